What follows belongs to an exercise in optimizing a design on an open flow for small area, a short achievable clock period and few clock cycles; a production flow would make more cautious choices.
RTL that was checked went through simulation tests only; none was proved equivalent to the original.
Order is by start time. A run may have started before the one above it ended, and the first run may already hold edits.
Not every run is shown, and edits may drop behaviour that the tests do not exercise.
No functional check of the RTL was part of runs 2, 3, 7, 8, 11 to 15, 19 and 27 to 29.
No activity file was given, so power comes from the tool's default toggle rates.

File: design/flow/config.mk
export PLATFORM = sky130hd
export DESIGN_NAME = write_batch_record_parser
export DESIGN_NICKNAME = write_batch_record_parser
export VERILOG_FILES = /design/flow/design.v
export SDC_FILE = /design/flow/constraint.sdc
export NUM_CORES = 4
export LEC_CHECK = 0
export CAP_MARGIN = 20
export CORE_MARGIN = 2
export CORE_UTILIZATION = 40
export SLEW_MARGIN = 20
File: design/flow/constraint.sdc
create_clock -name core_clock -period 7.0 [get_ports {clk_i}]
set_input_delay 1.4000 -clock core_clock [delete_from_list [all_inputs] [get_ports {clk_i}]]
set_output_delay 1.4000 -clock core_clock [all_outputs]
set_load 0.01 [all_outputs]
File: design/flow/design.v
`timescale 1ns / 1ps
module write_batch_record_parser (
  input  logic                clk_i,
  input  logic                rst_ni,
  input  logic                in_valid_i,
  output logic                in_ready_o,
  input  logic [41:0]         in_data_i,
  output logic                out_valid_o,
  input  logic                out_ready_i,
  output logic [143:0]        out_data_o,
  input  logic                cfg_valid_i,
  output logic                cfg_ready_o,
  input  logic                cfg_index_i,
  input  logic [31:0]         cfg_data_i
);
  localparam logic [2:0] PhHeader = 3'd0;
  localparam logic [2:0] PhTag    = 3'd1;
  localparam logic [2:0] PhKeyLen = 3'd2;
  localparam logic [2:0] PhValLen = 3'd3;
  localparam logic [2:0] PhKey    = 3'd4;
  localparam logic [2:0] PhVal    = 3'd5;
  localparam logic [2:0] PhErrTag = 3'd6;
  localparam logic [2:0] PhErrLen = 3'd7;
  logic [7:0]  b;
  logic        bf, bl;
  logic [31:0] sp;
  assign b  = in_data_i[41:34];
  assign bf = in_data_i[33];
  assign bl = in_data_i[32];
  assign sp = in_data_i[31:0];
  logic [2:0]  phase_q, phase_d, ph_e;
  logic        idle_q;
  logic [3:0]  cnt_q, cnt_d, cnt_e;
  logic [31:0] len_q, len_d;
  logic [31:0] diff_q, diff_d;
  logic [63:0] rseq_q;
  logic [31:0] pos_q, pos_d;
  logic [31:0] rs_q;
  logic        del_q, del_d;
  logic        vp_q;
  logic [31:0] file_q;
  logic        hd_q, hn_q, hs_q;
  logic [7:0]  byte_q;
  logic        fe_q, dk_q;
  logic        in_fire, upd, single, pop_done;
  logic        emit_data, do_finish, do_after_key, hdr_end, len_wr, seq_wr;
  logic [31:0] len_new;
  logic        len_new_zero, len_one;
  logic [2:0]  code;
  assign cfg_ready_o = 1'b1;
  assign out_valid_o = hd_q | hn_q | hs_q;
  assign single      = hd_q ? !(hn_q | hs_q) : (hn_q ? !hs_q : 1'b1);
  assign in_ready_o  = !out_valid_o || (out_ready_i && single);
  assign in_fire     = in_valid_i && in_ready_o;
  assign upd         = in_fire && (bf || !idle_q);
  assign pop_done    = out_ready_i && !hd_q && hn_q;
  always_comb begin
    for (int i = 0; i < 32; i++) begin
      if (cnt_e == 4'(i / 7)) len_new[i] = b[i % 7];
      else if (cnt_e == 4'd0) len_new[i] = 1'b0;
      else len_new[i] = len_q[i];
    end
  end
  assign len_new_zero = (len_new == 32'd0);
  assign len_one      = (len_q == 32'd1);
  always_comb begin
    ph_e  = bf ? PhHeader : phase_q;
    cnt_e = bf ? 4'd0 : cnt_q;
    pos_d = (bf ? sp : pos_q) + 32'd1;
    phase_d = ph_e;
    cnt_d   = cnt_e;
    del_d   = del_q;
    diff_d  = diff_q;
    len_d   = len_q;
    len_wr  = 1'b0;
    seq_wr  = 1'b0;
    hdr_end = 1'b0;
    emit_data    = 1'b0;
    do_finish    = 1'b0;
    do_after_key = 1'b0;
    case (ph_e)
      PhHeader: begin
        cnt_d = cnt_e + 4'd1;
        if (cnt_e[3]) diff_d[{cnt_e[1:0], 3'b000} +: 8] = b;
        else seq_wr = 1'b1;
        if (cnt_e == 4'd11) begin
          hdr_end = 1'b1;
          cnt_d   = 4'd0;
          phase_d = PhTag;
        end
      end
      PhTag: begin
        if (b[7:1] == 7'd0) begin
          del_d   = !b[0];
          phase_d = PhKeyLen;
        end else begin
          phase_d = PhErrTag;
        end
      end
      PhKeyLen, PhValLen: begin
        len_d = len_new;
        cnt_d = cnt_e + 4'd1;
        if (b[7]) begin
          if (cnt_e == 4'd4) phase_d = PhErrLen;
        end else begin
          cnt_d = 4'd0;
          if (ph_e == PhKeyLen) begin
            if (len_new_zero) do_after_key = 1'b1;
            else phase_d = PhKey;
          end else begin
            if (len_new_zero) do_finish = 1'b1;
            else phase_d = PhVal;
          end
        end
      end
      PhKey: begin
        emit_data = 1'b1;
        len_d = len_q - 32'd1;
        if (len_one) do_after_key = 1'b1;
      end
      PhVal: begin
        emit_data = !vp_q;
        len_d = len_q - 32'd1;
        if (len_one) do_finish = 1'b1;
      end
      default: ;
    endcase
    if (do_after_key) begin
      if (del_q) do_finish = 1'b1;
      else phase_d = PhValLen;
    end
    if (do_finish) begin
      diff_d  = diff_q - 32'd1;
      len_d   = (vp_q && !del_q) ? file_q : 32'd0;
      phase_d = PhTag;
    end
  end
  always_ff @(posedge clk_i or negedge rst_ni) begin
    if (!rst_ni) begin
      phase_q <= PhHeader;
      idle_q  <= 1'b0;
      cnt_q   <= '0;
      pos_q   <= '0;
      rs_q    <= '0;
      vp_q    <= 1'b0;
      file_q  <= '0;
      hd_q    <= 1'b0;
      hn_q    <= 1'b0;
      hs_q    <= 1'b0;
    end else begin
      if (cfg_valid_i) begin
        if (cfg_index_i) file_q <= cfg_data_i;
        else vp_q <= cfg_data_i[0];
      end
      if (upd) begin
        phase_q <= phase_d;
        idle_q  <= bl;
        cnt_q   <= cnt_d;
        pos_q   <= pos_d;
        hd_q    <= emit_data;
        hn_q    <= do_finish;
        hs_q    <= bl;
      end else if (out_ready_i) begin
        if (hd_q) hd_q <= 1'b0;
        else if (hn_q) hn_q <= 1'b0;
        else hs_q <= 1'b0;
      end
      if (upd && bf) rs_q <= sp;
      else if (upd && hdr_end) rs_q <= pos_d;
      else if (pop_done) rs_q <= pos_q;
    end
  end
  always_ff @(posedge clk_i) begin
    if (upd) begin
      len_q  <= len_d;
      diff_q <= diff_d;
      del_q  <= del_d;
    end
    if (upd && emit_data) begin
      byte_q <= b;
      fe_q   <= len_one;
      dk_q   <= (ph_e == PhVal);
    end
    if (upd && seq_wr) begin
      rseq_q[{cnt_e[2:0], 3'b000} +: 8] <= b;
    end else if (pop_done) begin
      rseq_q <= rseq_q + 64'd1;
    end
  end
  always_comb begin
    case (phase_q)
      PhErrTag: code = 3'd4;
      PhHeader: code = 3'd1;
      PhTag:    code = (diff_q == 32'd0) ? 3'd0 : 3'd5;
      default:  code = del_q ? 3'd3 : 3'd2;
    endcase
  end
  logic head_done, head_status;
  assign head_done   = !hd_q && hn_q;
  assign head_status = !hd_q && !hn_q;
  assign out_data_o[143]     = !hd_q;
  assign out_data_o[142]     = hd_q ? dk_q : !hn_q;
  assign out_data_o[141:134] = hd_q ? byte_q : 8'd0;
  assign out_data_o[133]     = hd_q && fe_q;
  assign out_data_o[132]     = (hd_q || hn_q) && del_q;
  assign out_data_o[131:68]  = head_done ? rseq_q : 64'd0;
  assign out_data_o[67:36]   = hd_q ? 32'd0 : rs_q;
  assign out_data_o[35:4]    = head_done ? len_q : 32'd0;
  assign out_data_o[3:1]     = head_status ? code : 3'd0;
  assign out_data_o[0]       = single;
endmodule
File: design/flow/run.sh
#!/bin/bash
# synth_recipe.tcl (not shown) runs the flow's synth.tcl, then flattens the netlist and writes it again
# the make line also repeats each setting of config.mk as NAME=value (left out here)
make -C /OpenROAD-flow-scripts/flow DESIGN_CONFIG=/design/flow/config.mk WORK_HOME=/design/flow/orfs CLKGATE_MAP_FILE= SYNTH_SCRIPT=/design/flow/synth_recipe.tcl finish
==> results.cfg, run 1 <==
[die]
fp.coreArea_mm2 = 0.04289
rows = 76
start_util_pct = 40.38
boundaryPins = 227
die_y_um = 212.1
die_area_mm2 = 0.04497
die_x_um = 212.1

[drt]
drt-total-wl_mm = 60.68
route.antenna.remaining_nets = 0
drc = 0
wire_per_inst_um = 21.14
dr.pass1.iters = 6
first_iter_violations = 1883
via_per_inst = 6.043
vias = 17342

[synthesis]
post-synth-top-count-cell = nand2_1
yosysWarnings = 1
syn-cell-area_mm2 = 0.01732
yosys.area.top_type = edfxtp_1
synth_edf_count = 139
synth_top_area_share_pct = 24.10
synthTopCellsByCount = nand2_1, nor2_1, o21ai_0, edfxtp_1
avgSynthCellArea_um2 = 8.262
ys_ff_latch = 247
synth_fp_nets = 2187
synth-main-ff-cell = edfxtp_1
synth.distinct_cells = 81
synth_area_leaders = edfxtp_1, dfrtp_1, nand2_1
ys_seq_area_share_pct = 39.71
async_flop_share_pct = 43.72
syn_inst = 2096

[clock_network]
cts_max_level = 1
clk_pin_slew_ns = 0.06
tritoncts = done
cts_num_sinks = 247
hold_buffers = 0
cts_buffers = 30
post_cts_buffers = 0
cts_resized = 0
clkLatencyLatePin_ns = 0.58
cts.path.max_buffers = 3
cts-root-buf = clkbuf_16

[sta]
finalCritPeriodShare_pct = 77.67
period_needed_ns = 5.437
finClkSkew_ns = 0.01280
max_freq_mhz = 183.9
hold_viol = 0
relSlewSlack_pct = 29.83
setup_viol = 0
rsz0062_at_grt = false
drv_slew = 0
tns_ns = 0
tightestPinTransition_ns = 1.047

[critical_path]
path_buf_inv = 6
slowest_stage = a21o_2
path_max_fanout = 43
worst_path_most_repeated_cell = buf_4
cp-end-kind = flip-flop
critPathLaunchType = primary input
crit_start = in_data_i[33]
critPathCapture = len_q[26]
r2r-end = len_q[26]
crit_cells = 15
crit_chain = buf_4, inv_1, buf_4, nand2_1, inv_1, ha_1, or3b_2, o221ai_1, a2111oi_0, and4_1, a21o_2, buf_4, buf_4, a21oi_1, a31o_2
rrSetupSlack_ns = 2.35
r2r_cells = 12
crit_required_ns = 7.33
critPathKind = in -> reg
crit_family = compound AO/OA/AOI/OAI gates
cp.arrival_ns = 5.77
r2r_start = cnt_q[0]
slowest_delay_ns = 0.60

[place]
dp_hpwl_mm = 41.84
gp_congestion = 0.8872
placed_cells = 2812
numPortBuffers = 225

[power_and_ir_drop]
irDropWorstVdd_mv = 0.1686
leakagePower_nw = 7.648
powerDensity_mw_per_mm2 = 231.8
total_power_mw = 4.894

[global_route]
global_route.usage.total_pct = 26.23
grt_util_met1_pct = 37.83
grtUsageMet2_pct = 41.23
grt_pass1_wl_mm = 92.94
grt_overflow = 0
antenna_found_initial = 0
gr-usage-met3_pct = 3.900
grt_max_degree = 78
grt_busiest_layer = met2
first_global_vias = 15950

[status]
status = timing/DRC/antenna clean

[finish]
nets = 2351
areaGrowthSynthToFinish_pct = 21.96
layout-drive-gt1-share_pct = 7.793
final-instance-count-excl-fill = 2870
final_util_pct = 49.24

[hold_path]
hold_class = reg -> reg

[flow_run]
maxCapViolations = 0
## how the worst min path moves through the flow
stage / from / to / slack, ns / cells after the start
final: rs_q[17] / rs_q[17] / 0.47 / 2
after global routing: file_q[23] / file_q[23] / 0.51 / 1
after CTS: rs_q[17] / rs_q[17] / 0.47 / 2
after detailed placement: rs_q[17] / rs_q[17] / 0.46 / 2
after global placement: rs_q[13] / rs_q[13] / 0.46 / 2
after floorplan: rs_q[13] / rs_q[13] / 0.44 / 2
## state kept, by name, summed over array words and instances (netlist names)
signal,flops
len_q,32
rseq_q,64
byte_q,8
rs_q,32
hn_q,1
dk_q,1
del_q,1
phase_q,3
vp_q,1
hs_q,1
file_q,32
cnt_q,4
pos_q,32
fe_q,1
idle_q,1
hd_q,1
diff_q,32
## cell type report
class,instances,area [um2]
multi-input combinational,1667,9772
tap,585,732.0
sequential,247,6878
clock buffer,45,889.6
clock inverter,11,77.57
antenna,1,2.502
timing repair buffer,274,2618
inverter,40,150.1
fill,4079,21770
## report_power, final
part	switching (mW)	leakage (nW)	internal, mW
Clock	0.649	0.474	0.907
Combinational	0.789	4.59	0.554
Sequential	0.213	2.58	1.78
Total	1.65	7.65	3.24
## tightest hold or removal path: stages, from the launching register on
cell	delay, ns
dfrtp_1	0.33
nand2_1	0.05
o31ai_1	0.05
## cell usage in the layout, fill, tap and decap left out, drive strengths merged, types with 11 or more instances in the layout
cell	synthesis	layout
a21o	12	12
a21oi	88	88
a221o	11	11
a221oi	25	25
a22oi	22	22
a31oi	36	36
and2	115	115
and3	26	26
buf	26	53
clkbuf	116	45
clkdlybuf4s50	0	221
dfrtp	108	108
edfxtp	139	139
ha	11	11
inv	40	40
mux2	37	37
mux2i	16	16
nand2	300	300
nand3	116	116
nand4	26	26
nor2	184	184
nor2b	45	45
nor3	82	82
nor4	29	29
o211ai	31	31
o21ai	168	168
o22ai	15	15
o311ai	20	20
o31ai	11	11
or2	12	12
or3	21	21
xnor2	24	24
xor2	29	29
## through the flow
stage,setup WS (ns),hold slack [ns],instance area [um2]
2_1_floorplan,0.8039,0.4407,17320
3_3_place_gp,1.215,0.4593,20130
3_5_place_dp,1.090,0.4588,20130
4_1_cts,1.693,0.4720,21090
5_1_grt,1.216,0.5136,21120
6_report,1.563,0.4665,21120
## routing by layer
| layer | share of wire, % | vias up | wire length, um |
|---|---|---|---|
| li1 | - | 8061 | - |
| met1 | 44 | 8369 | 26850 |
| met2 | 45 | 819 | 27450 |
| met3 | 8.2 | 93 | 4970 |
| met4 | 2.3 | 0 | 1412 |
| met5 | 0 | - | 0 |
## cell families (layout without fill, tap and decap cells)
group           count (synthesis)  in the layout  share of synthesized area, %
compound gates                542            542                         20.64
xor+xnor                       53             53                         2.681
fa+ha+maj                      12             12                        0.8526
buf+inv                       182            370                         4.191
flops                         247            247                         39.71
mux                            53             53                         3.331
other cells                     1              2                       0.02166
simple gates                 1006           1006                         28.57
Testbench counts, summed over its fixed seeds: cycles 79,980.
==> run 2, diff against run 1 <==
==> design/flow/design.v (replaced) <==
`timescale 1ns / 1ps
module write_batch_record_parser (
  input  logic                clk_i,
  input  logic                rst_ni,
  input  logic                in_valid_i,
  output logic                in_ready_o,
  input  logic [41:0]         in_data_i,
  output logic                out_valid_o,
  input  logic                out_ready_i,
  output logic [143:0]        out_data_o,
  input  logic                cfg_valid_i,
  output logic                cfg_ready_o,
  input  logic                cfg_index_i,
  input  logic [31:0]         cfg_data_i
);
  localparam logic [2:0] PhHeader = 3'd0;
  localparam logic [2:0] PhTag    = 3'd1;
  localparam logic [2:0] PhKeyLen = 3'd2;
  localparam logic [2:0] PhValLen = 3'd3;
  localparam logic [2:0] PhKey    = 3'd4;
  localparam logic [2:0] PhVal    = 3'd5;
  localparam logic [2:0] PhErrTag = 3'd6;
  localparam logic [2:0] PhErrLen = 3'd7;
  logic [7:0]  b;
  logic        bf, bl;
  logic [31:0] sp;
  assign b  = in_data_i[41:34];
  assign bf = in_data_i[33];
  assign bl = in_data_i[32];
  assign sp = in_data_i[31:0];
  logic [2:0]  phase_q, phase_n;
  logic        idle_q;
  logic [3:0]  cnt_q, cnt_n;
  logic [31:0] len_q, len_n;
  logic [31:0] diff_q, diff_n;
  logic [63:0] rseq_q;
  logic [31:0] pos_q, pos_n;
  logic        lag_q;
  logic [31:0] rs_q;
  logic        del_q, del_n, ddel_q;
  logic        vp_q;
  logic [31:0] file_q;
  logic        hd_q, hn_q, hs_q;
  logic        sep_q;   
  logic [7:0]  byte_q;
  logic        fe_q, dk_q;
  logic        in_fire, upd, single, pop_done, behind;
  logic        emit_data, do_finish, do_after_key, hdr_end, seq_wr;
  logic [31:0] len_new;
  logic        len_new_zero, len_one, grp_zero;
  logic [2:0]  code;
  assign cfg_ready_o = 1'b1;
  assign out_valid_o = hd_q | hn_q | hs_q;
  assign single      = hd_q ? !(hn_q | hs_q) : (hn_q ? !hs_q : 1'b1);
  assign behind      = hd_q && hn_q && !hs_q;
  assign in_ready_o  = !out_valid_o || (out_ready_i && (single || (behind && !bf)));
  assign in_fire     = in_valid_i && in_ready_o;
  assign upd         = in_fire && (bf || !idle_q);
  assign pop_done    = out_ready_i && !hd_q && hn_q;
  always_comb begin
    for (int i = 0; i < 32; i++) begin
      if (cnt_q == 4'(i / 7)) len_new[i] = b[i % 7];
      else if (cnt_q == 4'd0) len_new[i] = 1'b0;
      else len_new[i] = len_q[i];
    end
  end
  assign grp_zero     = (cnt_q == 4'd4) ? (b[3:0] == 4'd0) : (b[6:0] == 7'd0);
  assign len_new_zero = grp_zero && ((cnt_q == 4'd0) || (len_q == 32'd0));
  assign len_one      = (len_q == 32'd1);
  always_comb begin
    phase_n = phase_q;
    cnt_n   = cnt_q;
    del_n   = del_q;
    diff_n  = diff_q;
    len_n   = len_q;
    seq_wr  = 1'b0;
    hdr_end = 1'b0;
    emit_data    = 1'b0;
    do_finish    = 1'b0;
    do_after_key = 1'b0;
    case (phase_q)
      PhHeader: begin
        cnt_n = cnt_q + 4'd1;
        if (cnt_q[3]) diff_n[{cnt_q[1:0], 3'b000} +: 8] = b;
        else seq_wr = 1'b1;
        if (cnt_q == 4'd11) begin
          hdr_end = 1'b1;
          cnt_n   = 4'd0;
          phase_n = PhTag;
        end
      end
      PhTag: begin
        if (b[7:1] == 7'd0) begin
          del_n   = !b[0];
          phase_n = PhKeyLen;
        end else begin
          phase_n = PhErrTag;
        end
      end
      PhKeyLen, PhValLen: begin
        len_n = len_new;
        cnt_n = cnt_q + 4'd1;
        if (b[7]) begin
          if (cnt_q == 4'd4) phase_n = PhErrLen;
        end else begin
          cnt_n = 4'd0;
          if (phase_q == PhKeyLen) begin
            if (len_new_zero) do_after_key = 1'b1;
            else phase_n = PhKey;
          end else begin
            if (len_new_zero) do_finish = 1'b1;
            else phase_n = PhVal;
          end
        end
      end
      PhKey: begin
        emit_data = 1'b1;
        len_n = len_q - 32'd1;
        if (len_one) do_after_key = 1'b1;
      end
      PhVal: begin
        emit_data = !vp_q;
        len_n = len_q - 32'd1;
        if (len_one) do_finish = 1'b1;
      end
      default: ;
    endcase
    if (do_after_key) begin
      if (del_q) do_finish = 1'b1;
      else phase_n = PhValLen;
    end
    if (do_finish) begin
      diff_n  = diff_q - 32'd1;
      len_n   = (vp_q && !del_q) ? file_q : 32'd0;
      phase_n = PhTag;
    end
  end
  assign pos_n = pos_q + (lag_q ? 32'd2 : 32'd1);
  always_ff @(posedge clk_i or negedge rst_ni) begin
    if (!rst_ni) begin
      phase_q <= PhHeader;
      idle_q  <= 1'b0;
      cnt_q   <= '0;
      pos_q   <= '0;
      lag_q   <= 1'b0;
      rs_q    <= '0;
      vp_q    <= 1'b0;
      file_q  <= '0;
      hd_q    <= 1'b0;
      hn_q    <= 1'b0;
      hs_q    <= 1'b0;
      sep_q   <= 1'b0;
    end else begin
      if (cfg_valid_i) begin
        if (cfg_index_i) file_q <= cfg_data_i;
        else vp_q <= cfg_data_i[0];
      end
      if (upd) begin
        idle_q <= bl;
        hs_q   <= bl;
        sep_q  <= behind && !bf;
        if (bf) begin
          phase_q <= PhHeader;
          cnt_q   <= 4'd1;
          pos_q   <= sp + 32'd1;
          lag_q   <= 1'b0;
          hd_q    <= 1'b0;
          hn_q    <= 1'b0;
        end else begin
          phase_q <= phase_n;
          cnt_q   <= cnt_n;
          if (behind) begin
            lag_q <= 1'b1;
          end else begin
            pos_q <= pos_n;
            lag_q <= 1'b0;
          end
          hd_q    <= emit_data;
          hn_q    <= do_finish || behind;
        end
      end else if (out_ready_i) begin
        if (hd_q) hd_q <= 1'b0;
        else if (hn_q) hn_q <= 1'b0;
        else hs_q <= 1'b0;
      end
      if (upd && bf) rs_q <= sp;
      else if (upd && hdr_end) rs_q <= pos_n;
      else if (pop_done) rs_q <= pos_q;
    end
  end
  always_ff @(posedge clk_i) begin
    if (upd && !bf) begin
      len_q  <= len_n;
      diff_q <= diff_n;
      del_q  <= del_n;
    end
    if (upd && !bf && do_finish) ddel_q <= del_q;
    if (upd && !bf && emit_data) begin
      byte_q <= b;
      fe_q   <= len_one;
      dk_q   <= phase_q[0];
    end
    if (upd && (bf || seq_wr)) begin
      rseq_q[{bf ? 3'd0 : cnt_q[2:0], 3'b000} +: 8] <= b;
    end else if (pop_done) begin
      rseq_q <= rseq_q + 64'd1;
    end
  end
  always_comb begin
    case (phase_q)
      PhErrTag: code = 3'd4;
      PhHeader: code = 3'd1;
      PhTag:    code = (diff_q == 32'd0) ? 3'd0 : 3'd5;
      default:  code = del_q ? 3'd3 : 3'd2;
    endcase
  end
  logic head_done, head_status;
  assign head_done   = !hd_q && hn_q;
  assign head_status = !hd_q && !hn_q;
  assign out_data_o[143]     = !hd_q;
  assign out_data_o[142]     = hd_q ? dk_q : !hn_q;
  assign out_data_o[141:134] = hd_q ? byte_q : 8'd0;
  assign out_data_o[133]     = hd_q && fe_q;
  assign out_data_o[132]     = hd_q ? del_q : (hn_q && ddel_q);
  assign out_data_o[131:68]  = head_done ? rseq_q : 64'd0;
  assign out_data_o[67:36]   = hd_q ? 32'd0 : rs_q;
  assign out_data_o[35:4]    = head_done ? len_q : 32'd0;
  assign out_data_o[3:1]     = head_status ? code : 3'd0;
  assign out_data_o[0]       = hd_q ? !(hn_q | hs_q) : (!hn_q || !hs_q || sep_q);
endmodule
==> results.cfg, run 2 <==
[critical_path]
crit_required_ns = 5.60
crit_chain = inv_1, ha_1, or4b_4, nor4_4, and3_1, nand2_1, o31a_1, clkdlybuf4s50_1
r2r_cells = 7
r2r_start = phase_q[2]
rrSetupSlack_ns = 3.10
r2r-end = diff_q[21]
crit_start = diff_q[0]
slowest_delay_ns = 0.53
cp.arrival_ns = 3.66
cp-end-kind = output port
slowest_stage = or4b_4
critPathLaunchType = flip-flop
critPathKind = reg -> out
path_max_fanout = 7

[hold_path]
hold_class = reg -> reg
hold_path_end = rs_q[9]
holdPathStages = 2
min_from = rs_q[9]

[sta]
hold_slack_ns = 0.4879
hold_viol = 0
finalCritPeriodShare_pct = 72.25
max_freq_mhz = 197.7
period_needed_ns = 5.058
rsz0062_at_grt = false
finClkSkew_ns = 0.01306
setup_viol = 0
drv_slew = 0
tightestPinTransition_ns = 1.065
tns_ns = 0
relSlewSlack_pct = 28.54

[synthesis]
yosys.area.top_type = edfxtp_1
synth.distinct_cells = 95
async_flop_share_pct = 43.78
synth_mux_area_share_pct = 2.707
synth_comb_area_leader = simple AND/OR/NAND/NOR gates
syn-cell-area_mm2 = 0.01701
synth_fp_nets = 2057
synthTopCellsByCount = nand2_1, a21oi_1, nor2_1, edfxtp_1, and3_1
syn_inst = 1959
ys_ff_latch = 249
avgSynthCellArea_um2 = 8.683
synth-adder-area-share_pct = 1.368
synth-xor-area-share_pct = 4.119
synth-main-ff-cell = edfxtp_1
ys_seq_area_share_pct = 40.75
synth_area_leaders = edfxtp_1, dfrtp_1, a21oi_1
yosysWarnings = 1
synth_edf_count = 140
post-synth-top-count-cell = nand2_1
synth_top_area_share_pct = 24.71
synth_simple_gate_area_share_pct = 27.36
synth_compound_gate_area_share_pct = 19.53

[power_and_ir_drop]
total_power_mw = 4.861
powerDensity_mw_per_mm2 = 235.2
leakagePower_nw = 7.664
irDropWorstVdd_mv = 0.2279

[clock_network]
tritoncts = done
cts-root-buf = clkbuf_16
clk_pin_slew_ns = 0.06
cts_buffers = 30
cts_num_sinks = 249
cts_resized = 0
post_cts_buffers = 0
cts_max_level = 1
hold_buffers = 0
clkLatencyLatePin_ns = 0.58
cts.path.max_buffers = 3

[place]
placed_area_mm2 = 0.01965
numPortBuffers = 225
dp_hpwl_mm = 39.56
gp_congestion = 0.8972

[finish]
layout_common_cells = clkdlybuf4s50_1, nand2_1, a21oi_1
antenna_cells = 0
design_area_mm2 = 0.02066
fillers = 3949
largest-register = rseq_q
nets = 2214
final_util_pct = 49.26
final_common_cell = clkdlybuf4s50_1
areaGrowthSynthToFinish_pct = 21.48
largest_register_ffs = 64
layout-drive-gt1-share_pct = 7.617

[flow_run]
maxCapViolations = 0

[die]
boundaryPins = 227
fp.coreArea_mm2 = 0.04195
die_area_mm2 = 0.04419
start_util_pct = 40.55
die_y_um = 210.2
die_x_um = 210.2
rows = 75

[global_route]
first_global_vias = 15489
global_route.usage.total_pct = 24.94
antenna_found_initial = 1
grt_overflow = 0
grt_pass1_wl_mm = 88.23
grt_max_degree = 89

[drt]
wire_per_inst_um = 21.15
drt-total-wl_mm = 56.65
drc = 0
vias = 16437
via_per_inst = 6.135
route.antenna.remaining_nets = 0
first_iter_violations = 1368
dr.pass1.iters = 6

[status]
status = timing/DRC/antenna clean
-- run 2: cells by family after synthesis --
| group | count (synthesis) |
|---|---|
| buffers and inverters | 176 |
| AO/OA/AOI/OAI | 518 |
| adder cells (fa/ha/maj) | 18 |
| other | 1 |
| AND/OR/NAND/NOR | 876 |
| multiplexers | 41 |
| XOR/XNOR | 80 |
| flip-flops | 249 |
-- run 2: stage by stage --
step | setup slack [ns] | cells
6_report | 1.942 | 2679
5_1_grt | 1.778 | 2679
4_1_cts | 1.921 | 2678
3_5_place_dp | 1.945 | 2622
3_3_place_gp | 2.041 | 2622
2_1_floorplan | 1.922 | 1959
-- run 2: layout make-up --
type                            instances  area, um2  area share (%)
Inverter                               47      176.4          0.8538
Timing Repair Buffer                  254       2467           11.94
Tap cell                              539      674.4           3.264
Sequential cell                       249       6934           33.56
Clock buffer                           47      949.7           4.596
Clock inverter                          9      51.30          0.2483
Multi-Input combinational cell       1534       9410           45.54
-- run 2: worst max-delay path by stage --
stage / cells after the start / to / slack, ns
6_report: 8 / out_data_o[1] / 1.94
5_1_grt: 8 / out_data_o[1] / 1.78
4_1_cts: 8 / out_data_o[1] / 1.92
3_5_place_dp: 8 / diff_q[21] / 1.94
3_3_place_gp: 13 / rseq_q[54] / 2.04
2_1_floorplan: 8 / diff_q[0] / 1.92
-- run 2: routing by layer --
layer / vias up / wire length (um) / share of wire, % / GRT usage [%]
met5: - / 13 / 0.023 / 0
met4: 2 / 1494 / 2.6 / 7.850
met3: 109 / 4423 / 7.8 / 3.591
met2: 729 / 26140 / 46 / 40.36
met1: 7940 / 24580 / 43 / 34.54
li1: 7657 / - / - / -
-- run 2: power breakdown --
group	switching, mW	internal [mW]
Combinational	0.720	0.532
Sequential	0.224	1.79
Clock	0.666	0.929
-- run 2: critical path, delay by kind of cell (launching register included) --
family,cells,cell delay (ns)
fa+ha+maj,1,0.19
simple gates,4,1.50
compound gates,1,0.37
flops,1,0.43
buf+inv,2,0.59
==> run 3, diff against run 2 <==
--- a/design/flow/design.v
+++ b/design/flow/design.v
@@ -163,6 +163,6 @@
           phase_q <= PhHeader;
           cnt_q   <= 4'd1;
-          pos_q   <= sp + 32'd1;
-          lag_q   <= 1'b0;
+          pos_q   <= sp;
+          lag_q   <= 1'b1;
           hd_q    <= 1'b0;
           hn_q    <= 1'b0;
--- a/design/flow/config.mk
+++ b/design/flow/config.mk
@@ -9,3 +9,4 @@
 export CORE_MARGIN = 2
 export CORE_UTILIZATION = 40
+export SETUP_SLACK_MARGIN = 3.7
 export SLEW_MARGIN = 20
==> results.cfg, run 3 <==
[synthesis]
ys_seq_area_share_pct = 42.52
synth_edf_count = 140
post-synth-top-count-cell = nand2_1
synth_fp_nets = 1966
synth.distinct_cells = 81
yosysWarnings = 1
synth-main-ff-cell = edfxtp_1
async_flop_share_pct = 44.00
syn-cell-area_mm2 = 0.01636
synth_top_area_share_pct = 25.69
synth_area_leaders = edfxtp_1, dfrtp_1, and3_1
syn_inst = 1869
yosys.area.top_type = edfxtp_1
avgSynthCellArea_um2 = 8.754
synthTopCellsByCount = nand2_1, nor2_1, edfxtp_1, a21oi_1, and3_1
ys_ff_latch = 250

[critical_path]
critPathLaunchType = flip-flop
cp-end-kind = output port
slowest_stage = or4_4
crit_chain = or4_4, or4_4, or4_4, or3_4, o21ai_2, a21boi_2, buf_2
worst_path_most_repeated_cell = or4_4
critPathKind = reg -> out
path_max_fanout = 3
crit_family = simple AND/OR/NAND/NOR gates
cp.arrival_ns = 3.30
slowest_delay_ns = 0.56
crit_required_ns = 5.60
path_buf_inv = 1

[drt]
first_iter_violations = 1854
dr.pass1.iters = 6
route.antenna.remaining_nets = 0
wire_per_inst_um = 22.92
drc = 0
drt-total-wl_mm = 62.62
vias = 16669
via_per_inst = 6.101

[sta]
tightestPinTransition_ns = 0.8734
relSlewSlack_pct = 41.65
finClkSkew_ns = 0.01808
rsz0062_at_grt = true
hold_viol = 0
setup_viol = 0
tns_ns = 0
max_freq_mhz = 212.6
drv_slew = 0
finalCritPeriodShare_pct = 67.18
period_needed_ns = 4.703

[clock_network]
clkLatencyLatePin_ns = 0.57
cts_max_level = 1
cts-root-buf = clkbuf_16
cts_buffers = 29
tritoncts = done
cts_num_sinks = 250
cts.path.max_buffers = 3
clk_pin_slew_ns = 0.06

[power_and_ir_drop]
p_sw_mw = 1.719
swShare_pct = 34.14
p_int_mw = 3.315
clockPowerShare_pct = 30.1
leakagePower_nw = 9.063
combPwrFrac_pct = 29.8
irDropWorstVdd_mv = 0.1771
seq_power_share_pct = 40.1
powerDensity_mw_per_mm2 = 219.7

[global_route]
antenna_found_initial = 1
grt_max_degree = 61
global_route.usage.total_pct = 28.03
grt_overflow = 0
first_global_vias = 15660
grt_pass1_wl_mm = 92.43

[die]
start_util_pct = 40.25
boundaryPins = 227
die_y_um = 206.3
die_area_mm2 = 0.04254
die_x_um = 206.3
rows = 74
fp.coreArea_mm2 = 0.04065

[place]
numPortBuffers = 225
placed_area_mm2 = 0.01953
gp_congestion = 0.8922
dp_hpwl_mm = 37.05
placed_cells = 2525

[finish]
final-instance-count-excl-fill = 2732
areaGrowthSynthToFinish_pct = 40.03
largest-register = rseq_q
layout-drive-gt1-share_pct = 28.65
final_util_pct = 56.37
final_common_cell = nand2_1
largest_register_ffs = 64
layout_common_cells = nand2_1, edfxtp_1, nor2_1
nets = 2274
design_area_mm2 = 0.02291

[hold_path]
hold_class = reg -> reg

[status]
status = timing/DRC/antenna clean

[flow_run]
maxCapViolations = 0
run 3: cell count changes in the layout (fill, tap and decap cells not counted), sizes merged, moves of 16 or more:
| cell | change |
|---|---|
| o31ai | +16 |
| clkbuf | +50 |
| buf | +208 |
| clkdlybuf4s50 | -156 |
| dlygate4sd2 | +32 |
| o21ai | +16 |
| nand4 | -20 |
| nor2 | -21 |
| a21oi | -58 |
run 3: worst paths after layout:
kind                            cells after the start  startpoint       endpoint  slack, ns
worst min-delay path                                2    rs_q[17]       rs_q[17]       0.48
min in group asynchronous                           1      rst_ni     file_q[17]       0.92
worst min register to register                      2    rs_q[17]       rs_q[17]       0.48
max in group asynchronous                           2      rst_ni           hn_q       4.71
worst max-delay path                                7  diff_q[13]  out_data_o[3]       2.30
worst max register to register                     11    cnt_q[0]     diff_q[18]       3.53
run 3: worst reg2reg max path: cells and delay by family (launching register included):
family                   cells  cell delay [ns]
flip-flops                   1             0.54
AND/OR/NAND/NOR              2             0.68
adder cells (fa/ha/maj)      1             0.30
buffers and inverters        3             0.56
AO/OA/AOI/OAI                5             1.12
run 3: logic make-up (layout without fill, tap and decap cells):
family,count (synthesis),in the layout,synth area share (%)
AND/OR/NAND/NOR,825,826,26.02
buffers and inverters,175,500,4.244
multiplexers,42,42,2.837
other,1,2,0.02292
flip-flops,250,250,42.52
XOR/XNOR,70,70,3.747
AO/OA/AOI/OAI,489,493,19.27
adder cells (fa/ha/maj),17,17,1.346
run 3: per-stage QoR:
stage | power, mW | setup slack, ns | hold slack, ns
2_1_floorplan | 2.896 | 2.835 | 0.4231
3_3_place_gp | 3.346 | 1.707 | 0.4667
3_5_place_dp | 3.374 | 1.641 | 0.4634
4_1_cts | 4.941 | 2.249 | 0.4797
5_1_grt | 5.251 | 2.241 | 0.5083
6_report | 5.034 | 2.297 | 0.4762
run 3: cell type report:
| type | count | area, um2 |
|---|---|---|
| clock buffers | 40 | 839.6 |
| well taps | 532 | 665.6 |
| clock inverters | 13 | 91.34 |
| repair inverters | 2 | 20.02 |
| multi-input cells | 1449 | 10130 |
| inverters | 44 | 200.2 |
| fillers | 3548 | 17730 |
| flip-flops and latches | 250 | 6962 |
| repair buffers | 401 | 4001 |
| diodes | 1 | 2.502 |
run 3: repair_timing:
action,4_1_cts,5_1_grt
cloned,16,9
gates resized for setup,460,354
endpoints found under the setup margin,461,323
hold buffers,0,0
setup buffers,78,50
pin swaps,21,38
run 3: per-layer routing:
| layer | vias up | GRT usage, % | wire length (um) |
|---|---|---|---|
| met3 | 131 | 3.800 | 5140 |
| li1 | 7638 | - | - |
| met4 | 2 | 10.77 | 2375 |
| met5 | - | 0 | 13 |
| met1 | 8062 | 39.52 | 26800 |
| met2 | 836 | 43.71 | 28290 |
run 3: power groups by stage:
stage / clock network [mW] / registers, mW / logic (mW)
4_1_cts: 1.53 / 2.01 / 1.40
3_3_place_gp: 0 / 2.03 / 1.31
5_1_grt: 1.58 / 2.04 / 1.62
2_1_floorplan: 0 / 1.95 / 0.945
6_report: 1.52 / 2.02 / 1.50
3_5_place_dp: 0 / 2.03 / 1.34
==> run 4, diff against run 3 <==
--- a/design/flow/design.v
+++ b/design/flow/design.v
@@ -33,5 +33,6 @@
   logic [3:0]  cnt_q, cnt_n;
   logic [31:0] len_q, len_n;
-  logic [31:0] diff_q, diff_n;
+  logic [31:0] diff_q;
+  logic        dz_q;
   logic [63:0] rseq_q;
   logic [31:0] pos_q, pos_n;
@@ -41,20 +42,22 @@
   logic        vp_q;
   logic [31:0] file_q;
+  logic        fzero_q, fresh_q;
   logic        hd_q, hn_q, hs_q;
   logic        sep_q;   
+  logic        hd_d, hn_d, hs_d;
+  logic        empty_q, single_q, behind_q;
   logic [7:0]  byte_q;
   logic        fe_q, dk_q;
-  logic        in_fire, upd, single, pop_done, behind;
-  logic        emit_data, do_finish, do_after_key, hdr_end, seq_wr;
+  logic        in_fire, upd, pop, pop_done;
+  logic        emit_data, do_finish, do_after_key, hdr_end, seq_wr, cnt_wr;
   logic [31:0] len_new;
   logic        len_new_zero, len_one, grp_zero;
   logic [2:0]  code;
   assign cfg_ready_o = 1'b1;
-  assign out_valid_o = hd_q | hn_q | hs_q;
-  assign single      = hd_q ? !(hn_q | hs_q) : (hn_q ? !hs_q : 1'b1);
-  assign behind      = hd_q && hn_q && !hs_q;
-  assign in_ready_o  = !out_valid_o || (out_ready_i && (single || (behind && !bf)));
+  assign out_valid_o = !empty_q;
+  assign in_ready_o  = empty_q || (out_ready_i && (single_q || (behind_q && !bf)));
   assign in_fire     = in_valid_i && in_ready_o;
   assign upd         = in_fire && (bf || !idle_q);
+  assign pop         = out_ready_i && !empty_q;
   assign pop_done    = out_ready_i && !hd_q && hn_q;
   always_comb begin
@@ -72,7 +75,7 @@
     cnt_n   = cnt_q;
     del_n   = del_q;
-    diff_n  = diff_q;
     len_n   = len_q;
     seq_wr  = 1'b0;
+    cnt_wr  = 1'b0;
     hdr_end = 1'b0;
     emit_data    = 1'b0;
@@ -82,5 +85,5 @@
       PhHeader: begin
         cnt_n = cnt_q + 4'd1;
-        if (cnt_q[3]) diff_n[{cnt_q[1:0], 3'b000} +: 8] = b;
+        if (cnt_q[3]) cnt_wr = 1'b1;
         else seq_wr = 1'b1;
         if (cnt_q == 4'd11) begin
@@ -131,33 +134,55 @@
     end
     if (do_finish) begin
-      diff_n  = diff_q - 32'd1;
-      len_n   = (vp_q && !del_q) ? file_q : 32'd0;
+      len_n   = (vp_q && !del_q && !fzero_q) ? file_q : 32'd0;
       phase_n = PhTag;
     end
   end
   assign pos_n = pos_q + (lag_q ? 32'd2 : 32'd1);
+  always_comb begin
+    hd_d = hd_q;
+    hn_d = hn_q;
+    hs_d = hs_q;
+    if (upd) begin
+      hs_d = bl;
+      hd_d = !bf && emit_data;
+      hn_d = !bf && (do_finish || behind_q);
+    end else if (pop) begin
+      if (hd_q) hd_d = 1'b0;
+      else if (hn_q) hn_d = 1'b0;
+      else hs_d = 1'b0;
+    end
+  end
   always_ff @(posedge clk_i or negedge rst_ni) begin
     if (!rst_ni) begin
-      phase_q <= PhHeader;
-      idle_q  <= 1'b0;
-      cnt_q   <= '0;
-      pos_q   <= '0;
-      lag_q   <= 1'b0;
-      rs_q    <= '0;
-      vp_q    <= 1'b0;
-      file_q  <= '0;
-      hd_q    <= 1'b0;
-      hn_q    <= 1'b0;
-      hs_q    <= 1'b0;
-      sep_q   <= 1'b0;
+      phase_q  <= PhHeader;
+      idle_q   <= 1'b0;
+      cnt_q    <= '0;
+      pos_q    <= '0;
+      lag_q    <= 1'b0;
+      vp_q     <= 1'b0;
+      fzero_q  <= 1'b1;
+      fresh_q  <= 1'b1;
+      hd_q     <= 1'b0;
+      hn_q     <= 1'b0;
+      hs_q     <= 1'b0;
+      sep_q    <= 1'b0;
+      empty_q  <= 1'b1;
+      single_q <= 1'b0;
+      behind_q <= 1'b0;
     end else begin
       if (cfg_valid_i) begin
-        if (cfg_index_i) file_q <= cfg_data_i;
+        if (cfg_index_i) fzero_q <= 1'b0;
         else vp_q <= cfg_data_i[0];
       end
+      if (upd && (bf || hdr_end)) fresh_q <= 1'b0;
+      hd_q     <= hd_d;
+      hn_q     <= hn_d;
+      hs_q     <= hs_d;
+      empty_q  <= !(hd_d || hn_d || hs_d);
+      single_q <= hd_d ? !(hn_d || hs_d) : (hn_d != hs_d);
+      behind_q <= hd_d && hn_d && !hs_d;
       if (upd) begin
         idle_q <= bl;
-        hs_q   <= bl;
-        sep_q  <= behind && !bf;
+        sep_q  <= behind_q && !bf;
         if (bf) begin
           phase_q <= PhHeader;
@@ -165,10 +190,8 @@
           pos_q   <= sp;
           lag_q   <= 1'b1;
-          hd_q    <= 1'b0;
-          hn_q    <= 1'b0;
         end else begin
           phase_q <= phase_n;
           cnt_q   <= cnt_n;
-          if (behind) begin
+          if (behind_q) begin
             lag_q <= 1'b1;
           end else begin
@@ -176,22 +199,16 @@
             lag_q <= 1'b0;
           end
-          hd_q    <= emit_data;
-          hn_q    <= do_finish || behind;
-        end
-      end else if (out_ready_i) begin
-        if (hd_q) hd_q <= 1'b0;
-        else if (hn_q) hn_q <= 1'b0;
-        else hs_q <= 1'b0;
-      end
-      if (upd && bf) rs_q <= sp;
-      else if (upd && hdr_end) rs_q <= pos_n;
-      else if (pop_done) rs_q <= pos_q;
+        end
+      end
     end
   end
   always_ff @(posedge clk_i) begin
+    if (cfg_valid_i && cfg_index_i) file_q <= cfg_data_i;
+    if (upd && bf) rs_q <= sp;
+    else if (upd && hdr_end) rs_q <= pos_n;
+    else if (pop_done) rs_q <= pos_q;
     if (upd && !bf) begin
-      len_q  <= len_n;
-      diff_q <= diff_n;
-      del_q  <= del_n;
+      len_q <= len_n;
+      del_q <= del_n;
     end
     if (upd && !bf && do_finish) ddel_q <= del_q;
@@ -206,4 +223,11 @@
       rseq_q <= rseq_q + 64'd1;
     end
+    if (upd && !bf && cnt_wr) begin
+      diff_q[{cnt_q[1:0], 3'b000} +: 8] <= b;
+      dz_q <= (b == 8'd0) && (diff_q[23:0] == 24'd0);
+    end else if (pop_done) begin
+      diff_q <= diff_q - 32'd1;
+      dz_q   <= (diff_q == 32'd1);
+    end
   end
   always_comb begin
@@ -211,5 +235,5 @@
       PhErrTag: code = 3'd4;
       PhHeader: code = 3'd1;
-      PhTag:    code = (diff_q == 32'd0) ? 3'd0 : 3'd5;
+      PhTag:    code = dz_q ? 3'd0 : 3'd5;
       default:  code = del_q ? 3'd3 : 3'd2;
     endcase
@@ -224,7 +248,7 @@
   assign out_data_o[132]     = hd_q ? del_q : (hn_q && ddel_q);
   assign out_data_o[131:68]  = head_done ? rseq_q : 64'd0;
-  assign out_data_o[67:36]   = hd_q ? 32'd0 : rs_q;
+  assign out_data_o[67:36]   = (hd_q || fresh_q) ? 32'd0 : rs_q;
   assign out_data_o[35:4]    = head_done ? len_q : 32'd0;
   assign out_data_o[3:1]     = head_status ? code : 3'd0;
-  assign out_data_o[0]       = hd_q ? !(hn_q | hs_q) : (!hn_q || !hs_q || sep_q);
+  assign out_data_o[0]       = hd_q ? !(hn_q || hs_q) : (!hn_q || !hs_q || sep_q);
 endmodule
==> design/flow/flow/run.sh (new file) <==
#!/bin/bash
# The standard layout, with the port buffers made of buf_1 cells instead of the
# cell buffer_ports picks by itself (a delay cell four times the area).
set -euo pipefail
export BUFFER_PORTS_ARGS="-buffer_cell sky130_fd_sc_hd__buf_1"
bash standard.sh > standard.log 2>&1
==> design/flow/standard.sh (new file) <==
#!/bin/bash
# synth_recipe.tcl (not shown) runs the flow's synth.tcl, then flattens the netlist and writes it again
# the make line also repeats each setting of config.mk as NAME=value (left out here)
make -C /OpenROAD-flow-scripts/flow DESIGN_CONFIG=/design/flow/config.mk WORK_HOME=/design/flow/orfs CLKGATE_MAP_FILE= SYNTH_SCRIPT=/design/flow/synth_recipe.tcl "${@:-finish}"
--- a/design/flow/config.mk
+++ b/design/flow/config.mk
@@ -9,4 +9,4 @@
 export CORE_MARGIN = 2
 export CORE_UTILIZATION = 40
-export SETUP_SLACK_MARGIN = 3.7
+export SETUP_SLACK_MARGIN = 3.0
 export SLEW_MARGIN = 20
removed: design/flow/run.sh
==> results.cfg, run 4 <==
[status]
status = timing/DRC/antenna clean

[drt]
vias = 15226
drt-total-wl_mm = 52.75
dr.pass1.iters = 9
via_per_inst = 6.071
route.antenna.remaining_nets = 0
wire_per_inst_um = 21.03
first_iter_violations = 1512
drc = 0

[finish]
final_common_cell = buf_1
layout-drive-gt1-share_pct = 8.249
largest_register_ffs = 64
antenna_cells = 0
largest-register = rseq_q
areaGrowthSynthToFinish_pct = 14.18
fillers = 3955
layout_common_cells = buf_1, edfxtp_1, nand2_1
nets = 2053

[critical_path]
slowest_stage = nor2b_4
critPathKind = in -> out
path_max_fanout = 29
crit_chain = buf_1, buf_4, nor2b_4, o21ai_0, nand2_1, buf_1
worst_path_most_repeated_cell = buf_1
critPathLaunchType = primary input
path_buf_inv = 3
crit_family = buffers and inverters
cp.arrival_ns = 2.48
slowest_delay_ns = 0.27
crit_required_ns = 5.60
cp-end-kind = output port

[synthesis]
ys_ff_latch = 256
post-synth-top-count-cell = edfxtp_1
synthTopCellsByCount = edfxtp_1, nand2_1, and2_1, nor2_1, o21ai_0
avgSynthCellArea_um2 = 9.282
synth_top_area_share_pct = 37.39
synth_edf_count = 205
synth-main-ff-cell = edfxtp_1
yosysWarnings = 1
syn_inst = 1774
yosys.area.top_type = edfxtp_1
synth_area_leaders = edfxtp_1, dfrtp_1, and2_1
ys_seq_area_share_pct = 45.16
async_flop_share_pct = 19.92
syn-cell-area_mm2 = 0.01647
synth.distinct_cells = 89
synth_fp_nets = 1875

[sta]
setup_viol = 0
period_needed_ns = 3.878
drv_slew = 0
hold_slack_ns = 0.4936
tns_ns = 0
max_freq_mhz = 257.9
tightestPinTransition_ns = 1.129
finClkSkew_ns = 0.02646
hold_viol = 0
relSlewSlack_pct = 24.14
finalCritPeriodShare_pct = 55.40
rsz0062_at_grt = true

[clock_network]
cts_buffers = 31
clk_pin_slew_ns = 0.06
cts_max_level = 1
cts-root-buf = clkbuf_16
tritoncts = done
clkLatencyLatePin_ns = 0.59
cts_num_sinks = 256
hold_buffers = 0
cts.path.max_buffers = 3

[global_route]
global_route.usage.total_pct = 24.20
grt_pass1_wl_mm = 81.31
antenna_found_initial = 0
first_global_vias = 14107
grt_max_degree = 66
grt_overflow = 0

[place]
dp_hpwl_mm = 36.07
gp_congestion = 0.8916
numPortBuffers = 225

[die]
boundaryPins = 227
start_util_pct = 40.42
die_x_um = 206.9
die_y_um = 206.9
rows = 74
die_area_mm2 = 0.04280
fp.coreArea_mm2 = 0.04074

[hold_path]
hold_class = reg -> reg

[power_and_ir_drop]
powerDensity_mw_per_mm2 = 295.3
leakagePower_nw = 6.340
irDropWorstVdd_mv = 0.1665
total_power_mw = 5.552

[flow_run]
maxCapViolations = 0
==> run 4: path summary, 6_finish.rpt <==
kind                          startpoint    endpoint  slack [ns]  cells past startpoint
max                        in_data_i[33]  in_ready_o        3.12                      6
min                              fresh_q     fresh_q        0.49                      1
max reg2reg                     cnt_q[0]    len_q[8]        3.65                      7
min reg2reg                      fresh_q     fresh_q        0.49                      1
max in group asynchronous         rst_ni        hd_q        5.49                      2
min in group asynchronous         rst_ni   pos_q[16]        0.97                      2
==> run 4: stage by stage <==
| stage | worst slack (ns) | util [%] | instance area [um2] | cells |
|---|---|---|---|---|
| global route | 2.960 | 46.15 | 18800 | 2508 |
| detailed placement | 2.310 | 43.65 | 17780 | 2449 |
| CTS | 3.002 | 46.04 | 18760 | 2508 |
| floorplan | 3.097 | - | 16480 | 1774 |
| finish | 3.122 | 46.15 | 18800 | 2508 |
| global placement | 2.438 | 43.65 | 17780 | 2449 |
==> run 4: cell type report <==
class,count,area [um2],share of cell area [%]
flip-flops and latches,256,7437,39.56
clock buffers,43,820.8,4.366
inverters,37,138.9,0.7387
multi-input cells,1367,8509,45.26
repair buffers,259,1101,5.857
well taps,532,665.6,3.541
clock inverters,14,127.6,0.6788
==> run 4: power breakdown <==
part	leakage (nW)	switching, mW	internal [mW]
combinational	3.34	0.987	0.579
clock	0.464	0.662	0.889
sequential	2.54	0.389	2.05
total	6.34	2.04	3.51
==> run 4: cells by family after synthesis <==
kind of cell / after synthesis / share of synthesized area, %
AO/OA/AOI/OAI: 493 / 20.54
other: 1 / 0.02277
AND/OR/NAND/NOR: 793 / 25.72
XOR/XNOR: 44 / 2.340
flip-flops: 256 / 45.16
adder cells (fa/ha/maj): 21 / 1.641
multiplexers: 14 / 0.8663
buffers and inverters: 152 / 3.708
==> run 4: layer usage <==
layer  up-vias  GRT usage, %  wire [um]  part of all wire [%]
met5         -             0          0                     0
met4         0         7.345       1425                   2.7
met3        86         4.254       4444                   8.4
met2       710         38.14      24210                    46
met1      7341         33.99      22670                    43
li1       7089             -          -                     -
==> run 4: worst reg2reg max path, delay by kind of cell, from the launching register on <==
family / cells / cell delay [ns]
AO/OA/AOI/OAI: 3 / 0.97
AND/OR/NAND/NOR: 2 / 0.72
flip-flops: 1 / 0.58
adder cells (fa/ha/maj): 1 / 0.42
buffers and inverters: 1 / 0.30
==> run 4: repair_timing <==
item                                    4_1_cts  5_1_grt
cloned                                        1        0
setup buffers                                 1        0
gates resized for setup                       3        8
endpoints found under the setup margin       72       50
pin swaps                                     0        0
Testbench counts for the RTL of run 4, summed over its fixed seeds: cycles 79,187.
==> run 5, diff against run 4 <==
--- a/design/flow/config.mk
+++ b/design/flow/config.mk
@@ -9,4 +9,4 @@
 export CORE_MARGIN = 2
 export CORE_UTILIZATION = 40
-export SETUP_SLACK_MARGIN = 3.0
+export SETUP_SLACK_MARGIN = 3.7
 export SLEW_MARGIN = 20
==> results.cfg, run 5 <==
[critical_path]
cp-end-kind = output port
crit_required_ns = 5.60
r2r_start = cnt_q[0]
slowest_stage = clkbuf_16
cp.arrival_ns = 1.98
r2r-end = single_q
rrSetupSlack_ns = 3.84
r2r_cells = 9
crit_chain = clkbuf_16, nor2b_4, o21ai_1, nand2_1, buf_6
slowest_delay_ns = 0.14
path_max_fanout = 5
critPathKind = in -> out
critPathLaunchType = primary input

[synthesis]
synthTopCellsByCount = edfxtp_1, nand2_1, and2_1, nor2_1, o21ai_0
synth_top_area_share_pct = 37.39
yosysWarnings = 1
synth.distinct_cells = 89
syn_inst = 1774
synth_area_leaders = edfxtp_1, dfrtp_1, and2_1
synth_edf_count = 205
synth_fp_nets = 1875
yosys.area.top_type = edfxtp_1
synth_mux_area_share_pct = 0.8663
synth-main-ff-cell = edfxtp_1
avgSynthCellArea_um2 = 9.282
syn-cell-area_mm2 = 0.01647
post-synth-top-count-cell = edfxtp_1
ys_seq_area_share_pct = 45.16
ys_ff_latch = 256
synth-adder-area-share_pct = 1.641
synth_simple_gate_area_share_pct = 25.72
synth_compound_gate_area_share_pct = 20.54
async_flop_share_pct = 19.92
synth_comb_area_leader = simple AND/OR/NAND/NOR gates
synth-xor-area-share_pct = 2.340

[sta]
relSlewSlack_pct = 38.36
max_freq_mhz = 295.6
period_needed_ns = 3.383
finalCritPeriodShare_pct = 48.33
tns_ns = 0
rsz0062_at_grt = true
setup_viol = 0
hold_viol = 0
finClkSkew_ns = 0.008440
hold_slack_ns = 0.5114
tightestPinTransition_ns = 0.9222
drv_slew = 0

[die]
boundaryPins = 227
fp.coreArea_mm2 = 0.04074
die_y_um = 206.9
die_area_mm2 = 0.04280
rows = 74
start_util_pct = 40.42
die_x_um = 206.9

[finish]
antenna_cells = 0
fillers = 3871
final-instance-count-excl-fill = 2550
layout_common_cells = edfxtp_1, nand2_1, buf_1
nets = 2098
multiInputGateArea_mm2 = 0.008875
regArea_mm2 = 0.007447
largest-register = rseq_q
largest_register_ffs = 64
final_common_cell = edfxtp_1
layout-drive-gt1-share_pct = 18.68
areaGrowthSynthToFinish_pct = 22.04

[global_route]
first_global_vias = 14144
grt_pass1_wl_mm = 82.51
antenna_found_initial = 4
grt_overflow = 0
grt_max_degree = 65
global_route.usage.total_pct = 24.55

[drt]
wire_per_inst_um = 21.80
first_iter_violations = 1537
route.antenna.remaining_nets = 0
drc = 0
drt-total-wl_mm = 55.58
vias = 15538
dr.pass1.iters = 5
via_per_inst = 6.093

[place]
numPortBuffers = 225
dp_hpwl_mm = 35.64
gp_congestion = 0.8939
placed_cells = 2442

[power_and_ir_drop]
powerDensity_mw_per_mm2 = 285.2
p_int_mw = 3.627
total_power_mw = 5.732
seq_power_share_pct = 42.6
swShare_pct = 36.73
p_sw_mw = 2.105
irDropWorstVdd_mv = 0.1771
leakagePower_nw = 7.153
combPwrFrac_pct = 30.1
clockPowerShare_pct = 27.4

[clock_network]
clk_pin_slew_ns = 0.06
cts_buffers = 31
cts-root-buf = clkbuf_16
cts.path.max_buffers = 3
cts_num_sinks = 256
cts_max_level = 1
clkLatencyLatePin_ns = 0.57
tritoncts = done

[hold_path]
hold_path_end = fzero_q
holdPathStages = 1
hold_class = reg -> reg
min_from = fzero_q

[status]
status = timing/DRC/antenna clean

[flow_run]
maxCapViolations = 0
[run 5: cell count changes in the layout (fill, tap and decap cells not counted), moves of 25 or more]
| cell | previous run | this run |
|---|---|---|
| buf_6 | 0 | 26 |
| buf_2 | 0 | 26 |
| buf_1 | 224 | 134 |
| and2_4 | 0 | 26 |
| and2_1 | 153 | 128 |
| clkbuf_2 | 1 | 42 |
[run 5: worst max-delay path by stage]
stage / from / end / slack (ns) / cells past startpoint
final: in_data_i[33] / in_ready_o / 3.62 / 5
after global routing: hd_q / out_data_o[7] / 3.58 / 6
after CTS: hd_q / out_data_o[2] / 3.61 / 3
after detailed placement: in_data_i[33] / rseq_q[31] / 1.88 / 7
after global placement: in_data_i[33] / rseq_q[31] / 2.06 / 7
after floorplan: in_data_i[33] / rseq_q[60] / 3.52 / 14
[run 5: what timing repair did]
| item | 4_1_cts | 5_1_grt |
|---|---|---|
| gates cloned | 6 | 9 |
| setup buffers | 24 | 15 |
| setup endpoints to repair | 437 | 243 |
| gates resized for setup | 61 | 162 |
| pin swaps | 5 | 7 |
| hold buffers | 0 | 0 |
[run 5: per-layer routing]
layer	wire length (um)	vias to the layer above	share of wire [%]	GRT usage, %
li1	-	7195	-	-
met1	24580	7533	44	35.66
met2	25280	700	45	38.29
met3	4266	108	7.7	3.171
met4	1441	2	2.6	7.194
met5	13	-	0.023	0
[run 5: area by class of cell]
cell class | count | share of cell area [%]
sequential | 256 | 37.06
clock buffer | 44 | 4.620
tap | 532 | 3.312
multi-input combinational | 1369 | 44.16
clock inverter | 10 | 0.2241
inverter | 37 | 0.7409
timing repair buffer | 302 | 9.881
[run 5: kinds of logic after synthesis]
| group | Yosys count |
|---|---|
| simple gates | 793 |
| flops | 256 |
| buf+inv | 152 |
| mux | 14 |
| other cells | 1 |
| compound gates | 493 |
| xor+xnor | 44 |
| fa+ha+maj | 21 |
[run 5: stage by stage]
step	setup WS, ns	area (um2)	utilization (%)
4_1_cts	3.611	19420	47.67
3_5_place_dp	1.884	17960	44.08
3_3_place_gp	2.058	17950	44.07
6_report	3.617	20100	49.33
2_1_floorplan	3.520	16760	-
5_1_grt	3.583	20100	49.33
[run 5: power groups by stage]
stage / Sequential (mW) / Clock [mW] / Combinational (mW)
floorplan: 2.27 / 0 / 1.29
global route: 2.48 / 1.65 / 1.90
detailed placement: 2.45 / 0 / 1.62
CTS: 2.42 / 1.60 / 1.64
finish: 2.44 / 1.57 / 1.72
global placement: 2.44 / 0 / 1.57
[run 5: critical path: cells and delay by family]
family          cells  cell delay, ns
buf+inv             2            0.28
simple gates        2            0.23
compound gates      1            0.06
==> run 6, diff against run 5 <==
--- a/design/flow/config.mk
+++ b/design/flow/config.mk
@@ -8,5 +8,7 @@
 export CAP_MARGIN = 20
 export CORE_MARGIN = 2
-export CORE_UTILIZATION = 40
+export CORE_UTILIZATION = 55
+export CTS_BUF_LIST = sky130_fd_sc_hd__clkbuf_8
+export CTS_CLUSTER_SIZE = 30
 export SETUP_SLACK_MARGIN = 3.7
 export SLEW_MARGIN = 20
==> results.cfg, run 6 <==
[critical_path]
critPathKind = in -> out
r2r_cells = 6
cp.arrival_ns = 2.10
crit_start = in_data_i[33]
r2r_start = cnt_q[1]
r2r-end = rs_q[0]
rrSetupSlack_ns = 3.80
path_max_fanout = 6
cp-end-kind = output port
crit_required_ns = 5.60
critPathLaunchType = primary input

[drt]
dr.pass1.iters = 8
route.antenna.remaining_nets = 0
via_per_inst = 6.552
drt-total-wl_mm = 54.58
vias = 15973
first_iter_violations = 1846
wire_per_inst_um = 22.39
drc = 0

[clock_network]
tritoncts = done
clkLatencyLatePin_ns = 0.58
cts_max_level = 2
cts_buffers = 46
cts-root-buf = clkbuf_8
cts_num_sinks = 256
cts.path.max_buffers = 3
clk_pin_slew_ns = 0.06
hold_buffers = 0

[finish]
layout_common_cells = edfxtp_1, nand2_1, buf_1
largest_register_ffs = 64
antenna_cells = 0
final_common_cell = edfxtp_1
layout-drive-gt1-share_pct = 22.27
multiInputGateArea_mm2 = 0.009046
regArea_mm2 = 0.007446
nets = 2117
fillers = 2279
areaGrowthSynthToFinish_pct = 23.53
largest-register = rseq_q

[synthesis]
ys_ff_latch = 256
async_flop_share_pct = 19.92
syn-cell-area_mm2 = 0.01647
synthTopCellsByCount = edfxtp_1, nand2_1, and2_1, nor2_1, o21ai_0
synth_top_area_share_pct = 37.39
ys_seq_area_share_pct = 45.16
synth.distinct_cells = 89
synth_edf_count = 205
avgSynthCellArea_um2 = 9.282
synth_area_leaders = edfxtp_1, dfrtp_1, and2_1
post-synth-top-count-cell = edfxtp_1
yosysWarnings = 1
synth_fp_nets = 1875
yosys.area.top_type = edfxtp_1
syn_inst = 1774
synth-main-ff-cell = edfxtp_1

[power_and_ir_drop]
total_power_mw = 5.510
irDropWorstVdd_mv = 0.1676
powerDensity_mw_per_mm2 = 270.9
leakagePower_nw = 7.335

[global_route]
first_global_vias = 14619
grt_max_degree = 65
grt_overflow = 0
antenna_found_initial = 0
global_route.usage.total_pct = 32.94
grt_pass1_wl_mm = 81.43

[die]
die_y_um = 177.0
fp.coreArea_mm2 = 0.02956
die_area_mm2 = 0.03134
start_util_pct = 55.70
die_x_um = 177.0
boundaryPins = 227
rows = 63

[sta]
hold_viol = 0
finClkSkew_ns = 0.02642
finalCritPeriodShare_pct = 49.98
drv_slew = 0
tns_ns = 0
fin_ws_ns = 3.501
period_needed_ns = 3.499
rsz0062_at_grt = true
max_freq_mhz = 285.8
relSlewSlack_pct = 38.36
tightestPinTransition_ns = 0.9212
setup_viol = 0

[status]
status = timing/DRC/antenna clean

[place]
gp_congestion = 0.9159
dp_hpwl_mm = 33.69
post-place-ws_ns = 2.174
numPortBuffers = 225

[flow_run]
maxCapViolations = 0

[hold_path]
holdPathStages = 1
min_from = fzero_q
hold_class = reg -> reg
hold_path_end = fzero_q
[run 6: cell types whose count changed in the layout (fill, tap and decap cells not counted), sizes merged]
cell,previous run,this run
nor2b,12,11
nor2,128,129
buf,253,278
clkinv,10,23
bufbuf,0,1
clkbuf,93,73
inv,37,48
[run 6: where the power goes]
part           internal, mW  total [mW]  switching [mW]  leakage [nW]
sequential             2.05        2.45           0.405          2.53
clock                 0.611        1.26           0.652         0.443
combinational         0.724        1.80            1.07          4.36
[run 6: area by class of cell]
| type | count | area share [%] |
|---|---|---|
| clock buffers | 46 | 3.113 |
| clock inverters | 34 | 0.7013 |
| inverters | 37 | 0.7320 |
| multi-input cells | 1369 | 44.48 |
| flip-flops and latches | 256 | 36.61 |
| well taps | 390 | 2.399 |
| repair buffers | 306 | 11.97 |
[run 6: what timing repair did]
item                                    4_1_cts  5_1_grt
setup buffers                                33       11
resized for setup                            59      345
endpoints found under the setup margin      401      277
endpoints found under the hold margin         0        0
pin swaps                                     6        8
gates cloned                                  7        8
[run 6: critical path: stages]
cell     delay (ns)
buf_8          0.10
buf_12         0.13
nor2b_4        0.15
o21ai_1        0.08
nand2_1        0.11
buf_6          0.12
[run 6: cells by family after synthesis]
family / after synthesis / synth area share [%]
DFF: 256 / 45.16
xor gates and xnor gates: 44 / 2.340
AOI/OAI and AO/OA: 493 / 20.54
and+or+nand+nor: 793 / 25.72
buffers and inverters: 152 / 3.708
muxes: 14 / 0.8663
adders and majority gates: 21 / 1.641
other: 1 / 0.02277
[run 6: routing by layer]
layer / global-route usage [%] / part of all wire, % / up-vias
li1: - / - / 7228
met1: 46.11 / 41 / 7687
met2: 51.20 / 46 / 894
met3: 5.412 / 9.2 / 164
met4: 13.09 / 3.9 / 0
met5: 0 / 0 / -
[run 6: how the worst max path moves through the flow]
stage | cells past startpoint | end | slack [ns]
final | 6 | in_ready_o | 3.50
after floorplan | 14 | rseq_q[60] | 3.52
after global placement | 9 | rs_q[16] | 2.21
after global routing | 6 | in_ready_o | 3.48
after detailed placement | 8 | rseq_q[24] | 2.17
after CTS | 6 | in_ready_o | 3.50
[run 6: stage by stage]
stage | utilization, % | std cells | hold WS (ns) | area, um2
after floorplan | - | 1774 | 0.4676 | 16760
after CTS | 64.71 | 2418 | 0.4916 | 19130
after detailed placement | 60.10 | 2298 | 0.4822 | 17770
final | 68.81 | 2438 | 0.5075 | 20340
after global placement | 60.08 | 2298 | 0.4808 | 17760
after global routing | 68.81 | 2438 | 0.5147 | 20340
==> run 7, diff against run 6 <==
--- a/design/flow/design.v
+++ b/design/flow/design.v
@@ -32,5 +32,5 @@
   logic        idle_q;
   logic [3:0]  cnt_q, cnt_n;
-  logic [31:0] len_q, len_n;
+  logic [31:0] len_q;
   logic [31:0] diff_q;
   logic        dz_q;
@@ -49,7 +49,8 @@
   logic [7:0]  byte_q;
   logic        fe_q, dk_q;
-  logic        in_fire, upd, pop, pop_done;
+  logic        in_fire, upd, pop, pop_done, pos_mv;
   logic        emit_data, do_finish, do_after_key, hdr_end, seq_wr, cnt_wr;
-  logic [31:0] len_new;
+  logic [31:0] len_new, len_pf;
+  logic        len_ph;
   logic        len_new_zero, len_one, grp_zero;
   logic [2:0]  code;
@@ -61,4 +62,5 @@
   assign pop         = out_ready_i && !empty_q;
   assign pop_done    = out_ready_i && !hd_q && hn_q;
+  assign pos_mv      = upd && !bf && !behind_q;
   always_comb begin
     for (int i = 0; i < 32; i++) begin
@@ -71,9 +73,10 @@
   assign len_new_zero = grp_zero && ((cnt_q == 4'd0) || (len_q == 32'd0));
   assign len_one      = (len_q == 32'd1);
+  assign len_ph       = (phase_q == PhKeyLen) || (phase_q == PhValLen);
+  assign len_pf       = (vp_q && !del_q && !fzero_q) ? file_q : 32'd0;
   always_comb begin
     phase_n = phase_q;
     cnt_n   = cnt_q;
     del_n   = del_q;
-    len_n   = len_q;
     seq_wr  = 1'b0;
     cnt_wr  = 1'b0;
@@ -102,5 +105,4 @@
       end
       PhKeyLen, PhValLen: begin
-        len_n = len_new;
         cnt_n = cnt_q + 4'd1;
         if (b[7]) begin
@@ -119,10 +121,8 @@
       PhKey: begin
         emit_data = 1'b1;
-        len_n = len_q - 32'd1;
         if (len_one) do_after_key = 1'b1;
       end
       PhVal: begin
         emit_data = !vp_q;
-        len_n = len_q - 32'd1;
         if (len_one) do_finish = 1'b1;
       end
@@ -134,9 +134,13 @@
     end
     if (do_finish) begin
-      len_n   = (vp_q && !del_q && !fzero_q) ? file_q : 32'd0;
       phase_n = PhTag;
     end
   end
   assign pos_n = pos_q + (lag_q ? 32'd2 : 32'd1);
+  logic [63:0] rseq_inc;
+  logic [31:0] diff_dec, pos_step;
+  assign rseq_inc = rseq_q + {63'd0, pop_done};
+  assign diff_dec = diff_q - {31'd0, pop_done};
+  assign pos_step = pos_q + {30'd0, pos_mv && lag_q, pos_mv && !lag_q};
   always_comb begin
     hd_d = hd_q;
@@ -176,4 +180,5 @@
       end
       if (upd && (bf || hdr_end)) fresh_q <= 1'b0;
+      pos_q <= (upd && bf) ? sp : pos_step;
       hd_q     <= hd_d;
       hn_q     <= hn_d;
@@ -188,15 +193,9 @@
           phase_q <= PhHeader;
           cnt_q   <= 4'd1;
-          pos_q   <= sp;
           lag_q   <= 1'b1;
         end else begin
           phase_q <= phase_n;
           cnt_q   <= cnt_n;
-          if (behind_q) begin
-            lag_q <= 1'b1;
-          end else begin
-            pos_q <= pos_n;
-            lag_q <= 1'b0;
-          end
+          lag_q <= behind_q;
         end
       end
@@ -208,8 +207,8 @@
     else if (upd && hdr_end) rs_q <= pos_n;
     else if (pop_done) rs_q <= pos_q;
-    if (upd && !bf) begin
-      len_q <= len_n;
-      del_q <= del_n;
-    end
+    if (upd && !bf && do_finish) len_q <= len_pf;
+    else if (upd && !bf && len_ph) len_q <= len_new;
+    else len_q <= len_q - {31'd0, upd && !bf && (phase_q == PhKey || phase_q == PhVal)};
+    if (upd && !bf) del_q <= del_n;
     if (upd && !bf && do_finish) ddel_q <= del_q;
     if (upd && !bf && emit_data) begin
@@ -218,15 +217,16 @@
       dk_q   <= phase_q[0];
     end
-    if (upd && (bf || seq_wr)) begin
-      rseq_q[{bf ? 3'd0 : cnt_q[2:0], 3'b000} +: 8] <= b;
-    end else if (pop_done) begin
-      rseq_q <= rseq_q + 64'd1;
+    for (int k = 0; k < 8; k++) begin
+      rseq_q[8*k +: 8] <= (upd && (bf ? (k == 0) : (seq_wr && cnt_q[2:0] == 3'(k))))
+                          ? b : rseq_inc[8*k +: 8];
+    end
+    for (int k = 0; k < 4; k++) begin
+      diff_q[8*k +: 8] <= (upd && !bf && cnt_wr && cnt_q[1:0] == 2'(k))
+                          ? b : diff_dec[8*k +: 8];
     end
     if (upd && !bf && cnt_wr) begin
-      diff_q[{cnt_q[1:0], 3'b000} +: 8] <= b;
       dz_q <= (b == 8'd0) && (diff_q[23:0] == 24'd0);
     end else if (pop_done) begin
-      diff_q <= diff_q - 32'd1;
-      dz_q   <= (diff_q == 32'd1);
+      dz_q <= (diff_q == 32'd1);
     end
   end
--- a/design/flow/config.mk
+++ b/design/flow/config.mk
@@ -8,7 +8,5 @@
 export CAP_MARGIN = 20
 export CORE_MARGIN = 2
-export CORE_UTILIZATION = 55
-export CTS_BUF_LIST = sky130_fd_sc_hd__clkbuf_8
-export CTS_CLUSTER_SIZE = 30
+export CORE_UTILIZATION = 40
 export SETUP_SLACK_MARGIN = 3.7
 export SLEW_MARGIN = 20
==> results.cfg, run 7 <==
[finish]
layout-drive-gt1-share_pct = 14.38
final_util_pct = 50.63
regArea_mm2 = 0.006481
nets = 1948
layout_common_cells = buf_1, nor2_1, nand2_1
design_area_mm2 = 0.01801
largest_register_ffs = 64
multiInputGateArea_mm2 = 0.008174
antenna_cells = 0
areaGrowthSynthToFinish_pct = 24.50
fillers = 3390
final-instance-count-excl-fill = 2332
largest-register = rseq_q
final_common_cell = buf_1

[die]
boundaryPins = 227
fp.coreArea_mm2 = 0.03557
die_x_um = 194.2
rows = 69
die_y_um = 194.2
start_util_pct = 40.67
die_area_mm2 = 0.03770

[clock_network]
cts-root-buf = clkbuf_16
tritoncts = done
cts_buffers = 30
clk_pin_slew_ns = 0.06
clkLatencyLatePin_ns = 0.56
cts.path.max_buffers = 3
cts_max_level = 1
cts_num_sinks = 256

[synthesis]
syn-cell-area_mm2 = 0.01447
async_flop_share_pct = 19.92
synth_edf_count = 109
synth.distinct_cells = 69
ys_ff_latch = 256
synthTopCellsByCount = nor2_1, nand2_1, and2_1, a21oi_1, edfxtp_1
avgSynthCellArea_um2 = 9.013
yosys.area.top_type = edfxtp_1
synth_area_leaders = edfxtp_1, dfxtp_1, dfrtp_1
synth-main-ff-cell = edfxtp_1
yosysWarnings = 1
syn_inst = 1605
ys_seq_area_share_pct = 44.76
synth_top_area_share_pct = 22.63
synth_fp_nets = 1705
post-synth-top-count-cell = nor2_1

[hold_path]
holdPathStages = 1
hold_class = reg -> reg

[sta]
fin_ws_ns = 3.431
relSlewSlack_pct = 35.01
setup_viol = 0
drv_slew = 0
hold_slack_ns = 0.5035
rsz0062_at_grt = true
max_freq_mhz = 280.2
hold_viol = 0
finClkSkew_ns = 0.01691
period_needed_ns = 3.569
tns_ns = 0
finalCritPeriodShare_pct = 50.98
tightestPinTransition_ns = 0.9713

[critical_path]
cp.arrival_ns = 3.87
r2r-end = single_q
slowest_delay_ns = 0.32
rrSetupSlack_ns = 3.76
crit_required_ns = 7.30
r2r_start = len_q[24]
slowest_stage = a221oi_4
crit_start = in_data_i[33]
critPathLaunchType = primary input
cp-end-kind = flip-flop
critPathKind = in -> reg
r2r_cells = 7
critPathCapture = len_q[28]
path_max_fanout = 5
crit_chain = buf_12, nand2b_4, a221oi_4, nand2_4, buf_12, nor3_4, ha_4, ha_4, nor4b_4, nand3_2, buf_6, nor4_4, xor2_1, a21oi_1, mux2i_1

[place]
placed_cells = 2217
post-place-ws_ns = 2.018
dp_hpwl_mm = 28.69
gp_congestion = 0.8507
numPortBuffers = 225
placed_area_mm2 = 0.01590

[global_route]
global_route.usage.total_pct = 22.49
antenna_found_initial = 0
first_global_vias = 12314
grt_max_degree = 94
grt_pass1_wl_mm = 68.75
grt_overflow = 0

[drt]
vias = 12614
dr.pass1.iters = 6
first_iter_violations = 979
route.antenna.remaining_nets = 0
drt-total-wl_mm = 43.87
drc = 0
wire_per_inst_um = 18.81
via_per_inst = 5.409

[flow_run]
maxCapViolations = 0

[status]
status = timing/DRC/antenna clean

[power_and_ir_drop]
leakagePower_nw = 6.664
irDropWorstVdd_mv = 0.2120
powerDensity_mw_per_mm2 = 341.8
total_power_mw = 6.156
==> run 7: cell count changes after synthesis, moves of 33 or more <==
| cell | change |
|---|---|
| a21oi_1 | +51 |
| dfxtp_1 | +96 |
| edfxtp_1 | -96 |
| nor2_1 | +40 |
| o211ai_1 | -33 |
| o21ai_0 | -66 |
| o22ai_1 | -41 |
| xnor2_1 | +44 |
| xor2_1 | +91 |
==> run 7: worst min-delay path by stage <==
stage / slack [ns] / from / end
6_report: 0.50 / fzero_q / fzero_q
5_1_grt: 0.51 / fzero_q / fzero_q
4_1_cts: 0.50 / fzero_q / fzero_q
3_5_place_dp: 0.49 / fzero_q / fzero_q
3_3_place_gp: 0.49 / fzero_q / fzero_q
2_1_floorplan: 0.42 / phase_q[0] / dk_q
==> run 7: final cells by class <==
class / count / area share [%]
inverter: 32 / 0.6878
sequential: 256 / 35.99
tap: 461 / 3.203
clock buffer: 44 / 4.995
timing repair buffer: 302 / 9.157
multi-input combinational: 1226 / 45.39
clock inverter: 11 / 0.5836
==> run 7: critical path: cells and delay by family <==
kind | cells | cell delay [ns]
muxes | 1 | 0.09
buffers and inverters | 3 | 0.42
xor gates and xnor gates | 1 | 0.11
AOI/OAI and AO/OA | 2 | 0.48
adders and majority gates | 2 | 0.31
and+or+nand+nor | 6 | 1.05
==> run 7: kinds of logic after synthesis <==
kind of cell / Yosys count / synth area share [%]
and+or+nand+nor: 746 / 26.61
DFF: 256 / 44.76
AOI/OAI and AO/OA: 240 / 9.489
xor gates and xnor gates: 179 / 10.84
buffers and inverters: 123 / 3.616
muxes: 40 / 2.828
adders and majority gates: 20 / 1.834
other: 1 / 0.02592
==> run 7: timing repair <==
action | 4_1_cts | 5_1_grt
setup buffers | 33 | 23
pin swaps | 23 | 36
gates resized for setup | 64 | 77
cloned | 3 | 1
hold buffers | 0 | 0
hold endpoints to repair | 0 | 0
setup endpoints to repair | 280 | 232
==> run 7: routing by layer <==
metal	vias up	routed length (um)	global-route usage (%)
met5	-	0	0
met3	79	2418	2.853
met2	415	20930	37.85
met1	6032	19350	30.24
li1	6088	-	-
met4	0	1179	6.734
==> run 7: where the power goes <==
| group | switching [mW] | internal (mW) | total, mW |
|---|---|---|---|
| Clock | 0.637 | 0.957 | 1.59 |
| Combinational | 1.09 | 0.783 | 1.87 |
| Sequential | 0.599 | 2.09 | 2.69 |
| Total | 2.33 | 3.83 | 6.16 |
==> run 8, diff against run 7 <==
--- a/design/flow/config.mk
+++ b/design/flow/config.mk
@@ -9,4 +9,4 @@
 export CORE_MARGIN = 2
 export CORE_UTILIZATION = 40
-export SETUP_SLACK_MARGIN = 3.7
+export SETUP_SLACK_MARGIN = 4.0
 export SLEW_MARGIN = 20
==> results.cfg, run 8 <==
[synthesis]
synth_fp_nets = 1705
async_flop_share_pct = 19.92
synth-main-ff-cell = edfxtp_1
yosysWarnings = 1
synth_edf_count = 109
synth_top_area_share_pct = 22.63
syn_inst = 1605
synthTopCellsByCount = nor2_1, nand2_1, and2_1, a21oi_1, edfxtp_1
syn-cell-area_mm2 = 0.01447
ys_ff_latch = 256
ys_seq_area_share_pct = 44.76
synth.distinct_cells = 69
yosys.area.top_type = edfxtp_1
synth_area_leaders = edfxtp_1, dfxtp_1, dfrtp_1
avgSynthCellArea_um2 = 9.013
post-synth-top-count-cell = nor2_1

[power_and_ir_drop]
powerDensity_mw_per_mm2 = 304.7
total_power_mw = 6.392
irDropWorstVdd_mv = 0.2238
leakagePower_nw = 8.198

[clock_network]
cts_num_sinks = 256
hold_buffers = 0
clk_pin_slew_ns = 0.06
clkLatencyLatePin_ns = 0.56
cts_buffers = 29
cts_max_level = 1
cts.path.max_buffers = 3
cts-root-buf = clkbuf_16
tritoncts = done

[finish]
nets = 2054
antenna_cells = 0
final-instance-count-excl-fill = 2437
areaGrowthSynthToFinish_pct = 45.00
final_common_cell = buf_6
layout-drive-gt1-share_pct = 33.25
final_util_pct = 58.97
largest_register_ffs = 64
layout_common_cells = buf_6, nor2_1, a21oi_1
largest-register = rseq_q

[sta]
setup_viol = 0
relSlewSlack_pct = 28.35
hold_viol = 0
max_freq_mhz = 293.8
finalCritPeriodShare_pct = 48.62
rsz0062_at_grt = true
drv_slew = 0
period_needed_ns = 3.403
tns_ns = 0
tightestPinTransition_ns = 1.072
fin_ws_ns = 3.597
finClkSkew_ns = 0.01796

[place]
gp_congestion = 0.8670
placed_cells = 2217
dp_hpwl_mm = 28.44
post-place-ws_ns = 1.939
numPortBuffers = 225

[global_route]
first_global_vias = 13011
antenna_found_initial = 1
grt_overflow = 0
grt_max_degree = 59
global_route.usage.total_pct = 24.12
grt_pass1_wl_mm = 73.06

[drt]
first_iter_violations = 1176
route.antenna.remaining_nets = 0
wire_per_inst_um = 20.72
dr.pass1.iters = 7
drc = 0
vias = 13468
drt-total-wl_mm = 50.49
via_per_inst = 5.526

[critical_path]
path_max_fanout = 6
critPathLaunchType = flip-flop
crit_required_ns = 5.60
cp.arrival_ns = 2.00
cp-end-kind = output port
critPathKind = reg -> out

[die]
rows = 69
boundaryPins = 227
die_area_mm2 = 0.03770
die_x_um = 194.2
die_y_um = 194.2
start_util_pct = 40.67
fp.coreArea_mm2 = 0.03557

[hold_path]
hold_class = reg -> reg

[flow_run]
maxCapViolations = 0

[status]
status = timing/DRC/antenna clean
run 8: cell counts after synthesis:
Identical to the previous run, type by type.
run 8: area by class of cell:
cell class / count / area, um2
multi-input cells: 1228 / 9057
clock inverters: 17 / 177.7
repair buffers: 407 / 3790
flip-flops and latches: 256 / 6486
fillers: 2976 / 14590
clock buffers: 36 / 752.0
inverters: 32 / 135.1
well taps: 461 / 576.8
run 8: cell families (layout without fill, tap and decap cells):
| family | Yosys count | after routing | share of synthesized area [%] |
|---|---|---|---|
| other cells | 1 | 1 | 0.02592 |
| fa+ha+maj | 20 | 20 | 1.834 |
| compound gates | 240 | 240 | 9.489 |
| flops | 256 | 256 | 44.76 |
| buf+inv | 123 | 492 | 3.616 |
| simple gates | 746 | 748 | 26.61 |
| mux | 40 | 40 | 2.828 |
| xor+xnor | 179 | 179 | 10.84 |
run 8: path summary, 6_finish.rpt:
check / from / endpoint / slack, ns / cells past startpoint
min in group asynchronous: rst_ni / pos_q[18] / 0.98 / 2
max in group asynchronous: rst_ni / phase_q[1] / 5.44 / 2
worst max-delay path: hd_q / out_data_o[128] / 3.60 / 7
worst min-delay path: fzero_q / fzero_q / 0.49 / 1
worst min register to register: fzero_q / fzero_q / 0.49 / 1
worst max register to register: empty_q / len_q[20] / 3.96 / 13
run 8: where the power goes:
group          leakage (nW)  switching (mW)  internal [mW]
clock                 0.459           0.631          0.902
combinational          5.28            1.24          0.909
sequential             2.46           0.624           2.09
total                  8.20            2.49           3.90
run 8: routing by layer:
layer  track usage [%]  wire (um)  vias up  part of all wire, %
met3             3.427       3345      135                  6.6
met2             40.27      23890      544                   47
met4             8.866       2325        0                  4.6
li1                  -          -     6313                    -
met1             31.84      20920     6476                   41
met5                 0          0        -                    0
run 8: per-stage QoR:
step | hold WS (ns) | area (um2)
floorplan | 0.4231 | 15170
global placement | 0.4788 | 16250
detailed placement | 0.4832 | 16250
CTS | 0.4944 | 19240
global route | 0.5097 | 20980
finish | 0.4933 | 20980
run 8: what timing repair did:
| action | CTS | global route |
|---|---|---|
| setup endpoints to repair | 402 | 326 |
| pin swaps | 53 | 77 |
| gates resized for setup | 334 | 283 |
| cloned | 14 | 11 |
| setup buffers | 83 | 59 |
run 8: worst max-delay path, cell delays in order (launching register included):
cell and delay (ns):
dfrtp_4 0.51, nor2b_4 0.17, buf_6 0.15, buf_12 0.15
buf_6 0.12, buf_16 0.11, and2_4 0.14, buf_6 0.10
==> run 9, diff against run 8 <==
--- a/design/flow/design.v
+++ b/design/flow/design.v
@@ -47,4 +47,7 @@
   logic        hd_d, hn_d, hs_d;
   logic        empty_q, single_q, behind_q;
+  logic        rip_q;     
+  logic        hdone_q;   
+  logic        b0p_q;     
   logic [7:0]  byte_q;
   logic        fe_q, dk_q;
@@ -57,5 +60,5 @@
   assign cfg_ready_o = 1'b1;
   assign out_valid_o = !empty_q;
-  assign in_ready_o  = empty_q || (out_ready_i && (single_q || (behind_q && !bf)));
+  assign in_ready_o  = empty_q || (out_ready_i && rip_q);
   assign in_fire     = in_valid_i && in_ready_o;
   assign upd         = in_fire && (bf || !idle_q);
@@ -139,8 +142,7 @@
   assign pos_n = pos_q + (lag_q ? 32'd2 : 32'd1);
   logic [63:0] rseq_inc;
-  logic [31:0] diff_dec, pos_step;
+  logic [31:0] diff_dec;
   assign rseq_inc = rseq_q + {63'd0, pop_done};
   assign diff_dec = diff_q - {31'd0, pop_done};
-  assign pos_step = pos_q + {30'd0, pos_mv && lag_q, pos_mv && !lag_q};
   always_comb begin
     hd_d = hd_q;
@@ -150,5 +152,5 @@
       hs_d = bl;
       hd_d = !bf && emit_data;
-      hn_d = !bf && (do_finish || behind_q);
+      hn_d = behind_q || (!bf && do_finish);
     end else if (pop) begin
       if (hd_q) hd_d = 1'b0;
@@ -174,4 +176,7 @@
       single_q <= 1'b0;
       behind_q <= 1'b0;
+      rip_q    <= 1'b0;
+      hdone_q  <= 1'b0;
+      b0p_q    <= 1'b0;
     end else begin
       if (cfg_valid_i) begin
@@ -180,5 +185,6 @@
       end
       if (upd && (bf || hdr_end)) fresh_q <= 1'b0;
-      pos_q <= (upd && bf) ? sp : pos_step;
+      if (upd && bf) pos_q <= sp;
+      else if (pos_mv) pos_q <= pos_n;
       hd_q     <= hd_d;
       hn_q     <= hn_d;
@@ -187,7 +193,11 @@
       single_q <= hd_d ? !(hn_d || hs_d) : (hn_d != hs_d);
       behind_q <= hd_d && hn_d && !hs_d;
+      rip_q    <= hd_d ? !hs_d : (hn_d != hs_d);
+      hdone_q  <= !hd_d && hn_d;
+      if (upd && bf && behind_q) b0p_q <= 1'b1;
+      else if (pop_done) b0p_q <= 1'b0;
       if (upd) begin
         idle_q <= bl;
-        sep_q  <= behind_q && !bf;
+        sep_q  <= behind_q;
         if (bf) begin
           phase_q <= PhHeader;
@@ -204,21 +214,26 @@
   always_ff @(posedge clk_i) begin
     if (cfg_valid_i && cfg_index_i) file_q <= cfg_data_i;
-    if (upd && bf) rs_q <= sp;
+    if (upd && bf && !behind_q) rs_q <= sp;
     else if (upd && hdr_end) rs_q <= pos_n;
     else if (pop_done) rs_q <= pos_q;
-    if (upd && !bf && do_finish) len_q <= len_pf;
-    else if (upd && !bf && len_ph) len_q <= len_new;
-    else len_q <= len_q - {31'd0, upd && !bf && (phase_q == PhKey || phase_q == PhVal)};
+    if (upd && !bf) begin
+      if (do_finish) len_q <= len_pf;
+      else if (len_ph) len_q <= len_new;
+      else if (phase_q == PhKey || phase_q == PhVal) len_q <= len_q - 32'd1;
+    end
     if (upd && !bf) del_q <= del_n;
     if (upd && !bf && do_finish) ddel_q <= del_q;
-    if (upd && !bf && emit_data) begin
+    if ((upd && !bf && emit_data) || (upd && bf && behind_q)) begin
       byte_q <= b;
       fe_q   <= len_one;
       dk_q   <= phase_q[0];
     end
-    for (int k = 0; k < 8; k++) begin
-      rseq_q[8*k +: 8] <= (upd && (bf ? (k == 0) : (seq_wr && cnt_q[2:0] == 3'(k))))
+    for (int k = 1; k < 8; k++) begin
+      rseq_q[8*k +: 8] <= (upd && !bf && seq_wr && cnt_q[2:0] == 3'(k))
                           ? b : rseq_inc[8*k +: 8];
     end
+    if (upd && (bf ? !behind_q : (seq_wr && cnt_q[2:0] == 3'd0))) rseq_q[7:0] <= b;
+    else if (b0p_q && pop_done) rseq_q[7:0] <= byte_q;
+    else rseq_q[7:0] <= rseq_inc[7:0];
     for (int k = 0; k < 4; k++) begin
       diff_q[8*k +: 8] <= (upd && !bf && cnt_wr && cnt_q[1:0] == 2'(k))
@@ -247,7 +262,8 @@
   assign out_data_o[133]     = hd_q && fe_q;
   assign out_data_o[132]     = hd_q ? del_q : (hn_q && ddel_q);
-  assign out_data_o[131:68]  = head_done ? rseq_q : 64'd0;
+  assign out_data_o[131:100] = hdone_q ? rseq_q[63:32] : 32'd0;
+  assign out_data_o[99:68]   = head_done ? rseq_q[31:0] : 32'd0;
   assign out_data_o[67:36]   = (hd_q || fresh_q) ? 32'd0 : rs_q;
-  assign out_data_o[35:4]    = head_done ? len_q : 32'd0;
+  assign out_data_o[35:4]    = hdone_q ? len_q : 32'd0;
   assign out_data_o[3:1]     = head_status ? code : 3'd0;
   assign out_data_o[0]       = hd_q ? !(hn_q || hs_q) : (!hn_q || !hs_q || sep_q);
--- a/design/flow/config.mk
+++ b/design/flow/config.mk
@@ -9,4 +9,5 @@
 export CORE_MARGIN = 2
 export CORE_UTILIZATION = 40
-export SETUP_SLACK_MARGIN = 4.0
+export SETUP_SLACK_MARGIN = 3.7
 export SLEW_MARGIN = 20
+export TNS_END_PERCENT = 10
==> results.cfg, run 9 <==
[status]
status = timing/DRC/antenna clean

[drt]
via_per_inst = 5.468
dr.pass1.iters = 6
vias = 12964
drc = 0
drt-total-wl_mm = 43.27
wire_per_inst_um = 18.25
first_iter_violations = 1048
route.antenna.remaining_nets = 0

[clock_network]
clk_pin_slew_ns = 0.06
cts_num_sinks = 258
cts_buffers = 31
cts-root-buf = clkbuf_16
hold_buffers = 0
clkLatencyLatePin_ns = 0.58
tritoncts = done
cts_max_level = 1
cts.path.max_buffers = 3

[critical_path]
critPathKind = in -> reg
r2r_cells = 8
crit_required_ns = 7.21
cp.arrival_ns = 3.54
slowest_stage = a31oi_2
r2r-end = len_q[6]
crit_chain = buf_1, buf_4, nor3_1, o21ai_0, o22ai_2, a32oi_1, a31oi_2
critPathLaunchType = primary input
path_max_fanout = 18
path_buf_inv = 2
crit_family = compound AO/OA/AOI/OAI gates
r2r_start = cnt_q[0]
rrSetupSlack_ns = 3.71
slowest_delay_ns = 0.57
cp-end-kind = flip-flop

[die]
rows = 70
die_y_um = 196.6
start_util_pct = 40.62
die_x_um = 196.6
fp.coreArea_mm2 = 0.03652
die_area_mm2 = 0.03864
boundaryPins = 227

[finish]
areaGrowthSynthToFinish_pct = 16.67
antenna_cells = 0
fillers = 3528
final_common_cell = buf_1
regArea_mm2 = 0.006533
layout-drive-gt1-share_pct = 7.304
multiInputGateArea_mm2 = 0.007904
design_area_mm2 = 0.01731
layout_common_cells = buf_1, nand2_1, nor2_1
nets = 1974
largest_register_ffs = 64
final-instance-count-excl-fill = 2371
largest-register = rseq_q
final_util_pct = 47.39

[hold_path]
min_from = sep_q
hold_class = reg -> reg
hold_path_end = sep_q
holdPathStages = 2

[power_and_ir_drop]
leakagePower_nw = 6.226
powerDensity_mw_per_mm2 = 287.6
irDropWorstVdd_mv = 0.1787

[place]
numPortBuffers = 225
dp_hpwl_mm = 30.26
placed_area_mm2 = 0.01608
gp_congestion = 0.9212
placed_cells = 2304

[synthesis]
avgSynthCellArea_um2 = 8.721
synth_top_area_share_pct = 22.06
ys_seq_area_share_pct = 43.99
synthTopCellsByCount = nand2_1, nor2_1, and2_1, edfxtp_1, a21oi_1
synth.distinct_cells = 73
async_flop_share_pct = 20.54
yosysWarnings = 1
syn_inst = 1701
synth_edf_count = 109
synth-main-ff-cell = edfxtp_1
ys_ff_latch = 258
synth_fp_nets = 1797
post-synth-top-count-cell = nand2_1
syn-cell-area_mm2 = 0.01483
synth_area_leaders = edfxtp_1, dfxtp_1, dfrtp_1
yosys.area.top_type = edfxtp_1

[global_route]
grt_overflow = 0
antenna_found_initial = 0
grt_pass1_wl_mm = 67.83
global_route.usage.total_pct = 21.93
first_global_vias = 12457
grt_max_degree = 55

[sta]
relSlewSlack_pct = 37.79
finalCritPeriodShare_pct = 47.52
drv_slew = 0
tns_ns = 0
max_freq_mhz = 300.6
hold_viol = 0
rsz0062_at_grt = true
tightestPinTransition_ns = 0.9269
period_needed_ns = 3.326
setup_viol = 0
finClkSkew_ns = 0.01869

[flow_run]
maxCapViolations = 0
run 9: cell count changes after synthesis, moves of 10 or more:
cell and change:
o21ai_0 +50, a21oi_1 -33, clkbuf_1 +23, nand2_1 +41
a221o_1 +14, xor2_1 -39, a22oi_1 -10
run 9: timing repair:
action,CTS,global route
gates resized for setup,28,1
endpoints found under the setup margin,216,127
pin swaps,3,0
setup buffers,8,0
gates cloned,0,0
run 9: worst register-to-register path, delay by kind of cell (launching register included):
kind | cells | cell delay [ns]
AOI/OAI and AO/OA | 3 | 1.07
and+or+nand+nor | 2 | 0.78
DFF | 1 | 0.40
adders and majority gates | 1 | 0.34
muxes | 1 | 0.33
buffers and inverters | 1 | 0.12
run 9: worst max-delay path by stage:
| stage | start | to | slack [ns] | cells past startpoint |
|---|---|---|---|---|
| after CTS | in_data_i[33] | rs_q[17] | 3.59 | 5 |
| after floorplan | out_ready_i | diff_q[16] | 3.48 | 10 |
| after global placement | out_ready_i | rseq_q[62] | 2.68 | 11 |
| after global routing | hn_q | rseq_q[63] | 3.46 | 12 |
| after detailed placement | out_ready_i | rseq_q[58] | 2.59 | 11 |
| final | in_data_i[35] | len_q[12] | 3.67 | 7 |
run 9: cell type report:
cell class | count | area share [%]
Timing Repair Buffer | 255 | 6.413
Sequential cell | 258 | 37.75
Inverter | 38 | 0.8386
Tap cell | 468 | 3.383
Clock inverter | 15 | 0.6579
Multi-Input combinational cell | 1294 | 45.67
Clock buffer | 43 | 5.292
run 9: kinds of logic (layout without fill, tap and decap cells):
family,Yosys count,after routing,share of synthesized area (%)
simple gates,785,785,26.86
compound gates,312,312,12.75
flops,258,258,43.99
buf+inv,149,351,3.973
xor+xnor,147,147,8.679
mux,33,33,2.320
fa+ha+maj,16,16,1.400
other cells,1,1,0.02528
run 9: routing by layer:
layer,up-vias,wire length (um),GRT usage (%)
met1,6092,19290,29.98
met4,0,1588,7.742
li1,6334,-,-
met5,-,0,0
met3,93,2609,3.166
met2,445,19780,35.59
run 9: metrics by stage:
stage	hold WS [ns]	worst slack [ns]	total power [mW]
2_1_floorplan	0.4477	3.481	2.994
3_3_place_gp	0.4666	2.678	3.314
3_5_place_dp	0.4649	2.595	3.344
4_1_cts	0.4808	3.587	4.995
5_1_grt	0.5002	3.457	5.256
6_report	0.4794	3.674	4.978
run 9: power breakdown:
part           switching (mW)  total, mW  leakage, nW  internal [mW]
clock network           0.671       1.62        0.522          0.952
logic                   0.617       1.08         3.23          0.463
registers               0.365       2.27         2.47           1.91
total                    1.65       4.98         6.23           3.32
Testbench counts for the RTL of run 9, summed over its fixed seeds: cycles 79,187.
==> run 10, diff against run 9 <==
--- a/design/flow/config.mk
+++ b/design/flow/config.mk
@@ -11,3 +11,2 @@
 export SETUP_SLACK_MARGIN = 3.7
 export SLEW_MARGIN = 20
-export TNS_END_PERCENT = 10
==> results.cfg, run 10 <==
[die]
start_util_pct = 40.62
rows = 70
die_y_um = 196.6
die_x_um = 196.6
fp.coreArea_mm2 = 0.03652
die_area_mm2 = 0.03864
boundaryPins = 227

[clock_network]
tritoncts = done
cts_buffers = 29
hold_buffers = 0
cts-root-buf = clkbuf_16
clk_pin_slew_ns = 0.06
clkLatencyLatePin_ns = 0.57
cts_num_sinks = 258
cts_max_level = 1
cts.path.max_buffers = 3

[finish]
layout-drive-gt1-share_pct = 9.219
largest_register_ffs = 64
final_common_cell = buf_1
layout_common_cells = buf_1, nand2_1, nor2_1
fillers = 3482
areaGrowthSynthToFinish_pct = 18.35
final-instance-count-excl-fill = 2388
final_util_pct = 48.07
antenna_cells = 0
nets = 1993
largest-register = rseq_q

[synthesis]
synth_top_area_share_pct = 22.06
yosys.area.top_type = edfxtp_1
post-synth-top-count-cell = nand2_1
avgSynthCellArea_um2 = 8.721
synth_area_leaders = edfxtp_1, dfxtp_1, dfrtp_1
synthTopCellsByCount = nand2_1, nor2_1, and2_1, edfxtp_1, a21oi_1
yosysWarnings = 1
synth-main-ff-cell = edfxtp_1
ys_ff_latch = 258
synth.distinct_cells = 73
async_flop_share_pct = 20.54
ys_seq_area_share_pct = 43.99
syn-cell-area_mm2 = 0.01483
synth_edf_count = 109
synth_fp_nets = 1797
syn_inst = 1701

[sta]
relSlewSlack_pct = 39.02
period_needed_ns = 3.331
setup_viol = 0
finalCritPeriodShare_pct = 47.58
tns_ns = 0
rsz0062_at_grt = true
drv_slew = 0
max_freq_mhz = 300.2
tightestPinTransition_ns = 0.9071
hold_slack_ns = 0.4884
hold_viol = 0
finClkSkew_ns = 0.008186

[place]
placed_cells = 2302
numPortBuffers = 225
gp_congestion = 0.8796
dp_hpwl_mm = 30.14

[global_route]
grt_overflow = 0
global_route.usage.total_pct = 22.15
grt_max_degree = 65
first_global_vias = 12449
antenna_found_initial = 0
grt_pass1_wl_mm = 68.28

[critical_path]
critPathLaunchType = flip-flop
cp-end-kind = output port
cp.arrival_ns = 1.93
path_max_fanout = 3
crit_required_ns = 5.60
rrSetupSlack_ns = 3.83
critPathKind = reg -> out

[drt]
dr_wl_met3_mm = 2.479
drt-total-wl_mm = 44.23
dr.pass1.iters = 5
maxUsedRoutingLayer = met4
wl_met2_mm = 20.66
wl_met1_mm = 19.80
route.antenna.remaining_nets = 0
drc = 0
first_iter_violations = 1080
wire_per_inst_um = 18.52
via_per_inst = 5.514
vias = 13167

[power_and_ir_drop]
irDropWorstVdd_mv = 0.1692
total_power_mw = 4.867
powerDensity_mw_per_mm2 = 277.3
leakagePower_nw = 6.326

[hold_path]
hold_class = reg -> reg

[status]
status = timing/DRC/antenna clean

[flow_run]
maxCapViolations = 0
[run 10: cell counts after synthesis]
No cell type changed its count.
[run 10: area by class of cell]
cell class                 instances  area (um2)  share of cell area (%)
clock buffer                      35       758.2                   4.319
clock inverter                    19       152.6                  0.8695
inverter                          38       145.1                  0.8267
multi-input combinational       1295        8014                   45.65
sequential                       258        6534                   37.22
tap                              468       585.6                   3.335
timing repair buffer             275        1366                   7.783
[run 10: through the flow]
stage                     worst slack (ns)  instance area [um2]
after CTS                            3.581                17290
after global placement               2.732                16140
after global routing                 3.636                17560
final                                3.669                17560
after detailed placement             2.684                16140
after floorplan                      3.481                15000
[run 10: repair_timing]
| item | CTS | global route |
|---|---|---|
| setup buffers | 12 | 16 |
| endpoints found under the setup margin | 171 | 88 |
| gates cloned | 1 | 2 |
| gates resized for setup | 36 | 20 |
| pin swaps | 4 | 6 |
[run 10: cells by family after synthesis]
group / Yosys count / share of synthesized area (%)
other cells: 1 / 0.02528
fa+ha+maj: 16 / 1.400
compound gates: 312 / 12.75
simple gates: 785 / 26.86
buf+inv: 149 / 3.973
flops: 258 / 43.99
mux: 33 / 2.320
xor+xnor: 147 / 8.679
[run 10: critical path, stage by stage, from the launching register on]
cell,delay [ns]
dfrtp_4,0.48
buf_4,0.15
nor2_4,0.11
nand2_2,0.07
a311oi_2,0.34
buf_2,0.20
[run 10: path summary, 6_finish.rpt]
path | from | endpoint | depth (start not counted)
max in group asynchronous | rst_ni | hd_q | 2
setup / recovery | hd_q | out_data_o[1] | 5
setup reg to reg | hd_q | diff_q[16] | 13
min in group asynchronous | rst_ni | pos_q[16] | 2
hold / removal | fzero_q | fzero_q | 1
hold reg to reg | fzero_q | fzero_q | 1
[run 10: metal layers]
layer  global-route usage [%]  up-vias
met3                    2.892       78
li1                         -     6396
met4                    7.073        0
met1                    30.33     6271
met5                        0        -
met2                    36.50      422
[run 10: where the power goes]
group          internal (mW)  total [mW]  switching, mW
clock network          0.843        1.48          0.642
registers               1.91        2.28          0.371
logic                  0.465        1.10          0.637
total                   3.22        4.87           1.65
==> run 11, diff against run 10 <==
--- a/design/flow/design.v
+++ b/design/flow/design.v
@@ -48,5 +48,5 @@
   logic        empty_q, single_q, behind_q;
   logic        rip_q;     
-  logic        hdone_q;   
+  logic        hdone_q, lpz_q, hst_q, rl_q;
   logic        b0p_q;     
   logic [7:0]  byte_q;
@@ -178,4 +178,7 @@
       rip_q    <= 1'b0;
       hdone_q  <= 1'b0;
+      lpz_q    <= 1'b1;
+      hst_q    <= 1'b1;
+      rl_q     <= 1'b1;
       b0p_q    <= 1'b0;
     end else begin
@@ -195,4 +198,7 @@
       rip_q    <= hd_d ? !hs_d : (hn_d != hs_d);
       hdone_q  <= !hd_d && hn_d;
+      lpz_q    <= hd_d || (fresh_q && !(upd && (bf || hdr_end)));
+      hst_q    <= !hd_d && !hn_d;
+      rl_q     <= hd_d ? !(hn_d || hs_d) : (!hn_d || !hs_d || (upd ? behind_q : sep_q));
       if (upd && bf && behind_q) b0p_q <= 1'b1;
       else if (pop_done) b0p_q <= 1'b0;
@@ -254,7 +260,6 @@
     endcase
   end
-  logic head_done, head_status;
-  assign head_done   = !hd_q && hn_q;
-  assign head_status = !hd_q && !hn_q;
+  logic head_done;
+  assign head_done   = !hd_q && !hst_q;
   assign out_data_o[143]     = !hd_q;
   assign out_data_o[142]     = hd_q ? dk_q : !hn_q;
@@ -264,7 +269,7 @@
   assign out_data_o[131:100] = hdone_q ? rseq_q[63:32] : 32'd0;
   assign out_data_o[99:68]   = head_done ? rseq_q[31:0] : 32'd0;
-  assign out_data_o[67:36]   = (hd_q || fresh_q) ? 32'd0 : rs_q;
+  assign out_data_o[67:36]   = lpz_q ? 32'd0 : rs_q;
   assign out_data_o[35:4]    = hdone_q ? len_q : 32'd0;
-  assign out_data_o[3:1]     = head_status ? code : 3'd0;
-  assign out_data_o[0]       = hd_q ? !(hn_q || hs_q) : (!hn_q || !hs_q || sep_q);
+  assign out_data_o[3:1]     = hst_q ? code : 3'd0;
+  assign out_data_o[0]       = rl_q;
 endmodule
==> results.cfg, run 11 <==
[synthesis]
synth_simple_gate_area_share_pct = 27.69
ys_ff_latch = 261
synth_mux_area_share_pct = 2.523
synth-adder-area-share_pct = 1.569
post-synth-top-count-cell = nand2_1
yosysWarnings = 1
synth_area_leaders = edfxtp_1, dfxtp_1, dfrtp_1
synth-xor-area-share_pct = 8.447
synth_compound_gate_area_share_pct = 11.73
avgSynthCellArea_um2 = 8.774
synth_edf_count = 109
synth_comb_area_leader = simple AND/OR/NAND/NOR gates
synth.distinct_cells = 75
synth-main-ff-cell = edfxtp_1
yosys.area.top_type = edfxtp_1
syn_inst = 1690
synth_top_area_share_pct = 22.07
syn-cell-area_mm2 = 0.01483
async_flop_share_pct = 21.46
synth_fp_nets = 1788
synthTopCellsByCount = nand2_1, nor2_1, and2_1, edfxtp_1
ys_seq_area_share_pct = 44.54

[critical_path]
cp.arrival_ns = 1.88
critPathKind = in -> out
path_max_fanout = 4
crit_required_ns = 5.60
critPathLaunchType = primary input
cp-end-kind = output port
r2r_cells = 10
crit_start = out_ready_i
r2r_start = lag_q

[finish]
fillers = 3463
layout-drive-gt1-share_pct = 8.873
areaGrowthSynthToFinish_pct = 18.83
final_common_cell = nand2_1
nets = 1992
design_area_mm2 = 0.01762
largest_register_ffs = 64
layout_common_cells = nand2_1, buf_1, nor2_1
multiInputGateArea_mm2 = 0.008026
regArea_mm2 = 0.006613
largest-register = rseq_q
final_util_pct = 48.25

[sta]
tns_ns = 0
relSlewSlack_pct = 10.75
rsz0062_at_grt = false
setup_viol = 0
finalCritPeriodShare_pct = 46.90
hold_viol = 0
max_freq_mhz = 304.6
finClkSkew_ns = 0.01709
drv_slew = 0
period_needed_ns = 3.283
tightestPinTransition_ns = 1.325
hold_slack_ns = 0.4924

[clock_network]
clk_pin_slew_ns = 0.06
cts_buffers = 29
cts_max_level = 1
cts_num_sinks = 261
cts-root-buf = clkbuf_16
cts.path.max_buffers = 3
hold_buffers = 0
tritoncts = done
clkLatencyLatePin_ns = 0.56

[global_route]
grt_overflow = 0
antenna_found_initial = 3
grt_max_degree = 66
grt_pass1_wl_mm = 68.03
global_route.usage.total_pct = 22.04
first_global_vias = 12474

[flow_run]
maxCapViolations = 0

[power_and_ir_drop]
clockPowerShare_pct = 31.9
p_int_mw = 3.394
combPwrFrac_pct = 21.4
seq_power_share_pct = 46.7
leakagePower_nw = 6.305
swShare_pct = 32.95
irDropWorstVdd_mv = 0.1946
p_sw_mw = 1.668
powerDensity_mw_per_mm2 = 287.3

[place]
dp_hpwl_mm = 29.91
gp_congestion = 0.8859
numPortBuffers = 225
placed_area_mm2 = 0.01618

[die]
fp.coreArea_mm2 = 0.03652
start_util_pct = 40.60
die_area_mm2 = 0.03863
rows = 70
die_y_um = 196.5
die_x_um = 196.5
boundaryPins = 227

[drt]
wire_per_inst_um = 18.33
drc = 0
route.antenna.remaining_nets = 0
drt-total-wl_mm = 43.71
first_iter_violations = 980
vias = 13092
dr.pass1.iters = 5
via_per_inst = 5.489

[status]
status = timing/DRC/antenna clean

[hold_path]
min_from = sep_q
holdPathStages = 1
hold_class = reg -> reg
-- run 11: cell type report --
cell class              count  share of cell area [%]
inverters                  28                  0.5965
repair buffers            276                   7.349
clock buffers              41                   4.601
well taps                 468                   3.323
flip-flops and latches    261                   37.53
clock inverters            12                   1.037
multi-input cells        1298                   45.55
diodes                      1                 0.01420
-- run 11: path summary, 6_finish.rpt --
kind / to / slack [ns]
min in group asynchronous: pos_q[25] / 1.01
worst min register to register: sep_q / 0.49
worst min-delay path: sep_q / 0.49
worst max register to register: rs_q[30] / 3.89
max in group asynchronous: hd_q / 5.42
worst max-delay path: in_ready_o / 3.72
-- run 11: metal layers --
metal	part of all wire, %	track usage (%)
met2	45	34.78
met1	46	31.00
met4	2.5	7.015
met3	6.7	3.508
met5	0.059	0
-- run 11: power groups by stage --
stage / Clock [mW] / Sequential (mW) / Combinational (mW)
after floorplan: 0 / 2.22 / 0.821
after global placement: 0 / 2.37 / 1.02
after detailed placement: 0 / 2.38 / 1.05
after CTS: 1.65 / 2.35 / 1.07
after global routing: 1.70 / 2.41 / 1.22
final: 1.61 / 2.37 / 1.08
-- run 11: timing repair --
action | 4_1_cts | 5_1_grt
setup buffers | 13 | 15
pin swaps | 5 | 6
setup endpoints to repair | 151 | 157
cloned | 1 | 0
gates resized for setup | 17 | 31
-- run 11: critical path, stage by stage --
cell	delay, ns
buf_6	0.10
a21o_1	0.23
buf_6	0.15
-- run 11: through the flow --
stage	instances	setup slack (ns)	power, mW
2_1_floorplan	1690	3.560	3.041
3_3_place_gp	2301	2.680	3.384
3_5_place_dp	2301	2.518	3.425
4_1_cts	2368	3.700	5.070
5_1_grt	2385	3.699	5.333
6_report	2385	3.717	5.062
-- run 11: logic make-up (layout without fill, tap and decap cells) --
family | count (synthesis) | count (layout)
other cells | 1 | 2
buf+inv | 132 | 357
flops | 261 | 261
simple gates | 808 | 809
compound gates | 290 | 290
fa+ha+maj | 18 | 18
xor+xnor | 143 | 143
mux | 37 | 37
==> run 12, diff against run 11 <==
--- a/design/flow/config.mk
+++ b/design/flow/config.mk
@@ -8,5 +8,5 @@
 export CAP_MARGIN = 20
 export CORE_MARGIN = 2
-export CORE_UTILIZATION = 40
+export CORE_UTILIZATION = 60
 export SETUP_SLACK_MARGIN = 3.7
 export SLEW_MARGIN = 20
==> results.cfg, run 12 <==
[finish]
regArea_mm2 = 0.006613
antenna_cells = 0
final-instance-count-excl-fill = 2226
nets = 1979
multiInputGateArea_mm2 = 0.008034
layout_common_cells = nand2_1, buf_1, nor2_1
final_util_pct = 71.21
fillers = 2012
final_common_cell = nand2_1
largest-register = rseq_q
layout-drive-gt1-share_pct = 8.149
areaGrowthSynthToFinish_pct = 16.80
largest_register_ffs = 64

[power_and_ir_drop]
clockPowerShare_pct = 31.6
p_int_mw = 3.369
combPwrFrac_pct = 21.7
swShare_pct = 32.71
p_sw_mw = 1.637
leakagePower_nw = 6.202
irDropWorstVdd_mv = 0.2683
powerDensity_mw_per_mm2 = 289.0
seq_power_share_pct = 46.7

[status]
status = timing/DRC/antenna clean

[drt]
wire_per_inst_um = 18.25
via_per_inst = 5.922
drc = 0
first_iter_violations = 1008
route.antenna.remaining_nets = 0
dr.pass1.iters = 6
drt-total-wl_mm = 40.63
vias = 13182

[sta]
drv_slew = 0
relSlewSlack_pct = 4.615
finalCritPeriodShare_pct = 47.07
fin_ws_ns = 3.705
tns_ns = 0
setup_viol = 0
tightestPinTransition_ns = 1.416
hold_viol = 0
rsz0062_at_grt = true
max_freq_mhz = 303.5
finClkSkew_ns = 0.01840
period_needed_ns = 3.295

[die]
fp.coreArea_mm2 = 0.02432
start_util_pct = 60.97
die_y_um = 161.2
rows = 57
boundaryPins = 227
die_x_um = 161.2
die_area_mm2 = 0.02599

[synthesis]
synth_comb_area_leader = simple AND/OR/NAND/NOR gates
syn-cell-area_mm2 = 0.01483
synth_area_leaders = edfxtp_1, dfxtp_1, dfrtp_1
synth_compound_gate_area_share_pct = 11.73
synth_mux_area_share_pct = 2.523
avgSynthCellArea_um2 = 8.774
ys_ff_latch = 261
synth-xor-area-share_pct = 8.447
yosysWarnings = 1
synth_simple_gate_area_share_pct = 27.69
post-synth-top-count-cell = nand2_1
synthTopCellsByCount = nand2_1, nor2_1, and2_1, edfxtp_1
synth.distinct_cells = 75
yosys.area.top_type = edfxtp_1
async_flop_share_pct = 21.46
synth-adder-area-share_pct = 1.569
ys_seq_area_share_pct = 44.54
synth_edf_count = 109
synth-main-ff-cell = edfxtp_1
synth_top_area_share_pct = 22.07
synth_fp_nets = 1788
syn_inst = 1690

[clock_network]
cts_buffers = 29
cts_num_sinks = 261
clk_pin_slew_ns = 0.06
clkLatencyLatePin_ns = 0.55
cts.path.max_buffers = 3
cts_max_level = 1
cts-root-buf = clkbuf_16
tritoncts = done

[critical_path]
cp-end-kind = output port
critPathKind = in -> out
slowest_delay_ns = 0.23
slowest_stage = a21o_4
path_buf_inv = 2
critPathLaunchType = primary input
crit_chain = buf_4, a21o_4, buf_6
path_max_fanout = 4
cp.arrival_ns = 1.89
crit_family = buffers and inverters
rrSetupSlack_ns = 3.87
crit_required_ns = 5.60

[global_route]
grt_max_degree = 66
global_route.usage.total_pct = 30.48
antenna_found_initial = 0
grt_pass1_wl_mm = 64.47
grt_overflow = 0
first_global_vias = 12343

[flow_run]
maxCapViolations = 0

[place]
gp_congestion = 0.9269
dp_hpwl_mm = 27.49
numPortBuffers = 225
post-place-ws_ns = 2.678
placed_cells = 2156

[hold_path]
hold_class = reg -> reg
run 12: cell counts after synthesis:
Identical to the previous run, type by type.
run 12: area by class of cell:
| class | instances | share of cell area (%) |
|---|---|---|
| Clock inverter | 17 | 1.214 |
| Tap cell | 324 | 2.341 |
| Multi-Input combinational cell | 1298 | 46.39 |
| Sequential cell | 261 | 38.18 |
| Timing Repair Buffer | 263 | 6.834 |
| Clock buffer | 35 | 4.436 |
| Inverter | 28 | 0.6069 |
run 12: cells by family (layout without fill, tap and decap cells):
family,count (synthesis),after routing
buf+inv,132,343
fa+ha+maj,18,18
mux,37,37
other cells,1,1
xor+xnor,143,143
simple gates,808,809
flops,261,261
compound gates,290,290
run 12: layer usage:
metal / global-route usage, % / part of all wire [%] / up-vias
met2: 50.33 / 47 / 492
met3: 4.494 / 7.0 / 85
met1: 41.86 / 43 / 6288
met5: 0 / 0 / -
li1: - / - / 6317
met4: 9.334 / 2.9 / 0
run 12: worst paths after layout:
| check | endpoint | cells past startpoint | startpoint |
|---|---|---|---|
| max | in_ready_o | 3 | out_ready_i |
| max in group asynchronous | hd_q | 2 | rst_ni |
| min reg2reg | b0p_q | 2 | b0p_q |
| min in group asynchronous | pos_q[24] | 2 | rst_ni |
| max reg2reg | len_q[4] | 5 | len_q[10] |
| min | b0p_q | 2 | b0p_q |
run 12: timing repair:
| action | 4_1_cts | 5_1_grt |
|---|---|---|
| pin swaps | 3 | 4 |
| setup buffers | 5 | 12 |
| hold buffers | 0 | 0 |
| resized for setup | 13 | 29 |
| cloned | 1 | 0 |
| endpoints found under the setup margin | 99 | 138 |
run 12: tightest hold or removal path: cells and delay by family, from the launching register on:
kind | cells | cell delay [ns]
compound gates | 1 | 0.06
flops | 1 | 0.34
simple gates | 1 | 0.05
run 12: power groups by stage:
| stage | sequential [mW] | clock (mW) | combinational, mW |
|---|---|---|---|
| 3_3_place_gp | 2.34 | 0 | 1.00 |
| 5_1_grt | 2.39 | 1.65 | 1.21 |
| 4_1_cts | 2.33 | 1.60 | 1.06 |
| 2_1_floorplan | 2.22 | 0 | 0.821 |
| 6_report | 2.34 | 1.58 | 1.09 |
| 3_5_place_dp | 2.35 | 0 | 1.04 |
run 12: metrics by stage:
step	hold WS (ns)	power (mW)	cell area [um2]
floorplan	0.4460	3.041	15010
global placement	0.4651	3.344	15990
detailed placement	0.4705	3.392	15990
CTS	0.4851	4.983	17110
global route	0.4892	5.248	17320
finish	0.4832	5.006	17320
==> run 13, diff against run 12 <==
--- a/design/flow/config.mk
+++ b/design/flow/config.mk
@@ -8,5 +8,6 @@
 export CAP_MARGIN = 20
 export CORE_MARGIN = 2
-export CORE_UTILIZATION = 60
+export CORE_UTILIZATION = 40
+export CTS_BUF_LIST = sky130_fd_sc_hd__clkbuf_4
 export SETUP_SLACK_MARGIN = 3.7
 export SLEW_MARGIN = 20
==> results.cfg, run 13 <==
[clock_network]
cts_max_level = 3
cts_buffers = 73
tritoncts = done
clkLatencyLatePin_ns = 0.74
clk_pin_slew_ns = 0.07
cts-root-buf = clkbuf_4
cts.path.max_buffers = 3
cts_num_sinks = 261

[synthesis]
synth_area_leaders = edfxtp_1, dfxtp_1, dfrtp_1
post-synth-top-count-cell = nand2_1
async_flop_share_pct = 21.46
ys_ff_latch = 261
synth-adder-area-share_pct = 1.569
synth_simple_gate_area_share_pct = 27.69
synth_fp_nets = 1788
synth-main-ff-cell = edfxtp_1
yosysWarnings = 1
synth_edf_count = 109
synth_top_area_share_pct = 22.07
synth-xor-area-share_pct = 8.447
synth_compound_gate_area_share_pct = 11.73
synth_mux_area_share_pct = 2.523
yosys.area.top_type = edfxtp_1
synth.distinct_cells = 75
ys_seq_area_share_pct = 44.54
synth_comb_area_leader = simple AND/OR/NAND/NOR gates
synthTopCellsByCount = nand2_1, nor2_1, and2_1, edfxtp_1
syn_inst = 1690
avgSynthCellArea_um2 = 8.774
syn-cell-area_mm2 = 0.01483

[place]
placed_cells = 2301
gp_congestion = 0.8859
dp_hpwl_mm = 29.91
post-place-ws_ns = 2.518
numPortBuffers = 225
placed_area_mm2 = 0.01618

[sta]
hold_viol = 0
period_needed_ns = 3.327
fin_ws_ns = 3.673
rsz0062_at_grt = true
finalCritPeriodShare_pct = 47.54
tightestPinTransition_ns = 1.027
tns_ns = 0
drv_slew = 0
relSlewSlack_pct = 31.29
finClkSkew_ns = 0.06087
max_freq_mhz = 300.5
setup_viol = 0

[global_route]
first_global_vias = 12874
global_route.usage.total_pct = 22.56
grt_max_degree = 66
antenna_found_initial = 5
grt_overflow = 0
grt_pass1_wl_mm = 69.15

[critical_path]
critPathKind = reg -> out
cp-end-kind = output port
cp.arrival_ns = 1.93
critPathLaunchType = flip-flop
crit_required_ns = 5.60
path_max_fanout = 5

[finish]
largest-register = rseq_q
layout_common_cells = nand2_1, buf_1, nor2_1
final-instance-count-excl-fill = 2456
largest_register_ffs = 64
nets = 2033
fillers = 3516
design_area_mm2 = 0.01794
final_common_cell = nand2_1
layout-drive-gt1-share_pct = 15.26
areaGrowthSynthToFinish_pct = 20.96

[drt]
drc = 0
vias = 13292
drt-total-wl_mm = 44.14
route.antenna.remaining_nets = 0
dr.pass1.iters = 5
via_per_inst = 5.412
wire_per_inst_um = 17.97
first_iter_violations = 960

[die]
die_area_mm2 = 0.03863
boundaryPins = 227
rows = 70
start_util_pct = 40.60
die_y_um = 196.5
fp.coreArea_mm2 = 0.03652
die_x_um = 196.5

[power_and_ir_drop]
irDropWorstVdd_mv = 0.1099
powerDensity_mw_per_mm2 = 275.0
total_power_mw = 4.932
leakagePower_nw = 6.580

[hold_path]
hold_class = reg -> reg

[flow_run]
maxCapViolations = 0

[status]
status = timing/DRC/antenna clean
-- run 13: path summary, 6_finish.rpt --
kind,to,cells after the start,from,slack [ns]
setup / recovery,out_data_o[1],4,phase_q[2],3.67
hold / removal,sep_q,1,sep_q,0.50
setup reg to reg,rs_q[30],10,lag_q,3.88
hold reg to reg,sep_q,1,sep_q,0.50
max in group asynchronous,phase_q[1],2,rst_ni,5.55
min in group asynchronous,pos_q[24],2,rst_ni,0.86
-- run 13: cell type report --
type	count	area (um2)	share of cell area (%)
antenna	2	5.005	0.02790
tap	468	585.6	3.265
timing repair buffer	273	1577	8.790
multi-input combinational	1298	8075	45.02
inverter	28	105.1	0.5860
sequential	261	6613	36.87
clock inverter	14	135.1	0.7534
clock buffer	112	840.8	4.688
-- run 13: kinds of logic after synthesis --
kind of cell	Yosys count
AND/OR/NAND/NOR	808
AO/OA/AOI/OAI	290
flip-flops	261
XOR/XNOR	143
buffers and inverters	132
multiplexers	37
adder cells (fa/ha/maj)	18
other	1
-- run 13: repair_timing --
action | 4_1_cts | 5_1_grt
setup buffers | 12 | 10
gates cloned | 4 | 0
pin swaps | 9 | 8
gates resized for setup | 72 | 89
setup endpoints to repair | 180 | 108
hold buffers | 0 | 0
-- run 13: through the flow --
| stage | utilization, % | hold WS [ns] |
|---|---|---|
| 3_3_place_gp | 44.31 | 0.4743 |
| 5_1_grt | 49.11 | 0.5049 |
| 3_5_place_dp | 44.31 | 0.4877 |
| 6_report | 49.11 | 0.4963 |
| 4_1_cts | 48.06 | 0.4981 |
| 2_1_floorplan | - | 0.4460 |
-- run 13: report_power, final --
group / internal [mW] / switching (mW) / leakage [nW]
registers: 1.95 / 0.423 / 2.49
clock network: 0.834 / 0.657 / 0.574
logic: 0.455 / 0.611 / 3.51
-- run 13: metal layers --
| metal | vias up | share of wire (%) | GRT usage [%] |
|---|---|---|---|
| met5 | - | 0.084 | 0 |
| met4 | 6 | 2.6 | 8.979 |
| met3 | 90 | 6.9 | 4.381 |
| met2 | 452 | 44 | 34.90 |
| met1 | 6277 | 46 | 31.11 |
| li1 | 6467 | - | - |
-- run 13: worst max-delay path, stage by stage, from the launching register on --
cell      delay (ns)
dfrtp_2         0.47
nand3b_1        0.13
nand2_1         0.09
a311oi_2        0.30
buf_2           0.20
==> run 14, diff against run 13 <==
--- a/design/flow/design.v
+++ b/design/flow/design.v
@@ -223,10 +223,10 @@
     else if (upd && hdr_end) rs_q <= pos_n;
     else if (pop_done) rs_q <= pos_q;
-    if (upd && !bf) begin
+    if (upd && !bf && (len_ph || phase_q == PhKey || phase_q == PhVal)) begin
       if (do_finish) len_q <= len_pf;
       else if (len_ph) len_q <= len_new;
-      else if (phase_q == PhKey || phase_q == PhVal) len_q <= len_q - 32'd1;
-    end
-    if (upd && !bf) del_q <= del_n;
+      else len_q <= len_q - 32'd1;
+    end
+    if (upd && !bf && phase_q == PhTag) del_q <= !b[0];
     if (upd && !bf && do_finish) ddel_q <= del_q;
     if ((upd && !bf && emit_data) || (upd && bf && behind_q)) begin
--- a/design/flow/config.mk
+++ b/design/flow/config.mk
@@ -8,6 +8,5 @@
 export CAP_MARGIN = 20
 export CORE_MARGIN = 2
-export CORE_UTILIZATION = 40
-export CTS_BUF_LIST = sky130_fd_sc_hd__clkbuf_4
-export SETUP_SLACK_MARGIN = 3.7
+export CORE_UTILIZATION = 60
+export SETUP_SLACK_MARGIN = 3.8
 export SLEW_MARGIN = 20
==> results.cfg, run 14 <==
[status]
status = timing/DRC/antenna clean

[synthesis]
avgSynthCellArea_um2 = 8.763
syn-cell-area_mm2 = 0.01489
post-synth-top-count-cell = nand2_1
yosysWarnings = 1
async_flop_share_pct = 21.46
synth_fp_nets = 1797
synth_edf_count = 109
syn_inst = 1699
synth_top_area_share_pct = 21.99
yosys.area.top_type = edfxtp_1
synthTopCellsByCount = nand2_1, nor2_1, and2_1, edfxtp_1, a21oi_1
synth_area_leaders = edfxtp_1, dfxtp_1, dfrtp_1
synth.distinct_cells = 71
synth-main-ff-cell = edfxtp_1
ys_seq_area_share_pct = 44.36
ys_ff_latch = 261

[sta]
tightestPinTransition_ns = 0.9687
hold_slack_ns = 0.4784
setup_viol = 0
rsz0062_at_grt = true
finalCritPeriodShare_pct = 45.98
hold_viol = 0
period_needed_ns = 3.219
max_freq_mhz = 310.7
drv_slew = 0
tns_ns = 0
relSlewSlack_pct = 35.27
fin_ws_ns = 3.781
finClkSkew_ns = 0.01460

[finish]
regArea_mm2 = 0.006613
final_util_pct = 72.81
layout-drive-gt1-share_pct = 10.10
layout_common_cells = buf_1, nand2_1, nor2_1
final_common_cell = buf_1
final-instance-count-excl-fill = 2256
largest_register_ffs = 64
largest-register = rseq_q
areaGrowthSynthToFinish_pct = 18.94
fillers = 1889
nets = 2007
multiInputGateArea_mm2 = 0.008170
design_area_mm2 = 0.01771

[drt]
via_per_inst = 5.975
route.antenna.remaining_nets = 0
drc = 0
vias = 13480
dr.pass1.iters = 6
drt-total-wl_mm = 41.49
first_iter_violations = 1481
wire_per_inst_um = 18.39

[global_route]
grt_overflow = 0
grt_pass1_wl_mm = 65.31
antenna_found_initial = 0
first_global_vias = 12568
grt_max_degree = 65
global_route.usage.total_pct = 30.79

[place]
dp_hpwl_mm = 27.62
placed_cells = 2166
numPortBuffers = 225
gp_congestion = 0.9092
post-place-ws_ns = 2.772
placed_area_mm2 = 0.01616

[clock_network]
cts.path.max_buffers = 3
cts_num_sinks = 261
tritoncts = done
cts_buffers = 29
cts_max_level = 1
clk_pin_slew_ns = 0.06
cts-root-buf = clkbuf_16
clkLatencyLatePin_ns = 0.54

[die]
fp.coreArea_mm2 = 0.02432
die_y_um = 161.5
rows = 57
die_x_um = 161.5
start_util_pct = 61.22
die_area_mm2 = 0.02609
boundaryPins = 227

[power_and_ir_drop]
powerDensity_mw_per_mm2 = 278.5
leakagePower_nw = 6.442
irDropWorstVdd_mv = 0.1770
total_power_mw = 4.932

[critical_path]
rrSetupSlack_ns = 3.88
crit_chain = buf_8, a21o_1, buf_6
slowest_delay_ns = 0.18
critPathKind = in -> out
cp-end-kind = output port
cp.arrival_ns = 1.82
crit_required_ns = 5.60
slowest_stage = a21o_1
critPathLaunchType = primary input
path_max_fanout = 3

[hold_path]
hold_class = reg -> reg

[flow_run]
maxCapViolations = 0
run 14: final timing paths:
kind                        startpoint         end  cells past startpoint
max                        out_ready_i  in_ready_o                      3
min                              sep_q       sep_q                      2
max reg2reg                 phase_q[2]   len_q[11]                      5
min reg2reg                      sep_q       sep_q                      2
max in group asynchronous       rst_ni  phase_q[2]                      2
min in group asynchronous       rst_ni   pos_q[20]                      2
run 14: logic make-up after synthesis:
kind of cell,share of synthesized area [%]
flip-flops,44.36
XOR/XNOR,8.707
adder cells (fa/ha/maj),1.563
buffers and inverters,3.454
multiplexers,0.2857
AO/OA/AOI/OAI,12.89
AND/OR/NAND/NOR,28.72
other,0.02519
run 14: cell type report:
cell class | instances | share of cell area [%]
antenna | 1 | 0.01413
clock buffer | 31 | 4.197
clock inverter | 22 | 1.745
inverter | 24 | 0.5229
multi-input combinational | 1311 | 46.14
sequential | 261 | 37.34
tap | 324 | 2.289
timing repair buffer | 282 | 7.751
run 14: what timing repair did:
item,4_1_cts,5_1_grt
endpoints found under the hold margin,0,0
setup buffers,16,17
gates cloned,2,0
hold buffers,0,0
setup endpoints to repair,103,65
resized for setup,26,21
pin swaps,6,6
run 14: power breakdown:
| group | internal [mW] | switching [mW] | leakage [nW] |
|---|---|---|---|
| sequential | 1.91 | 0.341 | 2.49 |
| clock | 1.06 | 0.627 | 0.513 |
| combinational | 0.419 | 0.580 | 3.44 |
| total | 3.38 | 1.55 | 6.44 |
run 14: per-layer routing:
layer  track usage (%)  vias to the layer above  wire [um]
li1                  -                     6412          -
met1             43.64                     6369      18050
met2             49.98                      606      19230
met3             3.236                       93       2918
met4             9.781                        0       1290
met5                 0                        -          0
run 14: worst max-delay path, delay by kind of cell:
kind / cells / cell delay (ns)
buf+inv: 2 / 0.24
compound gates: 1 / 0.18
==> run 15, diff against run 14 <==
--- a/design/flow/config.mk
+++ b/design/flow/config.mk
@@ -9,4 +9,4 @@
 export CORE_MARGIN = 2
 export CORE_UTILIZATION = 60
-export SETUP_SLACK_MARGIN = 3.8
+export SETUP_SLACK_MARGIN = 3.7
 export SLEW_MARGIN = 20
==> results.cfg, run 15 <==
[power_and_ir_drop]
p_int_mw = 3.362
swShare_pct = 31.47
leakagePower_nw = 6.419
powerDensity_mw_per_mm2 = 278.2
clockPowerShare_pct = 34.1
combPwrFrac_pct = 20.3
p_sw_mw = 1.543
seq_power_share_pct = 45.7
irDropWorstVdd_mv = 0.3019

[clock_network]
cts-root-buf = clkbuf_16
clk_pin_slew_ns = 0.06
cts.path.max_buffers = 3
clkLatencyLatePin_ns = 0.55
cts_num_sinks = 261
cts_max_level = 1
cts_buffers = 29
tritoncts = done
hold_buffers = 0

[synthesis]
ys_seq_area_share_pct = 44.36
synth_fp_nets = 1797
syn_inst = 1699
yosysWarnings = 1
synthTopCellsByCount = nand2_1, nor2_1, and2_1, edfxtp_1, a21oi_1
avgSynthCellArea_um2 = 8.763
synth-main-ff-cell = edfxtp_1
synth_edf_count = 109
synth_area_leaders = edfxtp_1, dfxtp_1, dfrtp_1
syn-cell-area_mm2 = 0.01489
async_flop_share_pct = 21.46
post-synth-top-count-cell = nand2_1
synth_top_area_share_pct = 21.99
ys_ff_latch = 261
synth.distinct_cells = 71
yosys.area.top_type = edfxtp_1

[place]
post-place-ws_ns = 2.787
numPortBuffers = 225
placed_cells = 2165
gp_congestion = 0.9203
dp_hpwl_mm = 26.93

[drt]
via_per_inst = 5.988
dr.pass1.iters = 5
drt-total-wl_mm = 40.94
first_iter_violations = 1319
route.antenna.remaining_nets = 0
vias = 13474
drc = 0
wire_per_inst_um = 18.20

[sta]
finClkSkew_ns = 0.01151
tightestPinTransition_ns = 0.9965
drv_slew = 0
rsz0062_at_grt = true
period_needed_ns = 3.298
relSlewSlack_pct = 33.12
setup_viol = 0
fin_ws_ns = 3.702
max_freq_mhz = 303.2
finalCritPeriodShare_pct = 47.11
tns_ns = 0
hold_viol = 0

[die]
rows = 57
die_area_mm2 = 0.02609
start_util_pct = 61.22
die_y_um = 161.5
fp.coreArea_mm2 = 0.02432
boundaryPins = 227
die_x_um = 161.5

[critical_path]
cp.arrival_ns = 1.90
path_max_fanout = 4
cp-end-kind = output port
slowest_stage = a21o_4
slowest_delay_ns = 0.24
crit_family = buffers and inverters
crit_required_ns = 5.60
critPathKind = in -> out
critPathLaunchType = primary input
crit_chain = buf_4, a21o_4, buf_6
path_buf_inv = 2

[finish]
fillers = 1890
largest_register_ffs = 64
areaGrowthSynthToFinish_pct = 18.44
final-instance-count-excl-fill = 2250
largest-register = rseq_q
layout_common_cells = buf_1, nand2_1, nor2_1
final_util_pct = 72.51
final_common_cell = buf_1
nets = 2002
antenna_cells = 0
layout-drive-gt1-share_pct = 9.450

[status]
status = timing/DRC/antenna clean

[global_route]
global_route.usage.total_pct = 30.18
antenna_found_initial = 0
grt_pass1_wl_mm = 64.12
grt_max_degree = 65
grt_overflow = 0
first_global_vias = 12480

[hold_path]
hold_class = reg -> reg

[flow_run]
maxCapViolations = 0
==> run 15: kinds of logic (layout without fill, tap and decap cells) <==
kind of cell    Yosys count  after routing  share of synthesized area, %
other cells               1              1                       0.02519
buf+inv                 128            354                         3.454
fa+ha+maj                18             18                         1.563
xor+xnor                148            148                         8.707
simple gates            824            824                         28.72
compound gates          315            316                         12.89
mux                       4              4                        0.2857
flops                   261            261                         44.36
==> run 15: final cells by class <==
| cell class | instances | area [um2] | area share, % |
|---|---|---|---|
| clock buffers | 38 | 842.1 | 4.775 |
| clock inverters | 15 | 212.7 | 1.206 |
| repair buffers | 277 | 1359 | 7.706 |
| well taps | 324 | 405.4 | 2.299 |
| flip-flops and latches | 261 | 6613 | 37.50 |
| inverters | 24 | 90.09 | 0.5109 |
| multi-input cells | 1311 | 8112 | 46.00 |
==> run 15: worst paths after layout <==
path / start / end / slack (ns) / cells after the start
min in group asynchronous: rst_ni / pos_q[24] / 1.01 / 2
worst min-delay path: fzero_q / fzero_q / 0.49 / 1
worst max register to register: len_q[4] / len_q[30] / 3.79 / 7
worst max-delay path: out_ready_i / in_ready_o / 3.70 / 3
max in group asynchronous: rst_ni / phase_q[0] / 5.45 / 2
worst min register to register: fzero_q / fzero_q / 0.49 / 1
==> run 15: per-layer routing <==
layer  GRT usage, %  part of all wire (%)  vias up
li1               -                     -     6422
met1          42.85                    43     6348
met2          48.21                    46      604
met3          3.826                   7.3      100
met4          9.984                   3.2        0
met5              0                     0        -
==> run 15: power by group through the flow <==
stage	Clock, mW	Sequential, mW	Combinational [mW]
floorplan	0	2.15	0.741
global placement	0	2.25	0.922
detailed placement	0	2.26	0.947
CTS	1.68	2.23	0.965
global route	1.74	2.28	1.11
finish	1.67	2.24	0.993
==> run 15: per-stage QoR <==
| stage | instance area, um2 | hold slack, ns | total power [mW] |
|---|---|---|---|
| final | 17630 | 0.4941 | 4.905 |
| after global routing | 17630 | 0.5048 | 5.129 |
| after global placement | 16120 | 0.4678 | 3.168 |
| after floorplan | 15130 | 0.4231 | 2.892 |
| after CTS | 17320 | 0.4819 | 4.879 |
| after detailed placement | 16120 | 0.4659 | 3.203 |
==> run 15: what timing repair did <==
action                     in CTS  in global routing
gates resized for setup        13                 19
setup endpoints to repair     135                107
pin swaps                       3                 11
cloned                          0                  2
setup buffers                  11                 18
==> run 16, diff against run 15 <==
--- a/design/flow/design.v
+++ b/design/flow/design.v
@@ -39,4 +39,6 @@
   logic        lag_q;
   logic [31:0] rs_q;
+  logic        rsp_q, rsp_d;   
+  logic        ov_q;           
   logic        del_q, del_n, ddel_q;
   logic        vp_q;
@@ -59,9 +61,10 @@
   logic [2:0]  code;
   assign cfg_ready_o = 1'b1;
-  assign out_valid_o = !empty_q;
+  assign out_valid_o = ov_q;
   assign in_ready_o  = empty_q || (out_ready_i && rip_q);
   assign in_fire     = in_valid_i && in_ready_o;
   assign upd         = in_fire && (bf || !idle_q);
-  assign pop         = out_ready_i && !empty_q;
+  assign pop         = out_ready_i && ov_q;
+  assign rsp_d       = upd && !behind_q && (bf || hdr_end);
   assign pop_done    = out_ready_i && !hd_q && hn_q;
   assign pos_mv      = upd && !bf && !behind_q;
@@ -174,4 +177,6 @@
       sep_q    <= 1'b0;
       empty_q  <= 1'b1;
+      ov_q     <= 1'b0;
+      rsp_q    <= 1'b0;
       single_q <= 1'b0;
       behind_q <= 1'b0;
@@ -194,7 +199,9 @@
       hs_q     <= hs_d;
       empty_q  <= !(hd_d || hn_d || hs_d);
+      ov_q     <= (hd_d || hn_d || hs_d) && !rsp_d;
+      rsp_q    <= rsp_d;
       single_q <= hd_d ? !(hn_d || hs_d) : (hn_d != hs_d);
       behind_q <= hd_d && hn_d && !hs_d;
-      rip_q    <= hd_d ? !hs_d : (hn_d != hs_d);
+      rip_q    <= (hd_d ? !hs_d : (hn_d != hs_d)) && !rsp_d;
       hdone_q  <= !hd_d && hn_d;
       lpz_q    <= hd_d || (fresh_q && !(upd && (bf || hdr_end)));
@@ -220,7 +227,5 @@
   always_ff @(posedge clk_i) begin
     if (cfg_valid_i && cfg_index_i) file_q <= cfg_data_i;
-    if (upd && bf && !behind_q) rs_q <= sp;
-    else if (upd && hdr_end) rs_q <= pos_n;
-    else if (pop_done) rs_q <= pos_q;
+    if (rsp_q || pop_done) rs_q <= pos_q;
     if (upd && !bf && (len_ph || phase_q == PhKey || phase_q == PhVal)) begin
       if (do_finish) len_q <= len_pf;
--- a/design/flow/config.mk
+++ b/design/flow/config.mk
@@ -9,4 +9,4 @@
 export CORE_MARGIN = 2
 export CORE_UTILIZATION = 60
-export SETUP_SLACK_MARGIN = 3.7
+export SETUP_SLACK_MARGIN = 4.0
 export SLEW_MARGIN = 20
==> results.cfg, run 16 <==
[status]
status = timing/DRC/antenna clean

[critical_path]
rrSetupSlack_ns = 4.10
crit_required_ns = 5.60
critPathLaunchType = primary input
slowest_delay_ns = 0.16
crit_start = out_ready_i
path_max_fanout = 2
crit_chain = buf_12, a21oi_4, clkinv_4, buf_6
r2r_start = len_q[10]
critPathCapture = in_ready_o
r2r_cells = 6
crit_family = buffers and inverters
cp.arrival_ns = 1.87
cp-end-kind = output port
r2r-end = len_q[20]
slowest_stage = a21oi_4
critPathKind = in -> out
path_buf_inv = 3
crit_cells = 4

[power_and_ir_drop]
total_power_mw = 4.670
powerDensity_mw_per_mm2 = 262.8
p_int_mw = 3.203
seq_power_share_pct = 48.6
irDropWorstVdd_mv = 0.2536
clockPowerShare_pct = 32.8
swShare_pct = 31.42
p_sw_mw = 1.468
combPwrFrac_pct = 18.6
leakagePower_nw = 6.662

[global_route]
global_route.usage.total_pct = 30.81
antenna_found_initial = 0
grt_pass1_wl_mm = 60.72
first_global_vias = 11402
grt_max_degree = 65
grt_overflow = 0

[sta]
rsz0062_at_grt = true
tns_ns = 0
setup_viol = 0
period_needed_ns = 3.269
max_freq_mhz = 305.9
drv_slew = 0
finClkSkew_ns = 0.005823
fin_ws_ns = 3.731
hold_viol = 0
tightestPinTransition_ns = 0.9529
finalCritPeriodShare_pct = 46.71
relSlewSlack_pct = 35.89

[die]
die_area_mm2 = 0.02493
fp.coreArea_mm2 = 0.02333
start_util_pct = 60.90
boundaryPins = 227
die_x_um = 157.9
die_y_um = 157.9
rows = 56

[clock_network]
tritoncts = done
cts_max_level = 1
clkLatencyLatePin_ns = 0.56
cts_num_sinks = 263
cts.path.max_buffers = 3
clk_pin_slew_ns = 0.06
cts-root-buf = clkbuf_16
hold_buffers = 0
cts_buffers = 29

[finish]
layout-drive-gt1-share_pct = 18.21
nets = 1885
areaGrowthSynthToFinish_pct = 25.08
layout_common_cells = buf_1, nor2_1, nand2_1
antenna_cells = 0
final_common_cell = buf_1
fillers = 1643
largest-register = rseq_q
largest_register_ffs = 64

[synthesis]
synth-main-ff-cell = edfxtp_1
syn-cell-area_mm2 = 0.01421
synth.distinct_cells = 80
yosysWarnings = 1
syn_inst = 1545
post-synth-top-count-cell = nor2_1
synth_top_area_share_pct = 23.03
synth_edf_count = 109
ys_ff_latch = 263
synth_area_leaders = edfxtp_1, dfxtp_1, dfrtp_1
synth_fp_nets = 1641
avgSynthCellArea_um2 = 9.197
yosys.area.top_type = edfxtp_1
async_flop_share_pct = 22.05
ys_seq_area_share_pct = 46.83
synthTopCellsByCount = nor2_1, nand2_1, and2_1, a21oi_1, edfxtp_1

[drt]
drt-total-wl_mm = 41.51
route.antenna.remaining_nets = 0
dr.pass1.iters = 5
first_iter_violations = 1143
drc = 0
vias = 12572
via_per_inst = 5.900
wire_per_inst_um = 19.48

[place]
gp_congestion = 0.8804
post-place-ws_ns = 3.026
dp_hpwl_mm = 25.66
numPortBuffers = 225

[flow_run]
maxCapViolations = 0

[hold_path]
hold_class = reg -> reg
==> run 16: changes by cell type in the layout (fill, tap and decap cells not counted), moves of 13 or more <==
cell     change
a221o_1     -22
and2_1      -35
and2_4      +35
buf_1       -43
buf_6       +49
nand2_1     -71
nand3_2     +19
nor3_1      -15
o21ai_0     -35
o21ai_1     -24
o21ai_2     +18
xnor2_1     +13
xor2_1      -24
==> run 16: final cells by class <==
cell class / instances / area [um2] / share of cell area [%]
clock buffers: 42 / 838.3 / 4.717
inverters: 32 / 127.6 / 0.7181
well taps: 319 / 399.1 / 2.246
flip-flops and latches: 263 / 6664 / 37.49
multi-input cells: 1164 / 7602 / 42.77
clock inverters: 12 / 120.1 / 0.6758
repair buffers: 299 / 2022 / 11.38
==> run 16: layer usage <==
| layer | routed length [um] | track usage [%] | vias up |
|---|---|---|---|
| li1 | - | - | 5930 |
| met1 | 16990 | 42.83 | 5884 |
| met2 | 19740 | 50.99 | 664 |
| met3 | 3631 | 3.969 | 94 |
| met4 | 1145 | 8.442 | 0 |
| met5 | 0 | 0 | - |
==> run 16: worst min-delay path by stage <==
stage                from       end  slack (ns)  depth (start not counted)
6_report        pos_q[31]  rs_q[31]        0.47                          0
5_1_grt         pos_q[31]  rs_q[31]        0.49                          0
4_1_cts         pos_q[31]  rs_q[31]        0.48                          0
3_5_place_dp    pos_q[31]  rs_q[31]        0.46                          0
3_3_place_gp    pos_q[31]  rs_q[31]        0.45                          0
2_1_floorplan  phase_q[0]      dk_q        0.42                          0
==> run 16: logic make-up after synthesis <==
kind of cell,count (synthesis),synth area share [%]
AND/OR/NAND/NOR,737,27.42
adder cells (fa/ha/maj),16,1.462
multiplexers,7,0.5107
XOR/XNOR,137,8.444
AO/OA/AOI/OAI,264,11.46
flip-flops,263,46.83
buffers and inverters,120,3.848
other,1,0.02639
==> run 16: power by group through the flow <==
stage                     clock, mW  combinational [mW]  sequential (mW)
final                          1.53               0.869             2.27
after global routing           1.60               0.961             2.31
after CTS                      1.54               0.837             2.25
after detailed placement          0               0.809             2.27
after global placement            0               0.786             2.26
after floorplan                   0               0.619             2.18
==> run 16: worst register-to-register path, stage by stage, from the launching register on <==
cell      delay, ns
edfxtp_1       0.47
or4_1          0.70
nor4_1         0.84
nand3_1        0.19
xnor2_1        0.16
a21oi_1        0.22
o21ai_2        0.06
==> run 16: what timing repair did <==
action	CTS	global route
gates cloned	4	6
setup buffers	33	16
endpoints found under the setup margin	264	180
pin swaps	18	18
resized for setup	98	133
==> run 16: per-stage QoR <==
stage	hold slack (ns)	instances	utilization (%)	cell area [um2]
final	0.4748	2131	76.17	17770
after global placement	0.4483	2017	66.02	15400
after floorplan	0.4231	1545	-	14500
after CTS	0.4772	2108	73.03	17040
after global routing	0.4923	2131	76.17	17770
after detailed placement	0.4645	2017	66.02	15400
Testbench counts for the RTL of run 16, summed over its fixed seeds: cycles 79,187.
==> run 17, diff against run 16 <==
--- a/design/flow/config.mk
+++ b/design/flow/config.mk
@@ -9,4 +9,4 @@
 export CORE_MARGIN = 2
 export CORE_UTILIZATION = 60
-export SETUP_SLACK_MARGIN = 4.0
+export SETUP_SLACK_MARGIN = 3.8
 export SLEW_MARGIN = 20
==> results.cfg, run 17 <==
[clock_network]
cts_buffers = 28
tritoncts = done
cts_max_level = 1
clk_pin_slew_ns = 0.06
clkLatencyLatePin_ns = 0.55
cts-root-buf = clkbuf_16
cts_num_sinks = 263
cts.path.max_buffers = 3
hold_buffers = 0

[critical_path]
slowest_stage = a21oi_4
path_max_fanout = 3
cp.arrival_ns = 1.86
cp-end-kind = output port
path_buf_inv = 3
r2r_cells = 5
rrSetupSlack_ns = 3.94
slowest_delay_ns = 0.16
crit_family = buffers and inverters
critPathKind = in -> out
crit_required_ns = 5.60
r2r_start = len_q[26]
r2r-end = len_q[16]
crit_chain = buf_8, a21oi_4, clkinv_4, buf_6
critPathLaunchType = primary input

[sta]
max_freq_mhz = 306.7
finalCritPeriodShare_pct = 46.58
finClkSkew_ns = 0.02324
drv_slew = 0
relSlewSlack_pct = 31.04
hold_viol = 0
period_needed_ns = 3.261
tightestPinTransition_ns = 1.034
setup_viol = 0
tns_ns = 0
rsz0062_at_grt = true

[synthesis]
yosysWarnings = 1
synth_top_area_share_pct = 23.03
syn-cell-area_mm2 = 0.01421
ys_seq_area_share_pct = 46.83
yosys.area.top_type = edfxtp_1
synth-main-ff-cell = edfxtp_1
syn_inst = 1545
ys_ff_latch = 263
synth_area_leaders = edfxtp_1, dfxtp_1, dfrtp_1
synthTopCellsByCount = nor2_1, nand2_1, and2_1, a21oi_1, edfxtp_1
post-synth-top-count-cell = nor2_1
synth_edf_count = 109
avgSynthCellArea_um2 = 9.197
async_flop_share_pct = 22.05
synth.distinct_cells = 80
synth_fp_nets = 1641

[finish]
areaGrowthSynthToFinish_pct = 17.00
final_common_cell = buf_1
layout_common_cells = buf_1, nor2_1, nand2_1
layout-drive-gt1-share_pct = 10.37
antenna_cells = 0
largest-register = rseq_q
nets = 1849
largest_register_ffs = 64

[place]
numPortBuffers = 225
gp_congestion = 0.9047
dp_hpwl_mm = 26.24

[global_route]
global_route.usage.total_pct = 30.69
grt_max_degree = 65
grt_overflow = 0
first_global_vias = 11300
antenna_found_initial = 0
grt_pass1_wl_mm = 60.22

[power_and_ir_drop]
leakagePower_nw = 6.134
powerDensity_mw_per_mm2 = 278.7
irDropWorstVdd_mv = 0.2289
total_power_mw = 4.633

[hold_path]
min_from = b0p_q
hold_class = reg -> reg
hold_path_end = b0p_q
holdPathStages = 2

[drt]
drc = 0
first_iter_violations = 921
wire_per_inst_um = 18.46
via_per_inst = 5.799
route.antenna.remaining_nets = 0
vias = 12143
drt-total-wl_mm = 38.66
dr.pass1.iters = 7

[die]
rows = 56
start_util_pct = 60.90
die_y_um = 157.9
die_x_um = 157.9
die_area_mm2 = 0.02493
boundaryPins = 227
fp.coreArea_mm2 = 0.02333

[flow_run]
maxCapViolations = 0

[status]
status = timing/DRC/antenna clean
[run 17: worst min-delay path, cell delays in order (launching register included)]
cell	delay, ns
dfrtp_1	0.35
nand2_1	0.05
nand2_1	0.06
[run 17: routing by layer]
layer	up-vias	GRT usage (%)	part of all wire, %
met5	-	0	0
met4	0	8.918	2.3
met3	70	3.969	7.1
met2	518	51.30	48
met1	5707	41.99	43
li1	5848	-	-
[run 17: worst max-delay path by stage]
stage                       start  slack, ns  cells past startpoint          to
floorplan             out_ready_i       3.74                     12  rseq_q[62]
global placement    in_data_i[34]       3.00                      7   len_q[28]
detailed placement  in_data_i[34]       2.87                      7   len_q[31]
CTS                   out_ready_i       3.74                      4  in_ready_o
global route          out_ready_i       3.70                      4  in_ready_o
finish                out_ready_i       3.74                      4  in_ready_o
[run 17: cell families after synthesis]
family          after synthesis  share of synthesized area (%)
fa+ha+maj                    16                          1.462
simple gates                737                          27.42
xor+xnor                    137                          8.444
mux                           7                         0.5107
buf+inv                     120                          3.848
flops                       263                          46.83
compound gates              264                          11.46
other cells                   1                        0.02639
[run 17: through the flow]
stage | util, % | hold slack [ns] | instances | setup WS [ns] | cell area [um2]
2_1_floorplan | - | 0.4231 | 1545 | 3.737 | 14360
3_3_place_gp | 65.57 | 0.4591 | 2017 | 2.999 | 15300
3_5_place_dp | 65.57 | 0.4642 | 2017 | 2.872 | 15300
4_1_cts | 70.60 | 0.4806 | 2084 | 3.738 | 16470
5_1_grt | 71.26 | 0.5049 | 2094 | 3.705 | 16630
6_report | 71.26 | 0.4856 | 2094 | 3.739 | 16630
[run 17: layout make-up]
class | instances | area [um2]
clock inverter | 15 | 160.2
tap | 319 | 399.1
clock buffer | 37 | 805.8
fill | 1860 | 6706
sequential | 263 | 6665
inverter | 32 | 125.1
multi-input combinational | 1163 | 7283
timing repair buffer | 265 | 1187
[run 17: timing repair]
item	in CTS	in global routing
endpoints found under the setup margin	143	175
resized for setup	31	15
cloned	1	0
setup buffers	14	10
pin swaps	4	3
[run 17: power breakdown]
group | switching (mW) | leakage, nW | internal (mW)
logic | 0.488 | 3.15 | 0.356
registers | 0.322 | 2.50 | 1.93
clock network | 0.614 | 0.481 | 0.919
==> run 18, diff against run 17 <==
--- a/design/flow/config.mk
+++ b/design/flow/config.mk
@@ -8,5 +8,6 @@
 export CAP_MARGIN = 20
 export CORE_MARGIN = 2
-export CORE_UTILIZATION = 60
+export CORE_UTILIZATION = 75
+export PLACE_DENSITY = 0.75
 export SETUP_SLACK_MARGIN = 3.8
 export SLEW_MARGIN = 20
==> results.cfg, run 18 <==
[critical_path]
crit_chain = buf_8, a21oi_4, clkinv_4, buf_6
cp.arrival_ns = 1.86
critPathLaunchType = primary input
crit_required_ns = 5.60
path_buf_inv = 3
cp-end-kind = output port
slowest_delay_ns = 0.16
path_max_fanout = 3
slowest_stage = a21oi_4
crit_family = buffers and inverters
critPathKind = in -> out

[flow_run]
maxCapViolations = 0

[synthesis]
yosys.area.top_type = edfxtp_1
synth_edf_count = 109
ys_seq_area_share_pct = 46.83
syn-cell-area_mm2 = 0.01421
synth_fp_nets = 1641
async_flop_share_pct = 22.05
synthTopCellsByCount = nor2_1, nand2_1, and2_1, a21oi_1, edfxtp_1
ys_ff_latch = 263
synth_top_area_share_pct = 23.03
avgSynthCellArea_um2 = 9.197
post-synth-top-count-cell = nor2_1
synth_area_leaders = edfxtp_1, dfxtp_1, dfrtp_1
synth.distinct_cells = 80
synth-main-ff-cell = edfxtp_1
yosysWarnings = 1
syn_inst = 1545

[die]
die_y_um = 141.6
die_x_um = 141.6
rows = 50
fp.coreArea_mm2 = 0.01864
boundaryPins = 227
start_util_pct = 76.22
die_area_mm2 = 0.02006

[status]
status = timing/DRC/antenna clean

[clock_network]
cts_max_level = 1
cts.path.max_buffers = 3
tritoncts = done
cts_num_sinks = 263
cts_buffers = 27
clkLatencyLatePin_ns = 0.53
cts-root-buf = clkbuf_16
clk_pin_slew_ns = 0.06

[drt]
via_per_inst = 6.482
first_iter_violations = 1399
dr.pass1.iters = 9
vias = 12984
drt-total-wl_mm = 39.54
route.antenna.remaining_nets = 0
wire_per_inst_um = 19.74
drc = 0

[finish]
areaGrowthSynthToFinish_pct = 14.58
final_common_cell = buf_1
largest-register = rseq_q
design_area_mm2 = 0.01628
fillers = 976
largest_register_ffs = 64
antenna_cells = 0
layout-drive-gt1-share_pct = 9.271
nets = 1845
layout_common_cells = buf_1, nor2_1, nand2_1

[global_route]
global_route.usage.total_pct = 37.88
grt_overflow = 0
grt_pass1_wl_mm = 60.65
grt_max_degree = 59
antenna_found_initial = 0
first_global_vias = 12104

[sta]
rsz0062_at_grt = true
hold_viol = 0
hold_slack_ns = 0.4768
relSlewSlack_pct = 27.53
tns_ns = 0
finClkSkew_ns = 0.01211
tightestPinTransition_ns = 1.087
period_needed_ns = 3.264
max_freq_mhz = 306.4
drv_slew = 0
setup_viol = 0
finalCritPeriodShare_pct = 46.63
fin_ws_ns = 3.736

[place]
numPortBuffers = 225
post-place-ws_ns = 2.888
dp_hpwl_mm = 25.80
gp_congestion = 0.9662
placed_area_mm2 = 0.01519

[hold_path]
hold_class = reg -> reg

[power_and_ir_drop]
leakagePower_nw = 6.022
irDropWorstVdd_mv = 0.2652
total_power_mw = 4.443
powerDensity_mw_per_mm2 = 272.9
-- run 18: cell counts after synthesis --
No cell type changed its count.
-- run 18: metal layers --
metal  global-route usage (%)  vias to the layer above  routed length (um)
li1                         -                     5839                   -
met1                    48.82                     6058               14520
met2                    63.59                      895               19230
met3                    6.210                      192                3922
met4                    17.00                        0                1859
met5                        0                        -                   0
-- run 18: worst paths after layout --
kind	from	to	slack, ns	cells after the start
max	out_ready_i	in_ready_o	3.74	4
min	pos_q[4]	rs_q[4]	0.48	0
max in group asynchronous	rst_ni	hd_q	5.46	2
min reg2reg	pos_q[4]	rs_q[4]	0.48	0
max reg2reg	len_q[26]	len_q[15]	3.85	5
min in group asynchronous	rst_ni	pos_q[31]	1.00	2
-- run 18: worst reg2reg max path: stages, from the launching register on --
cell and delay [ns]:
edfxtp_1 0.44, or4_1 0.64, nor4bb_1 0.55, and4_2 0.50, a31oi_4 0.27, a41oi_4 0.43
-- run 18: kinds of logic (layout without fill, tap and decap cells) --
logic type,count (synthesis),in the layout,synth area share (%)
and+or+nand+nor,737,737,27.42
xor gates and xnor gates,137,137,8.444
AOI/OAI and AO/OA,264,265,11.46
buffers and inverters,120,343,3.848
other,1,1,0.02639
DFF,263,263,46.83
muxes,7,7,0.5107
adders and majority gates,16,16,1.462
-- run 18: layout make-up --
cell class / count / area (um2) / share of cell area [%]
Clock buffer: 42 / 752.0 / 4.618
Clock inverter: 7 / 35.03 / 0.2152
Inverter: 32 / 125.1 / 0.7685
Multi-Input combinational cell: 1163 / 7249 / 44.52
Sequential cell: 263 / 6669 / 40.96
Tap cell: 234 / 292.8 / 1.798
Timing Repair Buffer: 262 / 1159 / 7.116
-- run 18: repair_timing --
item                       CTS  global route
setup endpoints to repair  163           149
pin swaps                    6             0
cloned                       1             0
setup buffers                8            13
gates resized for setup     30            10
hold buffers                 0             0
-- run 18: metrics by stage --
stage | cells | util (%)
global route | 2003 | 87.34
detailed placement | 1932 | 81.50
finish | 2003 | 87.34
CTS | 1990 | 86.56
floorplan | 1545 | -
global placement | 1932 | 81.50
-- run 18: where the power goes --
group          total [mW]  switching (mW)  internal (mW)  leakage, nW
clock network        1.31           0.579          0.734        0.381
logic               0.862           0.505          0.357         3.14
registers            2.27           0.333           1.93         2.50
==> run 19, diff against run 18 <==
--- a/design/flow/design.v
+++ b/design/flow/design.v
@@ -51,4 +51,5 @@
   logic        rip_q;     
   logic        hdone_q, lpz_q, hst_q, rl_q;
+  logic        pfen_q, pfen_d, hpf_q;
   logic        b0p_q;     
   logic [7:0]  byte_q;
@@ -80,5 +81,6 @@
   assign len_one      = (len_q == 32'd1);
   assign len_ph       = (phase_q == PhKeyLen) || (phase_q == PhValLen);
-  assign len_pf       = (vp_q && !del_q && !fzero_q) ? file_q : 32'd0;
+  assign len_pf       = file_q;
+  assign pfen_d       = (upd && !bf && do_finish) ? (vp_q && !del_q && !fzero_q) : pfen_q;
   always_comb begin
     phase_n = phase_q;
@@ -183,4 +185,5 @@
       rip_q    <= 1'b0;
       hdone_q  <= 1'b0;
+      hpf_q    <= 1'b0;
       lpz_q    <= 1'b1;
       hst_q    <= 1'b1;
@@ -205,4 +208,5 @@
       rip_q    <= (hd_d ? !hs_d : (hn_d != hs_d)) && !rsp_d;
       hdone_q  <= !hd_d && hn_d;
+      hpf_q    <= !hd_d && hn_d && pfen_d;
       lpz_q    <= hd_d || (fresh_q && !(upd && (bf || hdr_end)));
       hst_q    <= !hd_d && !hn_d;
@@ -235,4 +239,5 @@
     if (upd && !bf && phase_q == PhTag) del_q <= !b[0];
     if (upd && !bf && do_finish) ddel_q <= del_q;
+    pfen_q <= pfen_d;
     if ((upd && !bf && emit_data) || (upd && bf && behind_q)) begin
       byte_q <= b;
@@ -275,5 +280,5 @@
   assign out_data_o[99:68]   = head_done ? rseq_q[31:0] : 32'd0;
   assign out_data_o[67:36]   = lpz_q ? 32'd0 : rs_q;
-  assign out_data_o[35:4]    = hdone_q ? len_q : 32'd0;
+  assign out_data_o[35:4]    = hpf_q ? len_q : 32'd0;
   assign out_data_o[3:1]     = hst_q ? code : 3'd0;
   assign out_data_o[0]       = rl_q;
--- a/design/flow/config.mk
+++ b/design/flow/config.mk
@@ -8,6 +8,5 @@
 export CAP_MARGIN = 20
 export CORE_MARGIN = 2
-export CORE_UTILIZATION = 75
-export PLACE_DENSITY = 0.75
+export CORE_UTILIZATION = 60
 export SETUP_SLACK_MARGIN = 3.8
 export SLEW_MARGIN = 20
==> results.cfg, run 19 <==
[drt]
route.antenna.remaining_nets = 0
via_per_inst = 5.647
drc = 0
vias = 11762
dr.pass1.iters = 6
drt-total-wl_mm = 36.98
wire_per_inst_um = 17.75
first_iter_violations = 978

[finish]
largest_register_ffs = 64
nets = 1838
final_common_cell = buf_1
largest-register = rseq_q
areaGrowthSynthToFinish_pct = 18.27
layout_common_cells = buf_1, nand2_1, nor2_1
fillers = 1888
antenna_cells = 0
layout-drive-gt1-share_pct = 10.49
final-instance-count-excl-fill = 2083

[synthesis]
syn_inst = 1510
synth_edf_count = 109
post-synth-top-count-cell = nand2_1
synth_top_area_share_pct = 23.23
synthTopCellsByCount = nand2_1, nor2_1, and2_1, edfxtp_1, a21oi_1
syn-cell-area_mm2 = 0.01409
synth_fp_nets = 1606
synth.distinct_cells = 75
yosysWarnings = 1
yosys.area.top_type = edfxtp_1
synth_area_leaders = edfxtp_1, dfxtp_1, dfrtp_1
ys_ff_latch = 265
ys_seq_area_share_pct = 47.54
async_flop_share_pct = 22.26
avgSynthCellArea_um2 = 9.331
synth-main-ff-cell = edfxtp_1

[clock_network]
cts-root-buf = clkbuf_16
clkLatencyLatePin_ns = 0.54
cts_buffers = 29
clk_pin_slew_ns = 0.06
tritoncts = done
cts_num_sinks = 265
cts.path.max_buffers = 3
cts_max_level = 1

[critical_path]
cp-end-kind = output port
cp.arrival_ns = 1.84
path_max_fanout = 3
critPathKind = in -> out
crit_required_ns = 5.60
critPathLaunchType = primary input

[hold_path]
hold_class = reg -> reg

[power_and_ir_drop]
seq_power_share_pct = 45.5
p_sw_mw = 1.803
irDropWorstVdd_mv = 0.3439
clockPowerShare_pct = 29.1
swShare_pct = 32.98
powerDensity_mw_per_mm2 = 328.0
p_int_mw = 3.663
leakagePower_nw = 6.226
combPwrFrac_pct = 25.4

[sta]
hold_viol = 0
drv_slew = 0
period_needed_ns = 3.240
relSlewSlack_pct = 49.32
finClkSkew_ns = 0.008228
max_freq_mhz = 308.7
finalCritPeriodShare_pct = 46.28
tightestPinTransition_ns = 0.7602
setup_viol = 0
rsz0062_at_grt = true
tns_ns = 0

[flow_run]
maxCapViolations = 0

[global_route]
antenna_found_initial = 0
grt_pass1_wl_mm = 57.09
grt_max_degree = 67
first_global_vias = 10907
grt_overflow = 0
global_route.usage.total_pct = 28.91

[place]
numPortBuffers = 225
dp_hpwl_mm = 24.36
gp_congestion = 0.8667
placed_cells = 1991

[die]
die_y_um = 157.2
fp.coreArea_mm2 = 0.02326
die_x_um = 157.2
start_util_pct = 60.57
rows = 56
die_area_mm2 = 0.02472
boundaryPins = 227

[status]
status = timing/DRC/antenna clean
-- run 19: worst max-delay path: stages --
cell and delay (ns):
buf_8 0.10, a21oi_4 0.14, inv_2 0.07, buf_6 0.12
-- run 19: repair_timing --
item / 4_1_cts / 5_1_grt
setup buffers: 12 / 24
cloned: 2 / 1
endpoints found under the hold margin: 0 / 0
pin swaps: 9 / 9
resized for setup: 29 / 24
endpoints found under the setup margin: 182 / 163
hold buffers: 0 / 0
-- run 19: layer usage --
layer	up-vias	routed length, um	GRT usage (%)
met4	0	676	7.532
met3	52	2762	3.772
met5	-	0	0
met1	5516	16280	41.19
met2	466	17260	46.91
li1	5728	-	-
-- run 19: kinds of logic (layout without fill, tap and decap cells) --
kind of cell               Yosys count  after routing  synth area share [%]
AOI/OAI and AO/OA                  262            263                 10.88
xor gates and xnor gates           145            145                 9.013
adders and majority gates           16             16                 1.474
buffers and inverters              105            358                 3.579
DFF                                265            265                 47.54
muxes                               10             10                0.7637
other                                1              1               0.02662
and+or+nand+nor                    706            706                 26.72
-- run 19: through the flow --
| step | hold slack [ns] | util [%] | instance area [um2] | power (mW) | setup WS (ns) |
|---|---|---|---|---|---|
| global route | 0.4989 | 71.63 | 16660 | 5.764 | 3.692 |
| CTS | 0.4841 | 70.47 | 16390 | 5.445 | 3.779 |
| detailed placement | 0.4618 | 65.03 | 15130 | 3.801 | 2.886 |
| floorplan | 0.4340 | - | 14160 | 3.362 | 3.792 |
| global placement | 0.4472 | 64.98 | 15120 | 3.748 | 2.977 |
| finish | 0.4804 | 71.63 | 16660 | 5.466 | 3.760 |
-- run 19: area by class of cell --
class | instances | area [um2] | share of cell area, %
Multi-Input combinational cell | 1141 | 7074 | 42.45
Clock inverter | 11 | 158.9 | 0.9536
Sequential cell | 265 | 6710 | 40.27
Clock buffer | 42 | 844.6 | 5.068
Tap cell | 319 | 399.1 | 2.395
Inverter | 26 | 97.59 | 0.5857
Timing Repair Buffer | 279 | 1379 | 8.274
-- run 19: power groups by stage --
stage                     clock [mW]  sequential [mW]  combinational [mW]
final                           1.59             2.49                1.39
after global placement             0             2.48                1.27
after global routing            1.67             2.55                1.55
after CTS                       1.61             2.47                1.36
after floorplan                    0             2.38               0.977
after detailed placement           0             2.50                1.30
-- run 19: final timing paths --
kind	from	endpoint	slack, ns	cells past startpoint
min in group asynchronous	rst_ni	pos_q[30]	1.03	2
min	pos_q[25]	rs_q[25]	0.48	0
max in group asynchronous	rst_ni	hdone_q	5.43	2
max reg2reg	len_q[20]	len_q[25]	3.98	7
min reg2reg	pos_q[25]	rs_q[25]	0.48	0
max	out_ready_i	in_ready_o	3.76	4
==> run 20, diff against run 19 <==
--- a/design/flow/design.v
+++ b/design/flow/design.v
@@ -51,5 +51,4 @@
   logic        rip_q;     
   logic        hdone_q, lpz_q, hst_q, rl_q;
-  logic        pfen_q, pfen_d, hpf_q;
   logic        b0p_q;     
   logic [7:0]  byte_q;
@@ -81,6 +80,5 @@
   assign len_one      = (len_q == 32'd1);
   assign len_ph       = (phase_q == PhKeyLen) || (phase_q == PhValLen);
-  assign len_pf       = file_q;
-  assign pfen_d       = (upd && !bf && do_finish) ? (vp_q && !del_q && !fzero_q) : pfen_q;
+  assign len_pf       = (vp_q && !del_q && !fzero_q) ? file_q : 32'd0;
   always_comb begin
     phase_n = phase_q;
@@ -185,5 +183,4 @@
       rip_q    <= 1'b0;
       hdone_q  <= 1'b0;
-      hpf_q    <= 1'b0;
       lpz_q    <= 1'b1;
       hst_q    <= 1'b1;
@@ -208,5 +205,4 @@
       rip_q    <= (hd_d ? !hs_d : (hn_d != hs_d)) && !rsp_d;
       hdone_q  <= !hd_d && hn_d;
-      hpf_q    <= !hd_d && hn_d && pfen_d;
       lpz_q    <= hd_d || (fresh_q && !(upd && (bf || hdr_end)));
       hst_q    <= !hd_d && !hn_d;
@@ -239,5 +235,4 @@
     if (upd && !bf && phase_q == PhTag) del_q <= !b[0];
     if (upd && !bf && do_finish) ddel_q <= del_q;
-    pfen_q <= pfen_d;
     if ((upd && !bf && emit_data) || (upd && bf && behind_q)) begin
       byte_q <= b;
@@ -280,5 +275,5 @@
   assign out_data_o[99:68]   = head_done ? rseq_q[31:0] : 32'd0;
   assign out_data_o[67:36]   = lpz_q ? 32'd0 : rs_q;
-  assign out_data_o[35:4]    = hpf_q ? len_q : 32'd0;
+  assign out_data_o[35:4]    = hdone_q ? len_q : 32'd0;
   assign out_data_o[3:1]     = hst_q ? code : 3'd0;
   assign out_data_o[0]       = rl_q;
--- a/design/flow/config.mk
+++ b/design/flow/config.mk
@@ -9,4 +9,6 @@
 export CORE_MARGIN = 2
 export CORE_UTILIZATION = 60
+export CTS_CLUSTER_DIAMETER = 80
+export CTS_CLUSTER_SIZE = 40
 export SETUP_SLACK_MARGIN = 3.8
 export SLEW_MARGIN = 20
==> results.cfg, run 20 <==
[clock_network]
hold_buffers = 0
cts_max_level = 1
cts-root-buf = clkbuf_16
clkLatencyLatePin_ns = 0.52
cts_num_sinks = 263
clk_pin_slew_ns = 0.10
tritoncts = done
cts.path.max_buffers = 3
cts_buffers = 14

[power_and_ir_drop]
leakagePower_nw = 5.899
seq_power_share_pct = 55.3
p_int_mw = 2.708
irDropWorstVdd_mv = 0.1953
p_sw_mw = 1.361
swShare_pct = 33.45
powerDensity_mw_per_mm2 = 251.9
clockPowerShare_pct = 24.1
combPwrFrac_pct = 20.6

[sta]
relSlewSlack_pct = 29.96
hold_viol = 0
fin_ws_ns = 3.741
hold_slack_ns = 0.4956
period_needed_ns = 3.259
finClkSkew_ns = 0.01813
drv_slew = 0
rsz0062_at_grt = true
tns_ns = 0
setup_viol = 0
max_freq_mhz = 306.9
tightestPinTransition_ns = 1.051
finalCritPeriodShare_pct = 46.55

[drt]
first_iter_violations = 944
dr.pass1.iters = 6
via_per_inst = 5.806
drt-total-wl_mm = 38.29
vias = 12013
wire_per_inst_um = 18.51
drc = 0
route.antenna.remaining_nets = 0

[critical_path]
slowest_stage = a21oi_4
cp-end-kind = output port
crit_family = buffers and inverters
crit_required_ns = 5.60
crit_chain = buf_8, a21oi_4, clkinv_4, buf_6
slowest_delay_ns = 0.16
cp.arrival_ns = 1.86
critPathKind = in -> out
path_max_fanout = 3
path_buf_inv = 3
critPathLaunchType = primary input

[synthesis]
synth_top_area_share_pct = 23.03
synth.distinct_cells = 80
yosysWarnings = 1
synth_area_leaders = edfxtp_1, dfxtp_1, dfrtp_1
synth-main-ff-cell = edfxtp_1
post-synth-top-count-cell = nor2_1
ys_seq_area_share_pct = 46.83
yosys.area.top_type = edfxtp_1
avgSynthCellArea_um2 = 9.197
synth_fp_nets = 1641
async_flop_share_pct = 22.05
ys_ff_latch = 263
synthTopCellsByCount = nor2_1, nand2_1, and2_1, a21oi_1, edfxtp_1
synth_edf_count = 109
syn-cell-area_mm2 = 0.01421
syn_inst = 1545

[status]
status = timing/DRC/antenna clean

[finish]
antenna_cells = 0
fillers = 1926
regArea_mm2 = 0.006665
layout-drive-gt1-share_pct = 9.257
areaGrowthSynthToFinish_pct = 13.67
layout_common_cells = buf_1, nor2_1, nand2_1
multiInputGateArea_mm2 = 0.007268
largest-register = rseq_q
largest_register_ffs = 64
nets = 1838
final_common_cell = buf_1

[die]
rows = 56
die_y_um = 157.9
die_area_mm2 = 0.02493
fp.coreArea_mm2 = 0.02333
start_util_pct = 60.90
die_x_um = 157.9
boundaryPins = 227

[global_route]
antenna_found_initial = 0
grt_pass1_wl_mm = 59.40
grt_max_degree = 65
global_route.usage.total_pct = 30.31
first_global_vias = 11108
grt_overflow = 0

[place]
gp_congestion = 0.9047
post-place-ws_ns = 2.872
numPortBuffers = 225
dp_hpwl_mm = 26.24

[flow_run]
maxCapViolations = 0

[hold_path]
hold_class = reg -> reg
run 20: worst paths after layout:
kind / from / to / slack (ns) / depth (start not counted)
worst max-delay path: out_ready_i / in_ready_o / 3.74 / 4
worst min-delay path: fresh_q / fresh_q / 0.50 / 1
worst max register to register: len_q[24] / len_q[26] / 3.89 / 5
worst min register to register: fresh_q / fresh_q / 0.50 / 1
max in group asynchronous: rst_ni / hd_q / 5.39 / 2
min in group asynchronous: rst_ni / pos_q[31] / 1.03 / 2
run 20: per-stage QoR:
stage | total power [mW] | instances | instance area, um2 | util (%)
finish | 4.069 | 2069 | 16150 | 69.22
global route | 4.292 | 2069 | 16150 | 69.22
CTS | 4.064 | 2056 | 16000 | 68.56
detailed placement | 3.079 | 2017 | 15300 | 65.57
global placement | 3.052 | 2017 | 15300 | 65.57
floorplan | 2.788 | 1545 | 14360 | -
run 20: logic make-up (layout without fill, tap and decap cells):
group | Yosys count | in the layout | synth area share [%]
simple gates | 737 | 737 | 27.42
flops | 263 | 263 | 46.83
fa+ha+maj | 16 | 16 | 1.462
xor+xnor | 137 | 137 | 8.444
other cells | 1 | 1 | 0.02639
compound gates | 264 | 265 | 11.46
mux | 7 | 7 | 0.5107
buf+inv | 120 | 324 | 3.848
run 20: timing repair:
item / CTS / global route
resized for setup: 29 / 14
pin swaps: 6 / 3
gates cloned: 1 / 0
endpoints found under the setup margin: 130 / 135
setup buffers: 14 / 13
run 20: layout make-up:
class                   instances  share of cell area, %
well taps                     319                  2.471
repair buffers                268                  7.530
clock buffers                  16                  2.347
multi-input cells            1163                  45.00
clock inverters                 8                 0.6120
inverters                      32                 0.7747
flip-flops and latches        263                  41.27
run 20: layer usage:
| metal | global-route usage, % | routed length [um] | part of all wire [%] |
|---|---|---|---|
| met5 | 0 | 0 | 0 |
| met4 | 8.615 | 880 | 2.3 |
| met1 | 42.02 | 16270 | 42 |
| met3 | 3.586 | 2822 | 7.4 |
| met2 | 50.39 | 18320 | 48 |
run 20: power groups by stage:
stage / Sequential [mW] / Clock (mW) / Combinational, mW
after CTS: 2.24 / 0.989 / 0.833
after detailed placement: 2.27 / 0 / 0.807
after global routing: 2.30 / 1.05 / 0.944
final: 2.25 / 0.979 / 0.840
after global placement: 2.26 / 0 / 0.789
after floorplan: 2.18 / 0 / 0.610
Testbench counts for the RTL of run 20, summed over its fixed seeds: cycles 79,187.
==> run 21, diff against run 20 <==
--- a/design/flow/config.mk
+++ b/design/flow/config.mk
@@ -9,6 +9,5 @@
 export CORE_MARGIN = 2
 export CORE_UTILIZATION = 60
-export CTS_CLUSTER_DIAMETER = 80
-export CTS_CLUSTER_SIZE = 40
+export GPL_TIMING_DRIVEN = 1
 export SETUP_SLACK_MARGIN = 3.8
 export SLEW_MARGIN = 20
==> results.cfg, run 21 <==
[status]
status = timing/DRC/antenna clean

[die]
boundaryPins = 227
fp.coreArea_mm2 = 0.02333
start_util_pct = 60.90
die_x_um = 157.9
die_y_um = 157.9
die_area_mm2 = 0.02493
rows = 56

[synthesis]
avgSynthCellArea_um2 = 9.197
synth_edf_count = 109
synth.distinct_cells = 80
async_flop_share_pct = 22.05
synth_area_leaders = edfxtp_1, dfxtp_1, dfrtp_1
yosys.area.top_type = edfxtp_1
post-synth-top-count-cell = nor2_1
yosysWarnings = 1
ys_ff_latch = 263
synthTopCellsByCount = nor2_1, nand2_1, and2_1, a21oi_1, edfxtp_1
syn_inst = 1545
synth-main-ff-cell = edfxtp_1
synth_top_area_share_pct = 23.03
ys_seq_area_share_pct = 46.83
syn-cell-area_mm2 = 0.01421
synth_fp_nets = 1641

[sta]
max_freq_mhz = 306.7
relSlewSlack_pct = 31.04
finalCritPeriodShare_pct = 46.58
setup_viol = 0
rsz0062_at_grt = true
hold_viol = 0
finClkSkew_ns = 0.02324
period_needed_ns = 3.261
tns_ns = 0
drv_slew = 0
tightestPinTransition_ns = 1.034

[critical_path]
crit_family = buffers and inverters
cp-end-kind = output port
path_buf_inv = 3
critPathLaunchType = primary input
critPathKind = in -> out
cp.arrival_ns = 1.86
slowest_delay_ns = 0.16
crit_chain = buf_8, a21oi_4, clkinv_4, buf_6
slowest_stage = a21oi_4
path_max_fanout = 3
crit_required_ns = 5.60

[drt]
drt-total-wl_mm = 38.66
route.antenna.remaining_nets = 0
dr.pass1.iters = 7
via_per_inst = 5.799
wire_per_inst_um = 18.46
vias = 12143
drc = 0
first_iter_violations = 921

[power_and_ir_drop]
p_int_mw = 3.209
leakagePower_nw = 6.134
irDropWorstVdd_mv = 0.2289
clockPowerShare_pct = 33.1
swShare_pct = 30.74
powerDensity_mw_per_mm2 = 278.7
seq_power_share_pct = 48.7
combPwrFrac_pct = 18.2
total_power_mw = 4.633
p_sw_mw = 1.424

[clock_network]
tritoncts = done
cts_num_sinks = 263
cts-root-buf = clkbuf_16
cts_max_level = 1
cts.path.max_buffers = 3
clk_pin_slew_ns = 0.06
clkLatencyLatePin_ns = 0.55
cts_buffers = 28

[global_route]
antenna_found_initial = 0
grt_overflow = 0
grt_max_degree = 65
global_route.usage.total_pct = 30.69
grt_pass1_wl_mm = 60.22
first_global_vias = 11300

[finish]
fillers = 1860
layout_common_cells = buf_1, nor2_1, nand2_1
areaGrowthSynthToFinish_pct = 17.00
regArea_mm2 = 0.006665
final_util_pct = 71.26
nets = 1849
layout-drive-gt1-share_pct = 10.37
final_common_cell = buf_1
largest_register_ffs = 64
antenna_cells = 0
multiInputGateArea_mm2 = 0.007283
largest-register = rseq_q
design_area_mm2 = 0.01663

[place]
dp_hpwl_mm = 26.24
numPortBuffers = 225
placed_area_mm2 = 0.01530
gp_congestion = 0.9047

[hold_path]
hold_class = reg -> reg

[flow_run]
maxCapViolations = 0
-- run 21: final cells by class --
cell class | count | area share (%)
flip-flops and latches | 263 | 40.09
clock inverters | 15 | 0.9633
repair buffers | 265 | 7.142
multi-input cells | 1163 | 43.81
well taps | 319 | 2.401
clock buffers | 37 | 4.846
inverters | 32 | 0.7526
-- run 21: metrics by stage --
step	std cells	hold WS, ns	setup WS, ns
2_1_floorplan	1545	0.4231	3.737
5_1_grt	2094	0.5049	3.705
4_1_cts	2084	0.4806	3.738
3_3_place_gp	2017	0.4591	2.999
3_5_place_dp	2017	0.4642	2.872
6_report	2094	0.4856	3.739
-- run 21: path summary, 6_finish.rpt --
kind	startpoint	to	slack, ns	cells after the start
max	out_ready_i	in_ready_o	3.74	4
min	b0p_q	b0p_q	0.49	2
max reg2reg	len_q[26]	len_q[16]	3.94	5
min reg2reg	b0p_q	b0p_q	0.49	2
max in group asynchronous	rst_ni	hd_q	5.43	2
min in group asynchronous	rst_ni	pos_q[31]	1.00	2
-- run 21: logic make-up after synthesis --
family | synth area share, %
other cells | 0.02639
fa+ha+maj | 1.462
mux | 0.5107
buf+inv | 3.848
flops | 46.83
xor+xnor | 8.444
compound gates | 11.46
simple gates | 27.42
-- run 21: repair_timing --
action,CTS,global route
setup buffers,14,10
pin swaps,4,3
endpoints found under the setup margin,143,175
hold buffers,0,0
gates resized for setup,31,15
cloned,1,0
-- run 21: worst min-delay path, delay by kind of cell (launching register included) --
kind,cells,cell delay [ns]
simple gates,2,0.11
flops,1,0.35
-- run 21: power by group through the flow --
stage	registers, mW	clock network (mW)	logic, mW
2_1_floorplan	2.18	0	0.610
3_3_place_gp	2.26	0	0.789
3_5_place_dp	2.27	0	0.807
4_1_cts	2.25	1.55	0.837
5_1_grt	2.30	1.62	0.948
6_report	2.26	1.53	0.844
-- run 21: layer usage --
metal | GRT usage [%] | routed length (um) | vias up
met5 | 0 | 0 | -
met4 | 8.918 | 893 | 0
met3 | 3.969 | 2760 | 70
met2 | 51.30 | 18520 | 518
met1 | 41.99 | 16490 | 5707
li1 | - | - | 5848
==> run 22, diff against run 21 <==
--- a/design/flow/design.v
+++ b/design/flow/design.v
@@ -49,5 +49,5 @@
   logic        hd_d, hn_d, hs_d;
   logic        empty_q, single_q, behind_q;
-  logic        rip_q;     
+  logic        acc_q;
   logic        hdone_q, lpz_q, hst_q, rl_q;
   logic        b0p_q;     
@@ -62,5 +62,5 @@
   assign cfg_ready_o = 1'b1;
   assign out_valid_o = ov_q;
-  assign in_ready_o  = empty_q || (out_ready_i && rip_q);
+  assign in_ready_o  = out_ready_i && acc_q;
   assign in_fire     = in_valid_i && in_ready_o;
   assign upd         = in_fire && (bf || !idle_q);
@@ -181,5 +181,5 @@
       single_q <= 1'b0;
       behind_q <= 1'b0;
-      rip_q    <= 1'b0;
+      acc_q    <= 1'b1;
       hdone_q  <= 1'b0;
       lpz_q    <= 1'b1;
@@ -203,5 +203,5 @@
       single_q <= hd_d ? !(hn_d || hs_d) : (hn_d != hs_d);
       behind_q <= hd_d && hn_d && !hs_d;
-      rip_q    <= (hd_d ? !hs_d : (hn_d != hs_d)) && !rsp_d;
+      acc_q    <= !(hd_d || hn_d || hs_d) || ((hd_d ? !hs_d : (hn_d != hs_d)) && !rsp_d);
       hdone_q  <= !hd_d && hn_d;
       lpz_q    <= hd_d || (fresh_q && !(upd && (bf || hdr_end)));
--- a/design/flow/config.mk
+++ b/design/flow/config.mk
@@ -9,5 +9,6 @@
 export CORE_MARGIN = 2
 export CORE_UTILIZATION = 60
-export GPL_TIMING_DRIVEN = 1
+export CTS_CLUSTER_DIAMETER = 80
+export CTS_CLUSTER_SIZE = 40
 export SETUP_SLACK_MARGIN = 3.8
 export SLEW_MARGIN = 20
==> results.cfg, run 22 <==
[status]
status = timing/DRC/antenna clean

[sta]
drv_slew = 0
period_needed_ns = 3.193
hold_viol = 0
tns_ns = 0
relSlewSlack_pct = 35.25
tightestPinTransition_ns = 0.9669
rsz0062_at_grt = true
fin_ws_ns = 3.807
finalCritPeriodShare_pct = 45.61
setup_viol = 0
max_freq_mhz = 313.2
finClkSkew_ns = 0.03012

[power_and_ir_drop]
swShare_pct = 39.00
p_sw_mw = 2.014
irDropWorstVdd_mv = 0.2984
powerDensity_mw_per_mm2 = 318.8
combPwrFrac_pct = 33.9
leakagePower_nw = 5.861
p_int_mw = 3.149
total_power_mw = 5.163
clockPowerShare_pct = 19.3
seq_power_share_pct = 46.8

[global_route]
grt_pass1_wl_mm = 60.37
first_global_vias = 11419
grt_max_degree = 65
grt_overflow = 0
antenna_found_initial = 0
global_route.usage.total_pct = 30.69

[critical_path]
critPathLaunchType = primary input
slowest_stage = buf_4
r2r-end = len_q[4]
path_buf_inv = 2
crit_required_ns = 5.60
crit_chain = buf_4, and2_4, buf_6
cp.arrival_ns = 1.79
critPathKind = in -> out
crit_family = buffers and inverters
crit_start = out_ready_i
r2r_start = cnt_q[0]
slowest_delay_ns = 0.14
r2r_cells = 8
rrSetupSlack_ns = 3.90
path_max_fanout = 5
cp-end-kind = output port

[clock_network]
cts_max_level = 1
hold_buffers = 0
tritoncts = done
cts-root-buf = clkbuf_16
cts.path.max_buffers = 3
clkLatencyLatePin_ns = 0.52
cts_buffers = 14
clk_pin_slew_ns = 0.12
cts_num_sinks = 262

[finish]
fillers = 1927
final_common_cell = buf_1
antenna_cells = 0
areaGrowthSynthToFinish_pct = 14.76
largest_register_ffs = 64
largest-register = rseq_q
nets = 1849
layout_common_cells = buf_1, nor2_1, a21oi_1
layout-drive-gt1-share_pct = 8.461
design_area_mm2 = 0.01619

[die]
rows = 56
fp.coreArea_mm2 = 0.02326
die_area_mm2 = 0.02476
die_x_um = 157.4
die_y_um = 157.4
start_util_pct = 60.66
boundaryPins = 227

[synthesis]
syn_inst = 1557
synthTopCellsByCount = nor2_1, a21oi_1, nand2_1, and2_1, edfxtp_1
synth_top_area_share_pct = 23.20
yosysWarnings = 1
synth-main-ff-cell = edfxtp_1
post-synth-top-count-cell = nor2_1
synth_edf_count = 109
synth_area_leaders = edfxtp_1, dfxtp_1, dfrtp_1
avgSynthCellArea_um2 = 9.063
ys_seq_area_share_pct = 46.98
synth.distinct_cells = 68
yosys.area.top_type = edfxtp_1
syn-cell-area_mm2 = 0.01411
ys_ff_latch = 262
synth_fp_nets = 1653
async_flop_share_pct = 21.76

[drt]
vias = 12369
via_per_inst = 5.947
route.antenna.remaining_nets = 0
drc = 0
first_iter_violations = 1183
wire_per_inst_um = 18.42
drt-total-wl_mm = 38.31
dr.pass1.iters = 5

[hold_path]
hold_path_end = fresh_q
hold_class = reg -> reg
min_from = fresh_q
holdPathStages = 1

[flow_run]
maxCapViolations = 0

[place]
numPortBuffers = 225
placed_area_mm2 = 0.01529
dp_hpwl_mm = 25.58
post-place-ws_ns = 2.216
gp_congestion = 0.8988
-- run 22: changes by cell type in the layout (fill, tap and decap cells not counted), sizes merged, moves of 11 or more --
cell    change
nor2       -13
o22ai      +15
clkbuf     -21
nand4      +11
a21oi      +28
nand2      -21
xnor2      -21
-- run 22: worst max path at each step --
stage	end	slack [ns]	cells after the start
6_report	in_ready_o	3.81	3
5_1_grt	rseq_q[40]	3.77	6
4_1_cts	len_q[4]	3.81	9
3_5_place_dp	rseq_q[4]	2.22	7
3_3_place_gp	rseq_q[3]	2.32	7
2_1_floorplan	diff_q[26]	3.73	10
-- run 22: area by class of cell --
| class | instances | area, um2 | share of cell area (%) |
|---|---|---|---|
| sequential | 262 | 6640 | 41.00 |
| timing repair buffer | 271 | 1241 | 7.664 |
| clock buffer | 15 | 375.4 | 2.318 |
| timing repair inverter | 1 | 5.005 | 0.03090 |
| tap | 319 | 399.1 | 2.465 |
| inverter | 26 | 103.9 | 0.6413 |
| multi-input combinational | 1177 | 7312 | 45.15 |
| clock inverter | 9 | 117.6 | 0.7263 |
-- run 22: metal layers --
layer | part of all wire, % | global-route usage, % | vias to the layer above | wire length (um)
li1 | - | - | 5947 | -
met3 | 7.8 | 3.689 | 75 | 3003
met5 | 0 | 0 | - | 0
met1 | 43 | 43.70 | 5803 | 16590
met4 | 2.6 | 9.481 | 0 | 983
met2 | 46 | 49.32 | 544 | 17730
-- run 22: cells by family after synthesis --
family / synth area share [%]
other cells: 0.02657
flops: 46.98
simple gates: 26.46
compound gates: 12.80
xor+xnor: 7.820
buf+inv: 3.511
fa+ha+maj: 1.472
mux: 0.9310
-- run 22: worst reg2reg max path, delay by kind of cell, from the launching register on --
kind                       cells  cell delay [ns]
AOI/OAI and AO/OA              3             0.59
adders and majority gates      1             0.21
buffers and inverters          2             0.35
DFF                            1             0.46
and+or+nand+nor                2             1.19
-- run 22: power by group through the flow --
stage	Combinational (mW)	Sequential, mW	Clock, mW
after floorplan	1.25	2.30	0
after global placement	1.58	2.44	0
after detailed placement	1.62	2.45	0
after CTS	1.70	2.41	1.02
after global routing	1.94	2.47	1.07
final	1.75	2.42	0.998
-- run 22: timing repair --
action / CTS / global route
setup buffers: 15 / 10
pin swaps: 6 / 8
endpoints found under the setup margin: 189 / 103
resized for setup: 30 / 15
gates cloned: 5 / 2
-- run 22: per-stage QoR --
stage / instances / hold slack, ns / utilization [%]
finish: 2080 / 0.4773 / 69.62
global route: 2080 / 0.4987 / 69.62
CTS: 2068 / 0.4769 / 68.99
detailed placement: 2024 / 0.4600 / 65.71
global placement: 2024 / 0.4482 / 65.70
floorplan: 1557 / 0.4413 / -
Testbench counts for the RTL of run 22, summed over its fixed seeds: cycles 79,187.
==> run 23, diff against run 22 <==
--- a/design/flow/config.mk
+++ b/design/flow/config.mk
@@ -9,5 +9,5 @@
 export CORE_MARGIN = 2
 export CORE_UTILIZATION = 60
-export CTS_CLUSTER_DIAMETER = 80
+export CTS_CLUSTER_DIAMETER = 60
 export CTS_CLUSTER_SIZE = 40
 export SETUP_SLACK_MARGIN = 3.8
==> results.cfg, run 23 <==
[status]
status = timing/DRC/antenna clean

[synthesis]
async_flop_share_pct = 21.76
synth-adder-area-share_pct = 1.472
synth-xor-area-share_pct = 7.821
avgSynthCellArea_um2 = 9.063
synth_top_area_share_pct = 23.20
synth-main-ff-cell = edfxtp_1
syn-cell-area_mm2 = 0.01411
synth.distinct_cells = 68
synth_mux_area_share_pct = 0.9310
synth_edf_count = 109
yosysWarnings = 1
ys_ff_latch = 262
post-synth-top-count-cell = nor2_1
synthTopCellsByCount = nor2_1, a21oi_1, nand2_1, and2_1, edfxtp_1
synth_fp_nets = 1653
synth_comb_area_leader = simple AND/OR/NAND/NOR gates
synth_simple_gate_area_share_pct = 26.46
synth_area_leaders = edfxtp_1, dfxtp_1, dfrtp_1
synth_compound_gate_area_share_pct = 12.80
ys_seq_area_share_pct = 46.98
syn_inst = 1557
yosys.area.top_type = edfxtp_1

[drt]
maxUsedRoutingLayer = met4
wire_per_inst_um = 18.34
route.antenna.remaining_nets = 0
wl_met1_mm = 16.58
via_per_inst = 5.918
drc = 0
vias = 12369
first_iter_violations = 964
dr.pass1.iters = 5
wl_met2_mm = 17.73
dr_wl_met3_mm = 3.120
drt-total-wl_mm = 38.33

[clock_network]
hold_buffers = 0
cts_buffers = 21
tritoncts = done
cts_max_level = 1
cts-root-buf = clkbuf_16
cts.path.max_buffers = 3
cts_num_sinks = 262
clk_pin_slew_ns = 0.09
clkLatencyLatePin_ns = 0.53

[finish]
nets = 1852
layout_common_cells = buf_1, nor2_1, a21oi_1
final-instance-count-excl-fill = 2090
final_util_pct = 70.73
antenna_cells = 0
layout-drive-gt1-share_pct = 9.034
largest_register_ffs = 64
areaGrowthSynthToFinish_pct = 16.60
largest-register = rseq_q
fillers = 1895
final_common_cell = buf_1

[power_and_ir_drop]
leakagePower_nw = 5.985
combPwrFrac_pct = 31.6
irDropWorstVdd_mv = 0.2049
seq_power_share_pct = 43.9
powerDensity_mw_per_mm2 = 334.9
p_int_mw = 3.403
swShare_pct = 38.23
p_sw_mw = 2.106
clockPowerShare_pct = 24.5

[critical_path]
slowest_delay_ns = 0.14
critPathKind = in -> out
cp-end-kind = output port
slowest_stage = buf_4
cp.arrival_ns = 1.79
crit_required_ns = 5.60
crit_chain = buf_4, and2_4, buf_6
critPathLaunchType = primary input
path_max_fanout = 5

[place]
placed_cells = 2024
dp_hpwl_mm = 25.58
post-place-ws_ns = 2.216
gp_congestion = 0.8988
numPortBuffers = 225

[sta]
finalCritPeriodShare_pct = 45.59
hold_viol = 0
fin_ws_ns = 3.809
tns_ns = 0
tightestPinTransition_ns = 0.9581
setup_viol = 0
relSlewSlack_pct = 35.84
drv_slew = 0
rsz0062_at_grt = true
period_needed_ns = 3.191
max_freq_mhz = 313.4
finClkSkew_ns = 0.02954

[global_route]
antenna_found_initial = 0
grt_pass1_wl_mm = 60.46
grt_overflow = 0
grt_max_degree = 65
first_global_vias = 11478
global_route.usage.total_pct = 30.60

[die]
fp.coreArea_mm2 = 0.02326
rows = 56
boundaryPins = 227
die_y_um = 157.4
die_x_um = 157.4
die_area_mm2 = 0.02476
start_util_pct = 60.66

[flow_run]
maxCapViolations = 0

[hold_path]
hold_class = reg -> reg
-- run 23: critical path, delay by kind of cell --
family,cells,cell delay [ns]
buf+inv,2,0.25
simple gates,1,0.14
-- run 23: worst paths after layout --
kind | start | end | slack, ns | depth (start not counted)
max | out_ready_i | in_ready_o | 3.81 | 3
max reg2reg | cnt_q[0] | len_q[19] | 3.92 | 8
min | fresh_q | fresh_q | 0.47 | 1
min in group asynchronous | rst_ni | pos_q[23] | 1.00 | 2
max in group asynchronous | rst_ni | hd_q | 5.41 | 2
min reg2reg | fresh_q | fresh_q | 0.47 | 1
-- run 23: logic make-up (layout without fill, tap and decap cells) --
logic type | Yosys count | after routing
xor gates and xnor gates | 126 | 126
AOI/OAI and AO/OA | 310 | 313
adders and majority gates | 16 | 16
other | 1 | 1
muxes | 13 | 13
DFF | 262 | 262
buffers and inverters | 124 | 333
and+or+nand+nor | 705 | 707
-- run 23: power by group through the flow --
| stage | Sequential, mW | Clock, mW | Combinational (mW) |
|---|---|---|---|
| after floorplan | 2.30 | 0 | 1.25 |
| after global placement | 2.44 | 0 | 1.58 |
| after detailed placement | 2.45 | 0 | 1.62 |
| after CTS | 2.41 | 1.37 | 1.70 |
| after global routing | 2.47 | 1.43 | 1.94 |
| final | 2.42 | 1.35 | 1.74 |
-- run 23: through the flow --
step | hold WS (ns) | cell area [um2] | power (mW)
after detailed placement | 0.4600 | 15290 | 4.065
after CTS | 0.4724 | 16330 | 5.485
final | 0.4721 | 16450 | 5.509
after global placement | 0.4482 | 15280 | 4.019
after global routing | 0.4942 | 16450 | 5.830
after floorplan | 0.4413 | 14290 | 3.543
-- run 23: area by class of cell --
type	instances	area [um2]	area share [%]
multi-input combinational	1176	7302	44.38
sequential	262	6640	40.36
timing repair buffer	268	1207	7.338
clock buffer	21	525.5	3.194
tap	319	399.1	2.426
clock inverter	17	270.3	1.643
inverter	26	103.9	0.6312
timing repair inverter	1	5.005	0.03042
-- run 23: metal layers --
layer	up-vias	GRT usage, %
li1	5971	-
met1	5756	42.44
met2	562	50.16
met3	80	4.653
met4	0	8.658
met5	-	0
-- run 23: repair_timing --
item / 4_1_cts / 5_1_grt
endpoints found under the hold margin: 0 / 0
pin swaps: 6 / 9
gates cloned: 5 / 1
setup buffers: 13 / 9
setup endpoints to repair: 187 / 106
resized for setup: 31 / 14
==> run 24, diff against run 23 <==
--- a/design/flow/config.mk
+++ b/design/flow/config.mk
@@ -9,6 +9,6 @@
 export CORE_MARGIN = 2
 export CORE_UTILIZATION = 60
-export CTS_CLUSTER_DIAMETER = 60
-export CTS_CLUSTER_SIZE = 40
+export CTS_CLUSTER_DIAMETER = 70
+export CTS_CLUSTER_SIZE = 30
 export SETUP_SLACK_MARGIN = 3.8
 export SLEW_MARGIN = 20
==> results.cfg, run 24 <==
[status]
status = timing/DRC/antenna clean

[synthesis]
synth_top_area_share_pct = 23.20
synth_area_leaders = edfxtp_1, dfxtp_1, dfrtp_1
synth.distinct_cells = 68
async_flop_share_pct = 21.76
synth_fp_nets = 1653
syn-cell-area_mm2 = 0.01411
ys_ff_latch = 262
syn_inst = 1557
ys_seq_area_share_pct = 46.98
yosys.area.top_type = edfxtp_1
avgSynthCellArea_um2 = 9.063
synth_edf_count = 109
synth-main-ff-cell = edfxtp_1
yosysWarnings = 1
post-synth-top-count-cell = nor2_1
synthTopCellsByCount = nor2_1, a21oi_1, nand2_1, and2_1, edfxtp_1

[global_route]
grt_max_degree = 65
grt_pass1_wl_mm = 60.15
first_global_vias = 11508
grt_overflow = 0
antenna_found_initial = 0
global_route.usage.total_pct = 30.54

[place]
placed_cells = 2024
dp_hpwl_mm = 25.58
gp_congestion = 0.8988
numPortBuffers = 225

[finish]
antenna_cells = 0
final_common_cell = buf_1
largest-register = rseq_q
areaGrowthSynthToFinish_pct = 15.24
layout_common_cells = buf_1, nor2_1, a21oi_1
nets = 1852
largest_register_ffs = 64
layout-drive-gt1-share_pct = 8.607
final-instance-count-excl-fill = 2085

[sta]
period_needed_ns = 3.192
finClkSkew_ns = 0.02038
tns_ns = 0
hold_viol = 0
drv_slew = 0
finalCritPeriodShare_pct = 45.60
relSlewSlack_pct = 33.10
rsz0062_at_grt = true
setup_viol = 0
tightestPinTransition_ns = 1.003
max_freq_mhz = 313.3

[critical_path]
cp.arrival_ns = 1.79
critPathKind = in -> out
path_max_fanout = 5
cp-end-kind = output port
critPathLaunchType = primary input
crit_required_ns = 5.60

[drt]
via_per_inst = 5.931
route.antenna.remaining_nets = 0
drc = 0
dr.pass1.iters = 7
drt-total-wl_mm = 38.28
vias = 12367
wire_per_inst_um = 18.36
first_iter_violations = 1047

[die]
die_y_um = 157.4
die_area_mm2 = 0.02476
fp.coreArea_mm2 = 0.02326
rows = 56
start_util_pct = 60.66
boundaryPins = 227
die_x_um = 157.4

[clock_network]
cts_buffers = 16
clk_pin_slew_ns = 0.11
cts_max_level = 1
tritoncts = done
cts_num_sinks = 262
cts.path.max_buffers = 3
cts-root-buf = clkbuf_16
hold_buffers = 0
clkLatencyLatePin_ns = 0.52

[power_and_ir_drop]
leakagePower_nw = 5.895
irDropWorstVdd_mv = 0.2706
powerDensity_mw_per_mm2 = 321.6
total_power_mw = 5.230

[hold_path]
hold_class = reg -> reg

[flow_run]
maxCapViolations = 0
[run 24: repair_timing]
item / CTS / global route
pin swaps: 8 / 8
gates cloned: 5 / 1
setup buffers: 18 / 9
resized for setup: 32 / 14
endpoints found under the setup margin: 189 / 101
[run 24: cell families after synthesis]
family	synth area share, %
mux	0.9310
flops	46.98
fa+ha+maj	1.472
buf+inv	3.511
simple gates	26.46
xor+xnor	7.820
compound gates	12.80
other cells	0.02657
[run 24: per-stage QoR]
| stage | worst slack (ns) | instance area, um2 | utilization [%] | hold slack [ns] |
|---|---|---|---|---|
| after floorplan | 3.730 | 14290 | - | 0.4413 |
| after global placement | 2.316 | 15280 | 65.70 | 0.4482 |
| after detailed placement | 2.216 | 15290 | 65.71 | 0.4600 |
| after CTS | 3.803 | 16140 | 69.37 | 0.4751 |
| after global routing | 3.786 | 16260 | 69.91 | 0.5066 |
| final | 3.808 | 16260 | 69.91 | 0.4760 |
[run 24: metal layers]
layer  up-vias  GRT usage (%)  wire length (um)
met2       586          49.64             17740
met4         0          9.221               828
li1       5948              -                 -
met5         -              0                 0
met3        71          3.359              2974
met1      5762          43.29             16740
[run 24: final timing paths]
path	end	depth (start not counted)	slack (ns)	startpoint
worst min-delay path	fresh_q	1	0.48	fresh_q
max in group asynchronous	hd_q	2	5.40	rst_ni
worst max register to register	len_q[18]	8	3.94	cnt_q[0]
worst min register to register	fresh_q	1	0.48	fresh_q
worst max-delay path	in_ready_o	3	3.81	out_ready_i
min in group asynchronous	pos_q[16]	2	1.01	rst_ni
[run 24: layout make-up]
class	count	area, um2
timing repair buffer	273	1252
multi-input combinational	1176	7303
tap	319	399.1
clock buffer	18	429.2
timing repair inverter	1	5.005
fill	1902	7000
inverter	26	103.9
sequential	262	6640
clock inverter	10	128.9
[run 24: worst max-delay path, stage by stage]
cell and delay (ns):
buf_4 0.14, and2_4 0.14, buf_6 0.11
[run 24: where the power goes]
part	leakage (nW)	internal, mW	switching (mW)
Combinational	3.13	0.713	1.03
Clock	0.273	0.484	0.585
Sequential	2.49	2.01	0.411
==> run 25, diff against run 24 <==
--- a/design/flow/config.mk
+++ b/design/flow/config.mk
@@ -8,5 +8,5 @@
 export CAP_MARGIN = 20
 export CORE_MARGIN = 2
-export CORE_UTILIZATION = 60
+export CORE_UTILIZATION = 70
 export CTS_CLUSTER_DIAMETER = 70
 export CTS_CLUSTER_SIZE = 30
==> results.cfg, run 25 <==
[status]
status = timing/DRC/antenna clean

[critical_path]
critPathLaunchType = primary input
critPathKind = in -> out
cp.arrival_ns = 1.79
slowest_delay_ns = 0.14
crit_required_ns = 5.60
path_max_fanout = 5
slowest_stage = and2_4
cp-end-kind = output port
crit_chain = buf_4, and2_4, buf_6

[synthesis]
synth-main-ff-cell = edfxtp_1
synth_area_leaders = edfxtp_1, dfxtp_1, dfrtp_1
async_flop_share_pct = 21.76
ys_ff_latch = 262
ys_seq_area_share_pct = 46.98
synth_edf_count = 109
post-synth-top-count-cell = nor2_1
synthTopCellsByCount = nor2_1, a21oi_1, nand2_1, and2_1, edfxtp_1
syn_inst = 1557
yosys.area.top_type = edfxtp_1
syn-cell-area_mm2 = 0.01411
synth_fp_nets = 1653
yosysWarnings = 1
synth_top_area_share_pct = 23.20
avgSynthCellArea_um2 = 9.063
synth.distinct_cells = 68

[sta]
max_freq_mhz = 313.8
relSlewSlack_pct = 35.45
finalCritPeriodShare_pct = 45.52
finClkSkew_ns = 0.02458
hold_slack_ns = 0.4792
hold_viol = 0
period_needed_ns = 3.186
drv_slew = 0
tns_ns = 0
setup_viol = 0
tightestPinTransition_ns = 0.9683
rsz0062_at_grt = true

[die]
fp.coreArea_mm2 = 0.01965
die_area_mm2 = 0.02131
boundaryPins = 227
die_y_um = 146.0
start_util_pct = 71.80
rows = 51
die_x_um = 146.0

[clock_network]
cts.path.max_buffers = 3
cts_buffers = 15
cts_max_level = 1
hold_buffers = 0
clkLatencyLatePin_ns = 0.50
tritoncts = done
cts-root-buf = clkbuf_16
cts_num_sinks = 262
clk_pin_slew_ns = 0.11

[finish]
areaGrowthSynthToFinish_pct = 14.07
layout_common_cells = buf_1, nor2_1, a21oi_1
layout-drive-gt1-share_pct = 8.082
final_common_cell = buf_1
design_area_mm2 = 0.01610
largest_register_ffs = 64
final_util_pct = 81.90
antenna_cells = 0
largest-register = rseq_q
nets = 1845

[drt]
drc = 0
drt-total-wl_mm = 38.28
wire_per_inst_um = 18.93
dr.pass1.iters = 5
route.antenna.remaining_nets = 0
vias = 12707
first_iter_violations = 1283
via_per_inst = 6.284

[power_and_ir_drop]
total_power_mw = 5.175
leakagePower_nw = 5.834
irDropWorstVdd_mv = 0.2399
powerDensity_mw_per_mm2 = 321.5

[global_route]
grt_max_degree = 65
antenna_found_initial = 0
grt_overflow = 0
grt_pass1_wl_mm = 60.84
first_global_vias = 11836
global_route.usage.total_pct = 34.85

[place]
placed_area_mm2 = 0.01522
gp_congestion = 0.9369
dp_hpwl_mm = 25.19
numPortBuffers = 225

[flow_run]
maxCapViolations = 0

[hold_path]
hold_class = reg -> reg
[run 25: cell counts after synthesis]
No cell type changed its count.
[run 25: final timing paths]
check                            startpoint         end  slack, ns  depth (start not counted)
min in group asynchronous            rst_ni   pos_q[15]       1.02                          2
max in group asynchronous            rst_ni  phase_q[2]       5.43                          2
worst min-delay path                fresh_q     fresh_q       0.48                          1
worst min register to register      fresh_q     fresh_q       0.48                          1
worst max register to register     cnt_q[0]   len_q[18]       3.95                          8
worst max-delay path            out_ready_i  in_ready_o       3.81                          3
[run 25: worst max-delay path, delay by kind of cell]
kind                   cells  cell delay [ns]
buffers and inverters      2             0.24
and+or+nand+nor            1             0.14
[run 25: cell type report]
type | instances | area [um2]
timing repair buffer | 267 | 1206
sequential | 262 | 6638
tap | 265 | 331.6
timing repair inverter | 1 | 5.005
fill | 1286 | 3557
clock inverter | 8 | 111.4
clock buffer | 17 | 382.9
multi-input combinational | 1176 | 7318
inverter | 26 | 103.9
[run 25: report_power, final]
part	internal [mW]	switching, mW
clock	0.432	0.554
sequential	2.01	0.417
combinational	0.715	1.05
total	3.16	2.02
[run 25: cell families (layout without fill, tap and decap cells)]
| logic type | count (synthesis) | after routing | share of synthesized area, % |
|---|---|---|---|
| adders and majority gates | 16 | 16 | 1.472 |
| buffers and inverters | 124 | 319 | 3.511 |
| other | 1 | 1 | 0.02657 |
| DFF | 262 | 262 | 46.98 |
| AOI/OAI and AO/OA | 310 | 313 | 12.80 |
| xor gates and xnor gates | 126 | 126 | 7.820 |
| muxes | 13 | 13 | 0.9310 |
| and+or+nand+nor | 705 | 707 | 26.46 |
[run 25: stage by stage]
step	cells	worst slack [ns]
floorplan	1557	3.730
global placement	1970	2.340
detailed placement	1970	2.224
CTS	2007	3.722
global route	2022	3.774
finish	2022	3.814
[run 25: metal layers]
metal | GRT usage (%) | up-vias | wire (um)
met5 | 0 | - | 0
li1 | - | 5929 | -
met1 | 48.59 | 5948 | 15330
met4 | 11.84 | 0 | 977
met2 | 56.60 | 751 | 18140
met3 | 4.953 | 79 | 3837
[run 25: timing repair]
action,in CTS,in global routing
pin swaps,9,9
gates resized for setup,34,13
setup endpoints to repair,189,184
setup buffers,7,14
cloned,5,1
==> run 26, diff against run 25 <==
--- a/design/flow/config.mk
+++ b/design/flow/config.mk
@@ -6,9 +6,9 @@
 export NUM_CORES = 4
 export LEC_CHECK = 0
-export CAP_MARGIN = 20
+export CAP_MARGIN = 5
 export CORE_MARGIN = 2
-export CORE_UTILIZATION = 70
+export CORE_UTILIZATION = 60
 export CTS_CLUSTER_DIAMETER = 70
 export CTS_CLUSTER_SIZE = 30
 export SETUP_SLACK_MARGIN = 3.8
-export SLEW_MARGIN = 20
+export SLEW_MARGIN = 5
==> results.cfg, run 26 <==
[synthesis]
avgSynthCellArea_um2 = 9.063
synth.distinct_cells = 68
post-synth-top-count-cell = nor2_1
synth_area_leaders = edfxtp_1, dfxtp_1, dfrtp_1
syn-cell-area_mm2 = 0.01411
synth-main-ff-cell = edfxtp_1
yosysWarnings = 1
synth_fp_nets = 1653
yosys.area.top_type = edfxtp_1
syn_inst = 1557
synthTopCellsByCount = nor2_1, a21oi_1, nand2_1, and2_1, edfxtp_1
ys_seq_area_share_pct = 46.98
synth_top_area_share_pct = 23.20
async_flop_share_pct = 21.76
synth_edf_count = 109
ys_ff_latch = 262

[drt]
dr.pass1.iters = 5
first_iter_violations = 1092
vias = 12287
drt-total-wl_mm = 38.36
drc = 0
wire_per_inst_um = 18.41
route.antenna.remaining_nets = 0
via_per_inst = 5.896

[die]
die_area_mm2 = 0.02476
die_x_um = 157.4
start_util_pct = 60.66
die_y_um = 157.4
boundaryPins = 227
rows = 56
fp.coreArea_mm2 = 0.02326

[critical_path]
cp.arrival_ns = 1.79
path_max_fanout = 5
critPathLaunchType = primary input
crit_family = buffers and inverters
critPathKind = in -> out
slowest_stage = buf_4
crit_required_ns = 5.60
crit_chain = buf_4, and2_4, buf_6
path_buf_inv = 2
slowest_delay_ns = 0.14
cp-end-kind = output port

[clock_network]
clkLatencyLatePin_ns = 0.52
cts.path.max_buffers = 3
clk_pin_slew_ns = 0.11
cts_max_level = 1
cts-root-buf = clkbuf_16
cts_num_sinks = 262
tritoncts = done
cts_buffers = 16

[finish]
final_common_cell = buf_1
regArea_mm2 = 0.006638
antenna_cells = 0
largest-register = rseq_q
fillers = 1958
final-instance-count-excl-fill = 2084
layout-drive-gt1-share_pct = 8.669
multiInputGateArea_mm2 = 0.007325
areaGrowthSynthToFinish_pct = 15.34
largest_register_ffs = 64
nets = 1851
layout_common_cells = buf_1, nor2_1, a21oi_1

[sta]
hold_viol = 0
tns_ns = 0
finClkSkew_ns = 0.02022
drv_slew = 0
tightestPinTransition_ns = 0.9937
rsz0062_at_grt = true
finalCritPeriodShare_pct = 45.63
setup_viol = 0
period_needed_ns = 3.194
max_freq_mhz = 313.1
relSlewSlack_pct = 33.46

[power_and_ir_drop]
p_int_mw = 3.210
irDropWorstVdd_mv = 0.2636
combPwrFrac_pct = 33.4
seq_power_share_pct = 46.2
powerDensity_mw_per_mm2 = 322.8
clockPowerShare_pct = 20.5
swShare_pct = 38.92
leakagePower_nw = 5.893
p_sw_mw = 2.045

[place]
numPortBuffers = 225
placed_cells = 2024
gp_congestion = 0.8988
dp_hpwl_mm = 25.60

[status]
status = timing/DRC/antenna clean

[global_route]
antenna_found_initial = 0
first_global_vias = 11488
grt_overflow = 0
global_route.usage.total_pct = 30.67
grt_max_degree = 65
grt_pass1_wl_mm = 60.47

[flow_run]
maxCapViolations = 0

[hold_path]
hold_class = reg -> reg
[run 26: cell count changes in the layout (fill, tap and decap cells not counted), moves of 2 or more]
cell	change
clkbuf_1	-2
inv_12	+2
clkbuf_16	+2
buf_4	+7
nand3_1	-2
buf_6	-2
nand3_2	+2
[run 26: layout make-up]
type | instances | share of cell area [%]
inverter | 26 | 0.6381
timing repair inverter | 1 | 0.03075
clock buffer | 17 | 2.614
tap | 319 | 2.452
multi-input combinational | 1176 | 45.00
clock inverter | 11 | 0.8764
timing repair buffer | 272 | 7.603
sequential | 262 | 40.78
[run 26: cells by family (layout without fill, tap and decap cells)]
kind of cell | count (synthesis) | count (layout) | share of synthesized area, %
simple gates | 705 | 707 | 26.46
compound gates | 310 | 313 | 12.80
flops | 262 | 262 | 46.98
xor+xnor | 126 | 126 | 7.820
buf+inv | 124 | 327 | 3.511
fa+ha+maj | 16 | 16 | 1.472
mux | 13 | 13 | 0.9310
other cells | 1 | 1 | 0.02657
[run 26: per-layer routing]
metal | global-route usage [%] | wire, um
met4 | 8.788 | 839
met2 | 49.62 | 17720
met3 | 4.515 | 2761
met1 | 43.13 | 17040
met5 | 0 | 0
[run 26: final timing paths]
path	start	endpoint	slack [ns]	cells past startpoint
hold / removal	fresh_q	fresh_q	0.47	1
setup reg to reg	cnt_q[0]	len_q[29]	3.91	8
setup / recovery	out_ready_i	in_ready_o	3.81	3
min in group asynchronous	rst_ni	pos_q[17]	1.02	2
max in group asynchronous	rst_ni	phase_q[0]	5.43	2
hold reg to reg	fresh_q	fresh_q	0.47	1
[run 26: power groups by stage]
stage	registers, mW	logic [mW]	clock network [mW]
after floorplan	2.30	1.25	0
after global placement	2.44	1.58	0
after detailed placement	2.45	1.62	0
after CTS	2.41	1.69	1.09
after global routing	2.48	1.94	1.15
final	2.43	1.75	1.08
[run 26: metrics by stage]
| step | utilization [%] | setup WS, ns | power, mW | area (um2) | hold WS, ns |
|---|---|---|---|---|---|
| floorplan | - | 3.730 | 3.543 | 14290 | 0.4413 |
| global placement | 65.70 | 2.316 | 4.019 | 15280 | 0.4482 |
| detailed placement | 65.70 | 2.292 | 4.064 | 15280 | 0.4563 |
| CTS | 69.35 | 3.804 | 5.199 | 16130 | 0.4721 |
| global route | 69.97 | 3.757 | 5.562 | 16280 | 0.4928 |
| finish | 69.97 | 3.806 | 5.255 | 16280 | 0.4727 |
[run 26: timing repair]
action,in CTS,in global routing
hold endpoints to repair,0,0
setup buffers,17,9
resized for setup,31,15
gates cloned,5,1
setup endpoints to repair,188,135
hold buffers,0,0
pin swaps,7,8
[run 26: worst register-to-register path, delay by kind of cell, from the launching register on]
| kind | cells | cell delay, ns |
|---|---|---|
| compound gates | 3 | 0.59 |
| flops | 1 | 0.46 |
| simple gates | 2 | 1.20 |
| fa+ha+maj | 1 | 0.23 |
| buf+inv | 2 | 0.30 |
==> run 27, diff against run 26 <==
--- a/design/flow/design.v
+++ b/design/flow/design.v
@@ -71,7 +71,5 @@
   always_comb begin
     for (int i = 0; i < 32; i++) begin
-      if (cnt_q == 4'(i / 7)) len_new[i] = b[i % 7];
-      else if (cnt_q == 4'd0) len_new[i] = 1'b0;
-      else len_new[i] = len_q[i];
+      len_new[i] = ((cnt_q == 4'(i / 7)) && b[i % 7]) || ((cnt_q != 4'd0) && len_q[i]);
     end
   end
@@ -251,17 +249,25 @@
                           ? b : diff_dec[8*k +: 8];
     end
-    if (upd && !bf && cnt_wr) begin
-      dz_q <= (b == 8'd0) && (diff_q[23:0] == 24'd0);
-    end else if (pop_done) begin
-      dz_q <= (diff_q == 32'd1);
-    end
-  end
-  always_comb begin
-    case (phase_q)
+    dz_q <= dz_nx;
+  end
+  logic [2:0] phase_nx;
+  logic       del_nx, dz_nx;
+  always_comb begin
+    phase_nx = upd ? (bf ? PhHeader : phase_n) : phase_q;
+    del_nx   = (upd && !bf && phase_q == PhTag) ? !b[0] : del_q;
+    if (upd && !bf && cnt_wr) dz_nx = (b == 8'd0) && (diff_q[23:0] == 24'd0);
+    else if (pop_done) dz_nx = (diff_q == 32'd1);
+    else dz_nx = dz_q;
+    case (phase_nx)
       PhErrTag: code = 3'd4;
       PhHeader: code = 3'd1;
-      PhTag:    code = dz_q ? 3'd0 : 3'd5;
-      default:  code = del_q ? 3'd3 : 3'd2;
+      PhTag:    code = dz_nx ? 3'd0 : 3'd5;
+      default:  code = del_nx ? 3'd3 : 3'd2;
     endcase
+  end
+  logic [2:0] code_q;
+  always_ff @(posedge clk_i or negedge rst_ni) begin
+    if (!rst_ni) code_q <= 3'd1;
+    else code_q <= code;
   end
   logic head_done;
@@ -276,5 +282,5 @@
   assign out_data_o[67:36]   = lpz_q ? 32'd0 : rs_q;
   assign out_data_o[35:4]    = hdone_q ? len_q : 32'd0;
-  assign out_data_o[3:1]     = hst_q ? code : 3'd0;
+  assign out_data_o[3:1]     = hst_q ? code_q : 3'd0;
   assign out_data_o[0]       = rl_q;
 endmodule
--- a/design/flow/config.mk
+++ b/design/flow/config.mk
@@ -6,9 +6,9 @@
 export NUM_CORES = 4
 export LEC_CHECK = 0
-export CAP_MARGIN = 5
+export CAP_MARGIN = 20
 export CORE_MARGIN = 2
 export CORE_UTILIZATION = 60
 export CTS_CLUSTER_DIAMETER = 70
 export CTS_CLUSTER_SIZE = 30
-export SETUP_SLACK_MARGIN = 3.8
-export SLEW_MARGIN = 5
+export SETUP_SLACK_MARGIN = 3.9
+export SLEW_MARGIN = 20
==> results.cfg, run 27 <==
[flow_run]
maxCapViolations = 0

[critical_path]
cp-end-kind = flip-flop
cp.arrival_ns = 3.61
critPathKind = in -> reg
crit_required_ns = 7.36
critPathLaunchType = primary input
path_max_fanout = 6

[finish]
largest-register = rseq_q
layout-drive-gt1-share_pct = 17.04
antenna_cells = 0
areaGrowthSynthToFinish_pct = 24.16
final_util_pct = 75.10
largest_register_ffs = 64
regArea_mm2 = 0.006690
design_area_mm2 = 0.01747
nets = 1885
final_common_cell = buf_1
fillers = 1689
layout_common_cells = buf_1, nand2_1, nor2_1
final-instance-count-excl-fill = 2115
multiInputGateArea_mm2 = 0.007736

[place]
numPortBuffers = 225
gp_congestion = 0.8708
dp_hpwl_mm = 25.31
placed_cells = 2022
post-place-ws_ns = 2.480
placed_area_mm2 = 0.01537

[synthesis]
synth_fp_nets = 1644
async_flop_share_pct = 22.64
avgSynthCellArea_um2 = 9.101
synth.distinct_cells = 75
syn_inst = 1546
synth-main-ff-cell = edfxtp_1
ys_ff_latch = 265
synth_top_area_share_pct = 22.84
synthTopCellsByCount = nand2_1, nor2_1, a21oi_1, and2_1, edfxtp_1
ys_seq_area_share_pct = 47.51
synth_area_leaders = edfxtp_1, dfxtp_1, dfrtp_1
syn-cell-area_mm2 = 0.01407
yosys.area.top_type = edfxtp_1
post-synth-top-count-cell = nand2_1
yosysWarnings = 1
synth_edf_count = 107

[clock_network]
hold_buffers = 0
tritoncts = done
clk_pin_slew_ns = 0.10
cts-root-buf = clkbuf_16
cts_max_level = 1
clkLatencyLatePin_ns = 0.52
cts_num_sinks = 265
cts_buffers = 15
cts.path.max_buffers = 3

[drt]
wire_per_inst_um = 19.19
dr.pass1.iters = 7
first_iter_violations = 1307
via_per_inst = 5.991
route.antenna.remaining_nets = 0
drt-total-wl_mm = 40.58
vias = 12670
drc = 0

[sta]
relSlewSlack_pct = 41.20
period_needed_ns = 3.245
fin_ws_ns = 3.755
rsz0062_at_grt = true
setup_viol = 0
tns_ns = 0
finalCritPeriodShare_pct = 46.36
max_freq_mhz = 308.2
hold_viol = 0
finClkSkew_ns = 0.04078
tightestPinTransition_ns = 0.8821
drv_slew = 0

[global_route]
first_global_vias = 11481
global_route.usage.total_pct = 31.33
antenna_found_initial = 0
grt_overflow = 0
grt_max_degree = 65
grt_pass1_wl_mm = 61.44

[power_and_ir_drop]
leakagePower_nw = 6.655
irDropWorstVdd_mv = 0.2324
powerDensity_mw_per_mm2 = 243.4

[die]
fp.coreArea_mm2 = 0.02326
rows = 56
die_y_um = 157.1
start_util_pct = 60.48
die_x_um = 157.1
die_area_mm2 = 0.02469
boundaryPins = 227

[status]
status = timing/DRC/antenna clean

[hold_path]
hold_class = reg -> reg
==> run 27: changes by cell type in the layout (fill, tap and decap cells not counted), moves of 19 or more <==
cell and delta:
and2_1 -23, buf_6 +44, nand4_1 -28, and2_4 +29, nand2_1 +19, xnor2_1 -23
buf_1 -31
==> run 27: metrics by stage <==
stage	power [mW]	hold WS, ns
after floorplan	2.915	0.4403
after global placement	3.159	0.4485
after detailed placement	3.197	0.4557
after CTS	4.202	0.4698
after global routing	4.460	0.5045
final	4.252	0.4705
==> run 27: layout make-up <==
cell class	instances	area share, %
clock buffer	17	2.321
timing repair buffer	310	11.67
clock inverter	9	0.4799
sequential	265	38.30
inverter	27	0.6589
tap	319	2.285
multi-input combinational	1168	44.28
==> run 27: path summary, 6_finish.rpt <==
kind	start	end	slack (ns)	cells past startpoint
max reg2reg	len_q[22]	acc_q	3.81	10
max in group asynchronous	rst_ni	hd_q	5.41	2
max	out_ready_i	diff_q[30]	3.75	13
min	fresh_q	fresh_q	0.47	1
min reg2reg	fresh_q	fresh_q	0.47	1
min in group asynchronous	rst_ni	pos_q[12]	1.04	2
==> run 27: cells by family (layout without fill, tap and decap cells) <==
| family | count (synthesis) | count (layout) | share of synthesized area (%) |
|---|---|---|---|
| AOI/OAI and AO/OA | 319 | 321 | 14.01 |
| xor gates and xnor gates | 104 | 104 | 6.474 |
| adders and majority gates | 18 | 18 | 1.654 |
| buffers and inverters | 116 | 363 | 3.157 |
| DFF | 265 | 265 | 47.51 |
| muxes | 14 | 14 | 1.005 |
| other | 1 | 1 | 0.02665 |
| and+or+nand+nor | 709 | 710 | 26.16 |
==> run 27: critical path: stages <==
cell and delay (ns):
buf_8 0.09, nand3_4 0.11, inv_4 0.10, ha_4 0.16, ha_4 0.14, nor3b_4 0.21, nand2_2 0.09, or2_4 0.27
or4_4 0.47, nor4_4 0.24, nand2b_1 0.11, xor2_1 0.15, a21oi_1 0.08
==> run 27: what timing repair did <==
action	CTS	global route
pin swaps	27	44
endpoints found under the setup margin	241	189
cloned	6	5
setup buffers	34	21
gates resized for setup	90	199
==> run 27: report_power, final <==
group	internal (mW)	switching, mW	leakage, nW
Sequential	1.95	0.404	2.48
Combinational	0.429	0.477	3.94
Clock	0.440	0.548	0.235
==> run 27: metal layers <==
metal / global-route usage [%] / vias up / part of all wire (%)
li1: - / 5951 / -
met1: 45.78 / 5981 / 43
met2: 49.52 / 626 / 47
met3: 3.359 / 112 / 7.8
met4: 9.481 / 0 / 3.1
met5: 0 / - / 0
==> run 28, diff against run 27 <==
--- a/design/flow/config.mk
+++ b/design/flow/config.mk
@@ -11,4 +11,4 @@
 export CTS_CLUSTER_DIAMETER = 70
 export CTS_CLUSTER_SIZE = 30
-export SETUP_SLACK_MARGIN = 3.9
+export SETUP_SLACK_MARGIN = 3.8
 export SLEW_MARGIN = 20
==> results.cfg, run 28 <==
[finish]
final-instance-count-excl-fill = 2111
areaGrowthSynthToFinish_pct = 20.53
layout-drive-gt1-share_pct = 13.67
layout_common_cells = buf_1, nand2_1, nor2_1
largest_register_ffs = 64
antenna_cells = 0
final_common_cell = buf_1
nets = 1882
largest-register = rseq_q

[synthesis]
synth_fp_nets = 1644
yosys.area.top_type = edfxtp_1
async_flop_share_pct = 22.64
ys_seq_area_share_pct = 47.51
ys_ff_latch = 265
post-synth-top-count-cell = nand2_1
synthTopCellsByCount = nand2_1, nor2_1, a21oi_1, and2_1, edfxtp_1
avgSynthCellArea_um2 = 9.101
synth.distinct_cells = 75
synth_edf_count = 107
yosysWarnings = 1
syn-cell-area_mm2 = 0.01407
syn_inst = 1546
synth_top_area_share_pct = 22.84
synth_area_leaders = edfxtp_1, dfxtp_1, dfrtp_1
synth-main-ff-cell = edfxtp_1

[power_and_ir_drop]
p_sw_mw = 1.441
p_int_mw = 2.873
powerDensity_mw_per_mm2 = 254.3
irDropWorstVdd_mv = 0.3015
leakagePower_nw = 6.444
clockPowerShare_pct = 24.5
swShare_pct = 33.40
seq_power_share_pct = 54.5
combPwrFrac_pct = 21.0

[clock_network]
cts_max_level = 1
cts.path.max_buffers = 3
cts_buffers = 15
cts_num_sinks = 265
cts-root-buf = clkbuf_16
clk_pin_slew_ns = 0.10
hold_buffers = 0
clkLatencyLatePin_ns = 0.51
tritoncts = done

[die]
die_x_um = 157.1
fp.coreArea_mm2 = 0.02326
die_area_mm2 = 0.02469
die_y_um = 157.1
boundaryPins = 227
start_util_pct = 60.48
rows = 56

[place]
dp_hpwl_mm = 25.16
gp_congestion = 0.9278
placed_cells = 2022
numPortBuffers = 225

[critical_path]
crit_chain = buf_6, buf_6, or3_4, nor2_4, o211ai_1, o41ai_4, o22ai_4, buf_12, nor2_4, and3b_2, ha_4, nand2_2, o221ai_2
path_buf_inv = 3
critPathKind = in -> reg
crit_cells = 13
slowest_stage = or3_4
cp.arrival_ns = 3.72
crit_family = simple AND/OR/NAND/NOR gates
cp-end-kind = flip-flop
r2r_cells = 11
critPathLaunchType = primary input
slowest_delay_ns = 0.41
path_max_fanout = 3
r2r-end = acc_q
r2r_start = len_q[16]
crit_required_ns = 7.42
rrSetupSlack_ns = 3.75

[global_route]
antenna_found_initial = 0
first_global_vias = 11144
global_route.usage.total_pct = 29.78
grt_overflow = 0
grt_max_degree = 65
grt_pass1_wl_mm = 58.31

[drt]
drc = 0
dr.pass1.iters = 8
wire_per_inst_um = 18.44
via_per_inst = 5.911
drt-total-wl_mm = 38.94
route.antenna.remaining_nets = 0
first_iter_violations = 1158
vias = 12479

[sta]
hold_viol = 0
hold_slack_ns = 0.4693
max_freq_mhz = 303.4
relSlewSlack_pct = 35.95
finClkSkew_ns = 0.01883
tightestPinTransition_ns = 0.9608
tns_ns = 0
period_needed_ns = 3.296
rsz0062_at_grt = true
finalCritPeriodShare_pct = 47.08
setup_viol = 0
drv_slew = 0

[flow_run]
maxCapViolations = 0

[hold_path]
holdPathStages = 1
hold_path_end = fresh_q
min_from = fresh_q
hold_class = reg -> reg

[status]
status = timing/DRC/antenna clean
## run 28: cell type report
cell class,instances,area [um2]
Clock buffer,16,400.4
Timing Repair Buffer,308,1782
Sequential cell,265,6689
Tap cell,319,399.1
Inverter,27,112.6
Multi-Input combinational cell,1167,7443
Clock inverter,9,132.6
Fill cell,1836,6304
## run 28: worst max-delay path by stage
stage | start | slack (ns) | endpoint
global placement | in_data_i[33] | 2.66 | flip-flop
CTS | in_data_i[35] | 3.68 | acc_q
detailed placement | in_data_i[35] | 2.65 | acc_q
finish | in_data_i[35] | 3.70 | acc_q
global route | in_data_i[35] | 3.63 | acc_q
floorplan | out_ready_i | 3.34 | diff_q[30]
## run 28: metrics by stage
step / cell area, um2 / total power, mW / setup slack, ns / utilization (%)
floorplan: 14360 / 2.914 / 3.340 / -
global placement: 15370 / 3.167 / 2.658 / 66.07
detailed placement: 15370 / 3.200 / 2.648 / 66.07
CTS: 16310 / 4.259 / 3.679 / 70.13
global route: 16960 / 4.525 / 3.630 / 72.90
finish: 16960 / 4.313 / 3.704 / 72.90
## run 28: logic make-up (layout without fill, tap and decap cells)
family / count (synthesis) / in the layout / share of synthesized area (%)
compound gates: 319 / 320 / 14.01
xor+xnor: 104 / 104 / 6.474
fa+ha+maj: 18 / 18 / 1.654
buf+inv: 116 / 360 / 3.157
flops: 265 / 265 / 47.51
mux: 14 / 14 / 1.005
other cells: 1 / 1 / 0.02665
simple gates: 709 / 710 / 26.16
## run 28: power by group through the flow
stage / sequential (mW) / clock (mW) / combinational (mW)
after floorplan: 2.24 / 0 / 0.671
after CTS: 2.33 / 1.07 / 0.865
after global routing: 2.39 / 1.12 / 1.01
after detailed placement: 2.36 / 0 / 0.844
after global placement: 2.35 / 0 / 0.821
final: 2.35 / 1.06 / 0.905
## run 28: timing repair
action | CTS | global route
resized for setup | 35 | 112
gates cloned | 4 | 5
setup buffers | 26 | 28
pin swaps | 15 | 15
endpoints found under the setup margin | 159 | 135
## run 28: per-layer routing
metal  part of all wire [%]  global-route usage, %
met1                     43                  42.06
met2                     47                  48.64
met3                    7.4                  3.882
met4                    2.7                  8.139
met5                      0                      0
==> run 29, diff against run 28 <==
--- a/design/flow/design.v
+++ b/design/flow/design.v
@@ -71,5 +71,7 @@
   always_comb begin
     for (int i = 0; i < 32; i++) begin
-      len_new[i] = ((cnt_q == 4'(i / 7)) && b[i % 7]) || ((cnt_q != 4'd0) && len_q[i]);
+      if (cnt_q == 4'(i / 7)) len_new[i] = b[i % 7];
+      else if (cnt_q == 4'd0) len_new[i] = 1'b0;
+      else len_new[i] = len_q[i];
     end
   end
==> results.cfg, run 29 <==
[die]
die_x_um = 157.3
die_area_mm2 = 0.02474
boundaryPins = 227
start_util_pct = 60.61
die_y_um = 157.3
fp.coreArea_mm2 = 0.02326
rows = 56

[synthesis]
avgSynthCellArea_um2 = 8.997
yosysWarnings = 1
post-synth-top-count-cell = nand2_1
async_flop_share_pct = 22.64
synthTopCellsByCount = nand2_1, nor2_1, and2_1, a21oi_1, edfxtp_1
yosys.area.top_type = edfxtp_1
synth_fp_nets = 1665
synth.distinct_cells = 74
syn_inst = 1567
syn-cell-area_mm2 = 0.01410
synth-main-ff-cell = edfxtp_1
synth_area_leaders = edfxtp_1, dfxtp_1, dfrtp_1
synth_top_area_share_pct = 22.79
synth_edf_count = 107
ys_seq_area_share_pct = 47.42
ys_ff_latch = 265

[place]
numPortBuffers = 225
dp_hpwl_mm = 25.89
post-place-ws_ns = 2.611
placed_cells = 2051
placed_area_mm2 = 0.01547
gp_congestion = 0.8787

[finish]
final-instance-count-excl-fill = 2130
fillers = 1834
final_util_pct = 71.84
multiInputGateArea_mm2 = 0.007421
largest-register = rseq_q
regArea_mm2 = 0.006690
design_area_mm2 = 0.01671
layout-drive-gt1-share_pct = 10.55
layout_common_cells = buf_1, nand2_1, nor2_1
areaGrowthSynthToFinish_pct = 18.54
nets = 1898
final_common_cell = buf_1
largest_register_ffs = 64

[sta]
period_needed_ns = 3.254
fin_ws_ns = 3.746
rsz0062_at_grt = true
relSlewSlack_pct = 22.41
setup_viol = 0
tightestPinTransition_ns = 1.153
max_freq_mhz = 307.4
drv_slew = 0
hold_viol = 0
finalCritPeriodShare_pct = 46.48
finClkSkew_ns = 0.02763
tns_ns = 0
hold_slack_ns = 0.4951

[drt]
drt-total-wl_mm = 39.40
vias = 12641
wire_per_inst_um = 18.50
via_per_inst = 5.935
first_iter_violations = 1193
route.antenna.remaining_nets = 0
dr.pass1.iters = 5
drc = 0

[critical_path]
slowest_stage = or4_1
rrSetupSlack_ns = 4.03
critPathKind = in -> reg
crit_required_ns = 7.40
slowest_delay_ns = 0.44
cp-end-kind = flip-flop
crit_chain = buf_4, nand3b_1, inv_2, ha_4, ha_4, nand4_1, nor4_4, buf_4, nand2_1, or4_1, xnor2_1, mux2_1
critPathLaunchType = primary input
path_max_fanout = 6
cp.arrival_ns = 3.65

[clock_network]
clk_pin_slew_ns = 0.09
cts_num_sinks = 265
cts.path.max_buffers = 3
hold_buffers = 0
cts_buffers = 16
clkLatencyLatePin_ns = 0.52
tritoncts = done
cts_max_level = 1
cts-root-buf = clkbuf_16

[power_and_ir_drop]
powerDensity_mw_per_mm2 = 251.5
seq_power_share_pct = 52.8
leakagePower_nw = 6.080
combPwrFrac_pct = 22.0
clockPowerShare_pct = 25.3
p_int_mw = 2.750
swShare_pct = 34.58
total_power_mw = 4.204
irDropWorstVdd_mv = 0.2652
p_sw_mw = 1.454

[global_route]
antenna_found_initial = 0
grt_pass1_wl_mm = 60.38
grt_max_degree = 65
grt_overflow = 0
global_route.usage.total_pct = 30.87
first_global_vias = 11231

[hold_path]
hold_class = reg -> reg

[flow_run]
maxCapViolations = 0

[status]
status = timing/DRC/antenna clean
-- run 29: changes by cell type after synthesis, moves of 11 or more --
cell,before,now
nor4_1,21,35
a21oi_1,124,113
xnor2_1,37,71
xor2_1,67,45
and3_1,33,21
o21ai_1,0,19
a22oi_1,14,2
o22ai_1,13,41
-- run 29: cell families (layout without fill, tap and decap cells) --
family	Yosys count	in the layout	share of synthesized area (%)
fa+ha+maj	18	18	1.651
buf+inv	115	356	3.168
other cells	1	2	0.02660
xor+xnor	116	116	7.206
compound gates	319	320	13.23
flops	265	265	47.42
mux	12	12	0.8786
simple gates	721	722	26.42
-- run 29: what timing repair did --
item	4_1_cts	5_1_grt
hold endpoints to repair	0	0
resized for setup	23	39
pin swaps	13	12
setup buffers	21	23
cloned	4	2
setup endpoints to repair	192	128
-- run 29: worst paths after layout --
path                             start         end  cells past startpoint
max reg2reg                 diff_q[12]   code_q[0]                      7
max in group asynchronous       rst_ni        hd_q                      2
min in group asynchronous       rst_ni   pos_q[18]                      2
min reg2reg                    fresh_q     fresh_q                      1
min                            fresh_q     fresh_q                      1
max                        out_ready_i  rseq_q[44]                     12
-- run 29: layer usage --
metal	track usage (%)	vias to the layer above	wire length [um]
met5	0	-	0
met4	8.874	0	888
met3	4.323	72	3284
met2	48.80	595	18050
met1	44.54	5952	17170
li1	-	6022	-
-- run 29: area by class of cell --
class | count | area share, %
multi-input cells | 1189 | 44.40
flip-flops and latches | 265 | 40.03
repair buffers | 294 | 9.096
clock buffers | 19 | 2.718
well taps | 319 | 2.388
inverters | 34 | 0.8086
clock inverters | 9 | 0.5390
diodes | 1 | 0.01497
-- run 29: power groups by stage --
stage	clock network [mW]	logic, mW	registers, mW
after global placement	0	0.826	2.22
after detailed placement	0	0.849	2.23
after floorplan	0	0.657	2.10
after CTS	1.07	0.877	2.20
final	1.06	0.923	2.22
after global routing	1.12	1.01	2.25
-- run 29: worst max-delay path, delay by kind of cell --
family / cells / cell delay, ns
mux: 1 / 0.28
xor+xnor: 1 / 0.14
simple gates: 5 / 1.07
fa+ha+maj: 2 / 0.30
buf+inv: 3 / 0.47

==> afterwards: timing with drivers on the ports <==
Ports are ideal in the flow. The routed layouts listed here were re-timed in OpenROAD.
Step 1, drivers: a clkbuf_16 drives clk_i and a buf_2 each remaining input, both assumed.
Step 2 times the ports against the registers' clock, not the clock port: input delays grow and output delays shrink by t, the midpoint of the rising clock arrivals with the driver on.
a / b / c = ideal / step 1 / step 2; a / b = the first two.
run | shift t [ns] | setup slack, ns | slew at the worst register clock pin (ns)
run 1 | 0.635 | 1.563 / 1.591 / 0.956 | 0.06 / 0.06
run 2 | 0.632 | 1.942 / 1.888 / 1.866 | 0.06 / 0.06
run 3 | 0.622 | 2.297 / 2.241 / 2.863 | 0.07 / 0.07
run 4 | 0.629 | 3.122 / 3.101 / 2.584 | 0.07 / 0.07
run 5 | 0.619 | 3.617 / 3.498 / 3.090 | 0.06 / 0.06
run 6 | 0.619 | 3.501 / 3.462 / 3.007 | 0.06 / 0.06
run 7 | 0.605 | 3.431 / 3.407 / 2.802 | 0.07 / 0.07
run 8 | 0.605 | 3.597 / 3.504 / 2.995 | 0.06 / 0.06
run 9 | 0.625 | 3.674 / 3.644 / 3.065 | 0.06 / 0.06
run 10 | 0.625 | 3.669 / 3.612 / 3.138 | 0.07 / 0.07
run 11 | 0.604 | 3.717 / 3.662 / 3.213 | 0.06 / 0.06
run 12 | 0.595 | 3.705 / 3.653 / 3.214 | 0.06 / 0.06
run 13 | 0.756 | 3.673 / 3.623 / 3.096 | 0.07 / 0.07
run 14 | 0.587 | 3.781 / 3.713 / 3.286 | 0.06 / 0.06
run 15 | 0.595 | 3.702 / 3.671 / 3.207 | 0.07 / 0.07
run 16 | 0.607 | 3.731 / 3.667 / 3.317 | 0.06 / 0.06
run 17 | 0.591 | 3.739 / 3.698 / 3.306 | 0.07 / 0.07
run 18 | 0.577 | 3.736 / 3.684 / 3.169 | 0.06 / 0.06
run 19 | 0.583 | 3.760 / 3.706 / 3.184 | 0.06 / 0.06
run 20 | 0.559 | 3.741 / 3.693 / 3.298 | 0.12 / 0.12
run 21 | 0.591 | 3.739 / 3.698 / 3.306 | 0.07 / 0.07
run 22 | 0.560 | 3.807 / 3.767 / 3.306 | 0.12 / 0.12
run 23 | 0.568 | 3.809 / 3.770 / 3.336 | 0.09 / 0.09
run 24 | 0.554 | 3.808 / 3.769 / 3.353 | 0.11 / 0.11
run 25 | 0.536 | 3.814 / 3.774 / 3.323 | 0.11 / 0.11
run 26 | 0.556 | 3.806 / 3.758 / 3.355 | 0.11 / 0.11
run 27 | 0.547 | 3.755 / 3.751 / 3.204 | 0.12 / 0.12
run 28 | 0.550 | 3.704 / 3.712 / 3.171 | 0.11 / 0.11
run 29 | 0.558 | 3.746 / 3.761 / 3.212 | 0.11 / 0.11
After both steps setup and hold are still met in every run listed. For run 7, which loses most, drivers alone change the setup slack by -0.024 ns; drivers and shift together by -0.629 ns.
